Context: an optimization exercise on an open-source flow, tuned for small area, a short achievable clock period and few clock cycles. The choices shown serve that exercise and are no tape-out recipe. In this exercise RTL edits were held to simulation tests only and were not proved equivalent to the original. Runs are listed by start time; runs that overlapped did not see each other's results, and the first one shown may already differ from the original design. The series may have gaps, and a smaller design here may also do less where the tests do not look.

## flow/design.v

```verilog
package nice_core_pkg;
   typedef logic [32-1:0]  nice_word_t;
   typedef logic [3-1:0] nice_idx_t;
   typedef enum logic [2:0] {
      OP_NONE,
      OP_LABUF,
      OP_LPBUF,
      OP_SBUF,
      OP_WORK,
      OP_ILLEGAL
   } nice_op_e;
   typedef enum logic [2:0] {
      S_IDLE,
      S_LOAD,
      S_STORE,
      S_WORK,
      S_RESP
   } nice_state_e;
   typedef enum logic [2:0] {
      X_IDLE,
      X_FETCH,
      X_ITER,
      X_WRITE,
      X_DONE
   } nice_exec_state_e;
   typedef struct packed {
      nice_word_t inst;
      nice_word_t rs1;
   } nice_req_t;
   typedef struct packed {
      logic       valid;
      logic       to_p;
      nice_idx_t  idx;
      nice_word_t data;
   } nice_ld_wr_t;
endpackage
`timescale 1ns/1ps
module nice_core_top (
   input  logic                  nice_clk,
   input  logic                  nice_rst_n,
   output logic                  nice_active,
   output logic                  nice_mem_holdup,
   input  logic                  nice_req_valid,
   output logic                  nice_req_ready,
   input  logic [32-1:0] nice_req_inst,
   input  logic [32-1:0] nice_req_rs1,
   input  logic [32-1:0] nice_req_rs2,
   output logic                  nice_rsp_valid,
   input  logic                  nice_rsp_ready,
   output logic [32-1:0] nice_rsp_rdat,
   output logic                  nice_rsp_err,
   output logic                  nice_icb_cmd_valid,
   input  logic                  nice_icb_cmd_ready,
   output logic [32-1:0] nice_icb_cmd_addr,
   output logic                  nice_icb_cmd_read,
   output logic [32-1:0] nice_icb_cmd_wdata,
   input  logic                  nice_icb_rsp_valid,
   output logic                  nice_icb_rsp_ready,
   input  logic [32-1:0] nice_icb_rsp_rdata,
   input  logic                  nice_icb_rsp_err
);
   localparam int STEPS = 2;
   logic d_mem3, d_labuf, d_lpbuf, d_sbuf, d_work, d_mem, d_ill;
   assign d_mem3  = (nice_req_inst[6:0] == 7'h7b) &&
                    (nice_req_inst[14:12] == 3'b010);
   assign d_labuf = d_mem3 && (nice_req_inst[31:25] == 7'b0000001);
   assign d_lpbuf = d_mem3 && (nice_req_inst[31:25] == 7'b0000011);
   assign d_sbuf  = d_mem3 && (nice_req_inst[31:25] == 7'b0000100);
   assign d_work  = (nice_req_inst[6:0] == 7'h7b) &&
                    (nice_req_inst[14:12] == 3'b000) &&
                    (nice_req_inst[31:25] == 7'b0000101);
   assign d_mem   = d_labuf | d_lpbuf | d_sbuf;
   assign d_ill   = !(d_mem | d_work);
   logic        inflight;    
   logic        k_work;
   logic        k_ill;
   logic        mem_busy;    
   logic        mem_done;    
   logic        is_store;
   logic        to_p;
   logic        err_r;
   logic [3:0]  cmd_cnt;
   logic [2:0]  rsp_cnt;
   logic [31:0] addr_r;
   logic        acc;
   logic        cmd_hsk;
   logic        rsp_fire;
   logic        rsp_hsk;
   logic [7:0]  rdy;         
   logic        cbusy;       
   logic [31:0] r_rd;        
   logic [31:0] r7;
   assign nice_req_ready = !inflight;
   assign acc            = nice_req_valid && !inflight;
   assign nice_active    = nice_req_valid || inflight;
   assign nice_icb_cmd_valid = mem_busy && !cmd_cnt[3] &&
                               (is_store ? rdy[cmd_cnt[2:0]] : !cbusy);
   assign nice_icb_cmd_addr  = addr_r;
   assign nice_icb_cmd_read  = !is_store;
   assign nice_icb_cmd_wdata = r_rd;
   assign nice_icb_rsp_ready = rsp_ok;
   assign cmd_hsk  = nice_icb_cmd_valid && nice_icb_cmd_ready;
   assign rsp_fire = mem_busy && nice_icb_rsp_valid && rsp_ok;
   assign nice_mem_holdup = mem_busy;
   assign nice_rsp_valid  = inflight && (k_ill || mem_done || (k_work && rdy[7]));
   assign nice_rsp_err    = err_r;
   assign nice_rsp_rdat   = k_work ? r7 : 32'h0;
   assign rsp_hsk         = nice_rsp_valid && nice_rsp_ready;
   always_ff @(posedge nice_clk) begin
      if (!nice_rst_n) begin
         inflight <= 1'b0;
         k_work   <= 1'b0;
         k_ill    <= 1'b0;
         mem_busy <= 1'b0;
         mem_done <= 1'b0;
      end else if (acc) begin
         inflight <= 1'b1;
         k_work   <= d_work;
         k_ill    <= d_ill;
         mem_busy <= d_mem;
         mem_done <= 1'b0;
      end else begin
         if (rsp_fire && rsp_cnt == 3'd7) begin
            mem_busy <= 1'b0;
            mem_done <= 1'b1;
         end
         if (rsp_hsk) begin
            inflight <= 1'b0;
            k_work   <= 1'b0;
            k_ill    <= 1'b0;
            mem_done <= 1'b0;
         end
      end
   end
   always_ff @(posedge nice_clk) begin
      if (acc) begin
         is_store <= d_sbuf;
         to_p     <= d_lpbuf;
         err_r    <= d_ill;
         cmd_cnt  <= 4'd0;
         rsp_cnt  <= 3'd0;
         addr_r   <= nice_req_rs1;
      end else begin
         if (cmd_hsk) begin
            cmd_cnt <= cmd_cnt + 4'd1;
            addr_r  <= addr_r + 32'd4;
         end
         if (rsp_fire) begin
            rsp_cnt <= rsp_cnt + 3'd1;
            err_r   <= err_r | nice_icb_rsp_err;
         end
      end
   end
   logic [31:0] a_q [8];
   logic [31:0] p_q [8];
   logic [5:0]  la_q [8];    
   logic [5:0]  lp_q [8];
   logic        wr_a;
   logic        wr_p;
   function automatic [5:0] lzc32(input [31:0] x);
      integer i;
      begin
         lzc32 = 6'd32;
         for (i = 0; i < 32; i = i + 1) begin
            if (x[i]) lzc32 = 6'd31 - i[5:0];
         end
      end
   endfunction
   logic [2:0]  offa;
   logic [2:0]  offp;
   logic [7:0]  a_vld;
   logic [7:0]  p_vld;
   logic        ld_a;
   logic        ld_p;
   logic        rsp_ok;
   assign rsp_ok = is_store || (rsp_cnt == 3'd0) ||
                   (3'((to_p ? offp : offa) + rsp_cnt) == 3'd0);
   assign ld_a = rsp_fire && !is_store && !to_p;
   assign ld_p = rsp_fire && !is_store && to_p;
   always_ff @(posedge nice_clk) begin
      for (int i = 0; i < 7; i++) begin
         a_q[i] <= a_q[i+1];
         p_q[i] <= p_q[i+1];
      end
      a_q[7] <= ld_a ? nice_icb_rsp_rdata : a_q[0];
      p_q[7] <= ld_p ? nice_icb_rsp_rdata : p_q[0];
      for (int i = 0; i < 7; i++) begin
         if (i != 6) begin
            la_q[i] <= la_q[i+1];
            lp_q[i] <= lp_q[i+1];
         end
      end
      la_q[7] <= la_q[0];
      lp_q[7] <= lp_q[0];
      la_q[6] <= wr_a ? lzc32(a_q[7]) : la_q[7];
      lp_q[6] <= wr_p ? lzc32(p_q[7]) : lp_q[7];
      wr_a    <= ld_a;
      wr_p    <= ld_p;
      offa   <= (ld_a && rsp_cnt == 3'd0) ? 3'd7 : offa - 3'd1;
      offp   <= (ld_p && rsp_cnt == 3'd0) ? 3'd7 : offp - 3'd1;
   end
   always_ff @(posedge nice_clk) begin
      if (!nice_rst_n) begin
         a_vld <= 8'h0;
         p_vld <= 8'h0;
      end else begin
         for (int i = 0; i < 8; i++) begin
            if (ld_a && rsp_cnt == i) a_vld[i] <= 1'b1;
            if (ld_p && rsp_cnt == i) p_vld[i] <= 1'b1;
         end
      end
   end
   logic [7:0]  psel;        
   logic        pend;        
   logic        start;
   logic        pact;
   logic [2:0]  pk;
   logic [31:0] pa;
   logic [31:0] pp;
   logic [5:0]  la;
   logic [5:0]  lp;
   logic        direct;
   logic [4:0]  sh;
   logic [31:0] d0;
   logic        load;
   assign cbusy = !(&rdy);
   assign start = acc && d_work && !cbusy;
   assign pact  = start || (cbusy && !pend);
   logic        pva;
   logic        pvp;
   always_comb begin
      pk  = 3'd0;
      pva = 1'b0;
      pvp = 1'b0;
      for (int i = 0; i < 8; i++) begin
         if (psel[i]) begin
            pk  = pk | 3'(i);
            pva = pva | a_vld[i];
            pvp = pvp | p_vld[i];
         end
      end
   end
   logic [7:0]  sela;
   logic [7:0]  selp;
   always_ff @(posedge nice_clk) begin
      if (ld_a && rsp_cnt == 3'd0) sela <= 8'h40;
      else if (!load) sela <= {sela[0], sela[7:1]};
      if (ld_p && rsp_cnt == 3'd0) selp <= 8'h40;
      else if (!load) selp <= {selp[0], selp[7:1]};
   end
   always_comb begin
      pa = 32'h0;
      pp = 32'h0;
      la = 6'd0;
      lp = 6'd0;
      for (int i = 0; i < 8; i++) begin
         if (sela[i]) pa = pa | a_q[i];
         if (selp[i]) pp = pp | p_q[i];
         if (sela[i]) la = la | la_q[i];
         if (selp[i]) lp = lp | lp_q[i];
      end
      if (!pva) pa = 32'h0;
      if (!pvp) pp = 32'h0;
      if (!pva) la = 6'd32;
      if (!pvp) lp = 6'd32;
   end
   assign direct = lp[5] || (la > lp);
   assign sh     = 5'(lp - la);
   assign d0     = pp << sh;
   logic        ubusy;
   logic [4:0]  ucnt;        
   logic [31:0] urem;
   logic [31:0] ud;
   logic [2:0]  uk;
   logic        ufin;
   logic [31:0] unext;
   logic [33:0] e1;
   logic [33:0] e2;
   logic [33:0] e3;
   logic        two;
   assign two = (ucnt != 5'd0);
   assign e1  = {2'b0, urem} - {3'b0, ud[31:1]};
   assign e2  = {2'b0, urem} - {2'b0, ud};
   assign e3  = {2'b0, urem} - {2'b0, ud} - {3'b0, ud[31:1]};
   always_comb begin
      if (two && !e3[33])      unext = e3[31:0];
      else if (!e2[33])        unext = e2[31:0];
      else if (two && !e1[33]) unext = e1[31:0];
      else                     unext = urem;
   end
   assign ufin = ubusy && (ucnt < 5'(STEPS));
   assign load = pact && (!ubusy || ufin);
   always_ff @(posedge nice_clk) begin
      if (!nice_rst_n) begin
         ubusy <= 1'b0;
      end else if (load) begin
         ubusy <= 1'b1;
      end else if (ufin) begin
         ubusy <= 1'b0;
      end
   end
   always_ff @(posedge nice_clk) begin
      if (load) begin
         urem <= pa;
         ud   <= direct ? 32'h0 : d0;
         ucnt <= direct ? 5'd0 : sh;
         uk   <= pk;
      end else begin
         urem <= unext;
         ud   <= ud >> STEPS;
         ucnt <= ucnt - 5'(STEPS);
      end
   end
   always_ff @(posedge nice_clk) begin
      if (!nice_rst_n) begin
         psel <= 8'h80;
         pend <= 1'b0;
      end else if (start) begin
         psel <= 8'h01;
         pend <= 1'b0;
      end else if (load) begin
         psel <= {psel[6:0], 1'b0};
         pend <= psel[6];
      end else if (!cbusy) begin
         psel <= 8'h80;
      end
   end
   logic [31:0] r_mem [8];
   logic [7:0]  r_vld;
   always_ff @(posedge nice_clk) begin
      for (int i = 0; i < 8; i++) begin
         if (ufin && uk == i) r_mem[i] <= unext;
      end
   end
   always_ff @(posedge nice_clk) begin
      if (!nice_rst_n) begin
         r_vld <= 8'h0;
         rdy   <= 8'hff;
      end else begin
         for (int i = 0; i < 8; i++) begin
            if (start) rdy[i] <= 1'b0;
            else if (ufin && uk == i) rdy[i] <= 1'b1;
            if (ufin && uk == i) r_vld[i] <= 1'b1;
         end
      end
   end
   always_comb begin
      r_rd = 32'h0;
      for (int i = 0; i < 8; i++) begin
         if (cmd_cnt[2:0] == i && r_vld[i]) r_rd = r_mem[i];
      end
   end
   assign r7 = r_mem[7];
endmodule
```

## flow/run.sh

```bash
#!/bin/bash
# synth_recipe.tcl (not shown) runs the flow's synth.tcl, then flattens the netlist and writes it again
# the make line also repeats each setting of config.mk as NAME=value (left out here)
make -C /OpenROAD-flow-scripts/flow DESIGN_CONFIG=/design/flow/config.mk WORK_HOME=/design/flow/orfs CLKGATE_MAP_FILE= SYNTH_SCRIPT=/design/flow/synth_recipe.tcl finish
```

## flow/config.mk

```make
export PLATFORM = sky130hd
export DESIGN_NAME = nice_core_top
export DESIGN_NICKNAME = nice_core_top
export VERILOG_FILES = /design/flow/design.v
export SDC_FILE = /design/flow/constraint.sdc
export NUM_CORES = 4
export LEC_CHECK = 0
export CAP_MARGIN = 20
export CORE_MARGIN = 2
export CORE_UTILIZATION = 40
export SETUP_SLACK_MARGIN = 3.8
export SLEW_MARGIN = 20
```

## flow/constraint.sdc

```tcl
create_clock -name core_clock -period 8.0 [get_ports {nice_clk}]
set_input_delay 1.6000 -clock core_clock [delete_from_list [all_inputs] [get_ports {nice_clk}]]
set_output_delay 1.6000 -clock core_clock [all_outputs]
set_load 0.01 [all_outputs]
```

==> metrics.cfg, run 1 <==
[die]
rows=118
die-area_um2=107000
core-area_um2=104000
die_h_um=327
ios=239
die_w_um=327
start_util_pct=40.4

[timing]
tightest_slew_ns=1.11
relSlewSlack_pct=25.3
finalSetupTns_ns=0
fmax_mhz=198
finalHoldViolCount=0
report.final.slew_viol_count=0
fin_skew_ns=0.0384
fin_crit_ns=5.06
finalSetupViolCount=0
rsz0062_at_grt=yes
finalCritPeriodShare_pct=63.2

[global_route]
grt_pass1_vias=30500
antenna_found_initial=3
grt_max_degree=77
overflow=0
track_usage_pct=22.6
grt_pass1_wl_um=189000

[finish]
syn_to_final_growth_pct=24.3
drive_above_1_share_pct=18.7
post-route-util_pct=50.2
nets=4407
n_fill_cell=9250

[synthesis]
synth_comb_area_leader=compound AO/OA/AOI/OAI gates
mappedNetlistArea_um2=41900
synth.distinct_cells=81
muxShareOfSynthArea_pct=4.06
ys_ff_latch=1049
synth_area_leaders=dfxtp_1, edfxtp_1, a22oi_1
avgSynthCellArea_um2=10.9
synth_fp_nets=4106
synth_edf_count=295
ys.flop_type=dfxtp_1
async_flop_share_pct=0
yosys.area_share.adder_pct=3.86
ys_warn_count=6
synthSimpleGateAreaFrac_pct=10.1
synth-compound-area-share_pct=19.0
synth_top_area_share_pct=36.1
synth-xor-area-share_pct=2.62
syn_inst=3845
yosys.area.top_type=dfxtp_1
seq_area_frac_synth_pct=57.2

[worst_setup_path]
start_kind=flip-flop
crit_type=flip-flop to flip-flop
endpoint_kind=flip-flop
r2r_end=urem[2]$_DFF_P_
cp_data_required_time_ns=8.59
arrival_ns=5.65
r2r_slack_ns=2.94
reg2reg_from=urem[0]$_DFF_P_
ff2ff_path_depth=24
crit_fanout=6
startpoint=urem[0]$_DFF_P_
critPathCapture=urem[2]$_DFF_P_

[placed_design]
dp_hpwl_um=81400
io_buffers=191
place_congestion=0.907

[flow_run]
drv_cap=0

[clock_network]
cts_tree=built
clkTransAtPathRegs_ns=0.06
cts_hold_buffers=0
cts.sinks=1049
cts_made_buffers=104
cts_max_level=3
insertion_delay_ns=0.71
clockRootBuffer=clkbuf_16
clock_path_buffers=3

[detailed_routing]
wire_per_inst_um=22.2
routed_via_density=5.62
vias=31600
drc=0
drt_wl_total_um=125000
initialDrtViolationCount=2512
dr.pass1.iters=8
antenna_left=0

[outcome]
status=no timing/DRC/antenna violations

[hold_path]
hold_path.class=flip-flop to flip-flop

[metal layers]
metal | up-vias | part of all wire, % | global-route usage, %
met1 | 15500 | 46 | 31.6
met5 | - | 0 | 0
met3 | 161 | 5.3 | 2.94
met2 | 960 | 47 | 36.9
li1 | 15000 | - | -
met4 | 0 | 2.2 | 5.82
[layout by cell type (no fill, tap or decap), types with 27 or more instances in the layout]
cell type and n:
a21o_1 53, nand3_1 63, a311oi_1 27, nand4_1 58, xor2_1 51, mux2i_1 66, ha_1 101, buf_2 31
a221oi_1 29, o211ai_1 48, nand2_1 261, buf_4 130, a211oi_2 70, a21oi_1 201, a22o_1 41, inv_1 101
clkdlybuf4s50_1 156, a22oi_1 271, and2_1 45, xnor2_1 69, edfxtp_1 295, dfxtp_1 745, nor3_1 32, o21ai_1 39
nor2b_1 32, mux2_2 72, nor2_1 271, o21ai_0 108, buf_6 33, a31oi_1 27, a21oi_2 32, clkbuf_16 106
[metrics by stage]
| step | hold slack [ns] | instance area [um2] | std cells | setup slack, ns |
|---|---|---|---|---|
| 2_1_floorplan | 0.331 | 42100 | 3845 | 3.57 |
| 3_3_place_gp | 0.332 | 45400 | 5267 | 1.84 |
| 3_5_place_dp | 0.336 | 45400 | 5267 | 1.77 |
| 4_1_cts | 0.315 | 51000 | 5566 | 2.92 |
| 5_1_grt | 0.322 | 52000 | 5613 | 2.76 |
| 6_report | 0.317 | 52000 | 5614 | 2.94 |
[final cells by class]
type	count	area, um2	area share (%)
clock buffer	136	2910	5.60
timing repair buffer	385	3790	7.29
timing repair inverter	1	7.51	0.0144
multi-input combinational	2489	18400	35.4
antenna	2	5.00	0.00962
clock inverter	56	692	1.33
tap	1380	1730	3.32
inverter	116	465	0.895
sequential	1049	24000	46.1
[Yosys cell counts (75+ instances only)]
| library cell | instances |
|---|---|
| a211oi_1 | 94 |
| nor2_1 | 279 |
| o21ai_0 | 153 |
| edfxtp_1 | 295 |
| ha_1 | 121 |
| clkbuf_1 | 152 |
| a22oi_1 | 292 |
| dfxtp_1 | 754 |
| nand2_1 | 269 |
| inv_1 | 115 |
| a21oi_1 | 237 |
| mux2i_1 | 75 |
[registers in the layout (all words and copies together) (netlist names), 32 cells and up]
signal  cells
a_q       256
addr_r     32
la_q       48
lp_q       48
p_q       256
r_mem     256
ud         32
urem       32
[worst min-delay path by stage]
stage | start | end | depth (start not counted)
3_5_place_dp | p_q[5][8]$_DFF_P_ | p_q[4][8]$_DFF_P_ | 0
4_1_cts | la_q[1][0]$_DFF_P_ | la_q[0][0]$_DFF_P_ | 0
5_1_grt | a_q[2][29]$_DFF_P_ | a_q[1][29]$_DFF_P_ | 0
3_3_place_gp | p_q[6][23]$_DFF_P_ | p_q[5][23]$_DFF_P_ | 0
6_report | a_q[1][31]$_DFF_P_ | a_q[0][31]$_DFF_P_ | 0
2_1_floorplan | a_q[1][10]$_DFF_P_ | a_q[0][10]$_DFF_P_ | 0
[cells by family (layout without fill, tap and decap cells)]
logic type      after synthesis  in the layout
xor+xnor                    125            126
fa+ha+maj                   126            126
other cells                   0              2
compound gates             1163           1171
mux                         154            155
flops                      1049           1049
simple gates                904            911
buf+inv                     324            694
[repair_timing]
item / CTS / global route
setup buffers: 84 / 40
setup endpoints to repair: 380 / 374
gates resized for setup: 411 / 143
pin swaps: 103 / 74
cloned: 23 / 3
[worst max-delay path, cell delays in order, from the launching register on]
cell	delay, ns
dfxtp_1	0.31
inv_2	0.07
ha_4	0.12
inv_2	0.03
fa_2	0.34
a211oi_2	0.26
o211ai_1	0.11
buf_4	0.16
a32oi_4	0.29
a21boi_2	0.10
o21ai_2	0.20
nand2_2	0.10
xor2_2	0.16
ha_1	0.32
and3_4	0.21
nand3_4	0.09
nor2_1	0.12
a32o_2	0.29
o21ai_4	0.09
a32o_2	0.31
a211oi_4	0.26
buf_12	0.19
buf_12	0.16
mux2_4	0.36
mux2_2	0.27
Testbench counts, summed over its fixed seeds: cycles 4,928.
Power of run 1 is not shown: the default activity estimate is doubtful for this run.
==> run 2, diff against run 1 <==
--- a/flow/design.v
+++ b/flow/design.v
@@ -91,2 +91,3 @@
    logic [31:0] r_rd;        
+   logic [7:0]  csel;        
    logic [31:0] r7;
@@ -96,3 +97,3 @@
    assign nice_icb_cmd_valid = mem_busy && !cmd_cnt[3] &&
-                               (is_store ? rdy[cmd_cnt[2:0]] : !cbusy);
+                               (is_store ? |(csel & rdy) : !cbusy);
    assign nice_icb_cmd_addr  = addr_r;
@@ -140,2 +141,3 @@
          cmd_cnt  <= 4'd0;
+         csel     <= 8'h01;
          rsp_cnt  <= 3'd0;
@@ -145,2 +147,3 @@
             cmd_cnt <= cmd_cnt + 4'd1;
+            csel    <= {csel[6:0], csel[7]};
             addr_r  <= addr_r + 32'd4;
@@ -225,2 +228,3 @@
    logic        load;
+   logic        uld;
    assign cbusy = !(&rdy);
@@ -283,3 +287,13 @@
    assign e2  = {2'b0, urem} - {2'b0, ud};
-   assign e3  = {2'b0, urem} - {2'b0, ud} - {3'b0, ud[31:1]};
+   logic [33:0] cs_a;
+   logic [33:0] cs_b;
+   logic [33:0] cs_c;
+   logic [33:0] cs_s;
+   logic [33:0] cs_k;
+   assign cs_a = {2'b0, urem};
+   assign cs_b = ~{2'b0, ud};
+   assign cs_c = ~{3'b0, ud[31:1]};
+   assign cs_s = cs_a ^ cs_b ^ cs_c;
+   assign cs_k = (cs_a & cs_b) | (cs_a & cs_c) | (cs_b & cs_c);
+   assign e3  = cs_s - ~{cs_k[32:0], 1'b1};
    always_comb begin
@@ -291,3 +305,4 @@
    assign ufin = ubusy && (ucnt < 5'(STEPS));
-   assign load = pact && (!ubusy || ufin);
+   assign uld  = !ubusy || ufin;
+   assign load = pact && uld;
    always_ff @(posedge nice_clk) begin
@@ -302,3 +317,3 @@
    always_ff @(posedge nice_clk) begin
-      if (load) begin
+      if (uld) begin
          urem <= pa;
@@ -349,3 +364,3 @@
       for (int i = 0; i < 8; i++) begin
-         if (cmd_cnt[2:0] == i && r_vld[i]) r_rd = r_mem[i];
+         if (csel[i] && r_vld[i]) r_rd = r_rd | r_mem[i];
       end
--- a/flow/config.mk
+++ b/flow/config.mk
@@ -10,3 +10,3 @@
 export CORE_UTILIZATION = 40
-export SETUP_SLACK_MARGIN = 3.8
+export SETUP_SLACK_MARGIN = 4.0
 export SLEW_MARGIN = 20
==> run 2 against run 1 <==
  * Synthesized cell count fell by 1.8%
  * Cell area fell by 0.90%
  * Fmax up 21%
  * Final cell count shrank 2.0%
  * Sequential cell count is 8 higher
  * Sequential share of layout area is 0.73 points higher
==> metrics.cfg, run 2 <==
[outcome]
status=no timing/DRC/antenna violations  ; unchanged

[worst_setup_path]
path_cells=o21ai_2 -> ha_2 -> inv_1 -> fa_2 -> xor2_1 -> xnor2_1 -> a311o_1 -> buf_2  ; was inv_2 -> ha_4 -> inv_2 -> fa_2 -> a211oi_2 -> o211ai_1 -> buf_4 -> a32oi_4 -> a21boi_2 -> o21ai_2 -> nand2_2 -> xor2_2 -> ha_1 -> and3_4 -> nand3_4 -> nor2_1 -> a32o_2 -> o21ai_4 -> a32o_2 -> a211oi_4 -> buf_12 -> buf_12 -> mux2_4 -> mux2_2
cp_slowest_cell=edfxtp_1  ; was mux2_4
max_stage_delay_ns=0.45  ; was 0.36 ns
endpoint_kind=output port  ; was flip-flop
crit_type=flip-flop to output port  ; was flip-flop to flip-flop
cp_data_required_time_ns=6.40  ; was 8.59 ns
crit_fanout=3  ; was 6
critical_path_buf_inv_count=2  ; was 5
crit_family=adder cells  ; was compound AO/OA/AOI/OAI gates
start_kind=flip-flop  ; unchanged
arrival_ns=2.58  ; was 5.65 ns

[clock_network]
clkTransAtPathRegs_ns=0.06  ; about the same
cts_max_level=3  ; unchanged
clockRootBuffer=clkbuf_16  ; unchanged
insertion_delay_ns=0.72  ; was 0.71 ns
cts_made_buffers=103  ; was 104
clock_path_buffers=3  ; unchanged
cts_hold_buffers=0  ; unchanged
cts.sinks=1057  ; was 1049
cts_tree=built  ; unchanged

[synthesis]
synth.distinct_cells=94  ; was 81
ys_warn_count=6  ; unchanged
synth_edf_count=295  ; unchanged
syn_inst=3777  ; was 3845
synth_fp_nets=4067  ; was 4106
seq_area_frac_synth_pct=57.0  ; was 57.2%
ys_ff_latch=1057  ; was 1049
synth_top_cells_by_count=dfxtp_1, a22oi_1, edfxtp_1, nand2_1, nor2_1  ; was dfxtp_1, edfxtp_1, a22oi_1, nor2_1, nand2_1
yosys.area.top_type=dfxtp_1  ; unchanged
async_flop_share_pct=0  ; unchanged
ys.flop_type=dfxtp_1  ; unchanged
yosysMostFrequentCell=dfxtp_1  ; unchanged
avgSynthCellArea_um2=11.2  ; was 10.9 um2
mappedNetlistArea_um2=42300  ; was 41900 um2
synth_area_leaders=dfxtp_1, edfxtp_1, a22oi_1  ; unchanged
synth_top_area_share_pct=36.1  ; about the same

[global_route]
grt_use_met2_pct=37.1  ; was 36.9%
grt_use_met1_pct=31.4  ; was 31.6%
grt_max_degree=82  ; was 77
track_usage_pct=22.6  ; about the same
grt_pass1_vias=30200  ; was 30500
overflow=0  ; unchanged
met3_usage_pct=2.88  ; was 2.94%
grt_pass1_wl_um=189000  ; about the same
grt.busiest_layer=met2  ; unchanged
antenna_found_initial=3  ; unchanged

[finish]
n_fill_cell=9409  ; was 9250
final_common_cell=dfxtp_1  ; unchanged
nets=4314  ; was 4407
layout_common_cells=dfxtp_1, a22oi_1, edfxtp_1, nand2_1, nor2_1  ; was dfxtp_1, edfxtp_1, nor2_1, a22oi_1, nand2_1
top_regs=a_q x256, p_q x256, r_mem x256  ; unchanged
drive_above_1_share_pct=13.6  ; was 18.7%
post-route-util_pct=49.0  ; was 50.2%
multiInputGateArea_um2=18000  ; was 18400 um2
ff_latch_area_um2=24100  ; was 24000 um2
syn_to_final_growth_pct=21.9  ; was 24.3%

[die]
start_util_pct=40.2  ; was 40.4%
die_h_um=329  ; was 327 um
die-area_um2=108000  ; was 107000 um2
rows=119  ; was 118
die_w_um=329  ; was 327 um
ios=239  ; unchanged
core-area_um2=105000  ; was 104000 um2

[timing]
finalCritPeriodShare_pct=52.2  ; was 63.2%
fin_crit_ns=4.18  ; was 5.06 ns
finalSetupTns_ns=0  ; unchanged
report.final.slew_viol_count=0  ; unchanged
finalSetupViolCount=0  ; unchanged
fmax_mhz=239  ; was 198 MHz
rsz0062_at_grt=yes  ; unchanged
fin_skew_ns=0.0597  ; was 0.0384 ns
relSlewSlack_pct=30.2  ; was 25.3%
finalHoldViolCount=0  ; unchanged
tightest_slew_ns=1.04  ; was 1.11 ns

[placed_design]
place_congestion=0.904  ; was 0.907
dp_hpwl_um=81300  ; was 81400 um
io_buffers=191  ; unchanged

[detailed_routing]
initialDrtViolationCount=2815  ; was 2512
routed_via_density=5.76  ; was 5.62
antenna_left=0  ; unchanged
drt_wl_total_um=129000  ; was 125000 um
wire_per_inst_um=23.5  ; was 22.2 um
vias=31700  ; was 31600
drc=0  ; unchanged
dr.pass1.iters=6  ; was 8

[flow_run]
drv_cap=0  ; unchanged

[hold_path]
hold_path.class=flip-flop to flip-flop  ; unchanged

run 2: path summary, 6_finish.rpt:
| check | from | end | slack [ns] | cells past startpoint |
|---|---|---|---|---|
| setup / recovery | to_p$_DFFE_PP_ | nice_icb_rsp_ready | 3.82 | 8 |
| hold / removal | a_q[5][26]$_DFF_P_ | a_q[4][26]$_DFF_P_ | 0.31 | 0 |
| setup reg to reg | ud[2]$_DFF_P_ | r_mem[4][9]$_DFFE_PP_ | 3.84 | 18 |
| hold reg to reg | a_q[5][26]$_DFF_P_ | a_q[4][26]$_DFF_P_ | 0.31 | 0 |
run 2: metrics by stage:
stage	hold WS (ns)	instance area, um2	worst slack, ns	std cells
after detailed placement	0.336	45700	2.78	5219
final	0.310	51500	3.82	5499
after floorplan	0.331	42300	4.05	3777
after CTS	0.305	50200	3.72	5437
after global routing	0.318	51500	3.68	5498
after global placement	0.332	45700	2.83	5219
run 2: metal layers:
metal	share of wire (%)	wire, um
met1	45	57900
met2	46	59800
met3	5.7	7420
met4	3.3	4330
met5	0	0
run 2: cell type report:
class                           count  area share, %
Timing Repair Buffer              336           7.21
Clock buffer                      139           5.63
Clock inverter                     49           1.14
Tap cell                         1391           3.38
Sequential cell                  1057           46.8
Inverter                          114          0.845
Multi-Input combinational cell   2412           35.0
Antenna cell                        1        0.00486
run 2: cells by family (layout without fill, tap and decap cells):
kind of cell	after synthesis	in the layout	share of synthesized area, %
AOI/OAI and AO/OA	1120	1124	18.6
xor gates and xnor gates	111	111	2.30
adders and majority gates	155	155	5.23
buffers and inverters	315	638	2.92
DFF	1057	1057	57.0
muxes	151	153	3.78
other	0	1	0
and+or+nand+nor	868	869	10.1
run 2: timing repair:
| action | CTS | global route |
|---|---|---|
| setup buffers | 20 | 45 |
| gates cloned | 10 | 16 |
| gates resized for setup | 168 | 162 |
| endpoints found under the setup margin | 351 | 345 |
| pin swaps | 19 | 32 |
Testbench counts for the RTL of run 2, summed over its fixed seeds: cycles 4,928.
Power of run 2 is not shown: the default activity estimate is doubtful for this run.
==> run 3, diff against run 2 <==
--- a/flow/design.v
+++ b/flow/design.v
@@ -171,4 +171,2 @@
    endfunction
-   logic [2:0]  offa;
-   logic [2:0]  offp;
    logic [7:0]  a_vld;
@@ -178,4 +176,13 @@
    logic        rsp_ok;
-   assign rsp_ok = is_store || (rsp_cnt == 3'd0) ||
-                   (3'((to_p ? offp : offa) + rsp_cnt) == 3'd0);
+   logic [2:0]  ph;
+   logic [2:0]  ph_n;
+   logic        cnt0;
+   logic        cnt0_n;
+   assign ph_n   = (rsp_fire && cnt0) ? 3'd0 : rsp_fire ? ph : ph - 3'd1;
+   assign cnt0_n = acc ? 1'b1 : (rsp_fire ? 1'b0 : cnt0);
+   always_ff @(posedge nice_clk) begin
+      ph     <= ph_n;
+      cnt0   <= cnt0_n;
+      rsp_ok <= (acc ? d_sbuf : is_store) || cnt0_n || (ph_n == 3'd0);
+   end
    assign ld_a = rsp_fire && !is_store && !to_p;
@@ -201,4 +208,2 @@
       wr_p    <= ld_p;
-      offa   <= (ld_a && rsp_cnt == 3'd0) ? 3'd7 : offa - 3'd1;
-      offp   <= (ld_p && rsp_cnt == 3'd0) ? 3'd7 : offp - 3'd1;
    end
@@ -344,5 +349,29 @@
    logic [7:0]  r_vld;
+   logic [31:0] wb;
+   logic [2:0]  wk;
+   logic        wv;
+   logic [7:0]  wsel;
    always_ff @(posedge nice_clk) begin
+      wb <= unext;
+      wk <= uk;
       for (int i = 0; i < 8; i++) begin
-         if (ufin && uk == i) r_mem[i] <= unext;
+         if (wsel[i]) r_mem[i] <= wb;
+      end
+   end
+   logic [7:0]  wsel_n;
+   logic [7:0]  csel_n;
+   logic        fw;          
+   always_comb begin
+      for (int i = 0; i < 8; i++) wsel_n[i] = ufin && (uk == i);
+   end
+   assign csel_n = cmd_hsk ? {csel[6:0], csel[7]} : csel;
+   always_ff @(posedge nice_clk) begin
+      if (!nice_rst_n) begin
+         wv   <= 1'b0;
+         wsel <= 8'h0;
+         fw   <= 1'b0;
+      end else begin
+         wv   <= ufin;
+         wsel <= wsel_n;
+         fw   <= |(csel_n & wsel_n);
       end
@@ -357,3 +386,3 @@
             else if (ufin && uk == i) rdy[i] <= 1'b1;
-            if (ufin && uk == i) r_vld[i] <= 1'b1;
+            if (wsel[i]) r_vld[i] <= 1'b1;
          end
@@ -366,4 +395,5 @@
       end
+      if (fw) r_rd = wb;
    end
-   assign r7 = r_mem[7];
+   assign r7 = wsel[7] ? wb : r_mem[7];
 endmodule
--- a/flow/config.mk
+++ b/flow/config.mk
@@ -10,3 +10,3 @@
 export CORE_UTILIZATION = 40
-export SETUP_SLACK_MARGIN = 4.0
+export SETUP_SLACK_MARGIN = 4.2
 export SLEW_MARGIN = 20
==> run 3 against run 2 <==
  * Critical path type unchanged
  * Register-to-register slack better by 0.25 ns
  * Synthesized cell count up 2.7%
  * Routed wire length is 4.6% higher
  * Highest routed layer is now met5
  * Sequential share of layout area fell by 1.2 points
  * Clock skew shrank 0.019 ns
  * Fmax is 6.6% higher
  * Critical path depth is 1 lower
==> metrics.cfg, run 3 <==
[detailed_routing]
routed_via_density=5.76  ; about the same
antenna_left=0  ; unchanged
drt_wl_total_um=135000  ; was 129000 um
wire_per_inst_um=23.9  ; was 23.5 um
drc=0  ; unchanged
vias=32700  ; was 31700
dr.pass1.iters=7  ; was 6
initialDrtViolationCount=2573  ; was 2815

[timing]
report.final.slew_viol_count=0  ; unchanged
finalSetupTns_ns=0  ; unchanged
finalHoldViolCount=0  ; unchanged
finalCritPeriodShare_pct=49.0  ; was 52.2%
rsz0062_at_grt=yes  ; unchanged
tightest_slew_ns=1.16  ; was 1.04 ns
fin_crit_ns=3.92  ; was 4.18 ns
relSlewSlack_pct=22.7  ; was 30.2%
fmax_mhz=255  ; was 239 MHz
fin_skew_ns=0.0409  ; was 0.0597 ns
finalSetupViolCount=0  ; unchanged

[synthesis]
mappedNetlistArea_um2=43500  ; was 42300 um2
synth.distinct_cells=90  ; was 94
synth_fp_nets=4165  ; was 4067
ys.flop_type=dfxtp_1  ; unchanged
synth_area_leaders=dfxtp_1, edfxtp_1, a22oi_1  ; unchanged
syn_inst=3878  ; was 3777
ys_ff_latch=1097  ; was 1057
ys_warn_count=6  ; unchanged
synth_edf_count=262  ; was 295
seq_area_frac_synth_pct=56.5  ; was 57.0%
yosysMostFrequentCell=dfxtp_1  ; unchanged
async_flop_share_pct=0  ; unchanged
synth_top_area_share_pct=38.4  ; was 36.1%
synth_top_cells_by_count=dfxtp_1, a22oi_1, edfxtp_1, nand2_1, a21oi_1  ; was dfxtp_1, a22oi_1, edfxtp_1, nand2_1, nor2_1
avgSynthCellArea_um2=11.2  ; about the same
yosys.area.top_type=dfxtp_1  ; unchanged

[clock_network]
cts_max_level=3  ; unchanged
cts.sinks=1097  ; was 1057
clock_path_buffers=3  ; unchanged
cts_made_buffers=110  ; was 103
insertion_delay_ns=0.72  ; about the same
clkTransAtPathRegs_ns=0.06  ; about the same
cts_tree=built  ; unchanged
clockRootBuffer=clkbuf_16  ; unchanged

[worst_setup_path]
crit_type=flip-flop to output port  ; unchanged
r2r_slack_ns=4.09  ; was 3.84 ns
critPathCapture=nice_icb_cmd_wdata[16]  ; was nice_icb_rsp_ready
arrival_ns=2.32  ; was 2.58 ns
crit_fanout=8  ; was 3
startpoint=csel[2]$_SDFF_PP0_  ; was to_p$_DFFE_PP_
ff2ff_path_depth=14  ; was 18
start_kind=flip-flop  ; unchanged
cp_data_required_time_ns=6.40  ; about the same
r2r_end=urem[20]$_DFF_P_  ; was r_mem[4][9]$_DFFE_PP_
endpoint_kind=output port  ; unchanged
reg2reg_from=ud[23]$_DFF_P_  ; was ud[2]$_DFF_P_

[finish]
final_common_cell=dfxtp_1  ; unchanged
nets=4465  ; was 4314
layout_common_cells=dfxtp_1, a22oi_1, edfxtp_1, nand2_1, a21oi_1  ; was dfxtp_1, a22oi_1, edfxtp_1, nand2_1, nor2_1
top_regs=a_q x256, p_q x256, r_mem x256  ; unchanged
drive_above_1_share_pct=20.3  ; was 13.6%
syn_to_final_growth_pct=24.3  ; was 21.9%

[die]
ios=239  ; unchanged
core-area_um2=108000  ; was 105000 um2
rows=120  ; was 119
die_h_um=334  ; was 329 um
die_w_um=334  ; was 329 um
die-area_um2=111000  ; was 108000 um2
start_util_pct=40.5  ; was 40.2%

[placed_design]
dp_hpwl_um=83100  ; was 81300 um
place_congestion=0.902  ; was 0.904
io_buffers=191  ; unchanged

[global_route]
overflow=0  ; unchanged
antenna_found_initial=3  ; unchanged
grt_max_degree=66  ; was 82
grt_pass1_wl_um=199000  ; was 189000 um
track_usage_pct=23.3  ; was 22.6%
grt_pass1_vias=31300  ; was 30200

[outcome]
status=no timing/DRC/antenna violations  ; unchanged

[hold_path]
hold_path.class=flip-flop to flip-flop  ; unchanged

[flow_run]
drv_cap=0  ; unchanged

-- run 3: changes by cell type in the layout (fill, tap and decap cells not counted), sizes merged, moves of 11 or more --
cell,before,now
buf,134,228
dfxtp,762,835
mux2,73,146
nor2,204,170
edfxtp,295,262
clkbuf,147,178
clkdlybuf4s50,155,124
a21oi,158,184
nand4,103,83
nand3,55,36
nand2,246,263
dlymetal6s2s,13,0
inv,117,104
a211oi,35,24
-- run 3: layer usage --
| metal | vias to the layer above | track usage (%) | routed length (um) |
|---|---|---|---|
| met2 | 1148 | 37.2 | 61400 |
| li1 | 15100 | - | - |
| met1 | 16200 | 31.7 | 60200 |
| met5 | - | 0 | 14 |
| met4 | 2 | 7.76 | 4700 |
| met3 | 234 | 4.46 | 9110 |
-- run 3: logic make-up after synthesis --
family	after synthesis	share of synthesized area [%]
flops	1097	56.5
simple gates	813	9.19
xor+xnor	111	2.23
fa+ha+maj	152	4.98
compound gates	1163	18.7
buf+inv	321	2.93
mux	221	5.51
-- run 3: worst min-delay path by stage --
stage / from / to / slack, ns / cells after the start
after detailed placement: a_q[6][0]$_DFF_P_ / a_q[5][0]$_DFF_P_ / 0.34 / 0
after global routing: a_q[2][11]$_DFF_P_ / a_q[1][11]$_DFF_P_ / 0.33 / 0
final: a_q[4][20]$_DFF_P_ / a_q[3][20]$_DFF_P_ / 0.32 / 0
after CTS: a_q[4][20]$_DFF_P_ / a_q[3][20]$_DFF_P_ / 0.32 / 0
after global placement: p_q[3][8]$_DFF_P_ / p_q[2][8]$_DFF_P_ / 0.33 / 0
after floorplan: a_q[1][11]$_DFF_P_ / a_q[0][11]$_DFF_P_ / 0.33 / 0
-- run 3: area by class of cell --
type                       count  area [um2]
sequential                  1097       24700
inverter                     103         418
clock buffer                 153        3190
antenna                        1        2.50
fill                        9508       53400
timing repair buffer         404        4440
tap                         1403        1760
multi-input combinational   2462       18900
clock inverter                55         708
-- run 3: stage by stage --
| stage | instance area, um2 | instances | utilization (%) | hold WS, ns | worst slack, ns |
|---|---|---|---|---|---|
| floorplan | 43500 | 3878 | - | 0.331 | 4.20 |
| global placement | 46700 | 5305 | 43.4 | 0.332 | 2.91 |
| detailed placement | 46700 | 5305 | 43.4 | 0.336 | 2.82 |
| CTS | 52400 | 5593 | 48.7 | 0.325 | 4.06 |
| global route | 54100 | 5678 | 50.3 | 0.333 | 4.02 |
| finish | 54100 | 5678 | 50.3 | 0.318 | 4.08 |
-- run 3: critical path, stage by stage (launching register included) --
cell     delay (ns)
dfxtp_4        0.34
and2_4         0.22
buf_12         0.15
buf_16         0.14
a22oi_2        0.13
nand4_1        0.14
mux2_4         0.31
buf_4          0.16
-- run 3: what timing repair did --
action,in CTS,in global routing
setup buffers,63,72
gates cloned,17,12
pin swaps,39,82
setup endpoints to repair,162,159
endpoints found under the hold margin,0,0
resized for setup,369,279
hold buffers,0,0
Testbench counts for the RTL of run 3, summed over its fixed seeds: cycles 4,928.
Power of run 3 is not shown: the default activity estimate is doubtful for this run.
==> run 4, diff against run 3 <==
--- a/flow/config.mk
+++ b/flow/config.mk
@@ -7,2 +7,3 @@
 export LEC_CHECK = 0
+export ABC_AREA = 1
 export CAP_MARGIN = 20
==> run 4 against run 3 <==
  * Still clean
  * Setup slack worse by 0.030 ns
  * Sequential share of layout area about the same
  * Synthesized area up 1.2%
  * Clock-buffer cell count up 8
  * Worst hold slack better by 0.0054 ns
  * Global-route usage up 0.36 points
  * Die area up 1.2%
  * Non-clock buffer count down 38
  * Final cell count up 16%
  * Utilization down 0.76 points
  * Register-to-register slack better by 0.22 ns
  * Cell area down 0.13%
  * Largest cell class unchanged
==> metrics.cfg, run 4 <==
[outcome]
status=no timing/DRC/antenna violations  ; unchanged

[worst_setup_path]
cp_slowest_cell=dfxtp_2  ; was dfxtp_4
max_stage_delay_ns=0.34  ; about the same
endpoint_kind=output port  ; unchanged
crit_fanout=4  ; was 8
arrival_ns=2.35  ; was 2.32 ns
crit_top_cell=o21ai_1
crit_type=flip-flop to output port  ; unchanged
critical_path_buf_inv_count=4  ; was 3
path_cells=nand2_4 -> inv_8 -> buf_12 -> buf_4 -> nand2_4 -> nand3_2 -> a21oi_2 -> o21ai_1 -> a21oi_2 -> o21ai_1 -> a21oi_1 -> o21ai_1 -> buf_2  ; was and2_4 -> buf_12 -> buf_16 -> a22oi_2 -> nand4_1 -> mux2_4 -> buf_4
crit_family=compound AO/OA/AOI/OAI gates  ; was buffers and inverters
start_kind=flip-flop  ; unchanged
cp_data_required_time_ns=6.40  ; about the same

[synthesis]
synth_top_area_share_pct=38.0  ; was 38.4%
seq_area_frac_synth_pct=55.8  ; was 56.5%
yosys.area.top_type=dfxtp_1  ; unchanged
async_flop_share_pct=0  ; unchanged
ys.flop_type=dfxtp_1  ; unchanged
syn_inst=4786  ; was 3878
synth_top_cells_by_count=nand2_1, dfxtp_1, inv_1, o21ai_0, edfxtp_1  ; was dfxtp_1, a22oi_1, edfxtp_1, nand2_1, a21oi_1
synth_area_leaders=dfxtp_1, edfxtp_1, nand2_1  ; was dfxtp_1, edfxtp_1, a22oi_1
yosysMostFrequentCell=nand2_1  ; was dfxtp_1
synth.distinct_cells=71  ; was 90
mappedNetlistArea_um2=44000  ; was 43500 um2
ys_ff_latch=1097  ; unchanged
ys_warn_count=6  ; unchanged
synth_edf_count=262  ; unchanged
synth_fp_nets=5073  ; was 4165
avgSynthCellArea_um2=9.20  ; was 11.2 um2

[flow_run]
drv_cap=0  ; unchanged

[finish]
final_common_cell=nand2_1  ; was dfxtp_1
nets=5360  ; was 4465
diodes=0  ; was 1
syn_to_final_growth_pct=22.6  ; was 24.3%
layout_common_cells=nand2_1, dfxtp_1, inv_1, o21ai_0, edfxtp_1  ; was dfxtp_1, a22oi_1, edfxtp_1, nand2_1, a21oi_1
n_fill_cell=10100  ; was 9508
top_regs=a_q x256, p_q x256, r_mem x256  ; unchanged
drive_above_1_share_pct=13.3  ; was 20.3%

[detailed_routing]
drt_wl_total_um=137000  ; was 135000 um
antenna_left=0  ; unchanged
dr.pass1.iters=5  ; was 7
routed_via_density=5.37  ; was 5.76
drc=0  ; unchanged
wire_per_inst_um=20.9  ; was 23.9 um
vias=35300  ; was 32700
initialDrtViolationCount=3021  ; was 2573

[die]
core-area_um2=109000  ; was 108000 um2
rows=121  ; was 120
start_util_pct=40.4  ; was 40.5%
ios=239  ; unchanged
die-area_um2=113000  ; was 111000 um2
die_h_um=336  ; was 334 um
die_w_um=336  ; was 334 um

[global_route]
track_usage_pct=23.6  ; was 23.3%
grt_pass1_wl_um=205000  ; was 199000 um
grt_pass1_vias=33500  ; was 31300
antenna_found_initial=2  ; was 3
overflow=0  ; unchanged
grt_max_degree=63  ; was 66

[clock_network]
insertion_delay_ns=0.73  ; was 0.72 ns
cts_tree=built  ; unchanged
cts_max_level=3  ; unchanged
clkTransAtPathRegs_ns=0.06  ; about the same
cts_made_buffers=110  ; unchanged
clock_path_buffers=3  ; unchanged
cts.sinks=1097  ; unchanged
clockRootBuffer=clkbuf_16  ; unchanged

[timing]
finalHoldViolCount=0  ; unchanged
finalCritPeriodShare_pct=49.3  ; was 49.0%
finalSetupTns_ns=0  ; unchanged
report.final.slew_viol_count=0  ; unchanged
tightest_slew_ns=1.20  ; was 1.16 ns
fin_crit_ns=3.95  ; was 3.92 ns
fin_skew_ns=0.0575  ; was 0.0409 ns
fmax_mhz=253  ; was 255 MHz
holdWs_ns=0.323  ; was 0.318 ns
relSlewSlack_pct=20.3  ; was 22.7%
finalSetupViolCount=0  ; unchanged
rsz0062_at_grt=yes  ; unchanged

[placed_design]
place_congestion=0.902  ; about the same
io_buffers=191  ; unchanged
dp_hpwl_um=88400  ; was 83100 um

[hold_path]
hold_path.class=flip-flop to flip-flop  ; unchanged

## run 4: stage by stage
step / std cells / setup WS [ns] / utilization, % / cell area, um2
after detailed placement: 6246 / 2.98 / 43.5 / 47400
final: 6581 / 4.05 / 49.5 / 54000
after global placement: 6246 / 3.01 / 43.5 / 47400
after CTS: 6534 / 4.05 / 48.6 / 52900
after global routing: 6581 / 3.91 / 49.5 / 54000
after floorplan: 4786 / 4.43 / - / 44000
## run 4: routing by layer
metal / part of all wire, % / wire, um / track usage, % / vias up
li1: - / - / - / 17000
met1: 44 / 60800 / 32.1 / 17000
met2: 46 / 63600 / 39.0 / 1184
met3: 6.3 / 8700 / 3.53 / 236
met4: 3.2 / 4360 / 7.05 / 0
met5: 0 / 0 / 0 / -
## run 4: logic make-up after synthesis
kind of cell	after synthesis	share of synthesized area, %
adders and majority gates	152	4.92
DFF	1097	55.8
AOI/OAI and AO/OA	1072	15.6
muxes	8	0.182
xor gates and xnor gates	97	1.93
buffers and inverters	662	5.77
and+or+nand+nor	1698	15.8
## run 4: final timing paths
path,slack [ns],end,startpoint,cells after the start
setup reg to reg,4.31,ud[19]$_DFF_P_,sela[0]$_SDFFE_PP0N_,17
hold reg to reg,0.32,a_q[1][3]$_DFF_P_,a_q[2][3]$_DFF_P_,0
hold / removal,0.32,a_q[1][3]$_DFF_P_,a_q[2][3]$_DFF_P_,0
setup / recovery,4.05,nice_icb_cmd_wdata[22],csel[0]$_SDFF_PP1_,13
## run 4: timing repair
item                                   CTS  global route
hold buffers                             0             0
endpoints found under the hold margin    0             0
setup endpoints to repair              175           144
pin swaps                               51            58
cloned                                  19             7
resized for setup                      455           179
setup buffers                           63            40
## run 4: final cells by class
cell class              count  area [um2]  area share [%]
repair buffers            366        3940            7.29
clock buffers             161        3110            5.77
inverters                 465        1860            3.44
multi-input cells        3029       18100            33.5
clock inverters            45         551            1.02
flip-flops and latches   1097       24700            45.7
well taps                1414        1770            3.28
repair inverters            4        27.5          0.0510
Power of run 4 is not shown: the default activity estimate is doubtful for this run.
==> run 5, diff against run 4 <==
--- a/flow/config.mk
+++ b/flow/config.mk
@@ -7,3 +7,2 @@
 export LEC_CHECK = 0
-export ABC_AREA = 1
 export CAP_MARGIN = 20
@@ -11,2 +10,4 @@
 export CORE_UTILIZATION = 40
+export CTS_BUF_LIST = sky130_fd_sc_hd__clkbuf_4 sky130_fd_sc_hd__clkbuf_8
+export CTS_CLUSTER_SIZE = 25
 export SETUP_SLACK_MARGIN = 4.2
==> run 5 against run 4 <==
  * Critical path depth down 7
  * Synthesized cell count shrank 19%
  * Clock-buffer cell count grew 110
  * Worst hold slack gained 0.013 ns
  * Fmax decreased by 1.1%
  * Synthesized area shrank 1.2%
  * Clock skew shrank 0.018 ns
  * First-iteration DRC count decreased by 9.4%
  * Critical endpoint is now nice_icb_cmd_wdata[24]
==> metrics.cfg, run 5 <==
[finish]
nets=4534  ; was 5360
fin_cells=5787  ; was 6581
syn_to_final_growth_pct=25.3  ; was 22.6%
ff_latch_area_um2=24700  ; about the same
drive_above_1_share_pct=23.7  ; was 13.3%
n_fill_cell=9514  ; was 10100
layout_common_cells=dfxtp_1, a22oi_1, edfxtp_1, nand2_1, clkbuf_8  ; was nand2_1, dfxtp_1, inv_1, o21ai_0, edfxtp_1
final_common_cell=dfxtp_1  ; was nand2_1
stdcell_area_um2=54500  ; was 54000 um2
multiInputGateArea_um2=19100  ; was 18100 um2
top_regs=a_q x256, p_q x256, r_mem x256  ; unchanged

[clock_network]
cts_max_level=4  ; was 3
cts_hold_buffers=0  ; unchanged
clock_path_buffers=3  ; unchanged
insertion_delay_ns=0.85  ; was 0.73 ns
cts_tree=built  ; unchanged
clockRootBuffer=clkbuf_8  ; was clkbuf_16
cts.sinks=1097  ; unchanged
cts_made_buffers=174  ; was 110
clkTransAtPathRegs_ns=0.06  ; about the same

[synthesis]
synth_top_cells_by_count=dfxtp_1, a22oi_1, edfxtp_1, nand2_1, a21oi_1  ; was nand2_1, dfxtp_1, inv_1, o21ai_0, edfxtp_1
ys_ff_latch=1097  ; unchanged
synth_fp_nets=4165  ; was 5073
synth.distinct_cells=90  ; was 71
yosys.area.top_type=dfxtp_1  ; unchanged
ys_warn_count=6  ; unchanged
mappedNetlistArea_um2=43500  ; was 44000 um2
syn_inst=3878  ; was 4786
synth_edf_count=262  ; unchanged
synth_area_leaders=dfxtp_1, edfxtp_1, a22oi_1  ; was dfxtp_1, edfxtp_1, nand2_1
synth_top_area_share_pct=38.4  ; was 38.0%
avgSynthCellArea_um2=11.2  ; was 9.20 um2
yosysMostFrequentCell=dfxtp_1  ; was nand2_1
async_flop_share_pct=0  ; unchanged
seq_area_frac_synth_pct=56.5  ; was 55.8%
ys.flop_type=dfxtp_1  ; unchanged

[worst_setup_path]
path_cells=and2_4 -> bufbuf_16 -> a22oi_1 -> nand4_1 -> mux2_4 -> buf_2  ; was nand2_4 -> inv_8 -> buf_12 -> buf_4 -> nand2_4 -> nand3_2 -> a21oi_2 -> o21ai_1 -> a21oi_2 -> o21ai_1 -> a21oi_1 -> o21ai_1 -> buf_2
max_stage_delay_ns=0.35  ; was 0.34 ns
arrival_ns=2.39  ; was 2.35 ns
crit_fanout=6  ; was 4
start_kind=flip-flop  ; unchanged
cp_data_required_time_ns=6.40  ; about the same
crit_family=buffers and inverters  ; was compound AO/OA/AOI/OAI gates
cp_slowest_cell=dfxtp_4  ; was dfxtp_2
endpoint_kind=output port  ; unchanged
critical_path_buf_inv_count=2  ; was 4
crit_type=flip-flop to output port  ; unchanged

[detailed_routing]
antenna_left=0  ; unchanged
vias=33200  ; was 35300
initialDrtViolationCount=2736  ; was 3021
drt_wl_total_um=137000  ; about the same
wire_per_inst_um=23.7  ; was 20.9 um
dr.pass1.iters=6  ; was 5
routed_via_density=5.73  ; was 5.37
drc=0  ; unchanged

[placed_design]
dp_hpwl_um=83100  ; was 88400 um
dpl_cell_area_um2=46700  ; was 47400 um2
io_buffers=191  ; unchanged
dp.cells=5305  ; was 6246
place_congestion=0.902  ; about the same

[timing]
tightest_slew_ns=1.19  ; was 1.20 ns
finalHoldViolCount=0  ; unchanged
relSlewSlack_pct=20.3  ; about the same
fin_crit_ns=3.99  ; was 3.95 ns
fmax_mhz=251  ; was 253 MHz
finalSetupViolCount=0  ; unchanged
finalCritPeriodShare_pct=49.9  ; was 49.3%
finalSetupTns_ns=0  ; unchanged
fin_skew_ns=0.0392  ; was 0.0575 ns
rsz0062_at_grt=yes  ; unchanged
report.final.slew_viol_count=0  ; unchanged

[outcome]
status=no timing/DRC/antenna violations  ; unchanged

[global_route]
grt_pass1_vias=32000  ; was 33500
track_usage_pct=23.9  ; was 23.6%
grt_pass1_wl_um=203000  ; was 205000 um
overflow=0  ; unchanged
grt_max_degree=66  ; was 63
antenna_found_initial=3  ; was 2

[flow_run]
drv_cap=0  ; unchanged

[die]
die-area_um2=111000  ; was 113000 um2
start_util_pct=40.5  ; was 40.4%
core-area_um2=108000  ; was 109000 um2
rows=120  ; was 121
die_h_um=334  ; was 336 um
die_w_um=334  ; was 336 um
ios=239  ; unchanged

[hold_path]
hold_path.class=flip-flop to flip-flop  ; unchanged

## run 5: cell count changes after synthesis, moves of 71 or more
cell and delta:
a21oi_1 -71, a221oi_1 -93, a22oi_1 +383, inv_1 -351
mux2_2 +145, nand2_1 -908, nand3_1 -178, o21ai_0 -198
## run 5: kinds of logic after synthesis
logic type	synth area share, %
muxes	5.51
buffers and inverters	2.93
and+or+nand+nor	9.19
AOI/OAI and AO/OA	18.7
adders and majority gates	4.98
DFF	56.5
xor gates and xnor gates	2.23
## run 5: metrics by stage
step | hold slack [ns] | util [%] | setup slack, ns
after global placement | 0.332 | 43.4 | 2.91
after CTS | 0.328 | 49.2 | 3.95
after global routing | 0.332 | 50.7 | 3.92
after detailed placement | 0.336 | 43.4 | 2.82
after floorplan | 0.331 | - | 4.20
final | 0.337 | 50.7 | 4.01
## run 5: routing by layer
metal	track usage (%)	share of wire [%]	routed length (um)	vias to the layer above
met4	8.06	3.0	4170	2
met2	38.2	46	63000	1223
met5	0	0.013	18	-
li1	-	-	-	15300
met3	4.58	6.7	9180	234
met1	32.3	44	60800	16400
## run 5: path summary, 6_finish.rpt
check / depth (start not counted) / start / slack (ns) / to
max: 6 / csel[5]$_SDFF_PP0_ / 4.01 / nice_icb_cmd_wdata[24]
min: 0 / a_q[4][17]$_DFF_P_ / 0.34 / a_q[3][17]$_DFF_P_
max reg2reg: 20 / ud[1]$_DFF_P_ / 4.09 / urem[21]$_DFF_P_
min reg2reg: 0 / a_q[4][17]$_DFF_P_ / 0.34 / a_q[3][17]$_DFF_P_
## run 5: final cells by class
type	count	area share, %
clock inverter	41	1.04
clock buffer	271	6.12
inverter	103	0.748
timing repair buffer	409	8.65
tap	1403	3.22
antenna	1	0.00459
multi-input combinational	2462	35.0
sequential	1097	45.3
## run 5: repair_timing
item                                   4_1_cts  5_1_grt
resized for setup                          532      275
endpoints found under the hold margin        0        0
cloned                                      25        5
pin swaps                                   73       67
setup endpoints to repair                  162      167
setup buffers                               79       60
Power of run 5 is not shown: the default activity estimate is doubtful for this run.
==> run 6, diff against run 5 <==
--- a/flow/config.mk
+++ b/flow/config.mk
@@ -9,3 +9,3 @@
 export CORE_MARGIN = 2
-export CORE_UTILIZATION = 40
+export CORE_UTILIZATION = 55
 export CTS_BUF_LIST = sky130_fd_sc_hd__clkbuf_4 sky130_fd_sc_hd__clkbuf_8
==> run 6 against run 5 <==
  * Via count increased by 2.7%
  * Non-clock buffer count decreased by 7
  * Critical path type unchanged
  * Die area fell by 27%
  * Clock-buffer cell count is 3 lower
  * Highest routed layer unchanged
  * Routed wire length is 3.2% higher
  * Critical path depth is 1 higher
  * Sequential cell count did not move
==> metrics.cfg, run 6 <==
[synthesis]
synth_area_leaders=dfxtp_1, edfxtp_1, a22oi_1  ; unchanged
seq_area_frac_synth_pct=56.5  ; unchanged
async_flop_share_pct=0  ; unchanged
synth_edf_count=262  ; unchanged
ys_ff_latch=1097  ; unchanged
synth_top_area_share_pct=38.4  ; unchanged
yosys.area.top_type=dfxtp_1  ; unchanged
synth.distinct_cells=90  ; unchanged
syn_inst=3878  ; unchanged
ys_warn_count=6  ; unchanged
synth_top_cells_by_count=dfxtp_1, a22oi_1, edfxtp_1, nand2_1, a21oi_1  ; unchanged
yosysMostFrequentCell=dfxtp_1  ; unchanged
ys.flop_type=dfxtp_1  ; unchanged
avgSynthCellArea_um2=11.2  ; unchanged
mappedNetlistArea_um2=43500  ; unchanged
synth_fp_nets=4165  ; unchanged

[clock_network]
cts_max_level=4  ; unchanged
cts_tree=built  ; unchanged
cts.sinks=1097  ; unchanged
cts_hold_buffers=0  ; unchanged
insertion_delay_ns=0.86  ; was 0.85 ns
clock_path_buffers=3  ; unchanged
clockRootBuffer=clkbuf_8  ; unchanged
clkTransAtPathRegs_ns=0.07  ; was 0.06 ns
cts_made_buffers=171  ; was 174

[detailed_routing]
antenna_left=0  ; unchanged
routed_via_density=6.28  ; was 5.73
initialDrtViolationCount=2990  ; was 2736
met1_length_um=58000  ; was 60800 um
wire_per_inst_um=26.1  ; was 23.7 um
drc=0  ; unchanged
wl_met3_um=10700  ; was 9180 um
routed-wl-met2_um=67600  ; was 63000 um
drt_wl_total_um=142000  ; was 137000 um
vias=34100  ; was 33200
dr.pass1.iters=6  ; unchanged
dr.max_layer_used=met5  ; unchanged

[worst_setup_path]
crit_type=flip-flop to output port  ; unchanged
crit_fanout=7  ; was 6
start_kind=flip-flop  ; unchanged
arrival_ns=2.40  ; was 2.39 ns
endpoint_kind=output port  ; unchanged
cp_data_required_time_ns=6.40  ; about the same

[timing]
finalCritPeriodShare_pct=50.0  ; was 49.9%
rsz0062_at_grt=yes  ; unchanged
finalSetupTns_ns=0  ; unchanged
relSlewSlack_pct=34.1  ; was 20.3%
report.final.slew_viol_count=0  ; unchanged
finalSetupViolCount=0  ; unchanged
fmax_mhz=250  ; was 251 MHz
fin_crit_ns=4.00  ; was 3.99 ns
tightest_slew_ns=0.989  ; was 1.19 ns
fin_skew_ns=0.0705  ; was 0.0392 ns
finalHoldViolCount=0  ; unchanged

[global_route]
antenna_found_initial=4  ; was 3
overflow=0  ; unchanged
grt_max_degree=82  ; was 66
grt_pass1_wl_um=207000  ; was 203000 um
track_usage_pct=33.4  ; was 23.9%
grt_pass1_vias=33500  ; was 32000

[finish]
top_regs=a_q x256, p_q x256, r_mem x256  ; unchanged
multiInputGateArea_um2=19100  ; about the same
stdcell_area_um2=53900  ; was 54500 um2
final_common_cell=dfxtp_1  ; unchanged
nets=4529  ; was 4534
drive_above_1_share_pct=23.6  ; was 23.7%
n_fill_cell=5737  ; was 9514
ff_latch_area_um2=24700  ; about the same
layout_common_cells=dfxtp_1, a22oi_1, edfxtp_1, nand2_1, clkbuf_8  ; unchanged
syn_to_final_growth_pct=23.9  ; was 25.3%

[die]
die_h_um=285  ; was 334 um
start_util_pct=55.3  ; was 40.5%
core-area_um2=78600  ; was 108000 um2
ios=239  ; unchanged
rows=103  ; was 120
die-area_um2=81400  ; was 111000 um2
die_w_um=285  ; was 334 um

[flow_run]
drv_cap=0  ; unchanged

[placed_design]
place_congestion=0.944  ; was 0.902
dpl_cell_area_um2=46300  ; was 46700 um2
dp_hpwl_um=86500  ; was 83100 um
io_buffers=191  ; unchanged

[hold_path]
hold_path.class=flip-flop to flip-flop  ; unchanged

[outcome]
status=no timing/DRC/antenna violations  ; unchanged

run 6: path summary, 6_finish.rpt:
check | start | endpoint | slack [ns] | cells past startpoint
max | r_vld[6]$_SDFFE_PN0P_ | nice_icb_cmd_wdata[10] | 4.00 | 7
max reg2reg | urem[0]$_DFF_P_ | urem[30]$_DFF_P_ | 4.06 | 13
min | a_q[4][3]$_DFF_P_ | a_q[3][3]$_DFF_P_ | 0.32 | 0
min reg2reg | a_q[4][3]$_DFF_P_ | a_q[3][3]$_DFF_P_ | 0.32 | 0
run 6: cell families (layout without fill, tap and decap cells):
| family | count (synthesis) | in the layout | share of synthesized area (%) |
|---|---|---|---|
| multiplexers | 221 | 221 | 5.51 |
| adder cells (fa/ha/maj) | 152 | 152 | 4.98 |
| other | 0 | 1 | 0 |
| XOR/XNOR | 111 | 111 | 2.23 |
| flip-flops | 1097 | 1097 | 56.5 |
| AO/OA/AOI/OAI | 1163 | 1165 | 18.7 |
| AND/OR/NAND/NOR | 813 | 818 | 9.19 |
| buffers and inverters | 321 | 815 | 2.93 |
run 6: critical path, cell delays in order, from the launching register on:
cell and delay, ns:
dfxtp_4 0.35, buf_12 0.13, and2_4 0.20, buf_12 0.16, a22oi_2 0.16, nand4_1 0.14
mux2_4 0.31, buf_6 0.13
run 6: through the flow:
stage,hold WS [ns],utilization (%),std cells,worst slack (ns)
floorplan,0.331,-,3878,4.20
global placement,0.333,58.8,4952,3.13
detailed placement,0.335,58.8,4952,3.16
CTS,0.316,66.3,5352,3.99
global route,0.332,68.5,5430,3.95
finish,0.320,68.5,5430,4.00
run 6: what timing repair did:
item | CTS | global route
resized for setup | 540 | 270
setup buffers | 68 | 70
gates cloned | 22 | 7
pin swaps | 81 | 77
endpoints found under the setup margin | 164 | 173
run 6: per-layer routing:
layer  vias up  GRT usage (%)
met1     16900           44.0
met2      1532           55.3
met4         2           13.4
met5         -              0
li1      15300              -
met3       327           5.00
run 6: layout make-up:
class | count | share of cell area [%]
Multi-Input combinational cell | 2467 | 35.4
Clock buffer | 268 | 6.18
Tap cell | 1050 | 2.44
Clock inverter | 42 | 0.857
Antenna cell | 1 | 0.00464
Sequential cell | 1097 | 45.8
Inverter | 103 | 0.752
Timing Repair Buffer | 402 | 8.57
Power of run 6 is not shown: the default activity estimate is doubtful for this run.
==> run 7, diff against run 6 <==
--- a/flow/design.v
+++ b/flow/design.v
@@ -158,6 +158,2 @@
    logic [31:0] p_q [8];
-   logic [5:0]  la_q [8];    
-   logic [5:0]  lp_q [8];
-   logic        wr_a;
-   logic        wr_p;
    function automatic [5:0] lzc32(input [31:0] x);
@@ -196,14 +192,2 @@
       p_q[7] <= ld_p ? nice_icb_rsp_rdata : p_q[0];
-      for (int i = 0; i < 7; i++) begin
-         if (i != 6) begin
-            la_q[i] <= la_q[i+1];
-            lp_q[i] <= lp_q[i+1];
-         end
-      end
-      la_q[7] <= la_q[0];
-      lp_q[7] <= lp_q[0];
-      la_q[6] <= wr_a ? lzc32(a_q[7]) : la_q[7];
-      lp_q[6] <= wr_p ? lzc32(p_q[7]) : lp_q[7];
-      wr_a    <= ld_a;
-      wr_p    <= ld_p;
    end
@@ -239,2 +223,4 @@
    logic        pvp;
+   logic [7:0]  nsel;        
+   assign nsel = load ? {psel[6:0], psel[7]} : psel;
    always_comb begin
@@ -244,4 +230,4 @@
       for (int i = 0; i < 8; i++) begin
-         if (psel[i]) begin
-            pk  = pk | 3'(i);
+         if (psel[i]) pk = pk | 3'(i);
+         if (nsel[i]) begin
             pva = pva | a_vld[i];
@@ -259,18 +245,22 @@
    end
+   logic [7:0]  nsela;
+   logic [7:0]  nselp;
+   logic [31:0] na;
+   logic [31:0] np;
+   assign nsela = load ? {sela[6:0], sela[7]} : sela;
+   assign nselp = load ? {selp[6:0], selp[7]} : selp;
    always_comb begin
-      pa = 32'h0;
-      pp = 32'h0;
-      la = 6'd0;
-      lp = 6'd0;
+      na = 32'h0;
+      np = 32'h0;
       for (int i = 0; i < 8; i++) begin
-         if (sela[i]) pa = pa | a_q[i];
-         if (selp[i]) pp = pp | p_q[i];
-         if (sela[i]) la = la | la_q[i];
-         if (selp[i]) lp = lp | lp_q[i];
+         if (nsela[i]) na = na | a_q[i];
+         if (nselp[i]) np = np | p_q[i];
       end
-      if (!pva) pa = 32'h0;
-      if (!pvp) pp = 32'h0;
-      if (!pva) la = 6'd32;
-      if (!pvp) lp = 6'd32;
    end
+   always_ff @(posedge nice_clk) begin
+      pa <= (pva && nice_rst_n) ? na : 32'h0;
+      pp <= (pvp && nice_rst_n) ? np : 32'h0;
+   end
+   assign la = lzc32(pa);
+   assign lp = lzc32(pp);
    assign direct = lp[5] || (la > lp);
--- a/flow/config.mk
+++ b/flow/config.mk
@@ -9,5 +9,3 @@
 export CORE_MARGIN = 2
-export CORE_UTILIZATION = 55
-export CTS_BUF_LIST = sky130_fd_sc_hd__clkbuf_4 sky130_fd_sc_hd__clkbuf_8
-export CTS_CLUSTER_SIZE = 25
+export CORE_UTILIZATION = 40
 export SETUP_SLACK_MARGIN = 4.2
==> run 7 against run 6 <==
  * Still clean on timing, DRC and antenna
  * First-iteration DRC count is 15% lower
  * Global-route usage decreased by 9.7 points
  * Via count decreased by 5.7%
  * Sequential cell count is 34 lower
  * Routed wire length is 2.9% lower
  * Clock-buffer cell count fell by 114
  * Synthesized area is 2.7% lower
  * Critical endpoint is now ud[21]$_DFF_P_
  * Highest routed layer unchanged
==> metrics.cfg, run 7 <==
[timing]
report.final.slew_viol_count=0  ; unchanged
fmax_mhz=235  ; was 250 MHz
relSlewSlack_pct=21.6  ; was 34.1%
finalSetupTns_ns=0  ; unchanged
rsz0062_at_grt=yes  ; unchanged
finalHoldViolCount=0  ; unchanged
finalCritPeriodShare_pct=53.1  ; was 50.0%
finalSetupViolCount=0  ; unchanged
fin_skew_ns=0.0583  ; was 0.0705 ns
tightest_slew_ns=1.18  ; was 0.989 ns
holdWs_ns=0.340  ; was 0.320 ns
fin_crit_ns=4.25  ; was 4.00 ns

[finish]
syn_to_final_growth_pct=32.9  ; was 23.9%
top_regs=a_q x256, p_q x256, r_mem x256  ; unchanged
nets=4432  ; was 4529
n_fill_cell=8899  ; was 5737
post-route-util_pct=53.5  ; was 68.5%
layout_common_cells=dfxtp_1, edfxtp_1, nand2_1, nor2_1, a22oi_1  ; was dfxtp_1, a22oi_1, edfxtp_1, nand2_1, clkbuf_8
diodes=0  ; was 1
drive_above_1_share_pct=28.7  ; was 23.6%
stdcell_area_um2=56200  ; was 53900 um2
final_common_cell=dfxtp_1  ; unchanged

[die]
die_h_um=329  ; was 285 um
die_w_um=329  ; was 285 um
die-area_um2=108000  ; was 81400 um2
ios=239  ; unchanged
core-area_um2=105000  ; was 78600 um2
start_util_pct=40.3  ; was 55.3%
rows=119  ; was 103

[detailed_routing]
dr.pass1.iters=7  ; was 6
drt_wl_total_um=137000  ; was 142000 um
routed_via_density=5.71  ; was 6.28
met1_length_um=58800  ; was 58000 um
vias=32100  ; was 34100
dr.max_layer_used=met5  ; unchanged
wire_per_inst_um=24.4  ; was 26.1 um
antenna_left=0  ; unchanged
initialDrtViolationCount=2540  ; was 2990
routed-wl-met2_um=65000  ; was 67600 um
drc=0  ; unchanged
wl_met3_um=8110  ; was 10700 um

[synthesis]
ys_ff_latch=1063  ; was 1097
synth_area_leaders=dfxtp_1, edfxtp_1, mux2_2  ; was dfxtp_1, edfxtp_1, a22oi_1
synth.distinct_cells=85  ; was 90
avgSynthCellArea_um2=11.4  ; was 11.2 um2
yosys.area.top_type=dfxtp_1  ; unchanged
ys.flop_type=dfxtp_1  ; unchanged
synth_top_area_share_pct=37.9  ; was 38.4%
synth_top_cells_by_count=dfxtp_1, a22oi_1, edfxtp_1, nand2_1, nor2_1  ; was dfxtp_1, a22oi_1, edfxtp_1, nand2_1, a21oi_1
synth_edf_count=262  ; unchanged
syn_inst=3710  ; was 3878
seq_area_frac_synth_pct=56.5  ; about the same
synth_fp_nets=3997  ; was 4165
ys_warn_count=4  ; was 6
async_flop_share_pct=0  ; unchanged
mappedNetlistArea_um2=42300  ; was 43500 um2
yosysMostFrequentCell=dfxtp_1  ; unchanged

[hold_path]
hold_path.class=flip-flop to flip-flop  ; unchanged
min_to=a_q[0][24]$_DFF_P_  ; was a_q[3][3]$_DFF_P_
min_from=a_q[1][24]$_DFF_P_  ; was a_q[4][3]$_DFF_P_
whs_path_depth=0  ; unchanged

[worst_setup_path]
cp_data_required_time_ns=8.58  ; was 6.40 ns
reg2reg_from=pa[1]$_SDFF_PN0_  ; was urem[0]$_DFF_P_
ff2ff_path_depth=21  ; was 13
start_kind=flip-flop  ; unchanged
endpoint_kind=flip-flop  ; was output port
crit_type=flip-flop to flip-flop  ; was flip-flop to output port
r2r_end=ud[21]$_DFF_P_  ; was urem[30]$_DFF_P_
crit_fanout=7  ; unchanged
r2r_slack_ns=3.75  ; was 4.06 ns
arrival_ns=4.83  ; was 2.40 ns

[clock_network]
cts_made_buffers=107  ; was 171
cts.sinks=1063  ; was 1097
clock_path_buffers=3  ; unchanged
cts_hold_buffers=0  ; unchanged
cts_max_level=3  ; was 4
insertion_delay_ns=0.73  ; was 0.86 ns
clockRootBuffer=clkbuf_16  ; was clkbuf_8
clkTransAtPathRegs_ns=0.06  ; was 0.07 ns
cts_tree=built  ; unchanged

[placed_design]
dpl_cell_area_um2=45700  ; was 46300 um2
place_congestion=0.910  ; was 0.944
dp_hpwl_um=74800  ; was 86500 um
io_buffers=191  ; unchanged

[global_route]
antenna_found_initial=3  ; was 4
track_usage_pct=23.7  ; was 33.4%
grt_max_degree=81  ; was 82
grt_pass1_wl_um=196000  ; was 207000 um
overflow=0  ; unchanged
grt_pass1_vias=30800  ; was 33500

[outcome]
status=no timing/DRC/antenna violations  ; unchanged

[flow_run]
drv_cap=0  ; unchanged

[run 7: repair_timing]
action | 4_1_cts | 5_1_grt
gates cloned | 41 | 16
setup endpoints to repair | 247 | 218
pin swaps | 134 | 137
resized for setup | 690 | 365
setup buffers | 143 | 86
[run 7: worst max-delay path: stages, from the launching register on]
cell and delay, ns:
dfxtp_4 0.38, nand2b_1 0.14, a21oi_1 0.13, o21bai_1 0.09, a21oi_2 0.23, o21ai_2 0.10, a21oi_2 0.18, o21ai_1 0.09
a21o_1 0.17, a21oi_2 0.19, o21ba_2 0.16, ha_2 0.17, inv_2 0.05, fa_2 0.62, buf_12 0.15, mux4_2 0.58
a21oi_4 0.25, nand2_1 0.08, o21ai_1 0.08, o22ai_1 0.12, nand2_1 0.09, o21ai_1 0.06
[run 7: per-stage QoR]
stage / instances / setup WS (ns)
2_1_floorplan: 3710 / 3.91
3_3_place_gp: 5141 / 2.41
3_5_place_dp: 5141 / 2.40
4_1_cts: 5523 / 3.81
5_1_grt: 5625 / 3.61
6_report: 5625 / 3.75
[run 7: kinds of logic after synthesis]
logic type | count (synthesis) | share of synthesized area (%)
compound gates | 1076 | 18.0
flops | 1063 | 56.5
fa+ha+maj | 152 | 5.11
xor+xnor | 114 | 2.36
mux | 245 | 6.55
buf+inv | 293 | 2.89
simple gates | 767 | 8.62
[run 7: how the worst max path moves through the flow]
stage,startpoint,end,depth (start not counted)
finish,pa[1]$_SDFF_PN0_,ud[21]$_DFF_P_,21
global route,pa[1]$_SDFF_PN0_,ud[22]$_DFF_P_,21
CTS,pa[3]$_SDFF_PN0_,ud[23]$_DFF_P_,19
floorplan,nice_req_inst[12],pp[1]$_SDFF_PN0_,10
global placement,nice_req_inst[14],pa[25]$_SDFF_PN0_,12
detailed placement,nice_req_inst[14],pa[27]$_SDFF_PN0_,12
[run 7: cell type report]
type	instances	area [um2]	share of cell area (%)
flip-flops and latches	1063	24000	42.7
multi-input cells	2374	20600	36.6
repair buffers	489	5670	10.1
clock buffers	154	3150	5.60
well taps	1391	1740	3.09
clock inverters	44	671	1.19
inverters	109	429	0.763
repair inverters	1	7.51	0.0133
[run 7: layer usage]
layer  GRT usage (%)  vias up
met5               0        -
met1            31.9    15900
met4            8.18        2
met3            3.13      289
met2            39.2     1195
li1                -    14800
Testbench counts for the RTL of run 7, summed over its fixed seeds: cycles 4,928.
Power of run 7 is not shown: the default activity estimate is doubtful for this run.
==> run 8, diff against run 7 <==
--- a/flow/design.v
+++ b/flow/design.v
@@ -158,2 +158,6 @@
    logic [31:0] p_q [8];
+   logic [5:0]  la_q [8];    
+   logic [5:0]  lp_q [8];
+   logic        wr_a;
+   logic        wr_p;
    function automatic [5:0] lzc32(input [31:0] x);
@@ -192,2 +196,14 @@
       p_q[7] <= ld_p ? nice_icb_rsp_rdata : p_q[0];
+      for (int i = 0; i < 7; i++) begin
+         if (i != 6) begin
+            la_q[i] <= la_q[i+1];
+            lp_q[i] <= lp_q[i+1];
+         end
+      end
+      la_q[7] <= la_q[0];
+      lp_q[7] <= lp_q[0];
+      la_q[6] <= wr_a ? lzc32(a_q[7]) : la_q[7];
+      lp_q[6] <= wr_p ? lzc32(p_q[7]) : lp_q[7];
+      wr_a    <= ld_a;
+      wr_p    <= ld_p;
    end
@@ -223,4 +239,2 @@
    logic        pvp;
-   logic [7:0]  nsel;        
-   assign nsel = load ? {psel[6:0], psel[7]} : psel;
    always_comb begin
@@ -230,4 +244,4 @@
       for (int i = 0; i < 8; i++) begin
-         if (psel[i]) pk = pk | 3'(i);
-         if (nsel[i]) begin
+         if (psel[i]) begin
+            pk  = pk | 3'(i);
             pva = pva | a_vld[i];
@@ -245,22 +259,18 @@
    end
-   logic [7:0]  nsela;
-   logic [7:0]  nselp;
-   logic [31:0] na;
-   logic [31:0] np;
-   assign nsela = load ? {sela[6:0], sela[7]} : sela;
-   assign nselp = load ? {selp[6:0], selp[7]} : selp;
    always_comb begin
-      na = 32'h0;
-      np = 32'h0;
+      pa = 32'h0;
+      pp = 32'h0;
+      la = 6'd0;
+      lp = 6'd0;
       for (int i = 0; i < 8; i++) begin
-         if (nsela[i]) na = na | a_q[i];
-         if (nselp[i]) np = np | p_q[i];
+         if (sela[i]) pa = pa | a_q[i];
+         if (selp[i]) pp = pp | p_q[i];
+         if (sela[i]) la = la | la_q[i];
+         if (selp[i]) lp = lp | lp_q[i];
       end
+      if (!pva) pa = 32'h0;
+      if (!pvp) pp = 32'h0;
+      if (!pva) la = 6'd32;
+      if (!pvp) lp = 6'd32;
    end
-   always_ff @(posedge nice_clk) begin
-      pa <= (pva && nice_rst_n) ? na : 32'h0;
-      pp <= (pvp && nice_rst_n) ? np : 32'h0;
-   end
-   assign la = lzc32(pa);
-   assign lp = lzc32(pp);
    assign direct = lp[5] || (la > lp);
--- a/flow/config.mk
+++ b/flow/config.mk
@@ -10,2 +10,4 @@
 export CORE_UTILIZATION = 40
+export CTS_CLUSTER_DIAMETER = 100
+export CTS_CLUSTER_SIZE = 20
 export SETUP_SLACK_MARGIN = 4.2
==> run 8 against run 7 <==
  * Still clean on timing, DRC and antenna
  * Critical path depth shrank 15
  * Setup slack better by 0.38 ns
  * Global-route usage down 0.87 points
  * Routed wire length decreased by 3.7%
  * Register-to-register slack improved by 0.38 ns
  * Critical endpoint is now nice_icb_cmd_wdata[13]
==> metrics.cfg, run 8 <==
[outcome]
status=no timing/DRC/antenna violations  ; unchanged

[worst_setup_path]
reg2reg_from=ud[1]$_DFF_P_  ; was pa[1]$_SDFF_PN0_
crit_family=buffers and inverters  ; was compound AO/OA/AOI/OAI gates
ff2ff_path_depth=18  ; was 21
r2r_end=urem[29]$_DFF_P_  ; was ud[21]$_DFF_P_
cp_slowest_cell=dfxtp_4  ; was fa_2
cp_data_required_time_ns=6.40  ; was 8.58 ns
r2r_slack_ns=4.14  ; was 3.75 ns
max_stage_delay_ns=0.35  ; was 0.62 ns
crit_fanout=8  ; was 7
endpoint_kind=output port  ; was flip-flop
crit_cells=6  ; was 21
start_kind=flip-flop  ; unchanged
critical_path_buf_inv_count=2  ; unchanged
arrival_ns=2.26  ; was 4.83 ns
crit_type=flip-flop to output port  ; was flip-flop to flip-flop
path_cells=and2_4 -> buf_16 -> a22oi_2 -> nand4_1 -> mux2_2 -> clkdlybuf4s15_2  ; was nand2b_1 -> a21oi_1 -> o21bai_1 -> a21oi_2 -> o21ai_2 -> a21oi_2 -> o21ai_1 -> a21o_1 -> a21oi_2 -> o21ba_2 -> ha_2 -> inv_2 -> fa_2 -> buf_12 -> mux4_2 -> a21oi_4 -> nand2_1 -> o21ai_1 -> o22ai_1 -> nand2_1 -> o21ai_1

[global_route]
overflow=0  ; unchanged
track_usage_pct=22.8  ; was 23.7%
antenna_found_initial=4  ; was 3
grt_pass1_wl_um=195000  ; was 196000 um
grt_pass1_vias=30500  ; was 30800
grt_max_degree=66  ; was 81

[clock_network]
cts.sinks=1097  ; was 1063
cts_made_buffers=67  ; was 107
cts_tree=built  ; unchanged
cts_max_level=3  ; unchanged
clock_path_buffers=3  ; unchanged
clkTransAtPathRegs_ns=0.09  ; was 0.06 ns
clockRootBuffer=clkbuf_16  ; unchanged
insertion_delay_ns=0.67  ; was 0.73 ns

[timing]
tightest_slew_ns=1.20  ; was 1.18 ns
relSlewSlack_pct=19.6  ; was 21.6%
fin_skew_ns=0.0323  ; was 0.0583 ns
rsz0062_at_grt=yes  ; unchanged
report.final.slew_viol_count=0  ; unchanged
finalSetupViolCount=0  ; unchanged
finalSetupTns_ns=0  ; unchanged
finalCritPeriodShare_pct=48.3  ; was 53.1%
holdWs_ns=0.341  ; was 0.340 ns
fmax_mhz=259  ; was 235 MHz
finalHoldViolCount=0  ; unchanged
fin_crit_ns=3.86  ; was 4.25 ns

[detailed_routing]
dr.pass1.iters=5  ; was 7
routed_via_density=5.77  ; was 5.71
drt_wl_total_um=132000  ; was 137000 um
antenna_left=0  ; unchanged
initialDrtViolationCount=2604  ; was 2540
vias=32000  ; was 32100
drc=0  ; unchanged
wire_per_inst_um=23.9  ; was 24.4 um

[synthesis]
synth_top_area_share_pct=38.4  ; was 37.9%
yosys.area.top_type=dfxtp_1  ; unchanged
synth_edf_count=262  ; unchanged
synth.distinct_cells=90  ; was 85
seq_area_frac_synth_pct=56.5  ; about the same
synth_fp_nets=4165  ; was 3997
yosysMostFrequentCell=dfxtp_1  ; unchanged
ys_warn_count=6  ; was 4
synth_top_cells_by_count=dfxtp_1, a22oi_1, edfxtp_1, nand2_1, a21oi_1  ; was dfxtp_1, a22oi_1, edfxtp_1, nand2_1, nor2_1
ys_ff_latch=1097  ; was 1063
ys.flop_type=dfxtp_1  ; unchanged
async_flop_share_pct=0  ; unchanged
syn_inst=3878  ; was 3710
avgSynthCellArea_um2=11.2  ; was 11.4 um2
mappedNetlistArea_um2=43500  ; was 42300 um2
synth_area_leaders=dfxtp_1, edfxtp_1, a22oi_1  ; was dfxtp_1, edfxtp_1, mux2_2

[placed_design]
dp_hpwl_um=83100  ; was 74800 um
dpl_cell_area_um2=46700  ; was 45700 um2
io_buffers=191  ; unchanged
place_congestion=0.902  ; was 0.910
dp.cells=5305  ; was 5141

[finish]
diodes=0  ; unchanged
top_regs=a_q x256, p_q x256, r_mem x256  ; unchanged
syn_to_final_growth_pct=19.0  ; was 32.9%
fin_cells=5544  ; was 5625
layout_common_cells=dfxtp_1, a22oi_1, edfxtp_1, nand2_1, a21oi_1  ; was dfxtp_1, edfxtp_1, nand2_1, nor2_1, a22oi_1
final_common_cell=dfxtp_1  ; unchanged
nets=4396  ; was 4432
drive_above_1_share_pct=17.3  ; was 28.7%
stdcell_area_um2=51700  ; was 56200 um2

[die]
rows=120  ; was 119
core-area_um2=108000  ; was 105000 um2
ios=239  ; unchanged
die_w_um=334  ; was 329 um
start_util_pct=40.5  ; was 40.3%
die-area_um2=111000  ; was 108000 um2
die_h_um=334  ; was 329 um

[hold_path]
hold_path.class=flip-flop to flip-flop  ; unchanged
min_to=a_q[2][26]$_DFF_P_  ; was a_q[0][24]$_DFF_P_
min_from=a_q[3][26]$_DFF_P_  ; was a_q[1][24]$_DFF_P_
whs_path_depth=0  ; unchanged

[flow_run]
drv_cap=0  ; unchanged

[run 8: cell count changes after synthesis, moves of 22 or more]
cell / change
nand2_1: +24
a221oi_1: -42
mux2i_1: +22
clkbuf_1: +38
nor2_1: -35
mux2_2: -33
a22o_1: -30
a22oi_1: +126
nand4_1: +38
a31oi_1: -44
o211ai_1: +25
dfxtp_1: +34
[run 8: how the worst max path moves through the flow]
stage                    startpoint                     end
3_3_place_gp          ud[1]$_DFF_P_         urem[8]$_DFF_P_
4_1_cts          csel[3]$_SDFF_PP0_   nice_icb_cmd_wdata[0]
6_report         csel[7]$_SDFF_PP0_  nice_icb_cmd_wdata[13]
2_1_floorplan  psel[6]$_SDFFE_PP0P_          ud[27]$_DFF_P_
3_5_place_dp          ud[1]$_DFF_P_         urem[8]$_DFF_P_
5_1_grt               ud[1]$_DFF_P_        urem[29]$_DFF_P_
[run 8: timing repair]
| item | 4_1_cts | 5_1_grt |
|---|---|---|
| pin swaps | 26 | 66 |
| hold buffers | 0 | 0 |
| setup buffers | 53 | 59 |
| gates resized for setup | 314 | 268 |
| cloned | 16 | 10 |
| setup endpoints to repair | 163 | 149 |
[run 8: cell families (layout without fill, tap and decap cells)]
logic type      count (synthesis)  after routing  share of synthesized area [%]
compound gates               1163           1164                           18.7
xor+xnor                      111            111                           2.23
fa+ha+maj                     152            152                           4.98
buf+inv                       321            583                           2.93
flops                        1097           1097                           56.5
mux                           221            221                           5.51
simple gates                  813            813                           9.19
[run 8: area by class of cell]
class	instances	area, um2
fillers	9672	55800
clock inverters	13	195
repair buffers	379	4150
inverters	103	408
clock buffers	88	1790
multi-input cells	2461	18800
well taps	1403	1760
flip-flops and latches	1097	24700
[run 8: metrics by stage]
stage	utilization, %	setup WS [ns]
final	48.1	4.14
after global routing	48.1	4.04
after CTS	46.7	4.03
after detailed placement	43.4	2.82
after global placement	43.4	2.91
after floorplan	-	4.20
[run 8: metal layers]
layer	GRT usage, %	part of all wire [%]	up-vias
met4	6.92	2.7	4
met1	31.7	45	15800
met2	36.6	46	1040
li1	-	-	14900
met5	0	0.017	-
met3	3.69	6.3	172
Testbench counts for the RTL of run 8, summed over its fixed seeds: cycles 4,928.
Power of run 8 is not shown: the default activity estimate is doubtful for this run.
==> run 9, diff against run 8 <==
--- a/flow/config.mk
+++ b/flow/config.mk
@@ -10,4 +10,4 @@
 export CORE_UTILIZATION = 40
-export CTS_CLUSTER_DIAMETER = 100
-export CTS_CLUSTER_SIZE = 20
+export CTS_CLUSTER_DIAMETER = 150
+export CTS_CLUSTER_SIZE = 24
 export SETUP_SLACK_MARGIN = 4.2
==> run 9 against run 8 <==
  * Sequential cell count did not move
  * Fmax fell by 1.2%
  * Clock skew rose by 0.023 ns
  * Setup slack got worse by 0.046 ns
  * First-iteration DRC count rose by 2.9%
  * Synthesized cell count did not move
  * Critical path type is now flip-flop to flip-flop
==> metrics.cfg, run 9 <==
[clock_network]
cts_tree=built  ; unchanged
clockRootBuffer=clkbuf_16  ; unchanged
clock_path_buffers=3  ; unchanged
cts_max_level=2  ; was 3
clkTransAtPathRegs_ns=0.12  ; was 0.09 ns
insertion_delay_ns=0.70  ; was 0.67 ns
cts_made_buffers=51  ; was 67
cts.sinks=1097  ; unchanged
cts_hold_buffers=0  ; unchanged

[worst_setup_path]
r2r_end=urem[29]$_DFF_P_  ; unchanged
crit_fanout=7  ; was 8
crit_type=flip-flop to flip-flop  ; was flip-flop to output port
r2r_slack_ns=4.09  ; was 4.14 ns
endpoint_kind=flip-flop  ; was output port
reg2reg_from=ud[2]$_DFF_P_  ; was ud[1]$_DFF_P_
ff2ff_path_depth=16  ; was 18
start_kind=flip-flop  ; unchanged
arrival_ns=4.54  ; was 2.26 ns
cp_data_required_time_ns=8.63  ; was 6.40 ns

[synthesis]
synth_area_leaders=dfxtp_1, edfxtp_1, a22oi_1  ; unchanged
seq_area_frac_synth_pct=56.5  ; unchanged
yosys.area.top_type=dfxtp_1  ; unchanged
async_flop_share_pct=0  ; unchanged
synth_fp_nets=4165  ; unchanged
ys.flop_type=dfxtp_1  ; unchanged
ys_warn_count=6  ; unchanged
yosysMostFrequentCell=dfxtp_1  ; unchanged
synth_edf_count=262  ; unchanged
synth_top_cells_by_count=dfxtp_1, a22oi_1, edfxtp_1, nand2_1, a21oi_1  ; unchanged
mappedNetlistArea_um2=43500  ; unchanged
ys_ff_latch=1097  ; unchanged
synth.distinct_cells=90  ; unchanged
avgSynthCellArea_um2=11.2  ; unchanged
syn_inst=3878  ; unchanged
synth_top_area_share_pct=38.4  ; unchanged

[timing]
finalSetupTns_ns=0  ; unchanged
relSlewSlack_pct=22.2  ; was 19.6%
fin_crit_ns=3.91  ; was 3.86 ns
fmax_mhz=256  ; was 259 MHz
report.final.slew_viol_count=0  ; unchanged
finalHoldViolCount=0  ; unchanged
finalCritPeriodShare_pct=48.9  ; was 48.3%
finalSetupViolCount=0  ; unchanged
tightest_slew_ns=1.17  ; was 1.20 ns
holdWs_ns=0.336  ; was 0.341 ns
rsz0062_at_grt=yes  ; unchanged
fin_skew_ns=0.0557  ; was 0.0323 ns

[die]
ios=239  ; unchanged
die-area_um2=111000  ; unchanged
die_w_um=334  ; unchanged
die_h_um=334  ; unchanged
core-area_um2=108000  ; unchanged
rows=120  ; unchanged
start_util_pct=40.5  ; unchanged

[global_route]
grt_max_degree=66  ; unchanged
antenna_found_initial=4  ; unchanged
grt_pass1_wl_um=194000  ; was 195000 um
overflow=0  ; unchanged
track_usage_pct=22.6  ; was 22.8%
grt_pass1_vias=30300  ; was 30500

[placed_design]
dp.cells=5305  ; unchanged
io_buffers=191  ; unchanged
dpl_cell_area_um2=46700  ; unchanged
dp_hpwl_um=83100  ; unchanged
place_congestion=0.902  ; unchanged

[detailed_routing]
dr.max_layer_used=met4  ; was met5
vias=32000  ; about the same
drt_wl_total_um=132000  ; about the same
initialDrtViolationCount=2679  ; was 2604
drc=0  ; unchanged
routed_via_density=5.78  ; was 5.77
met1_length_um=59600  ; was 60100 um
antenna_left=0  ; unchanged
dr.pass1.iters=5  ; unchanged
wire_per_inst_um=23.8  ; was 23.9 um
wl_met3_um=7940  ; was 8280 um
routed-wl-met2_um=60700  ; was 60500 um

[finish]
drive_above_1_share_pct=17.5  ; was 17.3%
top_regs=a_q x256, p_q x256, r_mem x256  ; unchanged
final_common_cell=dfxtp_1  ; unchanged
fin_cells=5538  ; was 5544
layout_common_cells=dfxtp_1, a22oi_1, edfxtp_1, nand2_1, a21oi_1  ; unchanged
nets=4402  ; was 4396
stdcell_area_um2=51400  ; was 51700 um2
diodes=0  ; unchanged
syn_to_final_growth_pct=18.2  ; was 19.0%

[hold_path]
whs_path_depth=0  ; unchanged
min_from=p_q[4][28]$_DFF_P_  ; was a_q[3][26]$_DFF_P_
min_to=p_q[3][28]$_DFF_P_  ; was a_q[2][26]$_DFF_P_
hold_path.class=flip-flop to flip-flop  ; unchanged

[flow_run]
drv_cap=0  ; unchanged

[outcome]
status=no timing/DRC/antenna violations  ; unchanged

-- run 9: per-stage QoR --
step / util [%] / setup slack [ns]
floorplan: - / 4.20
global placement: 43.4 / 2.91
detailed placement: 43.4 / 2.82
CTS: 46.1 / 4.02
global route: 47.8 / 4.00
finish: 47.8 / 4.09
-- run 9: what timing repair did --
item	CTS	global route
resized for setup	321	253
cloned	13	13
endpoints found under the setup margin	163	152
pin swaps	23	71
setup buffers	54	80
-- run 9: cell type report --
| type | count | area (um2) |
|---|---|---|
| fillers | 9755 | 56100 |
| flip-flops and latches | 1097 | 24700 |
| multi-input cells | 2462 | 18900 |
| repair buffers | 400 | 4310 |
| well taps | 1403 | 1760 |
| clock buffers | 69 | 1340 |
| inverters | 103 | 407 |
| clock inverters | 4 | 63.8 |
-- run 9: worst max-delay path by stage --
stage	from	end	slack [ns]	cells past startpoint
2_1_floorplan	psel[6]$_SDFFE_PP0P_	ud[27]$_DFF_P_	4.20	16
6_report	ud[2]$_DFF_P_	urem[29]$_DFF_P_	4.09	16
3_3_place_gp	ud[1]$_DFF_P_	urem[8]$_DFF_P_	2.91	17
4_1_cts	csel[7]$_SDFF_PP0_	nice_icb_cmd_wdata[0]	4.02	6
5_1_grt	ud[2]$_DFF_P_	urem[29]$_DFF_P_	4.00	18
3_5_place_dp	ud[1]$_DFF_P_	urem[8]$_DFF_P_	2.82	17
-- run 9: layer usage --
metal	global-route usage, %	vias up
met3	3.28	146
met4	6.00	0
met2	36.9	984
met5	0	-
li1	-	14900
met1	31.5	15900
-- run 9: worst max-delay path: stages (launching register included) --
cell	delay, ns
dfxtp_4	0.39
inv_6	0.04
buf_4	0.13
fa_1	0.61
fa_2	0.27
a211oi_4	0.08
o21a_1	0.21
o21a_4	0.25
a211oi_4	0.34
o211ai_1	0.12
buf_4	0.17
o21ai_4	0.24
a31oi_4	0.13
buf_6	0.17
clkbuf_16	0.16
or3_4	0.37
o211ai_1	0.15
-- run 9: cells by family after synthesis --
| family | synth area share [%] |
|---|---|
| adder cells (fa/ha/maj) | 4.98 |
| buffers and inverters | 2.93 |
| AND/OR/NAND/NOR | 9.19 |
| flip-flops | 56.5 |
| multiplexers | 5.51 |
| AO/OA/AOI/OAI | 18.7 |
| XOR/XNOR | 2.23 |
Power of run 9 is not shown: the default activity estimate is doubtful for this run.
==> run 10, diff against run 9 <==
--- a/flow/design.v
+++ b/flow/design.v
@@ -91,2 +91,5 @@
    logic [31:0] r_rd;        
+   logic        rs_wb;       
+   logic        rs_r;        
+   logic [31:0] wb;
    logic [7:0]  csel;        
@@ -107,3 +110,3 @@
    assign nice_rsp_err    = err_r;
-   assign nice_rsp_rdat   = k_work ? r7 : 32'h0;
+   assign nice_rsp_rdat   = ({32{rs_wb}} & wb) | ({32{rs_r}} & r7);
    assign rsp_hsk         = nice_rsp_valid && nice_rsp_ready;
@@ -160,4 +163,2 @@
    logic [5:0]  lp_q [8];
-   logic        wr_a;
-   logic        wr_p;
    function automatic [5:0] lzc32(input [31:0] x);
@@ -197,13 +198,7 @@
       for (int i = 0; i < 7; i++) begin
-         if (i != 6) begin
-            la_q[i] <= la_q[i+1];
-            lp_q[i] <= lp_q[i+1];
-         end
+         la_q[i] <= la_q[i+1];
+         lp_q[i] <= lp_q[i+1];
       end
-      la_q[7] <= la_q[0];
-      lp_q[7] <= lp_q[0];
-      la_q[6] <= wr_a ? lzc32(a_q[7]) : la_q[7];
-      lp_q[6] <= wr_p ? lzc32(p_q[7]) : lp_q[7];
-      wr_a    <= ld_a;
-      wr_p    <= ld_p;
+      la_q[7] <= ld_a ? lzc32(nice_icb_rsp_rdata) : la_q[0];
+      lp_q[7] <= ld_p ? lzc32(nice_icb_rsp_rdata) : lp_q[0];
    end
@@ -262,4 +257,2 @@
       pp = 32'h0;
-      la = 6'd0;
-      lp = 6'd0;
       for (int i = 0; i < 8; i++) begin
@@ -267,4 +260,2 @@
          if (selp[i]) pp = pp | p_q[i];
-         if (sela[i]) la = la | la_q[i];
-         if (selp[i]) lp = lp | lp_q[i];
       end
@@ -272,7 +263,47 @@
       if (!pvp) pp = 32'h0;
-      if (!pva) la = 6'd32;
-      if (!pvp) lp = 6'd32;
    end
-   assign direct = lp[5] || (la > lp);
-   assign sh     = 5'(lp - la);
+   logic [7:0]  nsel;
+   logic [7:0]  nsela;
+   logic [7:0]  nselp;
+   logic        sva, svp, nva, nvp;
+   logic [5:0]  sla, slp, nla, nlp;
+   logic [4:0]  sh_r;
+   logic        dir_r;
+   assign nsel  = {psel[6:0], psel[7]};
+   assign nsela = {sela[6:0], sela[7]};
+   assign nselp = {selp[6:0], selp[7]};
+   always_comb begin
+      sva = 1'b0; svp = 1'b0; nva = 1'b0; nvp = 1'b0;
+      sla = 6'd0; slp = 6'd0; nla = 6'd0; nlp = 6'd0;
+      for (int i = 0; i < 8; i++) begin
+         if (psel[i]) begin
+            sva = sva | a_vld[i];
+            svp = svp | p_vld[i];
+         end
+         if (nsel[i]) begin
+            nva = nva | a_vld[i];
+            nvp = nvp | p_vld[i];
+         end
+         if (sela[i])  sla = sla | la_q[i];
+         if (selp[i])  slp = slp | lp_q[i];
+         if (nsela[i]) nla = nla | la_q[i];
+         if (nselp[i]) nlp = nlp | lp_q[i];
+      end
+      if (!sva) sla = 6'd32;
+      if (!svp) slp = 6'd32;
+      if (!nva) nla = 6'd32;
+      if (!nvp) nlp = 6'd32;
+   end
+   logic [4:0]  ssh, nsh;
+   logic        sdir, ndir;
+   assign ssh  = 5'(slp - sla);
+   assign nsh  = 5'(nlp - nla);
+   assign sdir = slp[5] || (sla > slp);
+   assign ndir = nlp[5] || (nla > nlp);
+   always_ff @(posedge nice_clk) begin
+      sh_r  <= load ? nsh : ssh;
+      dir_r <= !nice_rst_n || (load ? ndir : sdir);
+   end
+   assign direct = dir_r;
+   assign sh     = sh_r;
    assign d0     = pp << sh;
@@ -282,2 +313,3 @@
    logic [31:0] ud;
+   logic [33:0] udx;
    logic [2:0]  uk;
@@ -300,4 +332,4 @@
    assign cs_c = ~{3'b0, ud[31:1]};
-   assign cs_s = cs_a ^ cs_b ^ cs_c;
-   assign cs_k = (cs_a & cs_b) | (cs_a & cs_c) | (cs_b & cs_c);
+   assign cs_s = cs_a ^ udx;
+   assign cs_k = (cs_a & (cs_b | cs_c)) | (cs_b & cs_c);
    assign e3  = cs_s - ~{cs_k[32:0], 1'b1};
@@ -325,2 +357,3 @@
          ud   <= direct ? 32'h0 : d0;
+         udx  <= direct ? 34'h0 : {2'b0, d0 ^ {1'b0, d0[31:1]}};
          ucnt <= direct ? 5'd0 : sh;
@@ -330,2 +363,3 @@
          ud   <= ud >> STEPS;
+         udx  <= udx >> STEPS;
          ucnt <= ucnt - 5'(STEPS);
@@ -349,3 +383,2 @@
    logic [7:0]  r_vld;
-   logic [31:0] wb;
    logic [2:0]  wk;
@@ -363,2 +396,3 @@
    logic        fw;          
+   logic [7:0]  rsel;        
    always_comb begin
@@ -375,3 +409,3 @@
          wsel <= wsel_n;
-         fw   <= |(csel_n & wsel_n);
+         fw   <= fw_n;
       end
@@ -393,7 +427,24 @@
       for (int i = 0; i < 8; i++) begin
-         if (csel[i] && r_vld[i]) r_rd = r_rd | r_mem[i];
+         if (rsel[i]) r_rd = r_rd | r_mem[i];
+      end
+      if (fw) r_rd = r_rd | wb;
+   end
+   assign r7 = r_mem[7];
+   logic        k_work_n;
+   logic [7:0]  r_vld_n;
+   logic        fw_n;
+   assign k_work_n = acc ? d_work : (rsp_hsk ? 1'b0 : k_work);
+   assign r_vld_n  = r_vld | wsel;
+   assign fw_n     = |(csel_n & wsel_n);
+   always_ff @(posedge nice_clk) begin
+      if (!nice_rst_n) begin
+         rs_wb <= 1'b0;
+         rs_r  <= 1'b0;
+         rsel  <= 8'h0;
+      end else begin
+         rs_wb <= k_work_n && wsel_n[7];
+         rs_r  <= k_work_n && !wsel_n[7];
+         rsel  <= csel_n & r_vld_n & {8{!fw_n}};
       end
-      if (fw) r_rd = wb;
    end
-   assign r7 = wsel[7] ? wb : r_mem[7];
 endmodule
--- a/flow/config.mk
+++ b/flow/config.mk
@@ -10,4 +10,4 @@
 export CORE_UTILIZATION = 40
-export CTS_CLUSTER_DIAMETER = 150
-export CTS_CLUSTER_SIZE = 24
+export CTS_CLUSTER_DIAMETER = 100
+export CTS_CLUSTER_SIZE = 20
 export SETUP_SLACK_MARGIN = 4.2
==> run 10 against run 9 <==
  * Worst hold slack got worse by 0.0081 ns
  * Clock-buffer cell count is 18 higher
  * Critical path depth shrank 1
  * Cell area is 0.27% higher
  * Synthesized cell count up 8.8%
  * Utilization decreased by 2.1 points
  * Routed wire length rose by 2.2%
==> metrics.cfg, run 10 <==
[synthesis]
async_flop_share_pct=0  ; unchanged
syn_inst=4219  ; was 3878
synth_top_cells_by_count=dfxtp_1, nand2_1, a22oi_1, edfxtp_1, o21ai_0  ; was dfxtp_1, a22oi_1, edfxtp_1, nand2_1, a21oi_1
ys_ff_latch=1142  ; was 1097
avgSynthCellArea_um2=10.8  ; was 11.2 um2
synth.distinct_cells=87  ; was 90
synth_top_area_share_pct=37.3  ; was 38.4%
yosys.area.top_type=dfxtp_1  ; unchanged
yosysMostFrequentCell=dfxtp_1  ; unchanged
synth_edf_count=294  ; was 262
ys_warn_count=6  ; unchanged
mappedNetlistArea_um2=45500  ; was 43500 um2
synth_area_leaders=dfxtp_1, edfxtp_1, a22oi_1  ; unchanged
ys.flop_type=dfxtp_1  ; unchanged
seq_area_frac_synth_pct=56.7  ; was 56.5%
synth_fp_nets=4484  ; was 4165

[timing]
rsz0062_at_grt=yes  ; unchanged
fin_skew_ns=0.0359  ; was 0.0557 ns
fin_crit_ns=3.77  ; was 3.91 ns
relSlewSlack_pct=20.9  ; was 22.2%
finalHoldViolCount=0  ; unchanged
tightest_slew_ns=1.18  ; was 1.17 ns
holdWs_ns=0.328  ; was 0.336 ns
fmax_mhz=266  ; was 256 MHz
finalSetupViolCount=0  ; unchanged
report.final.slew_viol_count=0  ; unchanged
finalSetupTns_ns=0  ; unchanged
finalCritPeriodShare_pct=47.1  ; was 48.9%

[die]
die-area_um2=117000  ; was 111000 um2
rows=123  ; was 120
start_util_pct=40.4  ; was 40.5%
core-area_um2=113000  ; was 108000 um2
ios=239  ; unchanged
die_w_um=341  ; was 334 um
die_h_um=341  ; was 334 um

[placed_design]
io_buffers=191  ; unchanged
dp_hpwl_um=88400  ; was 83100 um
place_congestion=0.929  ; was 0.902

[global_route]
overflow=0  ; unchanged
track_usage_pct=22.3  ; was 22.6%
antenna_found_initial=2  ; was 4
grt_pass1_vias=32600  ; was 30300
grt_pass1_wl_um=203000  ; was 194000 um
grt_max_degree=81  ; was 66

[clock_network]
cts.sinks=1142  ; was 1097
cts_max_level=3  ; was 2
cts_tree=built  ; unchanged
clkTransAtPathRegs_ns=0.08  ; was 0.12 ns
cts_made_buffers=68  ; was 51
clockRootBuffer=clkbuf_16  ; unchanged
insertion_delay_ns=0.68  ; was 0.70 ns
clock_path_buffers=3  ; unchanged

[hold_path]
hold_path.class=flip-flop to flip-flop  ; unchanged
whs_path_depth=0  ; unchanged
min_from=a_q[3][23]$_DFF_P_  ; was p_q[4][28]$_DFF_P_
min_to=a_q[2][23]$_DFF_P_  ; was p_q[3][28]$_DFF_P_

[detailed_routing]
routed_via_density=5.83  ; was 5.78
initialDrtViolationCount=3001  ; was 2679
vias=34000  ; was 32000
drc=0  ; unchanged
drt_wl_total_um=135000  ; was 132000 um
antenna_left=0  ; unchanged
dr.pass1.iters=6  ; was 5
wire_per_inst_um=23.0  ; was 23.8 um

[finish]
layout_common_cells=dfxtp_1, nand2_1, a22oi_1, edfxtp_1, o21ai_0  ; was dfxtp_1, a22oi_1, edfxtp_1, nand2_1, a21oi_1
top_regs=a_q x256, p_q x256, r_mem x256  ; unchanged
syn_to_final_growth_pct=13.2  ; was 18.2%
n_fill_cell=10500  ; was 9755
drive_above_1_share_pct=7.81  ; was 17.5%
nets=4576  ; was 4402
final_common_cell=dfxtp_1  ; unchanged

[worst_setup_path]
crit_type=flip-flop to flip-flop  ; unchanged
endpoint_kind=flip-flop  ; unchanged
arrival_ns=4.27  ; was 4.54 ns
ff2ff_path_depth=15  ; was 16
start_kind=flip-flop  ; unchanged
r2r_end=wb[12]$_DFF_P_  ; was urem[29]$_DFF_P_
reg2reg_from=urem[0]$_DFF_P_  ; was ud[2]$_DFF_P_
cp_data_required_time_ns=8.51  ; was 8.63 ns
crit_fanout=12  ; was 7
r2r_slack_ns=4.23  ; was 4.09 ns

[flow_run]
drv_cap=0  ; unchanged

[outcome]
status=no timing/DRC/antenna violations  ; unchanged

-- run 10: metrics by stage --
stage	setup WS (ns)	util, %	std cells	cell area [um2]
after detailed placement	3.24	43.3	5716	48800
final	4.23	45.8	5842	51500
after CTS	4.18	45.4	5828	51200
after global routing	4.18	45.8	5840	51500
after global placement	3.26	43.3	5716	48800
after floorplan	4.43	-	4219	45500
-- run 10: how the worst max path moves through the flow --
stage / from / endpoint / slack, ns
after detailed placement: nice_req_inst[12] / dir_r$_DFF_P_ / 3.24
after global routing: urem[1]$_DFF_P_ / urem[25]$_DFF_P_ / 4.18
after CTS: ud[12]$_DFF_P_ / urem[6]$_DFF_P_ / 4.18
final: urem[0]$_DFF_P_ / wb[12]$_DFF_P_ / 4.23
after global placement: nice_req_inst[12] / dir_r$_DFF_P_ / 3.26
after floorplan: ud[1]$_DFF_P_ / urem[20]$_DFF_P_ / 4.43
-- run 10: logic make-up (layout without fill, tap and decap cells) --
kind of cell | after synthesis | in the layout | synth area share (%)
multiplexers | 85 | 85 | 2.22
AND/OR/NAND/NOR | 1032 | 1032 | 10.4
adder cells (fa/ha/maj) | 161 | 161 | 4.34
XOR/XNOR | 179 | 179 | 3.44
AO/OA/AOI/OAI | 1282 | 1285 | 20.0
flip-flops | 1142 | 1142 | 56.7
other | 0 | 2 | 0
buffers and inverters | 338 | 456 | 2.90
-- run 10: repair_timing --
item,CTS,global route
setup endpoints to repair,155,109
hold buffers,0,0
pin swaps,13,24
setup buffers,9,10
gates cloned,4,2
resized for setup,126,85
-- run 10: final cells by class --
cell class,instances,area [um2],share of cell area [%]
timing repair inverter,1,5.00,0.00971
inverter,99,375,0.728
multi-input combinational,2742,18900,36.6
clock inverter,12,206,0.401
tap,1500,1880,3.64
timing repair buffer,257,2520,4.90
antenna,2,5.00,0.00971
clock buffer,87,1800,3.50
sequential,1142,25900,50.2
-- run 10: layer usage --
metal	share of wire, %	track usage, %
met5	0.030	0
met4	3.5	7.74
met3	6.2	3.16
met2	46	36.4
met1	44	30.4
-- run 10: critical path, stage by stage (launching register included) --
cell and delay (ns):
dfxtp_2 0.34, inv_2 0.07, maj3_2 0.19, ha_2 0.18
inv_1 0.06, fa_2 0.38, a21oi_4 0.18, nor2_2 0.07
o21a_2 0.25, o311ai_4 0.33, nand2_2 0.14, a221o_2 0.40
buf_6 0.14, buf_4 0.15, o21a_4 0.29, o21ai_0 0.43
Testbench counts for the RTL of run 10, summed over its fixed seeds: cycles 4,928.
Power of run 10 is not shown: the default activity estimate is doubtful for this run.
==> run 11, diff against run 10 <==
--- a/flow/config.mk
+++ b/flow/config.mk
@@ -12,3 +12,3 @@
 export CTS_CLUSTER_SIZE = 20
-export SETUP_SLACK_MARGIN = 4.2
+export SETUP_SLACK_MARGIN = 4.4
 export SLEW_MARGIN = 20
==> run 11 against run 10 <==
  * First-iteration DRC count is 9.2% higher
  * Utilization is 1.5 points higher
  * Critical path type is now primary input to output port
  * Clock-buffer cell count stayed put
  * Still clean
  * Critical endpoint is now nice_active
  * Highest routed layer unchanged
  * Critical path depth is 12 lower
  * Register-to-register slack better by 0.14 ns
  * Die area stayed put
==> metrics.cfg, run 11 <==
[detailed_routing]
wire_per_inst_um=23.9  ; was 23.0 um
dr.pass1.iters=6  ; unchanged
drt_wl_total_um=141000  ; was 135000 um
initialDrtViolationCount=3277  ; was 3001
drc=0  ; unchanged
routed_via_density=5.88  ; was 5.83
vias=34800  ; was 34000
antenna_left=0  ; unchanged

[synthesis]
seq_area_frac_synth_pct=56.7  ; unchanged
synth.distinct_cells=87  ; unchanged
mappedNetlistArea_um2=45500  ; unchanged
synth_top_cells_by_count=dfxtp_1, nand2_1, a22oi_1, edfxtp_1, o21ai_0  ; unchanged
synth_fp_nets=4484  ; unchanged
ys_ff_latch=1142  ; unchanged
ys_warn_count=6  ; unchanged
avgSynthCellArea_um2=10.8  ; unchanged
synth_top_area_share_pct=37.3  ; unchanged
async_flop_share_pct=0  ; unchanged
ys.flop_type=dfxtp_1  ; unchanged
synth_edf_count=294  ; unchanged
yosys.area.top_type=dfxtp_1  ; unchanged
syn_inst=4219  ; unchanged
yosysMostFrequentCell=dfxtp_1  ; unchanged
synth_area_leaders=dfxtp_1, edfxtp_1, a22oi_1  ; unchanged

[clock_network]
insertion_delay_ns=0.68  ; about the same
cts_tree=built  ; unchanged
clock_path_buffers=3  ; unchanged
cts_hold_buffers=0  ; unchanged
clockRootBuffer=clkbuf_16  ; unchanged
clkTransAtPathRegs_ns=0.08  ; about the same
cts_max_level=3  ; unchanged
cts_made_buffers=68  ; unchanged
cts.sinks=1142  ; unchanged

[worst_setup_path]
ff2ff_path_depth=15  ; unchanged
reg2reg_from=ud[4]$_DFF_P_  ; was urem[0]$_DFF_P_
start_kind=primary input  ; was flip-flop
arrival_ns=2.04  ; was 4.27 ns
cp_data_required_time_ns=6.40  ; was 8.51 ns
crit_fanout=2  ; was 12
endpoint_kind=output port  ; was flip-flop
r2r_end=urem[3]$_DFF_P_  ; was wb[12]$_DFF_P_
r2r_slack_ns=4.37  ; was 4.23 ns
crit_type=primary input to output port  ; was flip-flop to flip-flop

[finish]
stdcell_area_um2=53300  ; was 51500 um2
syn_to_final_growth_pct=17.0  ; was 13.2%
n_fill_cell=10300  ; was 10500
diodes=0  ; was 2
post-route-util_pct=47.3  ; was 45.8%
layout_common_cells=dfxtp_1, nand2_1, a22oi_1, edfxtp_1  ; was dfxtp_1, nand2_1, a22oi_1, edfxtp_1, o21ai_0
nets=4651  ; was 4576
final_common_cell=dfxtp_1  ; unchanged
top_regs=a_q x256, p_q x256, r_mem x256  ; unchanged
drive_above_1_share_pct=12.7  ; was 7.81%

[timing]
fin_crit_ns=3.64  ; was 3.77 ns
fin_skew_ns=0.0361  ; was 0.0359 ns
finalSetupTns_ns=0  ; unchanged
fmax_mhz=275  ; was 266 MHz
tightest_slew_ns=1.15  ; was 1.18 ns
finalWorstSetupSlack_ns=4.36  ; was 4.23 ns
finalCritPeriodShare_pct=45.5  ; was 47.1%
finalHoldViolCount=0  ; unchanged
rsz0062_at_grt=yes  ; unchanged
relSlewSlack_pct=23.0  ; was 20.9%
report.final.slew_viol_count=0  ; unchanged
finalSetupViolCount=0  ; unchanged

[die]
core-area_um2=113000  ; unchanged
die_h_um=341  ; unchanged
die-area_um2=117000  ; unchanged
rows=123  ; unchanged
start_util_pct=40.4  ; unchanged
ios=239  ; unchanged
die_w_um=341  ; unchanged

[global_route]
track_usage_pct=23.0  ; was 22.3%
grt_max_degree=81  ; unchanged
grt_pass1_vias=33000  ; was 32600
grt_pass1_wl_um=208000  ; was 203000 um
overflow=0  ; unchanged
antenna_found_initial=4  ; was 2

[outcome]
status=no timing/DRC/antenna violations  ; unchanged

[placed_design]
place_congestion=0.929  ; unchanged
dp_hpwl_um=88400  ; unchanged
dpl_cell_area_um2=48800  ; unchanged
dpl_worst_slack_ns=3.24  ; unchanged
io_buffers=191  ; unchanged

[hold_path]
whs_path_depth=0  ; unchanged
min_from=a_q[3][23]$_DFF_P_  ; unchanged
hold_path.class=flip-flop to flip-flop  ; unchanged
min_to=a_q[2][23]$_DFF_P_  ; unchanged

[flow_run]
drv_cap=0  ; unchanged

-- run 11: kinds of logic (layout without fill, tap and decap cells) --
kind of cell,count (synthesis),after routing,synth area share (%)
compound gates,1282,1286,20.0
buf+inv,338,526,2.90
fa+ha+maj,161,161,4.34
simple gates,1032,1036,10.4
xor+xnor,179,179,3.44
flops,1142,1142,56.7
mux,85,85,2.22
-- run 11: worst max path at each step --
stage	start	end	slack, ns	depth (start not counted)
global route	ud[1]$_DFF_P_	urem[2]$_DFF_P_	4.29	16
global placement	nice_req_inst[12]	dir_r$_DFF_P_	3.26	12
floorplan	ud[1]$_DFF_P_	urem[20]$_DFF_P_	4.43	14
detailed placement	nice_req_inst[12]	dir_r$_DFF_P_	3.24	12
CTS	rs_wb$_SDFF_PN0_	nice_rsp_rdat[29]	4.29	3
finish	nice_req_valid	nice_active	4.36	3
-- run 11: through the flow --
stage	instances	hold WS, ns
floorplan	4219	0.331
global placement	5716	0.332
detailed placement	5716	0.336
CTS	5870	0.328
global route	5915	0.339
finish	5915	0.323
-- run 11: worst max-delay path: stages --
cell	delay (ns)
buf_6	0.09
or2_4	0.22
buf_6	0.12
-- run 11: repair_timing --
action | CTS | global route
setup buffers | 40 | 33
resized for setup | 361 | 167
setup endpoints to repair | 189 | 174
endpoints found under the hold margin | 0 | 0
gates cloned | 15 | 11
pin swaps | 63 | 52
-- run 11: per-layer routing --
layer	GRT usage, %	vias to the layer above	share of wire, %
met5	0	-	0.039
met3	3.31	278	6.6
met2	37.7	1378	47
met1	31.0	17100	43
met4	8.29	8	3.6
li1	-	16100	-
-- run 11: area by class of cell --
type	instances	area (um2)	area share, %
timing repair inverter	1	5.00	0.00940
clock buffer	87	1800	3.39
timing repair buffer	327	3500	6.57
inverter	99	387	0.726
tap	1500	1880	3.52
clock inverter	12	206	0.388
multi-input combinational	2747	19500	36.7
sequential	1142	25900	48.7
Power of run 11 is not shown: the default activity estimate is doubtful for this run.
==> run 12, diff against run 11 <==
==> flow/flow/run.sh (new file) <==
#!/bin/bash
# The standard layout, except that the port buffers are buf_2 cells instead of
# the flow's default choice. Synthesis is the standard one, unchanged.
set -euo pipefail
bash standard.sh synth > synth.log 2>&1
bash standard.sh finish 'BUFFER_PORTS_ARGS=-buffer_cell sky130_fd_sc_hd__buf_2' > layout.log 2>&1
==> flow/standard.sh (new file) <==
#!/bin/bash
# synth_recipe.tcl (not shown) runs the flow's synth.tcl, then flattens the netlist and writes it again
# the make line also repeats each setting of config.mk as NAME=value (left out here)
make -C /OpenROAD-flow-scripts/flow DESIGN_CONFIG=/design/flow/config.mk WORK_HOME=/design/flow/orfs CLKGATE_MAP_FILE= SYNTH_SCRIPT=/design/flow/synth_recipe.tcl "${@:-finish}"
removed: flow/run.sh
==> run 12 against run 11 <==
  * Fmax is 0.37% lower
  * Final cell count is 0.29% lower
  * Clock-buffer cell count is 3 higher
  * Critical endpoint unchanged
  * Synthesized cell count stayed put
  * First-iteration DRC count is 3.4% higher
  * Register-to-register slack hardly changed
==> metrics.cfg, run 12 <==
[timing]
finalCritPeriodShare_pct=45.6  ; was 45.5%
fin_crit_ns=3.65  ; was 3.64 ns
tightest_slew_ns=1.13  ; was 1.15 ns
fin_skew_ns=0.0411  ; was 0.0361 ns
report.final.slew_viol_count=0  ; unchanged
finalHoldViolCount=0  ; unchanged
fmax_mhz=274  ; was 275 MHz
relSlewSlack_pct=24.3  ; was 23.0%
rsz0062_at_grt=yes  ; unchanged
finalSetupViolCount=0  ; unchanged
finalSetupTns_ns=0  ; unchanged

[clock_network]
cts_hold_buffers=0  ; unchanged
cts_made_buffers=69  ; was 68
clkTransAtPathRegs_ns=0.09  ; was 0.08 ns
clock_path_buffers=3  ; unchanged
cts_tree=built  ; unchanged
insertion_delay_ns=0.67  ; was 0.68 ns
clockRootBuffer=clkbuf_16  ; unchanged
cts_max_level=3  ; unchanged
cts.sinks=1142  ; unchanged

[finish]
nets=4632  ; was 4651
drive_above_1_share_pct=14.6  ; was 12.7%
fin_cells=5898  ; was 5915
top_regs=a_q x256, p_q x256, r_mem x256  ; unchanged
stdcell_area_um2=51800  ; was 53300 um2
syn_to_final_growth_pct=13.9  ; was 17.0%
final_common_cell=dfxtp_1  ; unchanged
layout_common_cells=dfxtp_1, nand2_1, a22oi_1, edfxtp_1, nor2_1  ; was dfxtp_1, nand2_1, a22oi_1, edfxtp_1
post-route-util_pct=46.0  ; was 47.3%

[worst_setup_path]
crit_fanout=2  ; unchanged
max_stage_delay_ns=0.24  ; was 0.22 ns
crit_top_cell=buf_6  ; unchanged
crit_cells=3  ; unchanged
endpoint_kind=output port  ; unchanged
r2r_end=urem[20]$_DFF_P_  ; was urem[3]$_DFF_P_
start_kind=primary input  ; unchanged
cp_slowest_cell=or2_4  ; unchanged
critPathCapture=nice_active  ; unchanged
reg2reg_from=ud[23]$_DFF_P_  ; was ud[4]$_DFF_P_
path_cells=buf_6 -> or2_4 -> buf_6  ; unchanged
crit_type=primary input to output port  ; unchanged
crit_family=simple AND/OR/NAND/NOR gates  ; unchanged
critical_path_buf_inv_count=2  ; unchanged
startpoint=nice_req_valid  ; unchanged
cp_data_required_time_ns=6.40  ; about the same
arrival_ns=2.05  ; was 2.04 ns
ff2ff_path_depth=14  ; was 15
r2r_slack_ns=4.38  ; was 4.37 ns

[synthesis]
ys_ff_latch=1142  ; unchanged
synth_top_cells_by_count=dfxtp_1, nand2_1, a22oi_1, edfxtp_1, o21ai_0  ; unchanged
async_flop_share_pct=0  ; unchanged
syn_inst=4219  ; unchanged
synth_fp_nets=4484  ; unchanged
seq_area_frac_synth_pct=56.7  ; unchanged
ys.flop_type=dfxtp_1  ; unchanged
yosysMostFrequentCell=dfxtp_1  ; unchanged
ys_warn_count=6  ; unchanged
yosys.area.top_type=dfxtp_1  ; unchanged
synth_edf_count=294  ; unchanged
avgSynthCellArea_um2=10.8  ; unchanged
mappedNetlistArea_um2=45500  ; unchanged
synth.distinct_cells=87  ; unchanged
synth_area_leaders=dfxtp_1, edfxtp_1, a22oi_1  ; unchanged
synth_top_area_share_pct=37.3  ; unchanged

[detailed_routing]
drt_wl_total_um=139000  ; was 141000 um
antenna_left=0  ; unchanged
drc=0  ; unchanged
routed_via_density=5.84  ; was 5.88
initialDrtViolationCount=3387  ; was 3277
vias=34500  ; was 34800
dr.pass1.iters=6  ; unchanged
wire_per_inst_um=23.6  ; was 23.9 um

[global_route]
overflow=0  ; unchanged
grt_use_met2_pct=36.7  ; was 37.7%
grt_use_met1_pct=31.2  ; was 31.0%
met3_usage_pct=2.79  ; was 3.31%
antenna_found_initial=3  ; was 4
grt.busiest_layer=met2  ; unchanged
grt_max_degree=81  ; unchanged
grt_pass1_wl_um=205000  ; was 208000 um
track_usage_pct=22.7  ; was 23.0%
grt_pass1_vias=32700  ; was 33000

[die]
ios=239  ; unchanged
die_w_um=341  ; unchanged
die_h_um=341  ; unchanged
rows=123  ; unchanged
core-area_um2=113000  ; unchanged
start_util_pct=40.4  ; unchanged
die-area_um2=117000  ; unchanged

[placed_design]
io_buffers=191  ; unchanged
dpl_cell_area_um2=47800  ; was 48800 um2
dp_hpwl_um=87600  ; was 88400 um
dp.cells=5719  ; was 5716
place_congestion=0.910  ; was 0.929

[flow_run]
drv_cap=0  ; unchanged

[outcome]
status=no timing/DRC/antenna violations  ; unchanged

[hold_path]
hold_path.class=flip-flop to flip-flop  ; unchanged

[run 12: cell count changes in the layout (fill, tap and decap cells not counted), sizes merged, moves of 2 or more]
| cell | before | now |
|---|---|---|
| clkinv | 6 | 2 |
| diode | 0 | 2 |
| dlymetal6s2s | 26 | 0 |
| bufinv | 2 | 0 |
| nand2 | 476 | 474 |
| clkdlybuf4s50 | 129 | 0 |
| and2 | 18 | 16 |
| inv | 101 | 105 |
| buf | 163 | 304 |
[run 12: layer usage]
metal	share of wire, %	up-vias
met5	0.019	-
met4	3.9	4
met3	6.2	262
met2	46	1288
li1	-	16000
met1	44	16900
[run 12: worst min-delay path by stage]
stage	depth (start not counted)	startpoint	slack, ns	end
2_1_floorplan	0	a_q[1][12]$_DFF_P_	0.33	a_q[0][12]$_DFF_P_
3_3_place_gp	0	p_q[6][7]$_DFF_P_	0.33	p_q[5][7]$_DFF_P_
3_5_place_dp	0	p_q[5][11]$_DFF_P_	0.34	p_q[4][11]$_DFF_P_
4_1_cts	0	p_q[2][8]$_DFF_P_	0.31	p_q[1][8]$_DFF_P_
5_1_grt	0	p_q[2][8]$_DFF_P_	0.33	p_q[1][8]$_DFF_P_
6_report	0	p_q[2][8]$_DFF_P_	0.31	p_q[1][8]$_DFF_P_
[run 12: cell type report]
cell class / count / area (um2)
fill: 10400 / 60800
tap: 1500 / 1880
antenna: 2 / 5.00
timing repair buffer: 310 / 2330
sequential: 1142 / 25900
clock inverter: 10 / 113
timing repair inverter: 1 / 5.00
clock buffer: 90 / 1870
inverter: 99 / 380
multi-input combinational: 2744 / 19400
[run 12: worst reg2reg max path, stage by stage, from the launching register on]
cell and delay, ns:
dfxtp_1 0.31, inv_2 0.11, ha_2 0.35, a21oi_4 0.19
nand2_1 0.07, a221o_1 0.35, a221o_1 0.41, a2111oi_4 0.47
a21oi_4 0.13, buf_12 0.17, buf_16 0.17, and3_1 0.16
o41a_1 0.41, nor2_1 0.11, a21oi_1 0.05
[run 12: what timing repair did]
| item | in CTS | in global routing |
|---|---|---|
| resized for setup | 163 | 109 |
| endpoints found under the setup margin | 111 | 111 |
| setup buffers | 35 | 27 |
| pin swaps | 29 | 38 |
| cloned | 9 | 6 |
[run 12: cells by family after synthesis]
group / count (synthesis) / synth area share (%)
AOI/OAI and AO/OA: 1282 / 20.0
DFF: 1142 / 56.7
muxes: 85 / 2.22
and+or+nand+nor: 1032 / 10.4
buffers and inverters: 338 / 2.90
adders and majority gates: 161 / 4.34
xor gates and xnor gates: 179 / 3.44
[run 12: stage by stage]
| stage | worst slack (ns) | hold slack [ns] |
|---|---|---|
| after floorplan | 4.43 | 0.331 |
| after global placement | 3.00 | 0.332 |
| after detailed placement | 2.97 | 0.336 |
| after CTS | 4.34 | 0.315 |
| after global routing | 4.30 | 0.329 |
| final | 4.35 | 0.314 |
Power of run 12 is not shown: the default activity estimate is doubtful for this run.
==> run 13, diff against run 12 <==
==> flow/run.sh (new file) <==
#!/bin/bash
# synth_recipe.tcl (not shown) runs the flow's synth.tcl, then flattens the netlist and writes it again
# the make line also repeats each setting of config.mk as NAME=value (left out here)
make -C /OpenROAD-flow-scripts/flow DESIGN_CONFIG=/design/flow/config.mk WORK_HOME=/design/flow/orfs CLKGATE_MAP_FILE= SYNTH_SCRIPT=/design/flow/synth_recipe.tcl finish
--- a/flow/config.mk
+++ b/flow/config.mk
@@ -9,3 +9,3 @@
 export CORE_MARGIN = 2
-export CORE_UTILIZATION = 40
+export CORE_UTILIZATION = 55
 export CTS_CLUSTER_DIAMETER = 100
removed: flow/flow/run.sh
removed: flow/standard.sh
==> run 13 against run 12 <==
  * Sequential share of layout area fell by 0.91 points
  * Sequential cell count unchanged
  * Worst hold slack gained 0.023 ns
  * Critical path depth grew 15
  * Non-clock buffer count is 39 higher
  * Cell area up 1.9%
  * Clock-buffer cell count shrank 4
  * Via count is 0.60% higher
  * Synthesized cell count is the same
  * Setup slack worse by 0.032 ns
  * First-iteration DRC count grew 4.0%
  * Largest cell class unchanged
==> metrics.cfg, run 13 <==
[outcome]
status=no timing/DRC/antenna violations  ; unchanged

[synthesis]
synthSimpleGateAreaFrac_pct=10.4  ; unchanged
syn_inst=4219  ; unchanged
synth-xor-area-share_pct=3.44  ; unchanged
ys_ff_latch=1142  ; unchanged
synth_top_area_share_pct=37.3  ; unchanged
synth_area_leaders=dfxtp_1, edfxtp_1, a22oi_1  ; unchanged
synth_edf_count=294  ; unchanged
mappedNetlistArea_um2=45500  ; unchanged
muxShareOfSynthArea_pct=2.22  ; unchanged
synth-compound-area-share_pct=20.0  ; unchanged
async_flop_share_pct=0  ; unchanged
avgSynthCellArea_um2=10.8  ; unchanged
yosysMostFrequentCell=dfxtp_1  ; unchanged
ys_warn_count=6  ; unchanged
synth_comb_area_leader=compound AO/OA/AOI/OAI gates  ; unchanged
yosys.area_share.adder_pct=4.34  ; unchanged
synth_top_cells_by_count=dfxtp_1, nand2_1, a22oi_1, edfxtp_1, o21ai_0  ; unchanged
synth_fp_nets=4484  ; unchanged
seq_area_frac_synth_pct=56.7  ; unchanged
ys.flop_type=dfxtp_1  ; unchanged
yosys.area.top_type=dfxtp_1  ; unchanged
synth.distinct_cells=87  ; unchanged

[detailed_routing]
routed_via_density=6.30  ; was 5.84
antenna_left=0  ; unchanged
drt_wl_total_um=136000  ; was 139000 um
wire_per_inst_um=24.8  ; was 23.6 um
vias=34700  ; was 34500
initialDrtViolationCount=3522  ; was 3387
dr.pass1.iters=7  ; was 6
drc=0  ; unchanged

[worst_setup_path]
critical_path_buf_inv_count=5  ; was 2
crit_type=flip-flop to flip-flop  ; was primary input to output port
cp_slowest_cell=fa_2  ; was or2_4
arrival_ns=4.21  ; was 2.05 ns
crit_cells=18  ; was 3
path_cells=inv_2 -> maj3_2 -> ha_4 -> inv_2 -> fa_2 -> a21oi_4 -> nor2_2 -> o21a_2 -> o311ai_4 -> nand2_2 -> a221o_1 -> buf_6 -> o21ai_4 -> buf_12 -> buf_12 -> o211ai_1 -> a21boi_2 -> a22o_1  ; was buf_6 -> or2_4 -> buf_6
ff2ff_path_depth=18  ; was 14
cp_data_required_time_ns=8.53  ; was 6.40 ns
crit_family=compound AO/OA/AOI/OAI gates  ; was simple AND/OR/NAND/NOR gates
max_stage_delay_ns=0.41  ; was 0.24 ns
start_kind=flip-flop  ; was primary input
endpoint_kind=flip-flop  ; was output port
crit_fanout=5  ; was 2

[clock_network]
cts_made_buffers=67  ; was 69
cts_hold_buffers=0  ; unchanged
clockRootBuffer=clkbuf_16  ; unchanged
cts_max_level=3  ; unchanged
insertion_delay_ns=0.64  ; was 0.67 ns
clock_path_buffers=3  ; unchanged
cts_tree=built  ; unchanged
clkTransAtPathRegs_ns=0.10  ; was 0.09 ns
cts.sinks=1142  ; unchanged

[die]
die-area_um2=85100  ; was 117000 um2
die_h_um=292  ; was 341 um
rows=105  ; was 123
ios=239  ; unchanged
start_util_pct=55.5  ; was 40.4%
die_w_um=292  ; was 341 um
core-area_um2=82000  ; was 113000 um2

[global_route]
grt_max_degree=58  ; was 81
overflow=0  ; unchanged
track_usage_pct=30.6  ; was 22.7%
antenna_found_initial=3  ; unchanged
grt_pass1_vias=32900  ; was 32700
grt_pass1_wl_um=202000  ; was 205000 um

[finish]
syn_to_final_growth_pct=16.0  ; was 13.9%
diodes=0  ; was 2
ff_latch_area_um2=25900  ; about the same
n_fill_cell=6619  ; was 10400
layout_common_cells=dfxtp_1, nand2_1, a22oi_1, edfxtp_1, nor2_1  ; unchanged
multiInputGateArea_um2=19500  ; was 19400 um2
final_common_cell=dfxtp_1  ; unchanged
drive_above_1_share_pct=12.8  ; was 14.6%
nets=4668  ; was 4632
top_regs=a_q x256, p_q x256, r_mem x256  ; unchanged
fin_cells=5501  ; was 5898

[timing]
finalSetupTns_ns=0  ; unchanged
finalCritPeriodShare_pct=46.0  ; was 45.6%
tightest_slew_ns=1.18  ; was 1.13 ns
relSlewSlack_pct=21.3  ; was 24.3%
fin_crit_ns=3.68  ; was 3.65 ns
report.final.slew_viol_count=0  ; unchanged
finalHoldViolCount=0  ; unchanged
finalSetupViolCount=0  ; unchanged
rsz0062_at_grt=yes  ; unchanged
fin_skew_ns=0.0316  ; was 0.0411 ns
fmax_mhz=272  ; was 274 MHz

[hold_path]
hold_path.class=flip-flop to flip-flop  ; unchanged
whs_path_depth=0  ; unchanged

[flow_run]
drv_cap=0  ; unchanged

[placed_design]
place_congestion=0.923  ; was 0.910
io_buffers=191  ; unchanged
dp_hpwl_um=86700  ; was 87600 um
dp.cells=5294  ; was 5719

## run 13: per-stage QoR
stage          area (um2)  setup WS [ns]  utilization [%]  hold WS [ns]
2_1_floorplan       45500           4.43                -         0.331
3_3_place_gp        48300           3.23             58.9         0.332
3_5_place_dp        48300           3.19             58.9         0.336
4_1_cts             51600           4.28             63.0         0.333
5_1_grt             52800           4.23             64.4         0.337
6_report            52800           4.32             64.4         0.336
## run 13: per-layer routing
layer	track usage [%]	share of wire [%]
met1	42.9	43
met2	49.8	47
met3	3.52	6.7
met4	9.62	3.3
met5	0	0
## run 13: area by class of cell
class | count | share of cell area, %
well taps | 1070 | 2.53
clock inverters | 11 | 0.317
flip-flops and latches | 1142 | 49.1
repair buffers | 349 | 7.03
clock buffers | 86 | 3.35
repair inverters | 1 | 0.00948
inverters | 99 | 0.730
multi-input cells | 2743 | 37.0
## run 13: worst paths after layout
path                     start                end  slack [ns]
max reg2reg    urem[0]$_DFF_P_    urem[3]$_DFF_P_        4.32
max            urem[0]$_DFF_P_    urem[3]$_DFF_P_        4.32
min reg2reg  p_q[3][3]$_DFF_P_  p_q[2][3]$_DFF_P_        0.34
min          p_q[3][3]$_DFF_P_  p_q[2][3]$_DFF_P_        0.34
## run 13: timing repair
| item | CTS | global route |
|---|---|---|
| cloned | 12 | 12 |
| endpoints found under the setup margin | 165 | 176 |
| resized for setup | 304 | 208 |
| pin swaps | 41 | 53 |
| endpoints found under the hold margin | 0 | 0 |
| setup buffers | 39 | 47 |
## run 13: logic make-up after synthesis
| family | count (synthesis) |
|---|---|
| AOI/OAI and AO/OA | 1282 |
| xor gates and xnor gates | 179 |
| adders and majority gates | 161 |
| buffers and inverters | 338 |
| DFF | 1142 |
| muxes | 85 |
| and+or+nand+nor | 1032 |
Power of run 13 is not shown: the default activity estimate is doubtful for this run.
==> run 14, diff against run 13 <==
==> flow/flow/run.sh (new file) <==
#!/bin/bash
# The standard layout, except that the port buffers are buf_2 cells instead of
# the flow's default choice. Synthesis is the standard one, unchanged.
set -euo pipefail
bash standard.sh synth > synth.log 2>&1
bash standard.sh finish 'BUFFER_PORTS_ARGS=-buffer_cell sky130_fd_sc_hd__buf_2' > layout.log 2>&1
==> flow/standard.sh (new file) <==
#!/bin/bash
# synth_recipe.tcl (not shown) runs the flow's synth.tcl, then flattens the netlist and writes it again
# the make line also repeats each setting of config.mk as NAME=value (left out here)
make -C /OpenROAD-flow-scripts/flow DESIGN_CONFIG=/design/flow/config.mk WORK_HOME=/design/flow/orfs CLKGATE_MAP_FILE= SYNTH_SCRIPT=/design/flow/synth_recipe.tcl "${@:-finish}"
--- a/flow/config.mk
+++ b/flow/config.mk
@@ -9,3 +9,3 @@
 export CORE_MARGIN = 2
-export CORE_UTILIZATION = 55
+export CORE_UTILIZATION = 50
 export CTS_CLUSTER_DIAMETER = 100
removed: flow/run.sh
==> run 14 against run 13 <==
  * Register-to-register slack about the same
  * Via count decreased by 2.0%
  * First-iteration DRC count decreased by 8.1%
  * Routed wire length decreased by 2.6%
  * Utilization decreased by 7.9 points
  * Final cell count increased by 0.89%
  * Sequential cell count unchanged
  * Fmax increased by 0.25%
  * Worst hold slack got worse by 0.0031 ns
  * Critical path type unchanged
==> metrics.cfg, run 14 <==
[timing]
finalCritPeriodShare_pct=45.9  ; was 46.0%
report.final.slew_viol_count=0  ; unchanged
fin_skew_ns=0.0343  ; was 0.0316 ns
rsz0062_at_grt=yes  ; unchanged
finalWorstSetupSlack_ns=4.33  ; was 4.32 ns
finalSetupTns_ns=0  ; unchanged
fmax_mhz=272  ; about the same
relSlewSlack_pct=23.2  ; was 21.3%
finalSetupViolCount=0  ; unchanged
fin_crit_ns=3.67  ; was 3.68 ns
tightest_slew_ns=1.15  ; was 1.18 ns
finalHoldViolCount=0  ; unchanged

[die]
core-area_um2=90100  ; was 82000 um2
ios=239  ; unchanged
die-area_um2=93500  ; was 85100 um2
die_w_um=306  ; was 292 um
start_util_pct=50.5  ; was 55.5%
die_h_um=306  ; was 292 um
rows=110  ; was 105

[worst_setup_path]
reg2reg_from=ud[2]$_DFF_P_  ; was urem[0]$_DFF_P_
cp_data_required_time_ns=8.49  ; was 8.53 ns
start_kind=flip-flop  ; unchanged
cp_slowest_cell=fa_2  ; unchanged
arrival_ns=4.17  ; was 4.21 ns
crit_type=flip-flop to flip-flop  ; unchanged
startpoint=ud[2]$_DFF_P_  ; was urem[0]$_DFF_P_
max_stage_delay_ns=0.44  ; was 0.41 ns
crit_fanout=7  ; was 5
path_cells=inv_4 -> maj3_2 -> fa_2 -> a21oi_4 -> nor2_2 -> o21a_2 -> o311ai_4 -> nand2_2 -> a221o_1 -> o21a_4 -> buf_12 -> o41a_1 -> nor2_1 -> a21oi_1  ; was inv_2 -> maj3_2 -> ha_4 -> inv_2 -> fa_2 -> a21oi_4 -> nor2_2 -> o21a_2 -> o311ai_4 -> nand2_2 -> a221o_1 -> buf_6 -> o21ai_4 -> buf_12 -> buf_12 -> o211ai_1 -> a21boi_2 -> a22o_1
r2r_slack_ns=4.33  ; was 4.32 ns
endpoint_kind=flip-flop  ; unchanged

[global_route]
met3_usage_pct=3.29  ; was 3.52%
grt_use_met2_pct=44.7  ; was 49.8%
overflow=0  ; unchanged
grt_use_met1_pct=38.5  ; was 42.9%
antenna_found_initial=10  ; was 3
grt.busiest_layer=met2  ; unchanged
track_usage_pct=27.5  ; was 30.6%
grt_pass1_vias=32400  ; was 32900
grt_max_degree=81  ; was 58
grt_pass1_wl_um=200000  ; was 202000 um

[synthesis]
synth_top_cells_by_count=dfxtp_1, nand2_1, a22oi_1, edfxtp_1, o21ai_0  ; unchanged
synth_edf_count=294  ; unchanged
synth_top_area_share_pct=37.3  ; unchanged
ys_ff_latch=1142  ; unchanged
ys_warn_count=6  ; unchanged
synth_fp_nets=4484  ; unchanged
async_flop_share_pct=0  ; unchanged
avgSynthCellArea_um2=10.8  ; unchanged
mappedNetlistArea_um2=45500  ; unchanged
seq_area_frac_synth_pct=56.7  ; unchanged
yosysMostFrequentCell=dfxtp_1  ; unchanged
syn_inst=4219  ; unchanged
yosys.area.top_type=dfxtp_1  ; unchanged
synth_area_leaders=dfxtp_1, edfxtp_1, a22oi_1  ; unchanged
ys.flop_type=dfxtp_1  ; unchanged
synth.distinct_cells=87  ; unchanged

[detailed_routing]
routed_via_density=6.12  ; was 6.30
antenna_left=0  ; unchanged
wire_per_inst_um=23.9  ; was 24.8 um
initialDrtViolationCount=3235  ; was 3522
dr.pass1.iters=6  ; was 7
vias=34000  ; was 34700
drt_wl_total_um=133000  ; was 136000 um
drc=0  ; unchanged

[clock_network]
clockRootBuffer=clkbuf_16  ; unchanged
cts_tree=built  ; unchanged
cts_made_buffers=68  ; was 67
insertion_delay_ns=0.65  ; was 0.64 ns
cts.sinks=1142  ; unchanged
clkTransAtPathRegs_ns=0.09  ; was 0.10 ns
cts_hold_buffers=0  ; unchanged
cts_max_level=3  ; unchanged
clock_path_buffers=3  ; unchanged

[flow_run]
drv_cap=0  ; unchanged

[finish]
drive_above_1_share_pct=13.5  ; was 12.8%
n_fill_cell=7872  ; was 6619
stdcell_area_um2=50900  ; was 52800 um2
post-route-util_pct=56.5  ; was 64.4%
top_regs=a_q x256, p_q x256, r_mem x256  ; unchanged
final_common_cell=dfxtp_1  ; unchanged
layout_common_cells=dfxtp_1, nand2_1, a22oi_1, edfxtp_1, buf_2  ; was dfxtp_1, nand2_1, a22oi_1, edfxtp_1, nor2_1
nets=4602  ; was 4668
syn_to_final_growth_pct=11.9  ; was 16.0%

[outcome]
status=no timing/DRC/antenna violations  ; unchanged

[placed_design]
dpl_cell_area_um2=47500  ; was 48300 um2
dp_hpwl_um=86100  ; was 86700 um
place_congestion=0.925  ; was 0.923
io_buffers=191  ; unchanged
dpl_worst_slack_ns=3.43  ; was 3.19 ns

[hold_path]
hold_path.class=flip-flop to flip-flop  ; unchanged
min_from=p_q[2][22]$_DFF_P_  ; was p_q[3][3]$_DFF_P_

==> run 14: metal layers <==
layer | wire length (um) | vias up
li1 | - | 16000
met1 | 58900 | 16500
met2 | 61200 | 1201
met3 | 8540 | 212
met4 | 4020 | 4
met5 | 33 | -
==> run 14: cell type report <==
type	count	area, um2	area share (%)
clock buffers	91	1810	3.55
flip-flops and latches	1142	25900	50.8
diodes	6	15.0	0.0295
multi-input cells	2739	19100	37.5
inverters	99	385	0.757
clock inverters	10	160	0.314
repair buffers	286	2100	4.11
repair inverters	1	5.00	0.00983
well taps	1176	1470	2.89
==> run 14: through the flow <==
stage | hold WS (ns) | instances
5_1_grt | 0.333 | 5547
4_1_cts | 0.323 | 5519
3_3_place_gp | 0.333 | 5400
3_5_place_dp | 0.336 | 5401
6_report | 0.333 | 5550
2_1_floorplan | 0.331 | 4219
==> run 14: kinds of logic (layout without fill, tap and decap cells) <==
family,count (synthesis),in the layout,share of synthesized area [%]
muxes,85,85,2.22
DFF,1142,1142,56.7
AOI/OAI and AO/OA,1282,1282,20.0
xor gates and xnor gates,179,179,3.44
and+or+nand+nor,1032,1032,10.4
adders and majority gates,161,161,4.34
other,0,6,0
buffers and inverters,338,487,2.90
==> run 14: final timing paths <==
check | cells past startpoint | endpoint
max | 14 | urem[20]$_DFF_P_
min | 0 | p_q[1][22]$_DFF_P_
max reg2reg | 14 | urem[20]$_DFF_P_
min reg2reg | 0 | p_q[1][22]$_DFF_P_
==> run 14: critical path, delay by kind of cell, from the launching register on <==
| kind | cells | cell delay, ns |
|---|---|---|
| DFF | 1 | 0.36 |
| AOI/OAI and AO/OA | 7 | 1.88 |
| adders and majority gates | 2 | 0.78 |
| buffers and inverters | 2 | 0.22 |
| and+or+nand+nor | 3 | 0.31 |
==> run 14: what timing repair did <==
item,4_1_cts,5_1_grt
cloned,5,5
endpoints found under the setup margin,132,116
resized for setup,123,120
pin swaps,25,18
setup buffers,12,19
Power of run 14 is not shown: the default activity estimate is doubtful for this run.

==> static timing again, ports no longer ideal <==
How much do the figures lean on ideal ports? The routed layouts below were timed once more, with nothing changed but the port constraints. Step 1: set_driving_cell puts a clkbuf_16 on nice_clk and a buf_2 on each other input, an assumption about the parent block. Step 2 also shifts input and output timing later by t, the mid clock arrival at the registers, as if the neighbouring blocks saw the same clock. Slacks: ideal / step 1 / step 2; pairs: ideal / step 1.
| run | shift t [ns] | slack for setup (ns) | worst setup path after step 2 | worst register clock-pin slew, ns |
|---|---|---|---|---|
| run 1 | 0.758 | 2.940 / 2.940 / 2.940 | register to register | 0.07 / 0.07 |
| run 2 | 0.753 | 3.822 / 3.756 / 3.714 | input to register | 0.08 / 0.08 |
| run 3 | 0.766 | 4.083 / 4.014 / 3.746 | input to register | 0.07 / 0.07 |
| run 4 | 0.770 | 4.052 / 3.986 / 3.740 | input to register | 0.07 / 0.07 |
| run 5 | 0.897 | 4.010 / 3.943 / 3.583 | input to register | 0.08 / 0.08 |
| run 6 | 0.898 | 4.001 / 3.933 / 3.740 | input to register | 0.08 / 0.08 |
| run 7 | 0.768 | 3.753 / 3.753 / 3.326 | input to register | 0.07 / 0.07 |
| run 8 | 0.723 | 4.136 / 4.068 / 3.808 | input to register | 0.09 / 0.09 |
| run 9 | 0.736 | 4.089 / 4.047 / 3.776 | input to register | 0.12 / 0.12 |
| run 10 | 0.728 | 4.234 / 4.190 / 3.715 | input to register | 0.09 / 0.09 |
| run 11 | 0.726 | 4.363 / 4.315 / 3.832 | input to register | 0.09 / 0.09 |
| run 12 | 0.720 | 4.349 / 4.312 / 3.973 | input to register | 0.09 / 0.09 |
| run 13 | 0.698 | 4.317 / 4.288 / 3.817 | input to register | 0.10 / 0.10 |
| run 14 | 0.707 | 4.327 / 4.277 / 4.024 | input to register | 0.09 / 0.09 |
After both steps setup and hold are still met in every run listed. For run 11, which loses most, drivers alone change the setup slack by -0.048 ns; drivers and shift together by -0.531 ns.
